Background: an optimization exercise with open tools, aiming at small area and few clock cycles per item. Do not read the settings as production practice. At most, simulation tests tie the RTL to the original design; equivalence was not proved. Order is by start time. A run may have started before the one above it ended, and the first run may already hold edits. The series may have gaps, and a smaller design here may also do less where the tests do not look. The RTL of runs 4 and 5 was laid out without a check of its function. Power figures rest on the tool's default switching activity, not on a simulated workload.

<file path="flow/run.sh">
#!/bin/bash
# synth_recipe.tcl (not shown) runs the flow's synth.tcl, then flattens the netlist and writes it again
# the make line also repeats each setting of config.mk as NAME=value (left out here)
make -C /OpenROAD-flow-scripts/flow DESIGN_CONFIG=/design/flow/config.mk WORK_HOME=/design/flow/orfs CLKGATE_MAP_FILE= SYNTH_SCRIPT=/design/flow/synth_recipe.tcl finish
</file>
<file path="flow/config.mk">
export PLATFORM = sky130hd
export DESIGN_NAME = pedal_noise_and_drift_monitor
export DESIGN_NICKNAME = pedal_noise_and_drift_monitor
export VERILOG_FILES = /design/flow/design.v
export SDC_FILE = /design/flow/constraint.sdc
export NUM_CORES = 4
export LEC_CHECK = 0
export CAP_MARGIN = 20
export CORE_MARGIN = 2
export CORE_UTILIZATION = 40
export SLEW_MARGIN = 20
</file>
<file path="flow/constraint.sdc">
create_clock -name core_clock -period 12.0 [get_ports {aclk}]
set_input_delay 2.4000 -clock core_clock [delete_from_list [all_inputs] [get_ports {aclk}]]
set_output_delay 2.4000 -clock core_clock [all_outputs]
set_load 0.01 [all_outputs]
</file>
<file path="flow/design.v">
package pndm_pkg;
    typedef struct packed {
        logic        mode;
        logic [9:0]  raw_gas;
        logic [9:0]  raw_clutch;
        logic [31:0] now_ms;
    } in_t;
    typedef struct packed {
        logic       clutch_alert;
        logic       gas_alert;
        logic [6:0] gas_percent;
    } out_t;
    typedef struct packed {
        logic [2:0]  enables;
        logic [9:0]  gas_idle_max;
        logic [9:0]  gas_full_min;
        logic [9:0]  clutch_margin;
        logic [7:0]  clutch_repeat;
        logic [31:0] window_ms;
        logic [31:0] timeout_ms;
        logic [31:0] cooldown_ms;
    } cfg_t;
    localparam int PADDR_W = 5;
    localparam int REG_IDX_W = 3;
    localparam logic [REG_IDX_W-1:0] REG_ENABLES       = 3'd0;
    localparam logic [REG_IDX_W-1:0] REG_GAS_IDLE_MAX  = 3'd1;
    localparam logic [REG_IDX_W-1:0] REG_GAS_FULL_MIN  = 3'd2;
    localparam logic [REG_IDX_W-1:0] REG_CLUTCH_MARGIN = 3'd3;
    localparam logic [REG_IDX_W-1:0] REG_CLUTCH_REPEAT = 3'd4;
    localparam logic [REG_IDX_W-1:0] REG_WINDOW_MS     = 3'd5;
    localparam logic [REG_IDX_W-1:0] REG_TIMEOUT_MS    = 3'd6;
    localparam logic [REG_IDX_W-1:0] REG_COOLDOWN_MS   = 3'd7;
    localparam logic [2:0]  RST_ENABLES       = 3'd7;
    localparam logic [9:0]  RST_GAS_IDLE_MAX  = 10'd51;
    localparam logic [9:0]  RST_GAS_FULL_MIN  = 10'd951;
    localparam logic [9:0]  RST_CLUTCH_MARGIN = 10'd51;
    localparam logic [7:0]  RST_CLUTCH_REPEAT = 8'd4;
    localparam logic [31:0] RST_WINDOW_MS     = 32'd30000;
    localparam logic [31:0] RST_TIMEOUT_MS    = 32'd10000;
    localparam logic [31:0] RST_COOLDOWN_MS   = 32'd60000;
    localparam int EN_MIRROR = 0;
    localparam int EN_CLUTCH = 1;
    localparam int EN_GAS    = 2;
    localparam logic MODE_SAMPLE    = 1'b0;
    localparam logic MODE_RECONNECT = 1'b1;
    localparam int unsigned MIN_USAGE_PCT = 20;
    localparam int unsigned PCT_SCALE     = 100;
endpackage
module pndm_regs (
    input  logic                          aclk,
    input  logic                          aresetn,
    input  logic                          psel,
    input  logic                          penable,
    input  logic                          pwrite,
    input  logic [pndm_pkg::PADDR_W-1:0]  paddr,
    input  logic [31:0]                   pwdata,
    output logic [31:0]                   prdata,
    output logic                          pready,
    output pndm_pkg::cfg_t                cfg
);
    pndm_pkg::cfg_t                 cfg_reg;
    logic [pndm_pkg::REG_IDX_W-1:0] idx;
    logic                 wr_en;
    assign idx    = paddr[pndm_pkg::PADDR_W-1:2];
    assign wr_en  = psel && penable && pwrite;
    assign pready = 1'b1;
    assign cfg    = cfg_reg;
    always_ff @(posedge aclk) begin
        if (!aresetn) begin
            cfg_reg.enables       <= pndm_pkg::RST_ENABLES;
            cfg_reg.gas_idle_max  <= pndm_pkg::RST_GAS_IDLE_MAX;
            cfg_reg.gas_full_min  <= pndm_pkg::RST_GAS_FULL_MIN;
            cfg_reg.clutch_margin <= pndm_pkg::RST_CLUTCH_MARGIN;
            cfg_reg.clutch_repeat <= pndm_pkg::RST_CLUTCH_REPEAT;
            cfg_reg.window_ms     <= pndm_pkg::RST_WINDOW_MS;
            cfg_reg.timeout_ms    <= pndm_pkg::RST_TIMEOUT_MS;
            cfg_reg.cooldown_ms   <= pndm_pkg::RST_COOLDOWN_MS;
        end else if (wr_en) begin
            unique case (idx)
                pndm_pkg::REG_ENABLES:       cfg_reg.enables       <= pwdata[2:0];
                pndm_pkg::REG_GAS_IDLE_MAX:  cfg_reg.gas_idle_max  <= pwdata[9:0];
                pndm_pkg::REG_GAS_FULL_MIN:  cfg_reg.gas_full_min  <= pwdata[9:0];
                pndm_pkg::REG_CLUTCH_MARGIN: cfg_reg.clutch_margin <= pwdata[9:0];
                pndm_pkg::REG_CLUTCH_REPEAT: cfg_reg.clutch_repeat <= pwdata[7:0];
                pndm_pkg::REG_WINDOW_MS:     cfg_reg.window_ms     <= pwdata;
                pndm_pkg::REG_TIMEOUT_MS:    cfg_reg.timeout_ms    <= pwdata;
                pndm_pkg::REG_COOLDOWN_MS:   cfg_reg.cooldown_ms   <= pwdata;
            endcase
        end
    end
    always_comb begin
        unique case (idx)
            pndm_pkg::REG_ENABLES:       prdata = 32'(cfg_reg.enables);
            pndm_pkg::REG_GAS_IDLE_MAX:  prdata = 32'(cfg_reg.gas_idle_max);
            pndm_pkg::REG_GAS_FULL_MIN:  prdata = 32'(cfg_reg.gas_full_min);
            pndm_pkg::REG_CLUTCH_MARGIN: prdata = 32'(cfg_reg.clutch_margin);
            pndm_pkg::REG_CLUTCH_REPEAT: prdata = 32'(cfg_reg.clutch_repeat);
            pndm_pkg::REG_WINDOW_MS:     prdata = cfg_reg.window_ms;
            pndm_pkg::REG_TIMEOUT_MS:    prdata = cfg_reg.timeout_ms;
            pndm_pkg::REG_COOLDOWN_MS:   prdata = cfg_reg.cooldown_ms;
        endcase
    end
endmodule
module pndm_core #(
    parameter int unsigned TRAVEL_MAX = 1023
) (
    input  logic           aclk,
    input  logic           aresetn,
    input  pndm_pkg::cfg_t cfg,
    input  logic           step_en,
    input  pndm_pkg::in_t  item,
    output pndm_pkg::out_t result
);
    localparam int TW = $clog2(TRAVEL_MAX + 1);
    localparam int CW = (TW > 10) ? TW : 10;
    localparam int NW = $clog2(pndm_pkg::PCT_SCALE * TRAVEL_MAX + 1);
    localparam int LW = $clog2(TRAVEL_MAX);
    localparam int SH = NW + LW;
    localparam longint unsigned RECIP =
        ((longint'(1) << SH) + longint'(TRAVEL_MAX) - 1) / longint'(TRAVEL_MAX);
    localparam longint unsigned KMUL = longint'(pndm_pkg::PCT_SCALE) * RECIP;
    localparam int KW = $clog2(KMUL + 1);
    localparam int PW = TW + KW;
    localparam logic [KW-1:0] KMUL_V = KW'(KMUL);
    logic [TW-1:0] prev_clutch_reg,   prev_clutch_next;
    logic [7:0]    stuck_count_reg,   stuck_count_next;
    logic          racing_reg,        racing_next;
    logic [TW-1:0] peak_gas_reg,      peak_gas_next;
    logic [31:0]   full_time_reg,     full_time_next;
    logic [31:0]   activity_time_reg, activity_time_next;
    logic [31:0]   alert_time_reg,    alert_time_next;
    logic [TW-1:0] gas, clutch, diff, peak_base, peak_max;
    logic [7:0]    stuck_mid;
    logic          gas_idle, stuck_hit, clutch_fire;
    logic          restart, idle_expire, racing_new, at_full, window_due;
    logic          usage_ok, gas_fire;
    logic [31:0]   full_base;
    logic [PW-1:0] prod, pct_q;
    function automatic logic [TW-1:0] to_travel(input logic [9:0] raw, input logic mirror);
        logic [CW-1:0] raw_w;
        logic [TW-1:0] sat;
        raw_w = CW'(raw);
        if (raw_w > CW'(TRAVEL_MAX)) begin
            sat = TW'(TRAVEL_MAX);
        end else begin
            sat = TW'(raw);
        end
        to_travel = mirror ? TW'(TRAVEL_MAX) - sat : sat;
    endfunction
    always_comb begin
        gas    = to_travel(item.raw_gas, cfg.enables[pndm_pkg::EN_MIRROR]);
        clutch = to_travel(item.raw_clutch, cfg.enables[pndm_pkg::EN_MIRROR]);
        gas_idle  = CW'(gas) <= CW'(cfg.gas_idle_max);
        diff      = (clutch >= prev_clutch_reg) ? clutch - prev_clutch_reg
                                                : prev_clutch_reg - clutch;
        stuck_hit = gas_idle && (clutch != '0) && (CW'(diff) <= CW'(cfg.clutch_margin));
        if (!stuck_hit) begin
            stuck_mid = '0;
        end else if (stuck_count_reg == 8'hFF) begin
            stuck_mid = stuck_count_reg;
        end else begin
            stuck_mid = stuck_count_reg + 8'd1;
        end
        clutch_fire = stuck_mid >= cfg.clutch_repeat;
        restart     = !gas_idle && !racing_reg;
        idle_expire = racing_reg && ((item.now_ms - activity_time_reg) > cfg.timeout_ms);
        racing_new  = !gas_idle || (racing_reg && !idle_expire);
        full_base   = restart ? item.now_ms : full_time_reg;
        peak_base   = restart ? '0 : peak_gas_reg;
        peak_max    = (gas > peak_base) ? gas : peak_base;
        at_full     = CW'(gas) >= CW'(cfg.gas_full_min);
        window_due  = ((item.now_ms - full_base) > cfg.window_ms)
                   && ((item.now_ms - alert_time_reg) > cfg.cooldown_ms);
        prod        = PW'(peak_max) * KMUL_V;
        pct_q       = prod >> SH;
        usage_ok    = pct_q > PW'(pndm_pkg::MIN_USAGE_PCT);
        gas_fire    = racing_new && !at_full && window_due && usage_ok;
    end
    always_comb begin
        prev_clutch_next   = prev_clutch_reg;
        stuck_count_next   = stuck_count_reg;
        racing_next        = racing_reg;
        peak_gas_next      = peak_gas_reg;
        full_time_next     = full_time_reg;
        activity_time_next = activity_time_reg;
        alert_time_next    = alert_time_reg;
        result             = '0;
        if (item.mode == pndm_pkg::MODE_RECONNECT) begin
            prev_clutch_next   = '0;
            stuck_count_next   = '0;
            racing_next        = 1'b0;
            peak_gas_next      = '0;
            full_time_next     = item.now_ms;
            activity_time_next = item.now_ms;
        end else begin
            if (cfg.enables[pndm_pkg::EN_CLUTCH]) begin
                prev_clutch_next    = clutch;
                stuck_count_next    = clutch_fire ? 8'd0 : stuck_mid;
                result.clutch_alert = clutch_fire;
            end
            if (cfg.enables[pndm_pkg::EN_GAS]) begin
                racing_next    = racing_new;
                full_time_next = full_base;
                peak_gas_next  = peak_base;
                if (!gas_idle) begin
                    activity_time_next = item.now_ms;
                end
                if (racing_new) begin
                    if (at_full) begin
                        peak_gas_next  = '0;
                        full_time_next = item.now_ms;
                    end else begin
                        peak_gas_next = peak_max;
                    end
                end
                if (gas_fire) begin
                    alert_time_next    = item.now_ms;
                    result.gas_alert   = 1'b1;
                    result.gas_percent = pct_q[6:0];
                end
            end
        end
    end
    always_ff @(posedge aclk) begin
        if (!aresetn) begin
            prev_clutch_reg   <= '0;
            stuck_count_reg   <= '0;
            racing_reg        <= 1'b0;
            peak_gas_reg      <= '0;
            full_time_reg     <= '0;
            activity_time_reg <= '0;
            alert_time_reg    <= '0;
        end else if (step_en) begin
            prev_clutch_reg   <= prev_clutch_next;
            stuck_count_reg   <= stuck_count_next;
            racing_reg        <= racing_next;
            peak_gas_reg      <= peak_gas_next;
            full_time_reg     <= full_time_next;
            activity_time_reg <= activity_time_next;
            alert_time_reg    <= alert_time_next;
        end
    end
endmodule
module pedal_noise_and_drift_monitor #(
    parameter int unsigned TRAVEL_MAX = 1023
) (
    input  logic                          aclk,
    input  logic                          aresetn,
    input  logic                          s_valid,
    output logic                          s_ready,
    input  logic [52:0]                   s_data,
    output logic                          m_valid,
    input  logic                          m_ready,
    output logic [8:0]                    m_data,
    input  logic                          psel,
    input  logic                          penable,
    input  logic                          pwrite,
    input  logic [pndm_pkg::PADDR_W-1:0]  paddr,
    input  logic [31:0]                   pwdata,
    output logic [31:0]                   prdata,
    output logic                          pready
);
    pndm_pkg::cfg_t cfg;
    pndm_pkg::in_t  in_data_reg;
    logic in_valid_reg;
    pndm_pkg::out_t out_data_reg;
    logic out_valid_reg;
    pndm_pkg::out_t result;
    logic advance;
    pndm_pkg::in_t  s_item;
    assign s_item  = pndm_pkg::in_t'(s_data);
    assign advance = in_valid_reg && (!out_valid_reg || m_ready);
    assign s_ready = !in_valid_reg || advance;
    assign m_valid = out_valid_reg;
    assign m_data  = 9'(out_data_reg);
    pndm_regs u_regs (
        .aclk    (aclk),
        .aresetn (aresetn),
        .psel    (psel),
        .penable (penable),
        .pwrite  (pwrite),
        .paddr   (paddr),
        .pwdata  (pwdata),
        .prdata  (prdata),
        .pready  (pready),
        .cfg     (cfg)
    );
    pndm_core #(
        .TRAVEL_MAX (TRAVEL_MAX)
    ) u_core (
        .aclk    (aclk),
        .aresetn (aresetn),
        .cfg     (cfg),
        .step_en (advance),
        .item    (in_data_reg),
        .result  (result)
    );
    always_ff @(posedge aclk) begin
        if (!aresetn) begin
            in_valid_reg  <= 1'b0;
            out_valid_reg <= 1'b0;
        end else begin
            if (s_valid && s_ready) begin
                in_valid_reg <= 1'b1;
            end else if (advance) begin
                in_valid_reg <= 1'b0;
            end
            if (advance) begin
                out_valid_reg <= 1'b1;
            end else if (m_ready) begin
                out_valid_reg <= 1'b0;
            end
        end
    end
    always_ff @(posedge aclk) begin
        if (s_valid && s_ready) begin
            in_data_reg <= s_item;
        end
        if (advance) begin
            out_data_reg <= result;
        end
    end
endmodule
</file>
==> key figures, run 1 <==
Run status
  – Outcome: finished clean

Logic synthesis
  – Mapped Cells: 3079
  – Main synth FF type: dfxtp_1
  – Post-synthesis cell area: 25000 sq um
  – Synthesized area per cell: 8.10 sq um
  – Netlist cell types: 82
  – Ys Warns: 3
  – Area share of the largest cell type after synthesis: 0.212
  – Post-synthesis sequential area ratio: 0.286
  – Yosys reg bits: 326
  – EDFF count, synth: 62
  – Ranking of synthesized cells by area: dfxtp_1, ha_1, edfxtp_1
  – Top cell type by total area after synthesis: dfxtp_1
  – Asr flop ratio synth: 0

Placement
  – Placer Congestion: 0.929
  – DP HPWL: 58.9 mm
  – Port bufs: 137

Final layout
  – Antenna Cells: 0
  – Layout cell share with drive strength beyond 1: 0.0466
  – Max reg flops: approximately 140
  – Final-layout fill cell count: about 6.0k
  – Nets: 3632
  – Multi-input logic area: roughly 16000 sq um
  – Reg area: 7150 sq um
  – Synth-to-layout area growth: 14.4%

Floorplanning
  – Die height: about 250 microns
  – Die area: 64400 sq um
  – Rows: 91
  – Io pins: roughly 140
  – Chip width: 254 microns
  – Core Region: around 62000 sq um
  – Initial Util: 0.404

Run
  – Max-cap violation count: 0

Clock network
  – Clk Latency, worst-skew pair: slightly below 0.6 ns
  – Root buffer cell: clkbuf_16
  – H-tree depth: 2
  – Hold_buf cts: 0
  – # resized after CTS: 0
  – Clk slew on worst S/H paths: 0.06 ns
  – CTS sink cnt: 326
  – CTS tree: done
  – CTS Buffer Depth: 3
  – Post-CTS Repair Setup Buffers: 0
  – TritonCTS Buffers: 42

Drt
  – WL/cell: 19.4 microns
  – TritonRoute pass-1 iters: 6
  – Via count: 22.3k
  – Final antenna-violating net count: 0
  – Via-per-instance ratio: 5.53
  – Final wirelength: between 70 and 80 mm
  – Drc violations: 0
  – First DRT Iteration DRCs: about 1.9k

Critical path
  – Arrival @ worst endpoint: between 10 and 15 ns
  – Worst path required time: 12.49 ns
  – Worst-path cell with the longest stage delay: dfxtp_1
  – Crit Path Max Fanout: 33
  – Crit path largest cell delay: between 0.7 and 0.8 ns
  – CP Capture Type: register
  – Startpoint Class: register
  – Setup Crit Path Kind: reg -> reg

Min path
  – Worst min path class: reg -> reg

STA
  – Clock skew: between 0.03 and 0.04 ns
  – Max-Slew Margin vs Limit: 0.248
  – Final Hold Viols: 0
  – Fin crit period: 10.44 ns
  – Max Slew Vio Count: 0
  – Setup TNS: 0 ns
  – Final worst path period share: 0.870
  – # setup viols final: 0
  – Highest clock rate: 95.8 MHz
  – Slew @ Worst Pin: 1.13 ns
  – RSZ-0062 raised after global routing: false

Power
  – PwrDens: 137 nW/um^2
  – Total power draw: 0.00391 W
  – Maximum vdd ir drop: 0.122 mV
  – Pleak: ~11 nW

GRT
  – Total gr overflow: 0
  – Number of global-route vias before repair: between 20k and 25k
  – Initial antenna violation count: 1
  – GRT Util Overall: 0.241
  – First-pass GRT wire length: 122 mm
  – Largest net degree at the start of global routing: 131
-- Yosys cell counts, drive strengths merged (62+ instances only) --
cell and number:
clkbuf 113, ha 342, a21o 70, nand3 87, nand2 479, inv 320, edfxtp 62, dfxtp 264
nor2 136, o21ai 157, mux2i 81, a21oi 292, xnor2 63
-- stage by stage --
step	area (sq um)	util	setup slack, ns	instances	hold slack, ns
finish	28500	0.463	1.56	4032	0.454
global route	28500	0.463	0.993	4032	0.468
CTS	28500	0.462	1.62	4032	0.456
detailed placement	27100	0.439	1.71	3955	0.447
global placement	27100	0.439	1.79	3955	0.442
floorplan	25000	-	2.47	3079	0.435
-- layer usage --
layer / wire [microns] / up-vias / global-route usage / part of all wire
li1: - / 10900 / - / -
met1: 36700 / 10600 / 0.337 / 0.47
met2: 34900 / 690 / 0.390 / 0.45
met3: 4820 / 111 / 0.0319 / 0.062
met4: 1830 / 0 / 0.0624 / 0.023
met5: 0 / - / 0 / 0
-- cell usage in the layout (no fill, tap or decap), types with 63 or more instances in the layout --
cell type and instances:
xnor2_1 63, mux2i_1 81, clkdlybuf4s50_1 133, nor2_1 132
inv_1 319, a21oi_1 291, dfxtp_1 264, nand2_1 479
o21ai_0 149, a21o_1 70, nand3_1 87, ha_1 342
-- power by group --
part	switching, W	internal (W)	total (W)
combinational	0.000857	0.000565	0.00142
sequential	0.0000315	0.00115	0.00118
clock	0.000526	0.000781	0.00131
-- area by class of cell --
| cell class | instances | area share |
|---|---|---|
| Multi-Input combinational cell | 2304 | 0.565 |
| Sequential cell | 326 | 0.250 |
| Timing Repair Buffer | 167 | 0.0553 |
| Clock buffer | 60 | 0.0446 |
| Inverter | 321 | 0.0424 |
| Tap cell | 837 | 0.0367 |
| Clock inverter | 17 | 0.00552 |
-- path summary, 6_finish.rpt --
kind / startpoint / end / slack, ns / cells after the start
worst max-delay path: u_regs.cfg_reg[134] / u_core.alert_time_reg[10] / 1.56 / 34
worst min-delay path: u_core.activity_time_reg[23] / u_core.activity_time_reg[23] / 0.45 / 2
worst max register to register: u_regs.cfg_reg[134] / u_core.alert_time_reg[10] / 1.56 / 34
worst min register to register: u_core.activity_time_reg[23] / u_core.activity_time_reg[23] / 0.45 / 2
-- worst max-delay path: cells and delay by family, from the launching register on --
family	cells	cell delay (ns)
flops	1	0.72
buf+inv	4	1.48
simple gates	8	2.10
mux	1	0.26
fa+ha+maj	4	1.16
xor+xnor	2	0.47
compound gates	15	4.07
-- kinds of logic after synthesis --
| logic type | Yosys count | synth area share |
|---|---|---|
| other cells | 1 | 0.000150 |
| fa+ha+maj | 373 | 0.196 |
| compound gates | 774 | 0.192 |
| flops | 326 | 0.286 |
| mux | 96 | 0.0442 |
| simple gates | 947 | 0.172 |
| xor+xnor | 113 | 0.0397 |
| buf+inv | 449 | 0.0691 |
Testbench counts, summed over its fixed seeds: cycles 16,016, items 16,000.
==> run 2: changes to the inputs <==
==> flow/design.v (replaced) <==
package pndm_pkg;
    typedef struct packed {
        logic        mode;
        logic [9:0]  raw_gas;
        logic [9:0]  raw_clutch;
        logic [31:0] now_ms;
    } in_t;
    typedef struct packed {
        logic       clutch_alert;
        logic       gas_alert;
        logic [6:0] gas_percent;
    } out_t;
    typedef struct packed {
        logic [2:0]  enables;
        logic [9:0]  gas_idle_max;
        logic [9:0]  gas_full_min;
        logic [9:0]  clutch_margin;
        logic [7:0]  clutch_repeat;
        logic [31:0] window_ms;
        logic [31:0] timeout_ms;
        logic [31:0] cooldown_ms;
    } cfg_t;
    localparam int PADDR_W = 5;
    localparam int REG_IDX_W = 3;
    localparam logic [REG_IDX_W-1:0] REG_ENABLES       = 3'd0;
    localparam logic [REG_IDX_W-1:0] REG_GAS_IDLE_MAX  = 3'd1;
    localparam logic [REG_IDX_W-1:0] REG_GAS_FULL_MIN  = 3'd2;
    localparam logic [REG_IDX_W-1:0] REG_CLUTCH_MARGIN = 3'd3;
    localparam logic [REG_IDX_W-1:0] REG_CLUTCH_REPEAT = 3'd4;
    localparam logic [REG_IDX_W-1:0] REG_WINDOW_MS     = 3'd5;
    localparam logic [REG_IDX_W-1:0] REG_TIMEOUT_MS    = 3'd6;
    localparam logic [REG_IDX_W-1:0] REG_COOLDOWN_MS   = 3'd7;
    localparam logic [2:0]  RST_ENABLES       = 3'd7;
    localparam logic [9:0]  RST_GAS_IDLE_MAX  = 10'd51;
    localparam logic [9:0]  RST_GAS_FULL_MIN  = 10'd951;
    localparam logic [9:0]  RST_CLUTCH_MARGIN = 10'd51;
    localparam logic [7:0]  RST_CLUTCH_REPEAT = 8'd4;
    localparam logic [31:0] RST_WINDOW_MS     = 32'd30000;
    localparam logic [31:0] RST_TIMEOUT_MS    = 32'd10000;
    localparam logic [31:0] RST_COOLDOWN_MS   = 32'd60000;
    localparam int EN_MIRROR = 0;
    localparam int EN_CLUTCH = 1;
    localparam int EN_GAS    = 2;
    localparam logic MODE_SAMPLE    = 1'b0;
    localparam logic MODE_RECONNECT = 1'b1;
    localparam int unsigned MIN_USAGE_PCT = 20;
    localparam int unsigned PCT_SCALE     = 100;
endpackage
module pndm_regs (
    input  logic                          aclk,
    input  logic                          aresetn,
    input  logic                          psel,
    input  logic                          penable,
    input  logic                          pwrite,
    input  logic [pndm_pkg::PADDR_W-1:0]  paddr,
    input  logic [31:0]                   pwdata,
    output logic [31:0]                   prdata,
    output logic                          pready,
    output pndm_pkg::cfg_t                cfg
);
    pndm_pkg::cfg_t                 cfg_reg;
    logic [pndm_pkg::REG_IDX_W-1:0] idx;
    logic                 wr_en;
    assign idx    = paddr[pndm_pkg::PADDR_W-1:2];
    assign wr_en  = psel && penable && pwrite;
    assign pready = 1'b1;
    assign cfg    = cfg_reg;
    always_ff @(posedge aclk) begin
        if (!aresetn) begin
            cfg_reg.enables       <= pndm_pkg::RST_ENABLES;
            cfg_reg.gas_idle_max  <= pndm_pkg::RST_GAS_IDLE_MAX;
            cfg_reg.gas_full_min  <= pndm_pkg::RST_GAS_FULL_MIN;
            cfg_reg.clutch_margin <= pndm_pkg::RST_CLUTCH_MARGIN;
            cfg_reg.clutch_repeat <= pndm_pkg::RST_CLUTCH_REPEAT;
            cfg_reg.window_ms     <= pndm_pkg::RST_WINDOW_MS;
            cfg_reg.timeout_ms    <= pndm_pkg::RST_TIMEOUT_MS;
            cfg_reg.cooldown_ms   <= pndm_pkg::RST_COOLDOWN_MS;
        end else if (wr_en) begin
            unique case (idx)
                pndm_pkg::REG_ENABLES:       cfg_reg.enables       <= pwdata[2:0];
                pndm_pkg::REG_GAS_IDLE_MAX:  cfg_reg.gas_idle_max  <= pwdata[9:0];
                pndm_pkg::REG_GAS_FULL_MIN:  cfg_reg.gas_full_min  <= pwdata[9:0];
                pndm_pkg::REG_CLUTCH_MARGIN: cfg_reg.clutch_margin <= pwdata[9:0];
                pndm_pkg::REG_CLUTCH_REPEAT: cfg_reg.clutch_repeat <= pwdata[7:0];
                pndm_pkg::REG_WINDOW_MS:     cfg_reg.window_ms     <= pwdata;
                pndm_pkg::REG_TIMEOUT_MS:    cfg_reg.timeout_ms    <= pwdata;
                pndm_pkg::REG_COOLDOWN_MS:   cfg_reg.cooldown_ms   <= pwdata;
            endcase
        end
    end
    always_comb begin
        unique case (idx)
            pndm_pkg::REG_ENABLES:       prdata = 32'(cfg_reg.enables);
            pndm_pkg::REG_GAS_IDLE_MAX:  prdata = 32'(cfg_reg.gas_idle_max);
            pndm_pkg::REG_GAS_FULL_MIN:  prdata = 32'(cfg_reg.gas_full_min);
            pndm_pkg::REG_CLUTCH_MARGIN: prdata = 32'(cfg_reg.clutch_margin);
            pndm_pkg::REG_CLUTCH_REPEAT: prdata = 32'(cfg_reg.clutch_repeat);
            pndm_pkg::REG_WINDOW_MS:     prdata = cfg_reg.window_ms;
            pndm_pkg::REG_TIMEOUT_MS:    prdata = cfg_reg.timeout_ms;
            pndm_pkg::REG_COOLDOWN_MS:   prdata = cfg_reg.cooldown_ms;
        endcase
    end
endmodule
module pndm_core (
    input  logic           aclk,
    input  logic           aresetn,
    input  pndm_pkg::cfg_t cfg,
    input  logic           step_en,
    input  pndm_pkg::in_t  item,
    output pndm_pkg::out_t result
);
    logic [9:0]  prev_clutch_reg;
    logic [7:0]  stuck_count_reg;
    logic        racing_reg;
    logic [6:0]  peak_pct_reg;
    logic [31:0] full_time_reg;
    logic [31:0] activity_time_reg;
    logic [31:0] alert_time_reg;
    logic        clutch_alert_reg;
    logic        gas_alert_reg;
    logic [9:0]  gas, clutch;
    logic [10:0] dpos, dneg;
    logic [7:0]  stuck_mid;
    logic        gas_idle, near, stuck_hit, clutch_fire;
    logic        restart, idle_expire, racing_new, at_full, window_due;
    logic        gas_fire;
    logic [6:0]  gas_pct, peak_base, peak_max;
    logic [14:0] g25;
    logic [17:0] pct_sum;
    logic        is_rc, en_c, en_g;
    function automatic logic gt32(input logic [31:0] a, input logic [31:0] b);
        logic c;
        c = 1'b0;
        for (int i = 0; i < 32; i++) begin
            c = (a[i] & ~b[i]) | ((a[i] | ~b[i]) & c);
        end
        gt32 = c;
    endfunction
    function automatic logic [31:0] sub32(input logic [31:0] a, input logic [31:0] b);
        logic br;
        br = 1'b0;
        for (int i = 0; i < 32; i++) begin
            sub32[i] = a[i] ^ b[i] ^ br;
            br = (~a[i] & b[i]) | (~(a[i] ^ b[i]) & br);
        end
    endfunction
    function automatic logic [31:0] add32(input logic [31:0] a, input logic [31:0] b,
                                          input logic ci);
        logic c;
        c = ci;
        for (int i = 0; i < 32; i++) begin
            add32[i] = a[i] ^ b[i] ^ c;
            c = (a[i] & b[i]) | ((a[i] ^ b[i]) & c);
        end
    endfunction
    assign is_rc = item.mode;
    assign en_c  = cfg.enables[pndm_pkg::EN_CLUTCH];
    assign en_g  = cfg.enables[pndm_pkg::EN_GAS];
    always_comb begin
        gas    = item.raw_gas    ^ {10{cfg.enables[pndm_pkg::EN_MIRROR]}};
        clutch = item.raw_clutch ^ {10{cfg.enables[pndm_pkg::EN_MIRROR]}};
        g25     = 15'(add32(32'({gas, 4'd0}), add32(32'({gas, 3'd0}), 32'(gas), 1'b0), 1'b0));
        pct_sum = 18'(add32(32'({g25, 2'd0}), 32'(g25[14:8]), 1'b1));
        gas_pct = pct_sum[16:10];
        gas_idle  = !gt32(32'(gas), 32'(cfg.gas_idle_max));
        dpos      = 11'(sub32(32'(clutch), 32'(prev_clutch_reg)));
        dneg      = 11'(sub32(32'(prev_clutch_reg), 32'(clutch)));
        near      = !gt32(32'(dpos[10] ? dneg[9:0] : dpos[9:0]), 32'(cfg.clutch_margin));
        stuck_hit = gas_idle && (clutch != '0) && near;
        if (!stuck_hit) begin
            stuck_mid = '0;
        end else if (stuck_count_reg == 8'hFF) begin
            stuck_mid = stuck_count_reg;
        end else begin
            stuck_mid = 8'(add32(32'(stuck_count_reg), 32'd0, 1'b1));
        end
        clutch_fire = !gt32(32'(cfg.clutch_repeat), 32'(stuck_mid));
        restart     = !gas_idle && !racing_reg;
        idle_expire = gt32(sub32(item.now_ms, activity_time_reg), cfg.timeout_ms);
        racing_new  = !gas_idle || (racing_reg && !idle_expire);
        peak_base   = restart ? '0 : peak_pct_reg;
        peak_max    = gt32(32'(gas_pct), 32'(peak_base)) ? gas_pct : peak_base;
        at_full     = !gt32(32'(cfg.gas_full_min), 32'(gas));
        window_due  = !restart
                   && gt32(sub32(item.now_ms, full_time_reg), cfg.window_ms)
                   && gt32(sub32(item.now_ms, alert_time_reg), cfg.cooldown_ms);
        gas_fire    = racing_new && !at_full && window_due
                   && gt32(32'(peak_max), 32'(pndm_pkg::MIN_USAGE_PCT));
    end
    assign result.clutch_alert = clutch_alert_reg;
    assign result.gas_alert    = gas_alert_reg;
    assign result.gas_percent  = gas_alert_reg ? peak_pct_reg : 7'd0;
    always_ff @(posedge aclk) begin
        if (!aresetn) begin
            prev_clutch_reg   <= '0;
            stuck_count_reg   <= '0;
            racing_reg        <= 1'b0;
            peak_pct_reg      <= '0;
            full_time_reg     <= '0;
            activity_time_reg <= '0;
            alert_time_reg    <= '0;
            clutch_alert_reg  <= 1'b0;
            gas_alert_reg     <= 1'b0;
        end else if (step_en) begin
            clutch_alert_reg <= 1'b0;
            gas_alert_reg    <= 1'b0;
            if (is_rc) begin
                prev_clutch_reg   <= '0;
                stuck_count_reg   <= '0;
                racing_reg        <= 1'b0;
                peak_pct_reg      <= '0;
                full_time_reg     <= item.now_ms;
                activity_time_reg <= item.now_ms;
            end else begin
                if (en_c) begin
                    prev_clutch_reg  <= clutch;
                    stuck_count_reg  <= clutch_fire ? 8'd0 : stuck_mid;
                    clutch_alert_reg <= clutch_fire;
                end
                if (en_g) begin
                    racing_reg <= racing_new;
                    if (!gas_idle) begin
                        activity_time_reg <= item.now_ms;
                    end
                    if (restart || (racing_new && at_full)) begin
                        full_time_reg <= item.now_ms;
                    end
                    if (racing_new && at_full) begin
                        peak_pct_reg <= '0;
                    end else if (racing_new) begin
                        peak_pct_reg <= peak_max;
                    end else begin
                        peak_pct_reg <= peak_base;
                    end
                    if (gas_fire) begin
                        alert_time_reg <= item.now_ms;
                        gas_alert_reg  <= 1'b1;
                    end
                end
            end
        end
    end
endmodule
module pedal_noise_and_drift_monitor #(
    parameter int unsigned TRAVEL_MAX = 1023
) (
    input  logic                          aclk,
    input  logic                          aresetn,
    input  logic                          s_valid,
    output logic                          s_ready,
    input  logic [52:0]                   s_data,
    output logic                          m_valid,
    input  logic                          m_ready,
    output logic [8:0]                    m_data,
    input  logic                          psel,
    input  logic                          penable,
    input  logic                          pwrite,
    input  logic [pndm_pkg::PADDR_W-1:0]  paddr,
    input  logic [31:0]                   pwdata,
    output logic [31:0]                   prdata,
    output logic                          pready
);
    pndm_pkg::cfg_t cfg;
    pndm_pkg::out_t result;
    logic out_valid_reg;
    logic accept;
    assign s_ready = !out_valid_reg || m_ready;
    assign accept  = s_valid && s_ready;
    assign m_valid = out_valid_reg;
    assign m_data  = 9'(result);
    pndm_regs u_regs (
        .aclk    (aclk),
        .aresetn (aresetn),
        .psel    (psel),
        .penable (penable),
        .pwrite  (pwrite),
        .paddr   (paddr),
        .pwdata  (pwdata),
        .prdata  (prdata),
        .pready  (pready),
        .cfg     (cfg)
    );
    pndm_core u_core (
        .aclk    (aclk),
        .aresetn (aresetn),
        .cfg     (cfg),
        .step_en (accept),
        .item    (pndm_pkg::in_t'(s_data)),
        .result  (result)
    );
    always_ff @(posedge aclk) begin
        if (!aresetn) begin
            out_valid_reg <= 1'b0;
        end else if (s_ready) begin
            out_valid_reg <= s_valid;
        end
    end
endmodule
--- a/flow/config.mk
+++ b/flow/config.mk
@@ -5,7 +5,8 @@
 export SDC_FILE = /design/flow/constraint.sdc
 export NUM_CORES = 4
 export LEC_CHECK = 0
+export ABC_AREA = 1
 export CAP_MARGIN = 20
 export CORE_MARGIN = 2
-export CORE_UTILIZATION = 40
+export CORE_UTILIZATION = 60
 export SLEW_MARGIN = 20
==> run 2 against run 1 <==
The layout now fails its checks (setup timing). Clock-buffer cell count fell by 15. Worst setup slack got worse by 3.9 ns. Clock skew fell by 0.019 ns. Largest power group is now the clock network. Maximum frequency fell by 27%.
==> key figures, run 2 <==
Power
  – Maximum vdd ir drop: 0.141 mV (was 0.122 mV)
  – PwrDens: 126 nW/um^2 (was 137 nW/um^2)
  – Total power draw: 0.00258 W (was 0.00391 W)
  – Clk pwr share: 0.394 (was 0.334)
  – Pleak: 9.22 nW (was 11.4 nW)
  – Internal power: 0.00180 W (was 0.00250 W)
  – Switch Pwr: 0.000781 W (was 0.00141 W)
  – Sequential share of power: 0.363 (was 0.303)
  – Gate power share: 0.243 (was 0.363)
  – Switch share: 0.303 (was 0.361)

Placement
  – Port bufs: 137 (unchanged)
  – Placer Congestion: 0.930 (was 0.929)
  – DP HPWL: 34.1 mm (was 58.9 mm)
  – Dpl cells: 2737 (was 3955)
  – Placement Setup Slack: -3.33 ns (was 1.71 ns)

STA
  – # setup viols final: 73 (was 0)
  – Final Hold Viols: 0 (unchanged)
  – Clock skew: 0.0133 ns (was 0.0324 ns)
  – Highest clock rate: 69.7 MHz (was 95.8 MHz)
  – Fin crit period: 14.36 ns (was 10.44 ns)
  – RSZ-0062 raised after global routing: true (was false)
  – Max Slew Vio Count: 0 (unchanged)
  – Slew @ Worst Pin: 1.09 ns (was 1.13 ns)
  – Final WS setup: -2.36 ns (was 1.56 ns)
  – Final worst path period share: 1.20 (was 0.870)
  – Max-Slew Margin vs Limit: 0.271 (was 0.248)
  – Setup TNS: -164.75 ns (was 0 ns)

Floorplanning
  – Die area: 28700 sq um (was 64400 sq um)
  – Initial Util: 0.610 (was 0.404)
  – Chip width: 170 microns (was 254 microns)
  – Die height: 170 microns (was 254 microns)
  – Core Region: 27000 sq um (was 61700 sq um)
  – Rows: 60 (was 91)
  – Io pins: 141 (unchanged)

GRT
  – Number of global-route vias before repair: 15.5k (was 21.6k)
  – First-pass GRT wire length: 78.7 mm (was 122 mm)
  – Total gr overflow: 0 (unchanged)
  – Initial antenna violation count: 0 (was 1)
  – GRT Util Overall: 0.345 (was 0.241)
  – Largest net degree at the start of global routing: 149 (was 131)

Drt
  – First DRT Iteration DRCs: 1480 (was 1851)
  – Via-per-instance ratio: 5.72 (was 5.53)
  – Via count: 16.1k (was 22.3k)
  – WL/cell: 18.1 microns (was 19.4 microns)
  – Drc violations: 0 (unchanged)
  – Final wirelength: 51.1 mm (was 78.3 mm)
  – Final antenna-violating net count: 0 (unchanged)
  – TritonRoute pass-1 iters: 7 (was 6)

Run
  – Max-cap violation count: 0 (unchanged)

Final layout
  – Max reg flops: 137 (unchanged)
  – Final Non-Filler Cells: 2815 (was 4032)
  – Most frequent cells in the layout: nand2_1, inv_1, dfxtp_1, nor2_1, a21oi_1 (was nand2_1, ha_1, inv_1, a21oi_1, dfxtp_1)
  – Synth-to-layout area growth: 24.8% (was 14.4%)
  – Layout cell share with drive strength beyond 1: 0.136 (was 0.0466)
  – Most common cell after layout, fill and taps aside: nand2_1 (unchanged)
  – Nets: 2697 (was 3632)
  – Antenna Cells: 0 (unchanged)

Logic synthesis
  – Ys Warns: 3 (unchanged)
  – Post-synthesis sequential area ratio: 0.319 (was 0.286)
  – Top cell type by total area after synthesis: dfxtp_1 (unchanged)
  – Most numerous cell in the Yosys netlist: nand2_1 (unchanged)
  – Post-synthesis cell area: 16400 sq um (was 25000 sq um)
  – Yosys reg bits: 262 (was 326)
  – Netlist cell types: 47 (was 82)
  – EDFF count, synth: 0 (was 62)
  – Ranking of synthesized cells by area: dfxtp_1, fa_1, nand2_1 (was dfxtp_1, ha_1, edfxtp_1)
  – Commonest cells post-synth: nand2_1, inv_1, dfxtp_1 (was nand2_1, ha_1, inv_1)
  – Mapped Cells: 2300 (was 3079)
  – Area share of the largest cell type after synthesis: 0.319 (was 0.212)
  – Main synth FF type: dfxtp_1 (unchanged)
  – Synthesized area per cell: 7.15 sq um (was 8.10 sq um)
  – Asr flop ratio synth: 0 (unchanged)

Clock network
  – CTS Buffer Depth: 3 (unchanged)
  – H-tree depth: 1 (was 2)
  – Clk Latency, worst-skew pair: 0.57 ns (was 0.59 ns)
  – Root buffer cell: clkbuf_16 (unchanged)
  – CTS tree: done (unchanged)
  – CTS sink cnt: 262 (was 326)
  – Hold_buf cts: 0 (unchanged)
  – Clk slew on worst S/H paths: 0.06 ns (about the same)
  – TritonCTS Buffers: 30 (was 42)

Critical path
  – R2R Setup Slk: -0.69 ns (was 1.56 ns)
  – Worst reg2reg endpoint: u_core.alert_time_reg[15] (was u_core.alert_time_reg[10])
  – Reg2Reg Depth: 46 (was 34)
  – Worst r2r src: u_core.activity_time_reg[0] (was u_regs.cfg_reg[134])
  – Most common cell on crit path: fa_2
  – CP Capture Type: register (unchanged)
  – Crit Path Max Fanout: 5 (was 33)
  – Worst-path cell with the longest stage delay: fa_2 (was dfxtp_1)
  – Crit path largest cell delay: 0.38 ns (was 0.72 ns)
  – Worst path required time: 12.47 ns (was 12.49 ns)
  – Arrival @ worst endpoint: 14.82 ns (was 10.93 ns)
  – Setup Crit Path Kind: in -> reg (was reg -> reg)
  – Startpoint Class: input port (was register)

Min path
  – Worst min path class: reg -> reg (unchanged)
  – Hold Crit Depth: 2 (unchanged)
  – Hold Startpoint: u_core.clutch_alert_reg (was u_core.activity_time_reg[23])
  – Worst Hold Path EP: u_core.clutch_alert_reg (was u_core.activity_time_reg[23])

Run status
  – Layout Check Failures: setup timing
  – Outcome: failed layout checks (was finished clean)
## run 2: cell count changes after synthesis, sizes merged, moves of 42 or more
cell	previous run	this run
ha	342	46
nor2	136	233
nor2b	54	0
a21o	70	0
nand3	87	129
a21oi	292	214
mux2i	81	0
xnor2	63	18
nand2	479	533
edfxtp	62	0
fa	31	104
## run 2: area by class of cell
class | count | area (sq um)
Tap cell | 341 | 427
Clock buffer | 45 | 908
Clock inverter | 11 | 183
Timing Repair Buffer | 218 | 2370
Inverter | 326 | 1240
Fill cell | 2024 | 6450
Sequential cell | 262 | 5250
Multi-Input combinational cell | 1612 | 10100
## run 2: cell families (layout without fill, tap and decap cells)
| family | count (synthesis) | after routing | share of synthesized area |
|---|---|---|---|
| and+or+nand+nor | 937 | 938 | 0.234 |
| AOI/OAI and AO/OA | 494 | 494 | 0.167 |
| buffers and inverters | 427 | 600 | 0.101 |
| DFF | 262 | 262 | 0.319 |
| adders and majority gates | 152 | 152 | 0.163 |
| xor gates and xnor gates | 27 | 27 | 0.0153 |
| other | 1 | 1 | 0.000228 |
## run 2: per-stage QoR
step / utilization / cell area [sq um] / hold WS [ns]
CTS: 0.747 / 20100 / 0.475
detailed placement: 0.690 / 18600 / 0.466
floorplan: - / 16800 / 0.442
global placement: 0.690 / 18600 / 0.455
finish: 0.761 / 20500 / 0.470
global route: 0.761 / 20500 / 0.482
## run 2: worst max path at each step
stage / start / end / slack (ns) / cells past startpoint
final: s_data[0] / u_core.alert_time_reg[17] / -2.36 / 47
after global routing: s_data[0] / u_core.alert_time_reg[19] / -2.66 / 48
after CTS: s_data[0] / u_core.alert_time_reg[15] / -2.29 / 46
after detailed placement: s_data[0] / u_core.alert_time_reg[7] / -3.33 / 46
after global placement: s_data[0] / u_core.alert_time_reg[1] / -3.11 / 46
after floorplan: s_data[0] / u_core.alert_time_reg[25] / -2.12 / 44
## run 2: critical path: cells and delay by family
kind | cells | cell delay [ns]
compound gates | 2 | 0.38
fa+ha+maj | 31 | 10.59
simple gates | 5 | 0.44
xor+xnor | 2 | 0.42
buf+inv | 7 | 0.59
## run 2: power groups by stage
| stage | clock [W] | combinational [W] | sequential (W) |
|---|---|---|---|
| 4_1_cts | 0.00101 | 0.000604 | 0.000935 |
| 2_1_floorplan | 0 | 0.000404 | 0.000946 |
| 3_5_place_dp | 0 | 0.000579 | 0.000953 |
| 5_1_grt | 0.00105 | 0.000698 | 0.000940 |
| 6_report | 0.00102 | 0.000626 | 0.000936 |
| 3_3_place_gp | 0 | 0.000559 | 0.000951 |
## run 2: routing by layer
layer | vias up | global-route usage | share of wire
li1 | 7671 | - | -
met2 | 761 | 0.613 | 0.49
met4 | 0 | 0.145 | 0.045
met1 | 7511 | 0.417 | 0.38
met5 | - | 0 | 0
met3 | 172 | 0.0553 | 0.080
## run 2: what timing repair did
action,in CTS,in global routing
gates cloned,8,5
gates resized for setup,64,51
setup buffers,6,3
pin swaps,7,13
endpoints found under the setup margin,73,73
Testbench counts for the RTL of run 2, summed over its fixed seeds: cycles 16,008, items 16,000.
==> run 3: changes to the inputs <==
--- a/flow/design.v
+++ b/flow/design.v
@@ -109,6 +109,28 @@
     input  pndm_pkg::in_t  item,
     output pndm_pkg::out_t result
 );
+    function automatic logic cmp32(input logic [31:0] a, input logic [31:0] b,
+                                   input logic ci);
+        logic c;
+        c = ci;
+        for (int i = 0; i < 32; i++) begin
+            c = (a[i] & ~b[i]) | ((a[i] | ~b[i]) & c);
+        end
+        cmp32 = c;
+    endfunction
+    function automatic logic [31:0] add32(input logic [31:0] a, input logic [31:0] b,
+                                          input logic ci);
+        logic c;
+        c = ci;
+        for (int i = 0; i < 32; i++) begin
+            add32[i] = a[i] ^ b[i] ^ c;
+            c = (a[i] & b[i]) | (a[i] & c) | (b[i] & c);
+        end
+    endfunction
+    function automatic logic elapsed(input logic [31:0] now, input logic [31:0] t,
+                                     input logic [31:0] lim);
+        elapsed = cmp32(now - t, lim, 1'b0);
+    endfunction
     logic [9:0]  prev_clutch_reg;
     logic [7:0]  stuck_count_reg;
     logic        racing_reg;
@@ -119,7 +141,7 @@
     logic        clutch_alert_reg;
     logic        gas_alert_reg;
     logic [9:0]  gas, clutch;
-    logic [10:0] dpos, dneg;
+    logic [10:0] dc;
     logic [7:0]  stuck_mid;
     logic        gas_idle, near, stuck_hit, clutch_fire;
     logic        restart, idle_expire, racing_new, at_full, window_due;
@@ -127,104 +149,76 @@
     logic [6:0]  gas_pct, peak_base, peak_max;
     logic [14:0] g25;
     logic [17:0] pct_sum;
-    logic        is_rc, en_c, en_g;
-    function automatic logic gt32(input logic [31:0] a, input logic [31:0] b);
-        logic c;
-        c = 1'b0;
-        for (int i = 0; i < 32; i++) begin
-            c = (a[i] & ~b[i]) | ((a[i] | ~b[i]) & c);
-        end
-        gt32 = c;
-    endfunction
-    function automatic logic [31:0] sub32(input logic [31:0] a, input logic [31:0] b);
-        logic br;
-        br = 1'b0;
-        for (int i = 0; i < 32; i++) begin
-            sub32[i] = a[i] ^ b[i] ^ br;
-            br = (~a[i] & b[i]) | (~(a[i] ^ b[i]) & br);
-        end
-    endfunction
-    function automatic logic [31:0] add32(input logic [31:0] a, input logic [31:0] b,
-                                          input logic ci);
-        logic c;
-        c = ci;
-        for (int i = 0; i < 32; i++) begin
-            add32[i] = a[i] ^ b[i] ^ c;
-            c = (a[i] & b[i]) | ((a[i] ^ b[i]) & c);
-        end
-    endfunction
-    assign is_rc = item.mode;
-    assign en_c  = cfg.enables[pndm_pkg::EN_CLUTCH];
-    assign en_g  = cfg.enables[pndm_pkg::EN_GAS];
+    logic        is_rc, en_c, en_g, step_s, step_c, step_g;
+    logic [31:0] now_d;
+    logic        ld_full, ld_act, ld_alert, ld_prev;
+    assign is_rc  = item.mode;
+    assign en_c   = cfg.enables[pndm_pkg::EN_CLUTCH];
+    assign en_g   = cfg.enables[pndm_pkg::EN_GAS];
+    assign step_s = step_en && !is_rc;
+    assign step_c = step_s && en_c;
+    assign step_g = step_s && en_g;
     always_comb begin
         gas    = item.raw_gas    ^ {10{cfg.enables[pndm_pkg::EN_MIRROR]}};
         clutch = item.raw_clutch ^ {10{cfg.enables[pndm_pkg::EN_MIRROR]}};
         g25     = 15'(add32(32'({gas, 4'd0}), add32(32'({gas, 3'd0}), 32'(gas), 1'b0), 1'b0));
         pct_sum = 18'(add32(32'({g25, 2'd0}), 32'(g25[14:8]), 1'b1));
         gas_pct = pct_sum[16:10];
-        gas_idle  = !gt32(32'(gas), 32'(cfg.gas_idle_max));
-        dpos      = 11'(sub32(32'(clutch), 32'(prev_clutch_reg)));
-        dneg      = 11'(sub32(32'(prev_clutch_reg), 32'(clutch)));
-        near      = !gt32(32'(dpos[10] ? dneg[9:0] : dpos[9:0]), 32'(cfg.clutch_margin));
+        gas_idle  = !cmp32(32'(gas), 32'(cfg.gas_idle_max), 1'b0);
+        dc        = 11'(add32(32'(clutch), ~(32'(prev_clutch_reg)), 1'b1));
+        near      = cmp32(32'(cfg.clutch_margin),
+                          32'(dc[9:0] ^ {10{dc[10]}}), !dc[10]);
         stuck_hit = gas_idle && (clutch != '0) && near;
-        if (!stuck_hit) begin
-            stuck_mid = '0;
-        end else if (stuck_count_reg == 8'hFF) begin
-            stuck_mid = stuck_count_reg;
-        end else begin
-            stuck_mid = 8'(add32(32'(stuck_count_reg), 32'd0, 1'b1));
-        end
-        clutch_fire = !gt32(32'(cfg.clutch_repeat), 32'(stuck_mid));
+        stuck_mid = stuck_hit ? 8'(add32(32'(stuck_count_reg), 32'd0, 1'b1)) : 8'd0;
+        clutch_fire = cmp32(32'(stuck_mid), 32'(cfg.clutch_repeat), 1'b1);
         restart     = !gas_idle && !racing_reg;
-        idle_expire = gt32(sub32(item.now_ms, activity_time_reg), cfg.timeout_ms);
+        idle_expire = elapsed(item.now_ms, activity_time_reg, cfg.timeout_ms);
         racing_new  = !gas_idle || (racing_reg && !idle_expire);
         peak_base   = restart ? '0 : peak_pct_reg;
-        peak_max    = gt32(32'(gas_pct), 32'(peak_base)) ? gas_pct : peak_base;
-        at_full     = !gt32(32'(cfg.gas_full_min), 32'(gas));
+        peak_max    = cmp32(32'(gas_pct), 32'(peak_base), 1'b0) ? gas_pct : peak_base;
+        at_full     = cmp32(32'(gas), 32'(cfg.gas_full_min), 1'b1);
         window_due  = !restart
-                   && gt32(sub32(item.now_ms, full_time_reg), cfg.window_ms)
-                   && gt32(sub32(item.now_ms, alert_time_reg), cfg.cooldown_ms);
+                   && elapsed(item.now_ms, full_time_reg, cfg.window_ms)
+                   && elapsed(item.now_ms, alert_time_reg, cfg.cooldown_ms);
         gas_fire    = racing_new && !at_full && window_due
-                   && gt32(32'(peak_max), 32'(pndm_pkg::MIN_USAGE_PCT));
+                   && cmp32(32'(peak_max), 32'(pndm_pkg::MIN_USAGE_PCT), 1'b0);
     end
     assign result.clutch_alert = clutch_alert_reg;
     assign result.gas_alert    = gas_alert_reg;
     assign result.gas_percent  = gas_alert_reg ? peak_pct_reg : 7'd0;
+    assign now_d    = aresetn ? item.now_ms : 32'd0;
+    assign ld_full  = !aresetn || (step_en && is_rc)
+                   || (step_g && (restart || (racing_new && at_full)));
+    assign ld_act   = !aresetn || (step_en && is_rc) || (step_g && !gas_idle);
+    assign ld_alert = !aresetn || (step_g && gas_fire);
+    assign ld_prev  = !aresetn || (step_en && is_rc) || step_c;
+    always_ff @(posedge aclk) begin
+        if (ld_full) full_time_reg <= now_d;
+        if (ld_act) activity_time_reg <= now_d;
+        if (ld_alert) alert_time_reg <= now_d;
+        if (ld_prev) prev_clutch_reg <= (aresetn && !is_rc) ? clutch : 10'd0;
+    end
     always_ff @(posedge aclk) begin
         if (!aresetn) begin
-            prev_clutch_reg   <= '0;
             stuck_count_reg   <= '0;
             racing_reg        <= 1'b0;
             peak_pct_reg      <= '0;
-            full_time_reg     <= '0;
-            activity_time_reg <= '0;
-            alert_time_reg    <= '0;
             clutch_alert_reg  <= 1'b0;
             gas_alert_reg     <= 1'b0;
         end else if (step_en) begin
             clutch_alert_reg <= 1'b0;
             gas_alert_reg    <= 1'b0;
             if (is_rc) begin
-                prev_clutch_reg   <= '0;
                 stuck_count_reg   <= '0;
                 racing_reg        <= 1'b0;
                 peak_pct_reg      <= '0;
-                full_time_reg     <= item.now_ms;
-                activity_time_reg <= item.now_ms;
             end else begin
                 if (en_c) begin
-                    prev_clutch_reg  <= clutch;
                     stuck_count_reg  <= clutch_fire ? 8'd0 : stuck_mid;
                     clutch_alert_reg <= clutch_fire;
                 end
                 if (en_g) begin
                     racing_reg <= racing_new;
-                    if (!gas_idle) begin
-                        activity_time_reg <= item.now_ms;
-                    end
-                    if (restart || (racing_new && at_full)) begin
-                        full_time_reg <= item.now_ms;
-                    end
                     if (racing_new && at_full) begin
                         peak_pct_reg <= '0;
                     end else if (racing_new) begin
@@ -233,7 +227,6 @@
                         peak_pct_reg <= peak_base;
                     end
                     if (gas_fire) begin
-                        alert_time_reg <= item.now_ms;
                         gas_alert_reg  <= 1'b1;
                     end
                 end
--- a/flow/config.mk
+++ b/flow/config.mk
@@ -8,5 +8,5 @@
 export ABC_AREA = 1
 export CAP_MARGIN = 20
 export CORE_MARGIN = 2
-export CORE_UTILIZATION = 60
+export CORE_UTILIZATION = 55
 export SLEW_MARGIN = 20
==> run 3 against run 2 <==
Now clean on timing, DRC and antenna. Power up 5.3%. Worst setup slack better by 3.3 ns. Clock-buffer cell count fell by 4. Area after synthesis is 8.0% higher. Combinational power increased by 24%.
==> key figures, run 3 <==
Run status
  – Outcome: finished clean (was failed layout checks)

Drt
  – WL/cell: 16.7 microns (was 18.1 microns)
  – Final wirelength: 48.9 mm (was 51.1 mm)
  – First DRT Iteration DRCs: 1064 (was 1480)
  – Via count: 15.9k (was 16.1k)
  – Via-per-instance ratio: 5.46 (was 5.72)
  – Final antenna-violating net count: 0 (unchanged)
  – TritonRoute pass-1 iters: 7 (unchanged)
  – Drc violations: 0 (unchanged)

GRT
  – Number of global-route vias before repair: 15.2k (was 15.5k)
  – Largest net degree at the start of global routing: 92 (was 149)
  – First-pass GRT wire length: 78.1 mm (was 78.7 mm)
  – Initial antenna violation count: 0 (unchanged)
  – Total gr overflow: 0 (unchanged)
  – GRT Util Overall: 0.290 (was 0.345)

Power
  – Total power draw: 0.00271 W (was 0.00258 W)
  – Pleak: 9.57 nW (was 9.22 nW)
  – Maximum vdd ir drop: 0.115 mV (was 0.141 mV)
  – PwrDens: 132 nW/um^2 (was 126 nW/um^2)

Clock network
  – CTS sink cnt: 262 (unchanged)
  – Root buffer cell: clkbuf_16 (unchanged)
  – CTS tree: done (unchanged)
  – Clk Latency, worst-skew pair: 0.57 ns (about the same)
  – TritonCTS Buffers: 30 (unchanged)
  – H-tree depth: 1 (unchanged)
  – CTS Buffer Depth: 3 (unchanged)
  – Clk slew on worst S/H paths: 0.06 ns (about the same)
  – Post-CTS Repair Setup Buffers: 0 (was 6)
  – Hold_buf cts: 0 (unchanged)
  – # resized after CTS: 0 (was 64)

Critical path
  – Reg2Reg Depth: 44 (was 46)
  – Arrival @ worst endpoint: 11.34 ns (was 14.82 ns)
  – Worst-path cell with the longest stage delay: fa_1 (was fa_2)
  – Most common cell on crit path: fa_1 (was fa_2)
  – CP Capture Type: register (unchanged)
  – Crit path largest cell delay: 0.52 ns (was 0.38 ns)
  – Startpoint Class: input port (unchanged)
  – Worst path required time: 12.24 ns (was 12.47 ns)
  – Crit Path Max Fanout: 32 (was 5)
  – Setup Crit Path Kind: in -> reg (unchanged)

STA
  – Final worst path period share: 0.925 (was 1.20)
  – RSZ-0062 raised after global routing: false (was true)
  – Final Hold Viols: 0 (unchanged)
  – Max Slew Vio Count: 0 (unchanged)
  – Max-Slew Margin vs Limit: 0.282 (was 0.271)
  – Slew @ Worst Pin: 1.07 ns (was 1.09 ns)
  – Clock skew: 0.00803 ns (was 0.0133 ns)
  – Setup TNS: 0 ns (was -164.75 ns)
  – # setup viols final: 0 (was 73)
  – Fin crit period: 11.10 ns (was 14.36 ns)
  – Highest clock rate: 90.1 MHz (was 69.7 MHz)

Floorplanning
  – Die height: 184 microns (was 170 microns)
  – Initial Util: 0.561 (was 0.610)
  – Io pins: 141 (unchanged)
  – Core Region: 31600 sq um (was 27000 sq um)
  – Rows: 65 (was 60)
  – Die area: 33700 sq um (was 28700 sq um)
  – Chip width: 184 microns (was 170 microns)

Run
  – Max-cap violation count: 0 (unchanged)

Logic synthesis
  – Top cell type by total area after synthesis: edfxtp_1 (was dfxtp_1)
  – Netlist cell types: 56 (was 47)
  – Most numerous cell in the Yosys netlist: nand2_1 (unchanged)
  – Ranking of synthesized cells by area: edfxtp_1, dfxtp_1, nand2_1 (was dfxtp_1, fa_1, nand2_1)
  – Ys Warns: 3 (unchanged)
  – Area share of the largest cell type after synthesis: 0.179 (was 0.319)
  – Synthesized area per cell: 7.48 sq um (was 7.15 sq um)
  – Mapped Cells: 2374 (was 2300)
  – Post-synthesis sequential area ratio: 0.355 (was 0.319)
  – Commonest cells post-synth: nand2_1, inv_1, a21oi_1 (was nand2_1, inv_1, dfxtp_1)
  – Asr flop ratio synth: 0 (unchanged)
  – Yosys reg bits: 262 (unchanged)
  – Main synth FF type: dfxtp_1 (unchanged)
  – EDFF count, synth: 106 (was 0)
  – Post-synthesis cell area: 17800 sq um (was 16400 sq um)

Final layout
  – Most common cell after layout, fill and taps aside: nand2_1 (unchanged)
  – Max reg flops: 137 (unchanged)
  – Layout cell share with drive strength beyond 1: 0.0627 (was 0.136)
  – Synth-to-layout area growth: 15.6% (was 24.8%)
  – Nets: 2729 (was 2697)
  – Antenna Cells: 0 (unchanged)
  – Most frequent cells in the layout: nand2_1, inv_1, a21oi_1, o21ai_0, dfxtp_1 (was nand2_1, inv_1, dfxtp_1, nor2_1, a21oi_1)

Min path
  – Hold Crit Depth: 2 (unchanged)
  – Worst min path class: reg -> reg (unchanged)

Placement
  – Port bufs: 137 (unchanged)
  – Placer Congestion: 0.951 (was 0.930)
  – DP HPWL: 36.4 mm (was 34.1 mm)
-- run 3: cell count changes after synthesis, sizes merged, moves of 66 or more --
cell,before,now
inv,321,404
dfxtp,262,156
fa,104,26
ha,46,112
nor2,233,126
edfxtp,0,106
-- run 3: final cells by class --
type	count	area, sq um
timing repair buffer	149	1470
sequential	262	6310
clock buffer	41	885
fill	2822	11100
inverter	407	1530
tap	402	503
clock inverter	15	136
multi-input combinational	1644	9680
-- run 3: logic make-up after synthesis --
group,synth area share
adders and majority gates,0.117
xor gates and xnor gates,0.0547
and+or+nand+nor,0.208
DFF,0.355
other,0.000211
buffers and inverters,0.101
AOI/OAI and AO/OA,0.164
-- run 3: critical path, delay by kind of cell --
family	cells	cell delay, ns
XOR/XNOR	1	0.19
buffers and inverters	7	1.05
AO/OA/AOI/OAI	4	0.60
AND/OR/NAND/NOR	16	1.92
adder cells (fa/ha/maj)	17	5.13
-- run 3: path summary, 6_finish.rpt --
check / start / endpoint / slack [ns]
min: u_core.stuck_count_reg[2] / u_core.stuck_count_reg[2] / 0.46
min reg2reg: u_core.stuck_count_reg[2] / u_core.stuck_count_reg[2] / 0.46
max reg2reg: u_regs.cfg_reg[134] / u_core.alert_time_reg[2] / 2.55
max: s_data[45] / u_core.alert_time_reg[2] / 0.90
-- run 3: per-layer routing --
metal	wire [microns]	vias up	global-route usage
met5	0	-	0
met4	1630	0	0.0989
met3	2640	96	0.0331
met2	23100	464	0.498
met1	21600	7355	0.380
li1	-	8026	-
-- run 3: power by group --
part	internal (W)	leakage [nW]	switching [W]
Clock	0.000557	0.501	0.000388
Sequential	0.000974	2.37	0.0000173
Combinational	0.000312	6.70	0.000466
Total	0.00184	9.57	0.000872
-- run 3: per-stage QoR --
step	worst slack [ns]	util	hold WS (ns)	cells	instance area, sq um
floorplan	1.01	-	0.427	2374	17800
global route	0.363	0.648	0.488	2920	20500
detailed placement	0.373	0.616	0.456	2864	19500
finish	0.899	0.648	0.463	2920	20500
CTS	0.924	0.648	0.466	2920	20500
global placement	0.569	0.616	0.444	2864	19500
Testbench counts for the RTL of run 3, summed over its fixed seeds: cycles 16,008, items 16,000.
==> run 4: changes to the inputs <==
==> flow/design.v (replaced) <==
package pndm_pkg;
    typedef struct packed {
        logic        mode;
        logic [9:0]  raw_gas;
        logic [9:0]  raw_clutch;
        logic [31:0] now_ms;
    } in_t;
    typedef struct packed {
        logic       clutch_alert;
        logic       gas_alert;
        logic [6:0] gas_percent;
    } out_t;
    typedef struct packed {
        logic [2:0]  enables;
        logic [9:0]  gas_idle_max;
        logic [9:0]  gas_full_min;
        logic [9:0]  clutch_margin;
        logic [7:0]  clutch_repeat;
        logic [31:0] window_ms_q;      
        logic [31:0] timeout_ms_q;
        logic [31:0] cooldown_ms_q;
    } cfg_t;
    localparam int PADDR_W = 5;
    localparam logic [31:0] TQ_MASK = 32'hAAAA_AAAA;
    localparam int REG_IDX_W = 3;
    localparam logic [REG_IDX_W-1:0] REG_ENABLES       = 3'd0;
    localparam logic [REG_IDX_W-1:0] REG_GAS_IDLE_MAX  = 3'd1;
    localparam logic [REG_IDX_W-1:0] REG_GAS_FULL_MIN  = 3'd2;
    localparam logic [REG_IDX_W-1:0] REG_CLUTCH_MARGIN = 3'd3;
    localparam logic [REG_IDX_W-1:0] REG_CLUTCH_REPEAT = 3'd4;
    localparam logic [REG_IDX_W-1:0] REG_WINDOW_MS     = 3'd5;
    localparam logic [REG_IDX_W-1:0] REG_TIMEOUT_MS    = 3'd6;
    localparam logic [REG_IDX_W-1:0] REG_COOLDOWN_MS   = 3'd7;
    localparam logic [2:0]  RST_ENABLES       = 3'd7;
    localparam logic [9:0]  RST_GAS_IDLE_MAX  = 10'd51;
    localparam logic [9:0]  RST_GAS_FULL_MIN  = 10'd951;
    localparam logic [9:0]  RST_CLUTCH_MARGIN = 10'd51;
    localparam logic [7:0]  RST_CLUTCH_REPEAT = 8'd4;
    localparam logic [31:0] RST_WINDOW_MS     = 32'd30000;
    localparam logic [31:0] RST_TIMEOUT_MS    = 32'd10000;
    localparam logic [31:0] RST_COOLDOWN_MS   = 32'd60000;
    localparam int EN_MIRROR = 0;
    localparam int EN_CLUTCH = 1;
    localparam int EN_GAS    = 2;
    localparam logic MODE_SAMPLE    = 1'b0;
    localparam logic MODE_RECONNECT = 1'b1;
    localparam int unsigned MIN_USAGE_PCT = 20;
    localparam int unsigned PCT_SCALE     = 100;
endpackage
module pndm_fa (
    input  logic a,
    input  logic b,
    input  logic c,
    output logic s,
    output logic k
);
    assign s = a ^ b ^ c;
    assign k = (a & b) | (a & c) | (b & c);
endmodule
module pndm_nand2 (input logic a, input logic b, output logic y);
    assign y = ~(a & b);
endmodule
module pndm_nor2 (input logic a, input logic b, output logic y);
    assign y = ~(a | b);
endmodule
module pndm_o21ai (input logic a1, input logic a2, input logic b1, output logic y);
    assign y = ~((a1 | a2) & b1);
endmodule
module pndm_elapsed (
    input  logic [31:0] now_q,
    input  logic [31:0] t_q,
    input  logic [31:0] lim_q,
    output logic        over
);
    logic [31:0] s_q, k_q;
    logic [31:0] tx, ty;
    logic        w, c32;
    for (genvar i = 0; i < 32; i++) begin : g_fa
        pndm_fa u_fa (.a(now_q[i]), .b(t_q[i]), .c(lim_q[i]), .s(s_q[i]), .k(k_q[i]));
    end
    pndm_chain #(.N(32)) u_w (.xq(now_q), .yq(t_q), .ci(1'b1), .co(w));
    assign tx = s_q;
    assign ty = {~k_q[30:0], 1'b1};
    pndm_chain #(.N(32)) u_t (.xq(tx), .yq(ty), .ci(1'b1), .co(c32));
    assign over = w ? (k_q[31] & c32) : (k_q[31] ^ c32);
endmodule
module pndm_chain #(
    parameter int N = 32
) (
    input  logic [N-1:0] xq,
    input  logic [N-1:0] yq,
    input  logic         ci,
    output logic         co
);
    logic [N:0] c;     
    assign c[0] = ci;
    for (genvar i = 0; i < N; i++) begin : g_st
        logic g, p;
        if (i % 2 == 0) begin : g_even
            pndm_nor2  u_g (.a(xq[i]), .b(yq[i]), .y(g));
            pndm_nand2 u_p (.a(xq[i]), .b(yq[i]), .y(p));
            pndm_o21ai u_c (.a1(c[i]), .a2(g), .b1(p), .y(c[i+1]));
        end else begin : g_odd
            pndm_nand2 u_g (.a(xq[i]), .b(yq[i]), .y(g));
            pndm_nor2  u_p (.a(xq[i]), .b(yq[i]), .y(p));
            pndm_o21ai u_c (.a1(p), .a2(c[i]), .b1(g), .y(c[i+1]));
        end
    end
    assign co = c[N];
endmodule
module pedal_noise_and_drift_monitor #(
    parameter int unsigned TRAVEL_MAX = 1023
) (
    input  logic                          aclk,
    input  logic                          aresetn,
    input  logic                          s_valid,
    output logic                          s_ready,
    input  logic [52:0]                   s_data,
    output logic                          m_valid,
    input  logic                          m_ready,
    output logic [8:0]                    m_data,
    input  logic                          psel,
    input  logic                          penable,
    input  logic                          pwrite,
    input  logic [pndm_pkg::PADDR_W-1:0]  paddr,
    input  logic [31:0]                   pwdata,
    output logic [31:0]                   prdata,
    output logic                          pready
);
    pndm_pkg::in_t  s_item;
    pndm_pkg::out_t result;
    logic out_valid_reg;
    logic accept;
    assign s_item  = pndm_pkg::in_t'(s_data);
    assign s_ready = !out_valid_reg || m_ready;
    assign accept  = s_valid && s_ready;
    assign m_valid = out_valid_reg;
    assign m_data  = 9'(result);
    always_ff @(posedge aclk) begin
        if (!aresetn) begin
            out_valid_reg <= 1'b0;
        end else if (s_ready) begin
            out_valid_reg <= s_valid;
        end
    end
    pndm_pkg::cfg_t                 cfg_reg;
    logic [pndm_pkg::REG_IDX_W-1:0] idx;
    logic                 wr_en;
    assign idx    = paddr[pndm_pkg::PADDR_W-1:2];
    assign wr_en  = psel && penable && pwrite;
    assign pready = 1'b1;
    always_ff @(posedge aclk) begin
        if (!aresetn) begin
            cfg_reg.enables       <= pndm_pkg::RST_ENABLES;
            cfg_reg.gas_idle_max  <= pndm_pkg::RST_GAS_IDLE_MAX;
            cfg_reg.gas_full_min  <= pndm_pkg::RST_GAS_FULL_MIN;
            cfg_reg.clutch_margin <= pndm_pkg::RST_CLUTCH_MARGIN;
            cfg_reg.clutch_repeat <= pndm_pkg::RST_CLUTCH_REPEAT;
            cfg_reg.window_ms_q   <= pndm_pkg::RST_WINDOW_MS ^ pndm_pkg::TQ_MASK;
            cfg_reg.timeout_ms_q  <= pndm_pkg::RST_TIMEOUT_MS ^ pndm_pkg::TQ_MASK;
            cfg_reg.cooldown_ms_q <= pndm_pkg::RST_COOLDOWN_MS ^ pndm_pkg::TQ_MASK;
        end else if (wr_en) begin
            unique case (idx)
                pndm_pkg::REG_ENABLES:       cfg_reg.enables       <= pwdata[2:0];
                pndm_pkg::REG_GAS_IDLE_MAX:  cfg_reg.gas_idle_max  <= pwdata[9:0];
                pndm_pkg::REG_GAS_FULL_MIN:  cfg_reg.gas_full_min  <= pwdata[9:0];
                pndm_pkg::REG_CLUTCH_MARGIN: cfg_reg.clutch_margin <= pwdata[9:0];
                pndm_pkg::REG_CLUTCH_REPEAT: cfg_reg.clutch_repeat <= pwdata[7:0];
                pndm_pkg::REG_WINDOW_MS:     cfg_reg.window_ms_q   <= pwdata ^ pndm_pkg::TQ_MASK;
                pndm_pkg::REG_TIMEOUT_MS:    cfg_reg.timeout_ms_q  <= pwdata ^ pndm_pkg::TQ_MASK;
                pndm_pkg::REG_COOLDOWN_MS:   cfg_reg.cooldown_ms_q <= pwdata ^ pndm_pkg::TQ_MASK;
            endcase
        end
    end
    always_comb begin
        unique case (idx)
            pndm_pkg::REG_ENABLES:       prdata = 32'(cfg_reg.enables);
            pndm_pkg::REG_GAS_IDLE_MAX:  prdata = 32'(cfg_reg.gas_idle_max);
            pndm_pkg::REG_GAS_FULL_MIN:  prdata = 32'(cfg_reg.gas_full_min);
            pndm_pkg::REG_CLUTCH_MARGIN: prdata = 32'(cfg_reg.clutch_margin);
            pndm_pkg::REG_CLUTCH_REPEAT: prdata = 32'(cfg_reg.clutch_repeat);
            pndm_pkg::REG_WINDOW_MS:     prdata = cfg_reg.window_ms_q ^ pndm_pkg::TQ_MASK;
            pndm_pkg::REG_TIMEOUT_MS:    prdata = cfg_reg.timeout_ms_q ^ pndm_pkg::TQ_MASK;
            pndm_pkg::REG_COOLDOWN_MS:   prdata = cfg_reg.cooldown_ms_q ^ pndm_pkg::TQ_MASK;
        endcase
    end
    function automatic logic cmp32(input logic [31:0] a, input logic [31:0] b,
                                   input logic ci);
        logic c;
        c = ci;
        for (int i = 0; i < 32; i++) begin
            c = (a[i] & ~b[i]) | ((a[i] | ~b[i]) & c);
        end
        cmp32 = c;
    endfunction
    function automatic logic [31:0] add32(input logic [31:0] a, input logic [31:0] b,
                                          input logic ci);
        logic c;
        c = ci;
        for (int i = 0; i < 32; i++) begin
            add32[i] = a[i] ^ b[i] ^ c;
            c = (a[i] & b[i]) | (a[i] & c) | (b[i] & c);
        end
    endfunction
    logic [9:0]  prev_clutch_reg;
    logic [7:0]  stuck_count_reg;
    logic        racing_reg;
    logic [6:0]  peak_pct_reg;
    logic [31:0] full_time_q_reg;
    logic [31:0] activity_time_q_reg;
    logic [31:0] alert_time_q_reg;
    logic        clutch_alert_reg;
    logic        gas_alert_reg;
    logic [9:0]  gas, clutch;
    logic [10:0] dc;
    logic [7:0]  stuck_mid;
    logic        gas_idle, near, stuck_hit, clutch_fire;
    logic        restart, idle_expire, racing_new, at_full, window_due;
    logic        gas_fire;
    logic [6:0]  gas_pct, peak_base, peak_max;
    logic [14:0] g25;
    logic [17:0] pct_sum;
    logic        is_rc, en_c, en_g, step_s, step_c, step_g;
    logic [31:0] now_dq, now_q;
    logic        exp_act, exp_full, exp_alert;
    logic        ld_full, ld_act, ld_alert, ld_prev;
    assign is_rc  = s_item.mode;
    assign en_c   = cfg_reg.enables[pndm_pkg::EN_CLUTCH];
    assign en_g   = cfg_reg.enables[pndm_pkg::EN_GAS];
    assign step_s = accept && !is_rc;
    assign step_c = step_s && en_c;
    assign step_g = step_s && en_g;
    assign now_q = s_item.now_ms ^ ~pndm_pkg::TQ_MASK;
    pndm_elapsed u_exp_act (
        .now_q (now_q), .t_q (activity_time_q_reg), .lim_q (cfg_reg.timeout_ms_q), .over (exp_act)
    );
    pndm_elapsed u_exp_full (
        .now_q (now_q), .t_q (full_time_q_reg), .lim_q (cfg_reg.window_ms_q), .over (exp_full)
    );
    pndm_elapsed u_exp_alert (
        .now_q (now_q), .t_q (alert_time_q_reg), .lim_q (cfg_reg.cooldown_ms_q), .over (exp_alert)
    );
    always_comb begin
        gas    = s_item.raw_gas    ^ {10{cfg_reg.enables[pndm_pkg::EN_MIRROR]}};
        clutch = s_item.raw_clutch ^ {10{cfg_reg.enables[pndm_pkg::EN_MIRROR]}};
        g25     = 15'(add32(32'({gas, 4'd0}), add32(32'({gas, 3'd0}), 32'(gas), 1'b0), 1'b0));
        pct_sum = 18'(add32(32'({g25, 2'd0}), 32'(g25[14:8]), 1'b1));
        gas_pct = pct_sum[16:10];
        gas_idle  = !cmp32(32'(gas), 32'(cfg_reg.gas_idle_max), 1'b0);
        dc        = 11'(add32(32'(clutch), ~(32'(prev_clutch_reg)), 1'b1));
        near      = cmp32(32'(cfg_reg.clutch_margin),
                          32'(dc[9:0] ^ {10{dc[10]}}), !dc[10]);
        stuck_hit = gas_idle && (clutch != '0) && near;
        stuck_mid = stuck_hit ? 8'(add32(32'(stuck_count_reg), 32'd0, 1'b1)) : 8'd0;
        clutch_fire = cmp32(32'(stuck_mid), 32'(cfg_reg.clutch_repeat), 1'b1);
        restart     = !gas_idle && !racing_reg;
        idle_expire = exp_act;
        racing_new  = !gas_idle || (racing_reg && !idle_expire);
        peak_base   = restart ? '0 : peak_pct_reg;
        peak_max    = cmp32(32'(gas_pct), 32'(peak_base), 1'b0) ? gas_pct : peak_base;
        at_full     = cmp32(32'(gas), 32'(cfg_reg.gas_full_min), 1'b1);
        window_due  = !restart
                   && exp_full && exp_alert;
        gas_fire    = racing_new && !at_full && window_due
                   && cmp32(32'(peak_max), 32'(pndm_pkg::MIN_USAGE_PCT), 1'b0);
    end
    assign result.clutch_alert = clutch_alert_reg;
    assign result.gas_alert    = gas_alert_reg;
    assign result.gas_percent  = gas_alert_reg ? peak_pct_reg : 7'd0;
    assign now_dq   = (s_item.now_ms & {32{aresetn}}) ^ pndm_pkg::TQ_MASK;
    assign ld_full  = !aresetn || (accept && is_rc)
                   || (step_g && (restart || (racing_new && at_full)));
    assign ld_act   = !aresetn || (accept && is_rc) || (step_g && !gas_idle);
    assign ld_alert = !aresetn || (step_g && gas_fire);
    assign ld_prev  = !aresetn || (accept && is_rc) || step_c;
    always_ff @(posedge aclk) begin
        if (ld_full) full_time_q_reg <= now_dq;
        if (ld_act) activity_time_q_reg <= now_dq;
        if (ld_alert) alert_time_q_reg <= now_dq;
        if (ld_prev) prev_clutch_reg <= (aresetn && !is_rc) ? clutch : 10'd0;
    end
    always_ff @(posedge aclk) begin
        if (!aresetn) begin
            stuck_count_reg   <= '0;
            racing_reg        <= 1'b0;
            peak_pct_reg      <= '0;
            clutch_alert_reg  <= 1'b0;
            gas_alert_reg     <= 1'b0;
        end else if (accept) begin
            clutch_alert_reg <= 1'b0;
            gas_alert_reg    <= 1'b0;
            if (is_rc) begin
                stuck_count_reg   <= '0;
                racing_reg        <= 1'b0;
                peak_pct_reg      <= '0;
            end else begin
                if (en_c) begin
                    stuck_count_reg  <= clutch_fire ? 8'd0 : stuck_mid;
                    clutch_alert_reg <= clutch_fire;
                end
                if (en_g) begin
                    racing_reg <= racing_new;
                    if (racing_new && at_full) begin
                        peak_pct_reg <= '0;
                    end else if (racing_new) begin
                        peak_pct_reg <= peak_max;
                    end else begin
                        peak_pct_reg <= peak_base;
                    end
                    if (gas_fire) begin
                        gas_alert_reg  <= 1'b1;
                    end
                end
            end
        end
    end
endmodule
==> flow/flow/run.sh (new file) <==
#!/bin/bash
# Layout flow: the standard ORFS flow, with smaller port buffers and a
# clock tree without dummy loads. Each step's output goes to a log of its own.
set -euo pipefail
bash standard.sh synth > synth.log 2>&1
bash standard.sh \
    "BUFFER_PORTS_ARGS=-buffer_cell sky130_fd_sc_hd__buf_1" \
    "CTS_ARGS=-sink_clustering_enable -repair_clock_nets -dont_use_dummy_load -root_buf sky130_fd_sc_hd__clkbuf_8 -buf_list sky130_fd_sc_hd__clkbuf_4 -sink_clustering_size 10 -sink_clustering_max_diameter 35" \
    finish > layout.log 2>&1
==> flow/standard.sh (new file) <==
#!/bin/bash
# synth_recipe.tcl (not shown) runs the flow's synth.tcl, then flattens the netlist and writes it again
# the make line also repeats each setting of config.mk as NAME=value (left out here)
make -C /OpenROAD-flow-scripts/flow DESIGN_CONFIG=/design/flow/config.mk WORK_HOME=/design/flow/orfs CLKGATE_MAP_FILE= SYNTH_SCRIPT=/design/flow/synth_recipe.tcl "${@:-finish}"
--- a/flow/config.mk
+++ b/flow/config.mk
@@ -10,3 +10,4 @@
 export CORE_MARGIN = 2
 export CORE_UTILIZATION = 55
 export SLEW_MARGIN = 20
+export SYNTH_HIERARCHICAL = 1
removed: flow/run.sh
==> run 4 against run 3 <==
Synthesized cell count down 10%. Non-clock buffer count up 4. Routed wire length down 4.2%. Maximum frequency up 5.2%. Largest power group unchanged. Power down 25%. Largest cell class unchanged. Hold slack worse by 0.0045 ns. Combinational power down 38%. Die area down 6.1%. Area after synthesis down 6.2%. Worst setup slack better by 0.55 ns.
==> key figures, run 4 <==
Final layout
  – Final-layout fill cell count: 2736 (was 2822)
  – Layout cell share with drive strength beyond 1: 0.0478 (was 0.0627)
  – Max reg flops: 137 (unchanged)
  – Most frequent cells in the layout: nand2_1, nor2_1, inv_1, o21ai_1, dfxtp_1 (was nand2_1, inv_1, a21oi_1, o21ai_0, dfxtp_1)
  – Synth-to-layout area growth: 8.13% (was 15.6%)
  – Nets: 2522 (was 2729)
  – Antenna Cells: 0 (unchanged)
  – Most common cell after layout, fill and taps aside: nand2_1 (unchanged)

GRT
  – Initial antenna violation count: 1 (was 0)
  – Total gr overflow: 0 (unchanged)
  – GRT Util Overall: 0.300 (was 0.290)
  – First-pass GRT wire length: 72.7 mm (was 78.1 mm)
  – Largest net degree at the start of global routing: 65 (was 92)
  – Number of global-route vias before repair: 13.8k (was 15.2k)

Drt
  – First DRT Iteration DRCs: 1189 (was 1064)
  – Via count: 14.5k (was 15.9k)
  – TritonRoute pass-1 iters: 7 (unchanged)
  – Final wirelength: 46.9 mm (was 48.9 mm)
  – Drc violations: 0 (unchanged)
  – WL/cell: 17.5 microns (was 16.7 microns)
  – Via-per-instance ratio: 5.44 (was 5.46)
  – Final antenna-violating net count: 0 (unchanged)

Power
  – Switch Pwr: 0.000664 W (was 0.000872 W)
  – Gate power share: 0.240 (was 0.287)
  – Total power draw: 0.00203 W (was 0.00271 W)
  – Clk pwr share: 0.264 (was 0.348)
  – Switch share: 0.328 (was 0.321)
  – Sequential share of power: 0.496 (was 0.365)
  – Pleak: 7.88 nW (was 9.57 nW)
  – Internal power: 0.00136 W (was 0.00184 W)
  – Maximum vdd ir drop: 0.0872 mV (was 0.115 mV)
  – PwrDens: 113 nW/um^2 (was 132 nW/um^2)

Floorplanning
  – Die height: 178 microns (was 184 microns)
  – Initial Util: 0.560 (was 0.561)
  – Rows: 63 (was 65)
  – Io pins: 141 (unchanged)
  – Core Region: 29700 sq um (was 31600 sq um)
  – Die area: 31700 sq um (was 33700 sq um)
  – Chip width: 178 microns (was 184 microns)

Logic synthesis
  – Commonest cells post-synth: nand2_1, nor2_1, inv_1 (was nand2_1, inv_1, a21oi_1)
  – Main synth FF type: dfxtp_1 (unchanged)
  – Asr flop ratio synth: 0 (unchanged)
  – Area share of the largest cell type after synthesis: 0.191 (was 0.179)
  – Post-synthesis sequential area ratio: 0.379 (was 0.355)
  – Ys Warns: 7 (was 3)
  – Post-synthesis cell area: 16600 sq um (was 17800 sq um)
  – EDFF count, synth: 106 (unchanged)
  – Ranking of synthesized cells by area: edfxtp_1, dfxtp_1, fa_1 (was edfxtp_1, dfxtp_1, nand2_1)
  – Yosys reg bits: 262 (unchanged)
  – Netlist cell types: 47 (was 56)
  – Top cell type by total area after synthesis: edfxtp_1 (unchanged)
  – Most numerous cell in the Yosys netlist: nand2_1 (unchanged)
  – Synthesized area per cell: 7.83 sq um (was 7.48 sq um)
  – Mapped Cells: 2127 (was 2374)

Critical path
  – Setup Crit Path Kind: in -> reg (unchanged)
  – Worst-path cell with the longest stage delay: fa_1 (unchanged)
  – Arrival @ worst endpoint: 10.73 ns (was 11.34 ns)
  – Worst path required time: 12.17 ns (was 12.24 ns)
  – Crit path largest cell delay: 0.49 ns (was 0.52 ns)
  – Crit Path Max Fanout: 32 (unchanged)
  – Crit path from: s_data[42] (was s_data[45])
  – CP Capture Type: register (unchanged)
  – Startpoint Class: input port (unchanged)
  – Worst r2r src: cfg_reg[134] (was u_regs.cfg_reg[134])

Placement
  – Port bufs: 137 (unchanged)
  – DP HPWL: 33.4 mm (was 36.4 mm)
  – Placer Congestion: 0.890 (was 0.951)

Min path
  – Hold Startpoint: stuck_count_reg[3] (was u_core.stuck_count_reg[2])
  – Worst min path class: reg -> reg (unchanged)

Clock network
  – Clk Latency, worst-skew pair: 0.60 ns (was 0.57 ns)
  – Clk slew on worst S/H paths: 0.05 ns (was 0.06 ns)
  – CTS tree: done (unchanged)
  – Hold_buf cts: 0 (unchanged)
  – Root buffer cell: clkbuf_8 (was clkbuf_16)
  – # resized after CTS: 0 (unchanged)
  – H-tree depth: 2 (was 1)
  – Post-CTS Repair Setup Buffers: 0 (unchanged)
  – CTS sink cnt: 262 (unchanged)
  – TritonCTS Buffers: 51 (was 30)
  – CTS Buffer Depth: 3 (unchanged)

STA
  – Worst hold slack: 0.458 ns (was 0.463 ns)
  – Setup TNS: 0 ns (unchanged)
  – Max-Slew Margin vs Limit: 0.266 (was 0.282)
  – Max Slew Vio Count: 0 (unchanged)
  – Fin crit period: 10.55 ns (was 11.10 ns)
  – Final Hold Viols: 0 (unchanged)
  – Highest clock rate: 94.7 MHz (was 90.1 MHz)
  – # setup viols final: 0 (unchanged)
  – Slew @ Worst Pin: 1.10 ns (was 1.07 ns)
  – RSZ-0062 raised after global routing: false (unchanged)
  – Final worst path period share: 0.880 (was 0.925)
  – Clock skew: 0.0917 ns (was 0.00803 ns)

Run status
  – Outcome: finished clean (unchanged)

Run
  – Max-cap violation count: 0 (unchanged)
[run 4: layout make-up]
type | count | area (sq um) | area share
clock buffer | 51 | 414 | 0.0230
inverter | 246 | 926 | 0.0514
multi-input combinational | 1570 | 9230 | 0.513
sequential | 262 | 6310 | 0.350
tap | 390 | 488 | 0.0271
timing repair buffer | 153 | 638 | 0.0355
[run 4: cells by family after synthesis]
| kind of cell | count (synthesis) | synth area share |
|---|---|---|
| and+or+nand+nor | 898 | 0.216 |
| AOI/OAI and AO/OA | 493 | 0.160 |
| buffers and inverters | 304 | 0.0710 |
| DFF | 262 | 0.379 |
| adders and majority gates | 143 | 0.160 |
| xor gates and xnor gates | 23 | 0.0132 |
| other | 4 | 0.000902 |
[run 4: power groups by stage]
stage / sequential, W / clock [W] / combinational, W
final: 0.00100 / 0.000536 / 0.000486
after global routing: 0.00101 / 0.000582 / 0.000556
after CTS: 0.00101 / 0.000549 / 0.000485
after detailed placement: 0.00103 / 0 / 0.000482
after global placement: 0.00102 / 0 / 0.000471
after floorplan: 0.00102 / 0 / 0.000348
[run 4: critical path, delay by kind of cell]
family	cells	cell delay (ns)
adders and majority gates	17	5.33
buffers and inverters	7	0.94
xor gates and xnor gates	1	0.18
AOI/OAI and AO/OA	4	0.68
and+or+nand+nor	15	1.13
[run 4: path summary, 6_finish.rpt]
kind / cells after the start / slack (ns) / end
setup / recovery: 44 / 1.45 / alert_time_q_reg[4]
hold / removal: 2 / 0.46 / stuck_count_reg[3]
setup reg to reg: 44 / 2.66 / alert_time_q_reg[4]
hold reg to reg: 2 / 0.46 / stuck_count_reg[3]
[run 4: modules after synthesis (local to each module, per instance), excerpt]
module	cells inside	flops+latches	area [sq um]	copies in the design
pedal_noise_and_drift_monitor	1344	262	11900	1
pndm_elapsed	37	0	148	3
pndm_fa	1	0	20.0	96
pndm_o21ai	1	0	5.00	192
pndm_nand2	1	0	3.75	192
pndm_nor2	1	0	3.75	192
[run 4: per-layer routing]
metal,up-vias,GRT usage,part of all wire
li1,7232,-,-
met1,6716,0.400,0.43
met2,498,0.500,0.47
met3,88,0.0471,0.069
met4,2,0.0994,0.026
met5,-,0,0.00028
[run 4: stage by stage]
step	area (sq um)	utilization	worst slack, ns	instances
6_report	18000	0.606	1.45	2672
5_1_grt	18000	0.606	0.944	2672
4_1_cts	18000	0.605	1.49	2672
3_5_place_dp	17600	0.592	0.918	2621
3_3_place_gp	17600	0.592	1.10	2621
2_1_floorplan	16700	-	1.44	2136
==> run 5: changes to the inputs <==
==> flow/flow/run.sh (replaced) <==
#!/bin/bash
# Layout flow: the standard ORFS flow, with smaller port buffers and a
# clock tree without dummy loads. Each step's output goes to a log of its own.
set -euo pipefail
bash standard.sh synth > synth.log 2>&1
bash standard.sh \
    "BUFFER_PORTS_ARGS=-buffer_cell sky130_fd_sc_hd__buf_1" \
    "CTS_ARGS=-sink_clustering_enable -repair_clock_nets -dont_use_dummy_load -buf_list sky130_fd_sc_hd__clkbuf_8 -sink_clustering_size 16 -sink_clustering_max_diameter 40" \
    finish > layout.log 2>&1
==> run 5 against run 4 <==
Still clean. Routed wire length about the same. Non-clock buffer count is the same. Sequential power about the same. Utilization up 0.55 points. Global-route usage fell by 0.059 points. Flip-flop and latch count stayed put. Area after synthesis unchanged. Register-to-register slack about the same. Synthesized cell count stayed put. Largest cell class unchanged.
==> key figures, run 5 <==
Run status
  – Outcome: finished clean (unchanged)

GRT
  – Top Usage Layer GRT: met2 (unchanged)
  – Number of global-route vias before repair: 13.6k (was 13.8k)
  – Met2 Use GR: 0.504 (was 0.500)
  – Largest net degree at the start of global routing: 65 (unchanged)
  – Met3 Resource Use GR: 0.0371 (was 0.0471)
  – GRT Util Overall: 0.299 (was 0.300)
  – Total gr overflow: 0 (unchanged)
  – Initial antenna violation count: 1 (unchanged)
  – First-pass GRT wire length: 72.4 mm (was 72.7 mm)
  – Met1 Usage GRT: 0.405 (was 0.400)

Clock network
  – Post-CTS Repair Setup Buffers: 0 (unchanged)
  – CTS sink cnt: 262 (unchanged)
  – # resized after CTS: 0 (unchanged)
  – H-tree depth: 2 (unchanged)
  – TritonCTS Buffers: 42 (was 51)
  – CTS tree: done (unchanged)
  – Hold_buf cts: 0 (unchanged)
  – CTS Buffer Depth: 3 (unchanged)
  – Clk Latency, worst-skew pair: 0.58 ns (was 0.60 ns)
  – Root buffer cell: clkbuf_8 (unchanged)
  – Clk slew on worst S/H paths: 0.04 ns (was 0.05 ns)

Power
  – Clk pwr share: 0.301 (was 0.264)
  – Switch Pwr: 0.000677 W (was 0.000664 W)
  – Pleak: 7.94 nW (was 7.88 nW)
  – Maximum vdd ir drop: 0.0987 mV (was 0.0872 mV)
  – Internal power: 0.00146 W (was 0.00136 W)
  – Total power draw: 0.00213 W (was 0.00203 W)
  – Gate power share: 0.228 (was 0.240)
  – PwrDens: 118 nW/um^2 (was 113 nW/um^2)
  – Switch share: 0.317 (was 0.328)
  – Sequential share of power: 0.471 (was 0.496)

Final layout
  – Final Non-Filler Cells: 2663 (was 2672)
  – Synth-to-layout area growth: 9.11% (was 8.13%)
  – Reg area: 6310 sq um (unchanged)
  – Max reg flops: 137 (unchanged)
  – Nets: 2513 (was 2522)
  – Most common cell after layout, fill and taps aside: nand2_1 (unchanged)
  – Multi-input logic area: 9230 sq um (unchanged)
  – Layout cell share with drive strength beyond 1: 0.0440 (was 0.0478)
  – Final-layout fill cell count: 2723 (was 2736)
  – Antenna Cells: 0 (unchanged)
  – Most frequent cells in the layout: nand2_1, nor2_1, inv_1, o21ai_1, dfxtp_1 (unchanged)

Drt
  – TritonRoute pass-1 iters: 5 (was 7)
  – Via count: 14.5k (about the same)
  – Drc violations: 0 (unchanged)
  – Via-per-instance ratio: 5.44 (about the same)
  – Final wirelength: 46.8 mm (was 46.9 mm)
  – Final antenna-violating net count: 0 (unchanged)
  – WL/cell: 17.6 microns (was 17.5 microns)
  – First DRT Iteration DRCs: 1250 (was 1189)

Logic synthesis
  – Post-synthesis adder-cell area fraction: 0.160 (unchanged)
  – EDFF count, synth: 106 (unchanged)
  – Netlist cell types: 47 (unchanged)
  – Area share of the largest cell type after synthesis: 0.191 (unchanged)
  – Simple-gate portion of the synthesized area: 0.216 (unchanged)
  – Post-synthesis mux area share: 0 (unchanged)
  – Commonest cells post-synth: nand2_1, nor2_1, inv_1 (unchanged)
  – Ranking of synthesized cells by area: edfxtp_1, dfxtp_1, fa_1 (unchanged)
  – Post-synthesis sequential area ratio: 0.379 (unchanged)
  – Most numerous cell in the Yosys netlist: nand2_1 (unchanged)
  – Post-synthesis cell area: 16600 sq um (unchanged)
  – Ys Warns: 7 (unchanged)
  – Synthesized area per cell: 7.83 sq um (unchanged)
  – Main synth FF type: dfxtp_1 (unchanged)
  – Yosys reg bits: 262 (unchanged)
  – Top cell type by total area after synthesis: edfxtp_1 (unchanged)
  – Largest family of logic cells by synthesized area: simple AND/OR/NAND/NOR gates (unchanged)
  – Post-synthesis compound-gate area fraction: 0.160 (unchanged)
  – Xor/xnor cell area share of the yosys netlist: 0.0132 (unchanged)
  – Asr flop ratio synth: 0 (unchanged)
  – Mapped Cells: 2127 (unchanged)

Floorplanning
  – Io pins: 141 (unchanged)
  – Die area: 31700 sq um (unchanged)
  – Rows: 63 (unchanged)
  – Initial Util: 0.560 (unchanged)
  – Chip width: 178 microns (unchanged)
  – Core Region: 29700 sq um (unchanged)
  – Die height: 178 microns (unchanged)

Critical path
  – Buf+Inv Stages, Crit Path: 7 (unchanged)
  – Worst reg2reg endpoint: alert_time_q_reg[10] (was alert_time_q_reg[4])
  – CP Capture Type: register (unchanged)
  – Startpoint Class: input port (unchanged)
  – R2R Setup Slk: 2.67 ns (was 2.66 ns)
  – Crit path largest cell delay: 0.49 ns (about the same)
  – Worst path required time: 12.18 ns (was 12.17 ns)
  – Crit Path Max Fanout: 32 (unchanged)
  – Setup Crit Path Kind: in -> reg (unchanged)
  – Reg2Reg Depth: 44 (unchanged)
  – Worst r2r src: cfg_reg[134] (unchanged)
  – Arrival @ worst endpoint: 10.72 ns (was 10.73 ns)
  – Cell family with most CP delay: adder cells (unchanged)
  – Worst-path cell with the longest stage delay: fa_1 (unchanged)

Min path
  – Hold Crit Depth: 2 (unchanged)
  – Hold Startpoint: stuck_count_reg[5] (was stuck_count_reg[3])
  – Worst Hold Path EP: stuck_count_reg[5] (was stuck_count_reg[3])
  – Worst min path class: reg -> reg (unchanged)

STA
  – Slew @ Worst Pin: 1.12 ns (was 1.10 ns)
  – Worst hold slack: 0.460 ns (was 0.458 ns)
  – Final Hold Viols: 0 (unchanged)
  – Max Slew Vio Count: 0 (unchanged)
  – RSZ-0062 raised after global routing: false (unchanged)
  – Final worst path period share: 0.879 (was 0.880)
  – Clock skew: 0.0639 ns (was 0.0917 ns)
  – Fin crit period: 10.54 ns (was 10.55 ns)
  – # setup viols final: 0 (unchanged)
  – Highest clock rate: 94.9 MHz (was 94.7 MHz)
  – Setup TNS: 0 ns (unchanged)
  – Max-Slew Margin vs Limit: 0.251 (was 0.266)

Placement
  – Dpl cells: 2621 (unchanged)
  – Placer Congestion: 0.890 (unchanged)
  – DP HPWL: 33.4 mm (unchanged)
  – Port bufs: 137 (unchanged)

Run
  – Max-cap violation count: 0 (unchanged)
-- run 5: cell counts after synthesis --
No cell type changed its count.
-- run 5: per-stage QoR --
| stage | setup slack [ns] | utilization | cell area, sq um |
|---|---|---|---|
| 2_1_floorplan | 1.44 | - | 16700 |
| 3_3_place_gp | 1.10 | 0.592 | 17600 |
| 3_5_place_dp | 0.918 | 0.592 | 17600 |
| 4_1_cts | 1.49 | 0.611 | 18200 |
| 5_1_grt | 0.949 | 0.611 | 18200 |
| 6_report | 1.46 | 0.611 | 18200 |
-- run 5: logic make-up (layout without fill, tap and decap cells) --
group / after synthesis / after routing
buf+inv: 304 / 441
simple gates: 898 / 898
fa+ha+maj: 143 / 143
xor+xnor: 23 / 23
compound gates: 493 / 493
flops: 262 / 262
other cells: 4 / 13
-- run 5: area by class of cell --
class / count / area share
well taps: 390 / 0.0269
inverters: 246 / 0.0510
clock buffers: 42 / 0.0318
flip-flops and latches: 262 / 0.347
repair buffers: 153 / 0.0351
multi-input cells: 1570 / 0.508
-- run 5: metal layers --
metal	wire length, microns	vias to the layer above
li1	-	7197
met1	20600	6727
met2	22100	473
met3	2910	90
met4	1250	0
met5	0	-
-- run 5: worst max path at each step --
stage	startpoint	endpoint	slack (ns)	cells after the start
detailed placement	s_data[42]	alert_time_q_reg[0]	0.92	44
global route	s_data[42]	alert_time_q_reg[10]	0.95	44
global placement	s_data[42]	alert_time_q_reg[0]	1.10	44
CTS	s_data[42]	alert_time_q_reg[10]	1.49	44
finish	s_data[42]	alert_time_q_reg[10]	1.46	44
floorplan	s_data[42]	alert_time_q_reg[0]	1.44	42
-- run 5: power by group through the flow --
stage,Clock (W),Sequential [W],Combinational (W)
floorplan,0,0.00102,0.000348
global placement,0,0.00102,0.000471
detailed placement,0,0.00103,0.000482
CTS,0.000651,0.00101,0.000485
global route,0.000683,0.00101,0.000555
finish,0.000642,0.00101,0.000487
-- run 5: modules after synthesis (local to each module, per instance), excerpt --
| module | cells inside | area, sq um | times used |
|---|---|---|---|
| pndm_nor2 | 1 | 3.75 | 192 |
| pedal_noise_and_drift_monitor | 1344 | 11900 | 1 |
| pndm_nand2 | 1 | 3.75 | 192 |
| pndm_elapsed | 37 | 148 | 3 |
| pndm_fa | 1 | 20.0 | 96 |
| pndm_o21ai | 1 | 5.00 | 192 |
-- run 5: worst register-to-register path: cells and delay by family, from the launching register on --
family,cells,cell delay (ns)
AO/OA/AOI/OAI,4,0.69
flip-flops,1,0.30
buffers and inverters,7,1.27
adder cells (fa/ha/maj),17,5.33
XOR/XNOR,1,0.18
AND/OR/NAND/NOR,15,1.15
==> run 6: changes to the inputs <==
--- a/flow/design.v
+++ b/flow/design.v
@@ -22,6 +22,7 @@
     } cfg_t;
     localparam int PADDR_W = 5;
     localparam logic [31:0] TQ_MASK = 32'hAAAA_AAAA;
+    localparam logic [31:0] LQ_MASK = 32'h5555_5555;
     localparam int REG_IDX_W = 3;
     localparam logic [REG_IDX_W-1:0] REG_ENABLES       = 3'd0;
     localparam logic [REG_IDX_W-1:0] REG_GAS_IDLE_MAX  = 3'd1;
@@ -72,35 +73,39 @@
     input  logic [31:0] lim_q,
     output logic        over
 );
-    logic [31:0] s_q, k_q;
-    logic [31:0] tx, ty;
-    logic        w, c32;
-    for (genvar i = 0; i < 32; i++) begin : g_fa
-        pndm_fa u_fa (.a(now_q[i]), .b(t_q[i]), .c(lim_q[i]), .s(s_q[i]), .k(k_q[i]));
+    logic [32:0] c;       
+    logic [31:0] d_q;     
+    logic [31:0] unused_k;
+    logic        c_out, gt_n;
+    pndm_chain #(.N(32), .ODD_FIRST(0)) u_sub (
+        .xq(now_q), .yq(t_q), .ci(1'b1), .c(c), .co(c_out)
+    );
+    for (genvar i = 0; i < 32; i++) begin : g_d
+        pndm_fa u_d (.a(now_q[i]), .b(t_q[i]), .c(c[i]), .s(d_q[i]), .k(unused_k[i]));
     end
-    pndm_chain #(.N(32)) u_w (.xq(now_q), .yq(t_q), .ci(1'b1), .co(w));
-    assign tx = s_q;
-    assign ty = {~k_q[30:0], 1'b1};
-    pndm_chain #(.N(32)) u_t (.xq(tx), .yq(ty), .ci(1'b1), .co(c32));
-    assign over = w ? (k_q[31] & c32) : (k_q[31] ^ c32);
+    pndm_chain #(.N(32), .ODD_FIRST(1)) u_cmp (
+        .xq(d_q), .yq(lim_q), .ci(1'b1), .c(), .co(gt_n)
+    );
+    assign over = ~gt_n;
 endmodule
 module pndm_chain #(
-    parameter int N = 32
+    parameter int N = 32,
+    parameter int ODD_FIRST = 0
 ) (
     input  logic [N-1:0] xq,
     input  logic [N-1:0] yq,
     input  logic         ci,
+    output logic [N:0]   c,
     output logic         co
 );
-    logic [N:0] c;     
     assign c[0] = ci;
     for (genvar i = 0; i < N; i++) begin : g_st
         logic g, p;
-        if (i % 2 == 0) begin : g_even
+        if ((i + ODD_FIRST) % 2 == 0) begin : g_inv
             pndm_nor2  u_g (.a(xq[i]), .b(yq[i]), .y(g));
             pndm_nand2 u_p (.a(xq[i]), .b(yq[i]), .y(p));
             pndm_o21ai u_c (.a1(c[i]), .a2(g), .b1(p), .y(c[i+1]));
-        end else begin : g_odd
+        end else begin : g_true
             pndm_nand2 u_g (.a(xq[i]), .b(yq[i]), .y(g));
             pndm_nor2  u_p (.a(xq[i]), .b(yq[i]), .y(p));
             pndm_o21ai u_c (.a1(p), .a2(c[i]), .b1(g), .y(c[i+1]));
@@ -156,9 +161,9 @@
             cfg_reg.gas_full_min  <= pndm_pkg::RST_GAS_FULL_MIN;
             cfg_reg.clutch_margin <= pndm_pkg::RST_CLUTCH_MARGIN;
             cfg_reg.clutch_repeat <= pndm_pkg::RST_CLUTCH_REPEAT;
-            cfg_reg.window_ms_q   <= pndm_pkg::RST_WINDOW_MS ^ pndm_pkg::TQ_MASK;
-            cfg_reg.timeout_ms_q  <= pndm_pkg::RST_TIMEOUT_MS ^ pndm_pkg::TQ_MASK;
-            cfg_reg.cooldown_ms_q <= pndm_pkg::RST_COOLDOWN_MS ^ pndm_pkg::TQ_MASK;
+            cfg_reg.window_ms_q   <= pndm_pkg::RST_WINDOW_MS ^ pndm_pkg::LQ_MASK;
+            cfg_reg.timeout_ms_q  <= pndm_pkg::RST_TIMEOUT_MS ^ pndm_pkg::LQ_MASK;
+            cfg_reg.cooldown_ms_q <= pndm_pkg::RST_COOLDOWN_MS ^ pndm_pkg::LQ_MASK;
         end else if (wr_en) begin
             unique case (idx)
                 pndm_pkg::REG_ENABLES:       cfg_reg.enables       <= pwdata[2:0];
@@ -166,9 +171,9 @@
                 pndm_pkg::REG_GAS_FULL_MIN:  cfg_reg.gas_full_min  <= pwdata[9:0];
                 pndm_pkg::REG_CLUTCH_MARGIN: cfg_reg.clutch_margin <= pwdata[9:0];
                 pndm_pkg::REG_CLUTCH_REPEAT: cfg_reg.clutch_repeat <= pwdata[7:0];
-                pndm_pkg::REG_WINDOW_MS:     cfg_reg.window_ms_q   <= pwdata ^ pndm_pkg::TQ_MASK;
-                pndm_pkg::REG_TIMEOUT_MS:    cfg_reg.timeout_ms_q  <= pwdata ^ pndm_pkg::TQ_MASK;
-                pndm_pkg::REG_COOLDOWN_MS:   cfg_reg.cooldown_ms_q <= pwdata ^ pndm_pkg::TQ_MASK;
+                pndm_pkg::REG_WINDOW_MS:     cfg_reg.window_ms_q   <= pwdata ^ pndm_pkg::LQ_MASK;
+                pndm_pkg::REG_TIMEOUT_MS:    cfg_reg.timeout_ms_q  <= pwdata ^ pndm_pkg::LQ_MASK;
+                pndm_pkg::REG_COOLDOWN_MS:   cfg_reg.cooldown_ms_q <= pwdata ^ pndm_pkg::LQ_MASK;
             endcase
         end
     end
@@ -179,9 +184,9 @@
             pndm_pkg::REG_GAS_FULL_MIN:  prdata = 32'(cfg_reg.gas_full_min);
             pndm_pkg::REG_CLUTCH_MARGIN: prdata = 32'(cfg_reg.clutch_margin);
             pndm_pkg::REG_CLUTCH_REPEAT: prdata = 32'(cfg_reg.clutch_repeat);
-            pndm_pkg::REG_WINDOW_MS:     prdata = cfg_reg.window_ms_q ^ pndm_pkg::TQ_MASK;
-            pndm_pkg::REG_TIMEOUT_MS:    prdata = cfg_reg.timeout_ms_q ^ pndm_pkg::TQ_MASK;
-            pndm_pkg::REG_COOLDOWN_MS:   prdata = cfg_reg.cooldown_ms_q ^ pndm_pkg::TQ_MASK;
+            pndm_pkg::REG_WINDOW_MS:     prdata = cfg_reg.window_ms_q ^ pndm_pkg::LQ_MASK;
+            pndm_pkg::REG_TIMEOUT_MS:    prdata = cfg_reg.timeout_ms_q ^ pndm_pkg::LQ_MASK;
+            pndm_pkg::REG_COOLDOWN_MS:   prdata = cfg_reg.cooldown_ms_q ^ pndm_pkg::LQ_MASK;
         endcase
     end
     function automatic logic cmp32(input logic [31:0] a, input logic [31:0] b,
==> flow/flow/run.sh (replaced) <==
#!/bin/bash
# Layout flow: the standard ORFS flow, with smaller port buffers and a
# clock tree without dummy loads. Each step's output goes to a log of its own.
set -euo pipefail
bash standard.sh synth > synth.log 2>&1
bash standard.sh \
    "BUFFER_PORTS_ARGS=-buffer_cell sky130_fd_sc_hd__buf_1" \
    "CTS_ARGS=-sink_clustering_enable -repair_clock_nets -dont_use_dummy_load -root_buf sky130_fd_sc_hd__clkbuf_8 -buf_list sky130_fd_sc_hd__clkbuf_4 -sink_clustering_size 10 -sink_clustering_max_diameter 35" \
    finish > layout.log 2>&1
==> run 6 against run 5 <==
Critical path depth did not move. Flip-flop and latch count stayed put. Clock-buffer cell count up 9. Area after synthesis down 2.8%. Clock power is 19% lower. Cell count fell by 4.3%. Power decreased by 3.4%. Largest power group unchanged. Maximum frequency is 0.57% lower. First-iteration DRC count fell by 17%. Routed wire length decreased by 6.8%. Clock skew grew 0.017 ns.
==> key figures, run 6 <==
Drt
  – First DRT Iteration DRCs: 1036 (was 1250)
  – Via-per-instance ratio: 5.39 (was 5.44)
  – TritonRoute pass-1 iters: 5 (unchanged)
  – WL/cell: 17.1 microns (was 17.6 microns)
  – Drc violations: 0 (unchanged)
  – Final antenna-violating net count: 0 (unchanged)
  – Via count: 13.7k (was 14.5k)
  – Final wirelength: 43.7 mm (was 46.8 mm)

STA
  – RSZ-0062 raised after global routing: false (unchanged)
  – Final Hold Viols: 0 (unchanged)
  – Max-Slew Margin vs Limit: 0.308 (was 0.251)
  – Clock skew: 0.0810 ns (was 0.0639 ns)
  – Final worst path period share: 0.884 (was 0.879)
  – # setup viols final: 0 (unchanged)
  – Max Slew Vio Count: 0 (unchanged)
  – Highest clock rate: 94.3 MHz (was 94.9 MHz)
  – Setup TNS: 0 ns (unchanged)
  – Slew @ Worst Pin: 1.03 ns (was 1.12 ns)
  – Fin crit period: 10.60 ns (was 10.54 ns)

Critical path
  – Setup Crit Path Kind: in -> reg (unchanged)
  – Worst path required time: 12.16 ns (was 12.18 ns)
  – Most common cell on crit path: nand2_1
  – Arrival @ worst endpoint: 10.76 ns (was 10.72 ns)
  – Worst-path cell with the longest stage delay: fa_1 (unchanged)
  – Crit Path Max Fanout: 32 (unchanged)
  – R2R Setup Slk: 2.62 ns (was 2.67 ns)
  – CP Capture Type: register (unchanged)
  – Startpoint Class: input port (unchanged)
  – Crit path largest cell delay: 0.48 ns (was 0.49 ns)

Clock network
  – CTS Buffer Depth: 3 (unchanged)
  – Post-CTS Repair Setup Buffers: 0 (unchanged)
  – # resized after CTS: 0 (unchanged)
  – TritonCTS Buffers: 51 (was 42)
  – CTS sink cnt: 262 (unchanged)
  – H-tree depth: 2 (unchanged)
  – Clk Latency, worst-skew pair: 0.57 ns (was 0.58 ns)
  – Hold_buf cts: 0 (unchanged)
  – Root buffer cell: clkbuf_8 (unchanged)
  – CTS tree: done (unchanged)
  – Clk slew on worst S/H paths: 0.07 ns (was 0.04 ns)

Power
  – Maximum vdd ir drop: 0.0698 mV (was 0.0987 mV)
  – PwrDens: 118 nW/um^2 (about the same)
  – Total power draw: 0.00206 W (was 0.00213 W)
  – Pleak: 7.27 nW (was 7.94 nW)

Run status
  – Outcome: finished clean (unchanged)

Floorplanning
  – Core Region: 28900 sq um (was 29700 sq um)
  – Die area: 30800 sq um (was 31700 sq um)
  – Rows: 62 (was 63)
  – Io pins: 141 (unchanged)
  – Chip width: 176 microns (was 178 microns)
  – Initial Util: 0.561 (was 0.560)
  – Die height: 176 microns (was 178 microns)

GRT
  – Met3 Resource Use GR: 0.0461 (was 0.0371)
  – Met1 Usage GRT: 0.372 (was 0.405)
  – Number of global-route vias before repair: 13.2k (was 13.6k)
  – GRT Util Overall: 0.286 (was 0.299)
  – Initial antenna violation count: 2 (was 1)
  – First-pass GRT wire length: 69.0 mm (was 72.4 mm)
  – Met2 Use GR: 0.490 (was 0.504)
  – Total gr overflow: 0 (unchanged)
  – Top Usage Layer GRT: met2 (unchanged)
  – Largest net degree at the start of global routing: 88 (was 65)

Placement
  – Port bufs: 137 (unchanged)
  – Dpl cells: 2495 (was 2621)
  – Placer Congestion: 0.890 (about the same)
  – DP HPWL: 31.6 mm (was 33.4 mm)

Final layout
  – Most frequent cells in the layout: nand2_1, nor2_1, o21ai_1, dfxtp_1, inv_1 (was nand2_1, nor2_1, inv_1, o21ai_1, dfxtp_1)
  – Multi-input logic area: 9070 sq um (was 9230 sq um)
  – Reg area: 6310 sq um (unchanged)
  – Final-layout fill cell count: 2678 (was 2723)
  – Max reg flops: 137 (unchanged)
  – Nets: 2399 (was 2513)
  – Synth-to-layout area growth: 8.10% (was 9.11%)
  – Most common cell after layout, fill and taps aside: nand2_1 (unchanged)
  – Final Non-Filler Cells: 2548 (was 2663)
  – Layout cell share with drive strength beyond 1: 0.0472 (was 0.0440)

Run
  – Max-cap violation count: 0 (unchanged)

Logic synthesis
  – Post-synthesis cell area: 16200 sq um (was 16600 sq um)
  – Mapped Cells: 2012 (was 2127)
  – Ys Warns: 7 (unchanged)
  – Synthesized area per cell: 8.04 sq um (was 7.83 sq um)

Min path
  – Worst min path class: reg -> reg (unchanged)
## run 6: final timing paths
kind | startpoint | cells after the start | end
setup / recovery | s_data[42] | 44 | alert_time_q_reg[2]
hold / removal | clutch_alert_reg | 2 | clutch_alert_reg
setup reg to reg | cfg_reg[134] | 44 | alert_time_q_reg[2]
hold reg to reg | clutch_alert_reg | 2 | clutch_alert_reg
## run 6: metal layers
metal | part of all wire | routed length (microns) | vias to the layer above
met2 | 0.48 | 20900 | 396
met5 | 0 | 0 | -
met1 | 0.43 | 18900 | 6400
met4 | 0.030 | 1320 | 0
met3 | 0.059 | 2600 | 93
li1 | - | - | 6854
## run 6: final cells by class
class / instances / area share
multi-input combinational: 1543 / 0.518
timing repair buffer: 154 / 0.0369
antenna: 2 / 0.000286
tap: 384 / 0.0275
sequential: 262 / 0.360
clock buffer: 51 / 0.0237
inverter: 152 / 0.0328
## run 6: metrics by stage
step	worst slack, ns	util	cell area [sq um]	hold WS (ns)
detailed placement	0.927	0.592	17100	0.449
floorplan	1.45	-	16200	0.427
global route	0.392	0.606	17500	0.477
global placement	1.05	0.592	17100	0.447
finish	1.40	0.606	17500	0.462
CTS	1.45	0.606	17500	0.462
## run 6: critical path, delay by kind of cell
kind | cells | cell delay, ns
AO/OA/AOI/OAI | 4 | 0.69
buffers and inverters | 7 | 0.92
XOR/XNOR | 1 | 0.18
AND/OR/NAND/NOR | 15 | 1.15
adder cells (fa/ha/maj) | 17 | 5.40
## run 6: power breakdown
group	switching [W]	internal (W)	total, W
clock	0.000308	0.000214	0.000522
sequential	0.0000357	0.000971	0.00101
combinational	0.000336	0.000197	0.000533
total	0.000679	0.00138	0.00206
Testbench counts for the RTL of run 6, summed over its fixed seeds: cycles 16,008, items 16,000.
==> run 7: changes to the inputs <==
--- a/flow/config.mk
+++ b/flow/config.mk
@@ -8,6 +8,6 @@
 export ABC_AREA = 1
 export CAP_MARGIN = 20
 export CORE_MARGIN = 2
-export CORE_UTILIZATION = 55
+export CORE_UTILIZATION = 70
 export SLEW_MARGIN = 20
 export SYNTH_HIERARCHICAL = 1
==> run 7 against run 6 <==
Global-route usage is 6.2 points higher. Area after synthesis stayed put. Via count is 2.9% higher. Combinational power hardly changed. Clock power is 4.8% lower. Sequential power hardly changed. Sequential share of layout area is 0.38 points higher. Critical endpoint is now alert_time_q_reg[13]. Largest power group unchanged. Highest routed layer unchanged.
==> key figures, run 7 <==
Critical path
  – Most common cell on crit path: nand2_1 (unchanged)
  – Arrival @ worst endpoint: 10.74 ns (was 10.76 ns)
  – CP Capture Type: register (unchanged)
  – Worst-path cell with the longest stage delay: fa_1 (unchanged)
  – Crit path largest cell delay: 0.49 ns (was 0.48 ns)
  – Crit Path Max Fanout: 32 (unchanged)
  – Startpoint Class: input port (unchanged)
  – Setup Crit Path Kind: in -> reg (unchanged)
  – Worst path required time: 12.15 ns (was 12.16 ns)
  – Crit path from: s_data[42] (unchanged)
  – Worst r2r src: cfg_reg[134] (unchanged)

Power
  – PwrDens: 118 nW/um^2 (about the same)
  – Maximum vdd ir drop: 0.109 mV (was 0.0698 mV)
  – Pleak: 7.23 nW (was 7.27 nW)

GRT
  – Number of global-route vias before repair: 13.5k (was 13.2k)
  – Largest net degree at the start of global routing: 74 (was 88)
  – Total gr overflow: 0 (unchanged)
  – Initial antenna violation count: 1 (was 2)
  – GRT Util Overall: 0.348 (was 0.286)
  – First-pass GRT wire length: 66.7 mm (was 69.0 mm)

Clock network
  – Clk slew on worst S/H paths: 0.06 ns (was 0.07 ns)
  – Post-CTS Repair Setup Buffers: 0 (unchanged)
  – CTS sink cnt: 262 (unchanged)
  – # resized after CTS: 0 (unchanged)
  – Hold_buf cts: 0 (unchanged)
  – Clk Latency, worst-skew pair: 0.58 ns (was 0.57 ns)
  – CTS Buffer Depth: 3 (unchanged)
  – H-tree depth: 2 (unchanged)
  – Root buffer cell: clkbuf_8 (unchanged)
  – CTS tree: done (unchanged)
  – TritonCTS Buffers: 45 (was 51)

Placement
  – DP HPWL: 30.2 mm (was 31.6 mm)
  – Port bufs: 137 (unchanged)
  – Placer Congestion: 0.989 (was 0.890)

Run status
  – Outcome: finished clean (unchanged)

Logic synthesis
  – Synthesized area per cell: 8.04 sq um (unchanged)
  – Post-synthesis cell area: 16200 sq um (unchanged)
  – Ys Warns: 7 (unchanged)
  – Mapped Cells: 2012 (unchanged)

STA
  – Worst hold slack: 0.467 ns (was 0.462 ns)
  – Highest clock rate: 94.5 MHz (was 94.3 MHz)
  – Fin crit period: 10.58 ns (was 10.60 ns)
  – RSZ-0062 raised after global routing: false (unchanged)
  – Final Hold Viols: 0 (unchanged)
  – Clock skew: 0.0870 ns (was 0.0810 ns)
  – Max Slew Vio Count: 0 (unchanged)
  – Slew @ Worst Pin: 1.06 ns (was 1.03 ns)
  – Final worst path period share: 0.882 (was 0.884)
  – # setup viols final: 0 (unchanged)
  – Max-Slew Margin vs Limit: 0.294 (was 0.308)
  – Setup TNS: 0 ns (unchanged)

Min path
  – Worst min path class: reg -> reg (unchanged)
  – Hold Startpoint: stuck_count_reg[3] (was clutch_alert_reg)

Floorplanning
  – Chip width: 156 microns (was 176 microns)
  – Die height: 156 microns (was 176 microns)
  – Io pins: 141 (unchanged)
  – Initial Util: 0.715 (was 0.561)
  – Die area: 24300 sq um (was 30800 sq um)
  – Rows: 55 (was 62)
  – Core Region: 22600 sq um (was 28900 sq um)

Final layout
  – Synth-to-layout area growth: 6.97% (was 8.10%)
  – Nets: 2392 (was 2399)
  – Most frequent cells in the layout: nand2_1, nor2_1, o21ai_1, dfxtp_1, inv_1 (unchanged)
  – Max reg flops: 137 (unchanged)
  – Multi-input logic area: 9060 sq um (was 9070 sq um)
  – Layout cell share with drive strength beyond 1: 0.0422 (was 0.0472)
  – Reg area: 6310 sq um (unchanged)
  – Final-layout fill cell count: 1771 (was 2678)
  – Most common cell after layout, fill and taps aside: nand2_1 (unchanged)

Run
  – Max-cap violation count: 0 (unchanged)

Drt
  – Via count: 14.1k (was 13.7k)
  – TritonRoute pass-1 iters: 5 (unchanged)
  – Final wirelength: 41.8 mm (was 43.7 mm)
  – Drc violations: 0 (unchanged)
  – Via-per-instance ratio: 5.79 (was 5.39)
  – Final antenna-violating net count: 0 (unchanged)
  – First DRT Iteration DRCs: 1235 (was 1036)
  – WL/cell: 17.1 microns (about the same)
-- run 7: per-stage QoR --
step                      power (W)  instance area [sq um]  setup WS, ns  cells   util
after global routing        0.00216                  17300         0.583   2440  0.764
after CTS                   0.00204                  17300          1.52   2440  0.764
after floorplan             0.00140                  16200          1.45   2018      -
after detailed placement    0.00155                  16900          1.00   2395  0.748
final                       0.00204                  17300          1.42   2441  0.765
after global placement      0.00153                  16900          1.14   2395  0.748
-- run 7: layout make-up --
cell class                 instances  area share
clock buffer                      45      0.0213
tap                              285      0.0206
sequential                       262       0.364
multi-input combinational       1543       0.524
antenna                            1    0.000145
inverter                         152      0.0331
timing repair buffer             153      0.0369
-- run 7: report_power, final --
group / internal [W] / switching [W]
clock: 0.000192 / 0.000305
sequential: 0.000970 / 0.0000360
combinational: 0.000197 / 0.000337
total: 0.00136 / 0.000678
-- run 7: path summary, 6_finish.rpt --
kind / endpoint / cells after the start / slack, ns
max: alert_time_q_reg[13] / 44 / 1.42
min: stuck_count_reg[3] / 2 / 0.47
max reg2reg: alert_time_q_reg[13] / 44 / 2.63
min reg2reg: stuck_count_reg[3] / 2 / 0.47
-- run 7: per-layer routing --
layer | track usage | routed length [microns]
met5 | 0 | 0
met4 | 0.151 | 1780
met3 | 0.0639 | 3400
met2 | 0.597 | 20000
met1 | 0.435 | 16600
-- run 7: critical path: cells and delay by family --
family / cells / cell delay [ns]
adder cells (fa/ha/maj): 17 / 5.38
AO/OA/AOI/OAI: 4 / 0.67
AND/OR/NAND/NOR: 15 / 1.11
buffers and inverters: 7 / 0.94
XOR/XNOR: 1 / 0.19
==> run 8: changes to the inputs <==
--- a/flow/design.v
+++ b/flow/design.v
@@ -67,6 +67,15 @@
 module pndm_o21ai (input logic a1, input logic a2, input logic b1, output logic y);
     assign y = ~((a1 | a2) & b1);
 endmodule
+module pndm_ha (
+    input  logic a,
+    input  logic b,
+    output logic s,
+    output logic k
+);
+    assign s = a ^ b;
+    assign k = a & b;
+endmodule
 module pndm_elapsed (
     input  logic [31:0] now_q,
     input  logic [31:0] t_q,
@@ -177,18 +186,18 @@
             endcase
         end
     end
-    always_comb begin
-        unique case (idx)
-            pndm_pkg::REG_ENABLES:       prdata = 32'(cfg_reg.enables);
-            pndm_pkg::REG_GAS_IDLE_MAX:  prdata = 32'(cfg_reg.gas_idle_max);
-            pndm_pkg::REG_GAS_FULL_MIN:  prdata = 32'(cfg_reg.gas_full_min);
-            pndm_pkg::REG_CLUTCH_MARGIN: prdata = 32'(cfg_reg.clutch_margin);
-            pndm_pkg::REG_CLUTCH_REPEAT: prdata = 32'(cfg_reg.clutch_repeat);
-            pndm_pkg::REG_WINDOW_MS:     prdata = cfg_reg.window_ms_q ^ pndm_pkg::LQ_MASK;
-            pndm_pkg::REG_TIMEOUT_MS:    prdata = cfg_reg.timeout_ms_q ^ pndm_pkg::LQ_MASK;
-            pndm_pkg::REG_COOLDOWN_MS:   prdata = cfg_reg.cooldown_ms_q ^ pndm_pkg::LQ_MASK;
-        endcase
-    end
+    logic [7:0] rsel;
+    for (genvar k = 0; k < 8; k++) begin : g_rsel
+        assign rsel[k] = (idx == 3'(k));
+    end
+    assign prdata = ({32{rsel[pndm_pkg::REG_ENABLES]}}       & 32'(cfg_reg.enables))
+                  | ({32{rsel[pndm_pkg::REG_GAS_IDLE_MAX]}}  & 32'(cfg_reg.gas_idle_max))
+                  | ({32{rsel[pndm_pkg::REG_GAS_FULL_MIN]}}  & 32'(cfg_reg.gas_full_min))
+                  | ({32{rsel[pndm_pkg::REG_CLUTCH_MARGIN]}} & 32'(cfg_reg.clutch_margin))
+                  | ({32{rsel[pndm_pkg::REG_CLUTCH_REPEAT]}} & 32'(cfg_reg.clutch_repeat))
+                  | ({32{rsel[pndm_pkg::REG_WINDOW_MS]}}     & (cfg_reg.window_ms_q ^ pndm_pkg::LQ_MASK))
+                  | ({32{rsel[pndm_pkg::REG_TIMEOUT_MS]}}    & (cfg_reg.timeout_ms_q ^ pndm_pkg::LQ_MASK))
+                  | ({32{rsel[pndm_pkg::REG_COOLDOWN_MS]}}   & (cfg_reg.cooldown_ms_q ^ pndm_pkg::LQ_MASK));
     function automatic logic cmp32(input logic [31:0] a, input logic [31:0] b,
                                    input logic ci);
         logic c;
@@ -236,6 +245,13 @@
     assign step_c = step_s && en_c;
     assign step_g = step_s && en_g;
     assign now_q = s_item.now_ms ^ ~pndm_pkg::TQ_MASK;
+    for (genvar i = 0; i < 10; i++) begin : g_mirror
+        logic unused_g, unused_c;
+        pndm_ha u_g (.a(s_item.raw_gas[i]), .b(cfg_reg.enables[pndm_pkg::EN_MIRROR]),
+                     .s(gas[i]), .k(unused_g));
+        pndm_ha u_c (.a(s_item.raw_clutch[i]), .b(cfg_reg.enables[pndm_pkg::EN_MIRROR]),
+                     .s(clutch[i]), .k(unused_c));
+    end
     pndm_elapsed u_exp_act (
         .now_q (now_q), .t_q (activity_time_q_reg), .lim_q (cfg_reg.timeout_ms_q), .over (exp_act)
     );
@@ -246,8 +262,6 @@
         .now_q (now_q), .t_q (alert_time_q_reg), .lim_q (cfg_reg.cooldown_ms_q), .over (exp_alert)
     );
     always_comb begin
-        gas    = s_item.raw_gas    ^ {10{cfg_reg.enables[pndm_pkg::EN_MIRROR]}};
-        clutch = s_item.raw_clutch ^ {10{cfg_reg.enables[pndm_pkg::EN_MIRROR]}};
         g25     = 15'(add32(32'({gas, 4'd0}), add32(32'({gas, 3'd0}), 32'(gas), 1'b0), 1'b0));
         pct_sum = 18'(add32(32'({g25, 2'd0}), 32'(g25[14:8]), 1'b1));
         gas_pct = pct_sum[16:10];
@@ -272,7 +286,13 @@
     assign result.clutch_alert = clutch_alert_reg;
     assign result.gas_alert    = gas_alert_reg;
     assign result.gas_percent  = gas_alert_reg ? peak_pct_reg : 7'd0;
-    assign now_dq   = (s_item.now_ms & {32{aresetn}}) ^ pndm_pkg::TQ_MASK;
+    for (genvar i = 0; i < 32; i++) begin : g_now_d
+        if (pndm_pkg::TQ_MASK[i]) begin : g_inv
+            pndm_nand2 u_d (.a(now_q[i]), .b(aresetn), .y(now_dq[i]));
+        end else begin : g_true
+            pndm_nor2 u_d (.a(now_q[i]), .b(!aresetn), .y(now_dq[i]));
+        end
+    end
     assign ld_full  = !aresetn || (accept && is_rc)
                    || (step_g && (restart || (racing_new && at_full)));
     assign ld_act   = !aresetn || (accept && is_rc) || (step_g && !gas_idle);
==> run 8 against run 7 <==
Via count fell by 0.25%. Hold slack lost 0.0067 ns. Clock power is 3% lower. Register-to-register slack worse by 0.22 ns. Routed wire length down 0.82%. Cell count shrank 0.57%. Maximum frequency decreased by 2.3%. Synthesized cell count down 0.94%. Clock skew down 0.0076 ns. Non-clock buffer count shrank 1. Largest power group unchanged. Highest routed layer unchanged.
==> key figures, run 8 <==
Min path
  – Worst Hold Path EP: stuck_count_reg[5] (was stuck_count_reg[3])
  – Hold Startpoint: stuck_count_reg[5] (was stuck_count_reg[3])
  – Hold Crit Depth: 2 (unchanged)
  – Worst min path class: reg -> reg (unchanged)

STA
  – Final worst path period share: 0.902 (was 0.882)
  – Highest clock rate: 92.3 MHz (was 94.5 MHz)
  – Max Slew Vio Count: 0 (unchanged)
  – Clock skew: 0.0794 ns (was 0.0870 ns)
  – Setup TNS: 0 ns (unchanged)
  – Final Hold Viols: 0 (unchanged)
  – # setup viols final: 0 (unchanged)
  – Fin crit period: 10.83 ns (was 10.58 ns)
  – Worst hold slack: 0.460 ns (was 0.467 ns)
  – Max-Slew Margin vs Limit: 0.244 (was 0.294)
  – Final WS setup: 1.17 ns (was 1.42 ns)
  – Slew @ Worst Pin: 1.13 ns (was 1.06 ns)
  – RSZ-0062 raised after global routing: false (unchanged)

Drt
  – Drc violations: 0 (unchanged)
  – First DRT Iteration DRCs: 1528 (was 1235)
  – Via-per-instance ratio: 5.81 (was 5.79)
  – Via count: 14.1k (about the same)
  – Final wirelength: 41.4 mm (was 41.8 mm)
  – TritonRoute pass-1 iters: 8 (was 5)
  – Final antenna-violating net count: 0 (unchanged)
  – WL/cell: 17.1 microns (about the same)

Critical path
  – Arrival @ worst endpoint: 10.95 ns (was 10.74 ns)
  – Worst path required time: 12.12 ns (was 12.15 ns)
  – Reg2Reg Depth: 42 (was 44)
  – Worst-path cell with the longest stage delay: fa_1 (unchanged)
  – Setup Crit Path Kind: in -> reg (unchanged)
  – Worst reg2reg endpoint: alert_time_q_reg[9] (was alert_time_q_reg[13])
  – Crit path largest cell delay: 0.51 ns (was 0.49 ns)
  – CP Capture Type: register (unchanged)
  – Startpoint Class: input port (unchanged)
  – R2R Setup Slk: 2.41 ns (was 2.63 ns)
  – Crit Path Max Fanout: 32 (unchanged)
  – Worst r2r src: cfg_reg[134] (unchanged)
  – Most common cell on crit path: o21ai_1 (was nand2_1)

Clock network
  – Root buffer cell: clkbuf_8 (unchanged)
  – Post-CTS Repair Setup Buffers: 0 (unchanged)
  – CTS tree: done (unchanged)
  – TritonCTS Buffers: 44 (was 45)
  – H-tree depth: 2 (unchanged)
  – Clk slew on worst S/H paths: 0.06 ns (about the same)
  – CTS Buffer Depth: 3 (unchanged)
  – Clk Latency, worst-skew pair: 0.57 ns (was 0.58 ns)
  – CTS sink cnt: 262 (unchanged)
  – Hold_buf cts: 0 (unchanged)
  – # resized after CTS: 0 (unchanged)

GRT
  – Total gr overflow: 0 (unchanged)
  – Initial antenna violation count: 2 (was 1)
  – Number of global-route vias before repair: 13.4k (was 13.5k)
  – First-pass GRT wire length: 66.3 mm (was 66.7 mm)
  – Largest net degree at the start of global routing: 99 (was 74)
  – GRT Util Overall: 0.346 (was 0.348)

Placement
  – Placer Congestion: 0.880 (was 0.989)
  – Port bufs: 137 (unchanged)
  – DP HPWL: 30.0 mm (was 30.2 mm)
  – Placement Setup Slack: 0.809 ns (was 1.00 ns)

Floorplanning
  – Initial Util: 0.714 (was 0.715)
  – Core Region: 22600 sq um (unchanged)
  – Rows: 55 (unchanged)
  – Io pins: 141 (unchanged)
  – Die area: 24300 sq um (about the same)
  – Die height: 156 microns (about the same)
  – Chip width: 156 microns (about the same)

Run
  – Max-cap violation count: 0 (unchanged)

Final layout
  – Layout cell share with drive strength beyond 1: 0.0435 (was 0.0422)
  – Most frequent cells in the layout: nand2_1, nor2_1, o21ai_1, dfxtp_1, inv_1 (unchanged)
  – Synth-to-layout area growth: 7.08% (was 6.97%)
  – Max reg flops: 137 (unchanged)
  – Final Util: 0.765 (about the same)
  – Most common cell after layout, fill and taps aside: nand2_1 (unchanged)
  – Nets: 2397 (was 2392)

Power
  – Pleak: 7.19 nW (was 7.23 nW)
  – Maximum vdd ir drop: 0.0985 mV (was 0.109 mV)
  – PwrDens: 117 nW/um^2 (was 118 nW/um^2)

Logic synthesis
  – Synthesized area per cell: 8.11 sq um (was 8.04 sq um)
  – Ys Warns: 7 (unchanged)
  – Mapped Cells: 1993 (was 2012)
  – Post-synthesis cell area: 16200 sq um (about the same)

Run status
  – Outcome: finished clean (unchanged)
run 8: cell count changes in the layout (fill, tap and decap cells not counted), moves of 5 or more:
cell      delta
a221oi_1     +5
a22oi_1      -6
ha_1        +19
nand2_1     -37
nor2_1      +16
o211ai_1     -5
o21ai_0      +8
xnor2_1      -8
run 8: how the worst max path moves through the flow:
stage | to | from | cells after the start
after floorplan | alert_time_q_reg[0] | s_data[45] | 39
after global placement | full_time_q_reg[4] | s_data[0] | 44
after detailed placement | full_time_q_reg[5] | s_data[1] | 42
after CTS | full_time_q_reg[8] | s_data[1] | 42
after global routing | full_time_q_reg[8] | s_data[0] | 44
final | full_time_q_reg[8] | s_data[1] | 42
run 8: worst max-delay path: cells and delay by family:
kind	cells	cell delay (ns)
AOI/OAI and AO/OA	33	6.46
adders and majority gates	1	0.51
buffers and inverters	4	1.28
and+or+nand+nor	4	0.25
run 8: where the power goes:
part	leakage [nW]	internal (W)	switching [W]
sequential	2.30	0.000970	0.0000358
combinational	4.67	0.000198	0.000338
clock	0.215	0.000188	0.000297
total	7.19	0.00136	0.000670
run 8: layer usage:
metal | up-vias | share of wire | global-route usage
li1 | 6795 | - | -
met4 | 0 | 0.031 | 0.129
met2 | 675 | 0.48 | 0.595
met3 | 99 | 0.086 | 0.0617
met1 | 6530 | 0.40 | 0.441
met5 | - | 0 | 0
run 8: final cells by class:
type | instances | area, sq um
inverters | 152 | 571
repair buffers | 152 | 631
clock buffers | 44 | 362
flip-flops and latches | 262 | 6310
well taps | 285 | 357
diodes | 2 | 5.00
multi-input cells | 1530 | 9090
fillers | 1717 | 5320
run 8: through the flow:
stage	total power [W]	instances	instance area, sq um
detailed placement	0.00155	2381	17000
CTS	0.00203	2425	17300
global placement	0.00153	2381	17000
global route	0.00215	2427	17300
finish	0.00203	2427	17300
floorplan	0.00140	1999	16200
Testbench counts for the RTL of run 8, summed over its fixed seeds: cycles 16,008, items 16,000.
==> run 9: changes to the inputs <==
--- a/flow/config.mk
+++ b/flow/config.mk
@@ -8,6 +8,6 @@
 export ABC_AREA = 1
 export CAP_MARGIN = 20
 export CORE_MARGIN = 2
-export CORE_UTILIZATION = 70
+export CORE_UTILIZATION = 80
 export SLEW_MARGIN = 20
 export SYNTH_HIERARCHICAL = 1
==> run 9 against run 8 <==
Synthesized cell count did not move. Power rose by 0.19%. Hold slack improved by 0.0025 ns. Largest cell class unchanged. First-iteration DRC count rose by 10%.
==> key figures, run 9 <==
Floorplanning
  – Io pins: 141 (unchanged)
  – Rows: 52 (was 55)
  – Die area: 21400 sq um (was 24300 sq um)
  – Initial Util: 0.807 (was 0.714)
  – Chip width: 146 microns (was 156 microns)
  – Core Region: 20000 sq um (was 22600 sq um)
  – Die height: 146 microns (was 156 microns)

Critical path
  – Arrival @ worst endpoint: 10.94 ns (was 10.95 ns)
  – Crit Path Max Fanout: 32 (unchanged)
  – Worst-path cell with the longest stage delay: buf_4 (was fa_1)
  – Crit path largest cell delay: 0.47 ns (was 0.51 ns)
  – Reg2Reg Depth: 40 (was 42)
  – Worst reg2reg endpoint: alert_time_q_reg[17] (was alert_time_q_reg[9])
  – R2R Setup Slk: 2.52 ns (was 2.41 ns)
  – CP Capture Type: register (unchanged)
  – Setup Crit Path Kind: in -> reg (unchanged)
  – Worst r2r src: cfg_reg[134] (unchanged)
  – Most common cell on crit path: o21ai_1 (unchanged)
  – Startpoint Class: input port (unchanged)
  – Worst path required time: 12.16 ns (was 12.12 ns)

Final layout
  – Final-layout fill cell count: 1146 (was 1717)
  – Nets: 2395 (was 2397)
  – Final Non-Filler Cells: 2408 (was 2427)
  – Reg area: 6310 sq um (unchanged)
  – Most common cell after layout, fill and taps aside: nand2_1 (unchanged)
  – Most frequent cells in the layout: nand2_1, nor2_1, o21ai_1, dfxtp_1, inv_1 (unchanged)
  – Synth-to-layout area growth: 6.82% (was 7.08%)
  – Multi-input logic area: 9080 sq um (was 9090 sq um)
  – Antenna Cells: 0 (was 2)
  – Max reg flops: 137 (unchanged)
  – Layout cell share with drive strength beyond 1: 0.0421 (was 0.0435)

Drt
  – First DRT Iteration DRCs: 1684 (was 1528)
  – Final wirelength: 43.0 mm (was 41.4 mm)
  – WL/cell: 17.9 microns (was 17.1 microns)
  – TritonRoute pass-1 iters: 6 (was 8)
  – Drc violations: 0 (unchanged)
  – Via count: 14.7k (was 14.1k)
  – Via-per-instance ratio: 6.10 (was 5.81)
  – Final antenna-violating net count: 0 (unchanged)

Logic synthesis
  – Synthesized area per cell: 8.11 sq um (unchanged)
  – Post-synthesis cell area: 16200 sq um (unchanged)
  – Mapped Cells: 1993 (unchanged)
  – Ys Warns: 7 (unchanged)

Clock network
  – Post-CTS Repair Setup Buffers: 0 (unchanged)
  – Clk Latency, worst-skew pair: 0.57 ns (about the same)
  – Root buffer cell: clkbuf_8 (unchanged)
  – Hold_buf cts: 0 (unchanged)
  – # resized after CTS: 0 (unchanged)
  – Clk slew on worst S/H paths: 0.08 ns (was 0.06 ns)
  – CTS Buffer Depth: 3 (unchanged)
  – H-tree depth: 2 (unchanged)
  – TritonCTS Buffers: 41 (was 44)
  – CTS sink cnt: 262 (unchanged)
  – CTS tree: done (unchanged)

GRT
  – Total gr overflow: 0 (unchanged)
  – Largest net degree at the start of global routing: 98 (was 99)
  – First-pass GRT wire length: 68.4 mm (was 66.3 mm)
  – Initial antenna violation count: 1 (was 2)
  – GRT Util Overall: 0.401 (was 0.346)
  – Number of global-route vias before repair: 14.2k (was 13.4k)

Run status
  – Outcome: finished clean (unchanged)

Placement
  – Port bufs: 137 (unchanged)
  – Placement Setup Slack: 1.01 ns (was 0.809 ns)
  – Placer Congestion: 0.918 (was 0.880)
  – DP HPWL: 30.0 mm (about the same)
  – Dpl cells: 2367 (was 2381)

Power
  – Total power draw: 0.00203 W (about the same)
  – Pleak: 7.18 nW (was 7.19 nW)
  – Maximum vdd ir drop: 0.111 mV (was 0.0985 mV)
  – PwrDens: 118 nW/um^2 (was 117 nW/um^2)

Min path
  – Hold Startpoint: stuck_count_reg[5] (unchanged)
  – Worst min path class: reg -> reg (unchanged)
  – Worst Hold Path EP: stuck_count_reg[5] (unchanged)
  – Hold Crit Depth: 2 (unchanged)

STA
  – Setup TNS: 0 ns (unchanged)
  – # setup viols final: 0 (unchanged)
  – Highest clock rate: 92.7 MHz (was 92.3 MHz)
  – Max Slew Vio Count: 0 (unchanged)
  – Final WS setup: 1.21 ns (was 1.17 ns)
  – Max-Slew Margin vs Limit: 0.316 (was 0.244)
  – Final worst path period share: 0.899 (was 0.902)
  – Slew @ Worst Pin: 1.02 ns (was 1.13 ns)
  – Clock skew: 0.0775 ns (was 0.0794 ns)
  – Final Hold Viols: 0 (unchanged)
  – RSZ-0062 raised after global routing: false (unchanged)
  – Fin crit period: 10.79 ns (was 10.83 ns)

Run
  – Max-cap violation count: 0 (unchanged)
run 9: routing by layer:
| layer | track usage | routed length [microns] | share of wire | vias up |
|---|---|---|---|---|
| met5 | 0 | 15 | 0.00035 | - |
| met1 | 0.494 | 15600 | 0.36 | 6817 |
| li1 | - | - | - | 6794 |
| met2 | 0.685 | 20800 | 0.48 | 873 |
| met4 | 0.200 | 2130 | 0.050 | 2 |
| met3 | 0.0741 | 4430 | 0.10 | 195 |
run 9: stage by stage:
step	hold WS, ns	utilization	area (sq um)
finish	0.462	0.862	17300
global route	0.495	0.862	17300
global placement	0.446	0.845	16900
floorplan	0.427	-	16200
detailed placement	0.450	0.845	16900
CTS	0.463	0.862	17300
run 9: where the power goes:
group | switching [W] | internal (W) | total [W]
Clock | 0.000298 | 0.000177 | 0.000475
Combinational | 0.000348 | 0.000200 | 0.000548
Sequential | 0.0000371 | 0.000970 | 0.00101
Total | 0.000684 | 0.00135 | 0.00203
run 9: critical path: cells and delay by family:
family,cells,cell delay (ns)
AOI/OAI and AO/OA,34,6.45
adders and majority gates,1,0.46
buffers and inverters,5,1.23
and+or+nand+nor,4,0.32
run 9: how the worst max path moves through the flow:
stage | slack [ns] | from | end
after floorplan | 1.45 | s_data[45] | alert_time_q_reg[0]
after global placement | 1.22 | s_data[45] | alert_time_q_reg[6]
after detailed placement | 1.01 | s_data[0] | full_time_q_reg[8]
after CTS | 1.41 | s_data[0] | full_time_q_reg[18]
after global routing | 0.45 | s_data[0] | full_time_q_reg[7]
final | 1.21 | s_data[0] | full_time_q_reg[18]
run 9: final cells by class:
cell class	count	share of cell area
clock buffer	41	0.0196
inverter	152	0.0330
multi-input combinational	1530	0.526
sequential	262	0.365
tap	270	0.0196
timing repair buffer	153	0.0369
==> run 10: changes to the inputs <==
==> flow/flow/run.sh (replaced) <==
#!/bin/bash
# Layout flow: the standard ORFS flow, with smaller port buffers and a
# clock tree without dummy loads. Each step's output goes to a log of its own.
set -euo pipefail
bash standard.sh synth > synth.log 2>&1
bash standard.sh \
    "BUFFER_PORTS_ARGS=-buffer_cell sky130_fd_sc_hd__buf_1" \
    "CTS_ARGS=-sink_clustering_enable -repair_clock_nets -dont_use_dummy_load -root_buf sky130_fd_sc_hd__clkbuf_8 -buf_list sky130_fd_sc_hd__clkbuf_4 -sink_clustering_size 10 -sink_clustering_max_diameter 80" \
    finish > layout.log 2>&1
==> run 10 against run 9 <==
Still clean on timing, DRC and antenna. First-iteration DRC count is 13% lower. Sequential power hardly changed. Die area stayed put. Clock power is 14% lower. Critical path depth stayed put. Combinational power hardly changed. Largest cell class unchanged.
==> key figures, run 10 <==
Run status
  – Outcome: finished clean (unchanged)

Critical path
  – Crit Path Max Fanout: 32 (unchanged)
  – Setup Crit Path Kind: in -> reg (unchanged)
  – Most common cell on crit path: o21ai_1 (unchanged)
  – CP Capture Type: register (unchanged)
  – Worst-path cell with the longest stage delay: buf_4 (unchanged)
  – Worst path required time: 12.17 ns (was 12.16 ns)
  – Startpoint Class: input port (unchanged)
  – Crit path largest cell delay: 0.47 ns (about the same)
  – Arrival @ worst endpoint: 10.85 ns (was 10.94 ns)

Clock network
  – Hold_buf cts: 0 (unchanged)
  – Clk Latency, worst-skew pair: 0.57 ns (about the same)
  – # resized after CTS: 0 (unchanged)
  – CTS sink cnt: 262 (unchanged)
  – TritonCTS Buffers: 30 (was 41)
  – Root buffer cell: clkbuf_8 (unchanged)
  – Post-CTS Repair Setup Buffers: 0 (unchanged)
  – CTS tree: done (unchanged)
  – H-tree depth: 1 (was 2)
  – CTS Buffer Depth: 3 (unchanged)
  – Clk slew on worst S/H paths: 0.10 ns (was 0.08 ns)

STA
  – Worst hold slack: 0.466 ns (was 0.462 ns)
  – Final Hold Viols: 0 (unchanged)
  – Final worst path period share: 0.890 (was 0.899)
  – Slew @ Worst Pin: 0.990 ns (was 1.02 ns)
  – Highest clock rate: 93.6 MHz (was 92.7 MHz)
  – RSZ-0062 raised after global routing: false (unchanged)
  – Final WS setup: 1.32 ns (was 1.21 ns)
  – Fin crit period: 10.68 ns (was 10.79 ns)
  – Clock skew: 0.0462 ns (was 0.0775 ns)
  – # setup viols final: 0 (unchanged)
  – Max Slew Vio Count: 0 (unchanged)
  – Setup TNS: 0 ns (unchanged)
  – Max-Slew Margin vs Limit: 0.335 (was 0.316)

Placement
  – Port bufs: 137 (unchanged)
  – Placement Setup Slack: 1.01 ns (unchanged)
  – Area after DPL: 16900 sq um (unchanged)
  – Placer Congestion: 0.918 (unchanged)
  – DP HPWL: 30.0 mm (unchanged)

Logic synthesis
  – Post-synthesis cell area: 16200 sq um (unchanged)
  – Ys Warns: 7 (unchanged)
  – Mapped Cells: 1993 (unchanged)
  – Synthesized area per cell: 8.11 sq um (unchanged)

Final layout
  – Final instance area: 17200 sq um (was 17300 sq um)
  – Antenna Cells: 0 (unchanged)
  – Max reg flops: 137 (unchanged)
  – Most common cell after layout, fill and taps aside: nand2_1 (unchanged)
  – Nets: 2384 (was 2395)
  – Most frequent cells in the layout: nand2_1, nor2_1, o21ai_1, dfxtp_1, inv_1 (unchanged)
  – Final Util: 0.857 (was 0.862)
  – Layout cell share with drive strength beyond 1: 0.0371 (was 0.0421)
  – Final-layout fill cell count: 1177 (was 1146)
  – Synth-to-layout area growth: 6.24% (was 6.82%)

GRT
  – GRT Util Overall: 0.393 (was 0.401)
  – Largest net degree at the start of global routing: 98 (unchanged)
  – Number of global-route vias before repair: 13.9k (was 14.2k)
  – Top Usage Layer GRT: met2 (unchanged)
  – First-pass GRT wire length: 67.4 mm (was 68.4 mm)
  – Met2 Use GR: 0.677 (was 0.685)
  – Met1 Usage GRT: 0.501 (was 0.494)
  – Met3 Resource Use GR: 0.0506 (was 0.0741)
  – Initial antenna violation count: 1 (unchanged)
  – Total gr overflow: 0 (unchanged)

Floorplanning
  – Die area: 21400 sq um (unchanged)
  – Die height: 146 microns (unchanged)
  – Chip width: 146 microns (unchanged)
  – Initial Util: 0.807 (unchanged)
  – Rows: 52 (unchanged)
  – Io pins: 141 (unchanged)
  – Core Region: 20000 sq um (unchanged)

Power
  – Clk pwr share: 0.209 (was 0.234)
  – Internal power: 0.00130 W (was 0.00135 W)
  – Gate power share: 0.278 (was 0.270)
  – Switch Pwr: 0.000665 W (was 0.000684 W)
  – PwrDens: 114 nW/um^2 (was 118 nW/um^2)
  – Pleak: 7.13 nW (was 7.18 nW)
  – Maximum vdd ir drop: 0.137 mV (was 0.111 mV)
  – Sequential share of power: 0.513 (was 0.496)
  – Switch share: 0.339 (was 0.337)

Drt
  – Via-per-instance ratio: 6.06 (was 6.10)
  – Via count: 14.5k (was 14.7k)
  – WL/cell: 17.6 microns (was 17.9 microns)
  – Final wirelength: 42.2 mm (was 43.0 mm)
  – TritonRoute pass-1 iters: 6 (unchanged)
  – First DRT Iteration DRCs: 1471 (was 1684)
  – Final antenna-violating net count: 0 (unchanged)
  – Drc violations: 0 (unchanged)

Run
  – Max-cap violation count: 0 (unchanged)

Min path
  – Worst min path class: reg -> reg (unchanged)
==> run 10: stage by stage <==
stage                     power, W  instances
final                      0.00196       2397
after global routing       0.00206       2397
after CTS                  0.00195       2397
after detailed placement   0.00155       2367
after global placement     0.00152       2367
after floorplan            0.00140       1999
==> run 10: layout make-up <==
cell class                      instances  area [sq um]  share of cell area
Timing Repair Buffer                  153           638              0.0371
Clock buffer                           30           244              0.0142
Multi-Input combinational cell       1530          9080               0.529
Tap cell                              270           338              0.0197
Sequential cell                       262          6310               0.367
Inverter                              152           571              0.0332
==> run 10: worst max-delay path: cells and delay by family <==
family,cells,cell delay [ns]
and+or+nand+nor,4,0.33
adders and majority gates,1,0.46
buffers and inverters,5,1.24
AOI/OAI and AO/OA,34,6.39
==> run 10: worst paths after layout <==
path	from	end	slack [ns]	cells past startpoint
min reg2reg	stuck_count_reg[5]	stuck_count_reg[5]	0.47	2
max	s_data[0]	full_time_q_reg[9]	1.32	44
min	stuck_count_reg[5]	stuck_count_reg[5]	0.47	2
max reg2reg	cfg_reg[134]	alert_time_q_reg[8]	2.47	40
==> run 10: routing by layer <==
layer	part of all wire	vias up	wire length, microns
met5	0.00036	-	15
met1	0.37	6717	15500
li1	-	6772	-
met4	0.052	2	2190
met3	0.098	189	4120
met2	0.48	834	20400
==> run 10: power groups by stage <==
stage | registers, W | clock network (W) | logic (W)
global placement | 0.00102 | 0 | 0.000500
CTS | 0.00101 | 0.000408 | 0.000531
detailed placement | 0.00103 | 0 | 0.000527
global route | 0.00101 | 0.000437 | 0.000607
finish | 0.00101 | 0.000409 | 0.000546
floorplan | 0.00102 | 0 | 0.000382
==> run 11: changes to the inputs <==
==> flow/flow/run.sh (replaced) <==
#!/bin/bash
# Layout flow: the standard ORFS flow, with smaller port buffers and a
# clock tree without dummy loads. Each step's output goes to a log of its own.
set -euo pipefail
bash standard.sh synth > synth.log 2>&1
bash standard.sh \
    "BUFFER_PORTS_ARGS=-buffer_cell sky130_fd_sc_hd__buf_1" \
    "CTS_ARGS=-sink_clustering_enable -repair_clock_nets -dont_use_dummy_load -root_buf sky130_fd_sc_hd__clkbuf_8 -buf_list sky130_fd_sc_hd__clkbuf_4 -sink_clustering_size 8 -sink_clustering_max_diameter 80" \
    finish > layout.log 2>&1
==> run 11 against run 10 <==
Still clean. Non-clock buffer count stayed put. Cell count is 0.33% higher. Die area stayed put. Synthesized cell count stayed put. Critical path type unchanged. Critical endpoint is now full_time_q_reg[27]. Largest cell class unchanged.
==> key figures, run 11 <==
Critical path
  – CP Capture Type: register (unchanged)
  – Worst reg2reg endpoint: alert_time_q_reg[27] (was alert_time_q_reg[8])
  – Crit Path Max Fanout: 32 (unchanged)
  – Crit path largest cell delay: 0.46 ns (was 0.47 ns)
  – Worst path required time: 12.15 ns (was 12.17 ns)
  – Reg2Reg Depth: 40 (unchanged)
  – Worst-path cell with the longest stage delay: fa_1 (was buf_4)
  – R2R Setup Slk: 2.48 ns (was 2.47 ns)
  – Setup Crit Path Kind: in -> reg (unchanged)
  – Most common cell on crit path: o21ai_1 (unchanged)
  – Worst r2r src: cfg_reg[134] (unchanged)
  – Arrival @ worst endpoint: 10.77 ns (was 10.85 ns)
  – Startpoint Class: input port (unchanged)

STA
  – Final WS setup: 1.38 ns (was 1.32 ns)
  – RSZ-0062 raised after global routing: false (unchanged)
  – Highest clock rate: 94.2 MHz (was 93.6 MHz)
  – Worst hold slack: 0.464 ns (was 0.466 ns)
  – Final worst path period share: 0.885 (was 0.890)
  – Slew @ Worst Pin: 0.995 ns (was 0.990 ns)
  – Fin crit period: 10.62 ns (was 10.68 ns)
  – Max-Slew Margin vs Limit: 0.331 (was 0.335)
  – # setup viols final: 0 (unchanged)
  – Max Slew Vio Count: 0 (unchanged)
  – Setup TNS: 0 ns (unchanged)
  – Clock skew: 0.0721 ns (was 0.0462 ns)
  – Final Hold Viols: 0 (unchanged)

Floorplanning
  – Io pins: 141 (unchanged)
  – Die area: 21400 sq um (unchanged)
  – Rows: 52 (unchanged)
  – Die height: 146 microns (unchanged)
  – Initial Util: 0.807 (unchanged)
  – Chip width: 146 microns (unchanged)
  – Core Region: 20000 sq um (unchanged)

GRT
  – Number of global-route vias before repair: 14.1k (was 13.9k)
  – Total gr overflow: 0 (unchanged)
  – GRT Util Overall: 0.398 (was 0.393)
  – Largest net degree at the start of global routing: 98 (unchanged)
  – First-pass GRT wire length: 68.0 mm (was 67.4 mm)
  – Initial antenna violation count: 0 (was 1)

Drt
  – Drc violations: 0 (unchanged)
  – Via-per-instance ratio: 6.06 (about the same)
  – Final antenna-violating net count: 0 (unchanged)
  – WL/cell: 17.6 microns (about the same)
  – Via count: 14.6k (was 14.5k)
  – Final wirelength: 42.3 mm (was 42.2 mm)
  – First DRT Iteration DRCs: 1415 (was 1471)
  – TritonRoute pass-1 iters: 5 (was 6)

Power
  – PwrDens: 117 nW/um^2 (was 114 nW/um^2)
  – Pleak: 7.17 nW (was 7.13 nW)
  – Maximum vdd ir drop: 0.0979 mV (was 0.137 mV)
  – Total power draw: 0.00201 W (was 0.00196 W)
  – Gate power share: 0.271 (was 0.278)
  – Clk pwr share: 0.230 (was 0.209)
  – Internal power: 0.00134 W (was 0.00130 W)
  – Sequential share of power: 0.500 (was 0.513)
  – Switch Pwr: 0.000679 W (was 0.000665 W)
  – Switch share: 0.337 (was 0.339)

Min path
  – Worst Hold Path EP: stuck_count_reg[5] (unchanged)
  – Hold Startpoint: stuck_count_reg[5] (unchanged)
  – Hold Crit Depth: 2 (unchanged)
  – Worst min path class: reg -> reg (unchanged)

Placement
  – Placer Congestion: 0.918 (unchanged)
  – DP HPWL: 30.0 mm (unchanged)
  – Placement Setup Slack: 1.01 ns (unchanged)
  – Port bufs: 137 (unchanged)
  – Dpl cells: 2367 (unchanged)

Logic synthesis
  – Post-synthesis cell area: 16200 sq um (unchanged)
  – Mapped Cells: 1993 (unchanged)
  – Synthesized area per cell: 8.11 sq um (unchanged)
  – Ys Warns: 7 (unchanged)

Clock network
  – Root buffer cell: clkbuf_8 (unchanged)
  – CTS Buffer Depth: 3 (unchanged)
  – CTS sink cnt: 262 (unchanged)
  – TritonCTS Buffers: 38 (was 30)
  – Post-CTS Repair Setup Buffers: 0 (unchanged)
  – Clk Latency, worst-skew pair: 0.57 ns (about the same)
  – CTS tree: done (unchanged)
  – # resized after CTS: 0 (unchanged)
  – Clk slew on worst S/H paths: 0.09 ns (was 0.10 ns)
  – Hold_buf cts: 0 (unchanged)
  – H-tree depth: 2 (was 1)

Final layout
  – Reg area: 6310 sq um (unchanged)
  – Final Non-Filler Cells: 2405 (was 2397)
  – Most frequent cells in the layout: nand2_1, nor2_1, o21ai_1, dfxtp_1, inv_1 (unchanged)
  – Antenna Cells: 0 (unchanged)
  – Multi-input logic area: 9080 sq um (unchanged)
  – Synth-to-layout area growth: 6.68% (was 6.24%)
  – Max reg flops: 137 (unchanged)
  – Final-layout fill cell count: 1165 (was 1177)
  – Nets: 2392 (was 2384)
  – Most common cell after layout, fill and taps aside: nand2_1 (unchanged)
  – Layout cell share with drive strength beyond 1: 0.0407 (was 0.0371)

Run
  – Max-cap violation count: 0 (unchanged)

Run status
  – Outcome: finished clean (unchanged)
## run 11: worst max path at each step
stage / endpoint / start / slack [ns]
after floorplan: alert_time_q_reg[0] / s_data[45] / 1.45
final: full_time_q_reg[27] / s_data[0] / 1.38
after global placement: alert_time_q_reg[6] / s_data[45] / 1.22
after global routing: full_time_q_reg[27] / s_data[0] / 0.54
after CTS: full_time_q_reg[27] / s_data[0] / 1.47
after detailed placement: full_time_q_reg[8] / s_data[0] / 1.01
## run 11: critical path, delay by kind of cell
kind / cells / cell delay (ns)
adder cells (fa/ha/maj): 1 / 0.46
buffers and inverters: 5 / 1.22
AO/OA/AOI/OAI: 34 / 6.32
AND/OR/NAND/NOR: 4 / 0.33
## run 11: power groups by stage
stage	registers, W	logic, W	clock network, W
2_1_floorplan	0.00102	0.000382	0
3_3_place_gp	0.00102	0.000500	0
3_5_place_dp	0.00103	0.000527	0
4_1_cts	0.00101	0.000533	0.000460
5_1_grt	0.00101	0.000608	0.000489
6_report	0.00101	0.000546	0.000462
## run 11: area by class of cell
cell class,instances,share of cell area
Tap cell,270,0.0196
Inverter,152,0.0331
Sequential cell,262,0.366
Clock buffer,38,0.0183
Multi-Input combinational cell,1530,0.527
Timing Repair Buffer,153,0.0370
## run 11: layer usage
metal,GRT usage,wire (microns)
met5,0,0
met4,0.202,2260
met2,0.679,20500
met3,0.0650,4200
met1,0.495,15400
## run 11: stage by stage
step	util	instance area [sq um]
CTS	0.861	17300
floorplan	-	16200
global route	0.861	17300
detailed placement	0.845	16900
finish	0.861	17300
global placement	0.845	16900
==> run 12: changes to the inputs <==
--- a/flow/design.v
+++ b/flow/design.v
@@ -85,17 +85,18 @@
     logic [32:0] c;       
     logic [31:0] d_q;     
     logic [31:0] unused_k;
-    logic        c_out, gt_n;
+    logic [32:1] gt_n;
+    assign c[0] = 1'b1;
     pndm_chain #(.N(32), .ODD_FIRST(0)) u_sub (
-        .xq(now_q), .yq(t_q), .ci(1'b1), .c(c), .co(c_out)
+        .xq(now_q), .yq(t_q), .ci(1'b1), .co(c[32:1])
     );
     for (genvar i = 0; i < 32; i++) begin : g_d
         pndm_fa u_d (.a(now_q[i]), .b(t_q[i]), .c(c[i]), .s(d_q[i]), .k(unused_k[i]));
     end
     pndm_chain #(.N(32), .ODD_FIRST(1)) u_cmp (
-        .xq(d_q), .yq(lim_q), .ci(1'b1), .c(), .co(gt_n)
+        .xq(d_q), .yq(lim_q), .ci(1'b1), .co(gt_n)
     );
-    assign over = ~gt_n;
+    assign over = ~gt_n[32];
 endmodule
 module pndm_chain #(
     parameter int N = 32,
@@ -104,10 +105,11 @@
     input  logic [N-1:0] xq,
     input  logic [N-1:0] yq,
     input  logic         ci,
-    output logic [N:0]   c,
-    output logic         co
+    output logic [N:1]   co      
 );
+    logic [N:0] c;
     assign c[0] = ci;
+    assign co   = c[N:1];
     for (genvar i = 0; i < N; i++) begin : g_st
         logic g, p;
         if ((i + ODD_FIRST) % 2 == 0) begin : g_inv
@@ -120,7 +122,6 @@
             pndm_o21ai u_c (.a1(p), .a2(c[i]), .b1(g), .y(c[i+1]));
         end
     end
-    assign co = c[N];
 endmodule
 module pedal_noise_and_drift_monitor #(
     parameter int unsigned TRAVEL_MAX = 1023
@@ -261,17 +262,35 @@
     pndm_elapsed u_exp_alert (
         .now_q (now_q), .t_q (alert_time_q_reg), .lim_q (cfg_reg.cooldown_ms_q), .over (exp_alert)
     );
+    logic [9:0]  near_x, near_y;
+    logic [10:1] near_c;
+    logic [7:0]  fire_x, fire_y;
+    logic [8:1]  fire_c;
+    for (genvar i = 0; i < 10; i++) begin : g_near
+        logic unused_k;
+        assign near_x[i] = cfg_reg.clutch_margin[i] ^ (i % 2 == 0);
+        pndm_ha u_y (.a(dc[i]), .b(dc[10] ^ (i % 2 == 1)), .s(near_y[i]), .k(unused_k));
+    end
+    pndm_chain #(.N(10), .ODD_FIRST(0)) u_near (
+        .xq(near_x), .yq(near_y), .ci(!dc[10]), .co(near_c)
+    );
+    assign near = near_c[10];
+    for (genvar i = 0; i < 8; i++) begin : g_fire
+        assign fire_x[i] = stuck_mid[i] ^ (i % 2 == 0);
+        assign fire_y[i] = cfg_reg.clutch_repeat[i] ^ (i % 2 == 1);
+    end
+    pndm_chain #(.N(8), .ODD_FIRST(0)) u_fire (
+        .xq(fire_x), .yq(fire_y), .ci(1'b1), .co(fire_c)
+    );
+    assign clutch_fire = fire_c[8];
     always_comb begin
         g25     = 15'(add32(32'({gas, 4'd0}), add32(32'({gas, 3'd0}), 32'(gas), 1'b0), 1'b0));
         pct_sum = 18'(add32(32'({g25, 2'd0}), 32'(g25[14:8]), 1'b1));
         gas_pct = pct_sum[16:10];
         gas_idle  = !cmp32(32'(gas), 32'(cfg_reg.gas_idle_max), 1'b0);
         dc        = 11'(add32(32'(clutch), ~(32'(prev_clutch_reg)), 1'b1));
-        near      = cmp32(32'(cfg_reg.clutch_margin),
-                          32'(dc[9:0] ^ {10{dc[10]}}), !dc[10]);
         stuck_hit = gas_idle && (clutch != '0) && near;
         stuck_mid = stuck_hit ? 8'(add32(32'(stuck_count_reg), 32'd0, 1'b1)) : 8'd0;
-        clutch_fire = cmp32(32'(stuck_mid), 32'(cfg_reg.clutch_repeat), 1'b1);
         restart     = !gas_idle && !racing_reg;
         idle_expire = exp_act;
         racing_new  = !gas_idle || (racing_reg && !idle_expire);
==> run 12 against run 11 <==
Highest routed layer unchanged. Still clean on timing, DRC and antenna. Clock-buffer cell count did not move. Die area shrank 0.30%. Utilization rose by 2.0 points.
==> key figures, run 12 <==
Run status
  – Outcome: finished clean (unchanged)

Clock network
  – CTS sink cnt: 262 (unchanged)
  – CTS Buffer Depth: 3 (unchanged)
  – Clk Latency, worst-skew pair: 0.54 ns (was 0.57 ns)
  – Root buffer cell: clkbuf_8 (unchanged)
  – Clk slew on worst S/H paths: 0.11 ns (was 0.09 ns)
  – CTS tree: done (unchanged)
  – Hold_buf cts: 0 (unchanged)
  – # resized after CTS: 0 (unchanged)
  – H-tree depth: 2 (unchanged)
  – TritonCTS Buffers: 38 (unchanged)
  – Post-CTS Repair Setup Buffers: 0 (unchanged)

Logic synthesis
  – Synthesized area per cell: 8.15 sq um (was 8.11 sq um)
  – Ys Warns: 7 (unchanged)
  – Mapped Cells: 1979 (was 1993)
  – Post-synthesis cell area: 16100 sq um (was 16200 sq um)

Floorplanning
  – Core Region: 19600 sq um (was 20000 sq um)
  – Rows: 51 (was 52)
  – Die area: 21300 sq um (was 21400 sq um)
  – Initial Util: 0.823 (was 0.807)
  – Die height: 146 microns (about the same)
  – Io pins: 141 (unchanged)
  – Chip width: 146 microns (about the same)

STA
  – RSZ-0062 raised after global routing: false (unchanged)
  – Max-Slew Margin vs Limit: 0.267 (was 0.331)
  – Max Slew Vio Count: 0 (unchanged)
  – Setup TNS: 0 ns (unchanged)
  – Final worst path period share: 0.943 (was 0.885)
  – Fin crit period: 11.32 ns (was 10.62 ns)
  – Slew @ Worst Pin: 1.09 ns (was 0.995 ns)
  – Clock skew: 0.0389 ns (was 0.0721 ns)
  – Final Hold Viols: 0 (unchanged)
  – Highest clock rate: 88.3 MHz (was 94.2 MHz)
  – # setup viols final: 0 (unchanged)

Drt
  – WL/cell: 19.0 microns (was 17.6 microns)
  – Final wirelength: 45.5 mm (was 42.3 mm)
  – First DRT Iteration DRCs: 2131 (was 1415)
  – Via-per-instance ratio: 6.39 (was 6.06)
  – Drc violations: 0 (unchanged)
  – TritonRoute pass-1 iters: 8 (was 5)
  – Final antenna-violating net count: 0 (unchanged)
  – Via count: 15.3k (was 14.6k)

Critical path
  – Startpoint Class: input port (unchanged)
  – Arrival @ worst endpoint: 11.47 ns (was 10.77 ns)
  – Crit Path Max Fanout: 32 (unchanged)
  – Most common cell on crit path: o21ai_1 (unchanged)
  – Cell family with most CP delay: compound AO/OA/AOI/OAI gates (unchanged)
  – Worst path required time: 12.15 ns (about the same)
  – Setup Crit Path Kind: in -> reg (unchanged)
  – Crit path largest cell delay: 0.49 ns (was 0.46 ns)
  – Buf+Inv Stages, Crit Path: 5 (unchanged)
  – R2R Setup Slk: 2.44 ns (was 2.48 ns)
  – CP Capture Type: register (unchanged)
  – Worst-path cell with the longest stage delay: buf_4 (was fa_1)

Final layout
  – Final Util: 0.881 (was 0.861)
  – Synth-to-layout area growth: 7.05% (was 6.68%)
  – Max reg flops: 137 (unchanged)
  – Most common cell after layout, fill and taps aside: nand2_1 (unchanged)
  – Nets: 2394 (was 2392)
  – Most frequent cells in the layout: nand2_1, nor2_1, o21ai_1, dfxtp_1, inv_1 (unchanged)
  – Final instance area: 17300 sq um (about the same)
  – Layout cell share with drive strength beyond 1: 0.0367 (was 0.0407)

Power
  – Pleak: 7.19 nW (was 7.17 nW)
  – PwrDens: 118 nW/um^2 (was 117 nW/um^2)
  – Switch share: 0.343 (was 0.337)
  – Gate power share: 0.276 (was 0.271)
  – Clk pwr share: 0.228 (was 0.230)
  – Internal power: 0.00134 W (about the same)
  – Switch Pwr: 0.000697 W (was 0.000679 W)
  – Sequential share of power: 0.496 (was 0.500)
  – Maximum vdd ir drop: 0.112 mV (was 0.0979 mV)

Placement
  – Placer Congestion: 0.949 (was 0.918)
  – Port bufs: 137 (unchanged)
  – Area after DPL: 16900 sq um (unchanged)
  – DP HPWL: 31.8 mm (was 30.0 mm)

Run
  – Max-cap violation count: 0 (unchanged)

GRT
  – First-pass GRT wire length: 71.7 mm (was 68.0 mm)
  – Number of global-route vias before repair: 14.7k (was 14.1k)
  – Initial antenna violation count: 0 (unchanged)
  – GRT Util Overall: 0.420 (was 0.398)
  – Total gr overflow: 0 (unchanged)
  – Largest net degree at the start of global routing: 68 (was 98)

Min path
  – Worst min path class: reg -> reg (unchanged)
-- run 12: cell count changes in the layout (fill, tap and decap cells not counted), sizes merged, moves of 5 or more --
| cell | before | now |
|---|---|---|
| o22ai | 30 | 37 |
| a21oi | 89 | 84 |
| o21ai | 326 | 337 |
| or2 | 12 | 5 |
| inv | 148 | 154 |
| nor2 | 329 | 340 |
| nand2 | 445 | 422 |
| xor2 | 8 | 0 |
| nand3 | 54 | 43 |
| ha | 39 | 49 |
-- run 12: tightest hold or removal path: stages (launching register included) --
cell     delay, ns
dfxtp_1       0.33
nand2_1       0.06
a21oi_1       0.06
-- run 12: area by class of cell --
class,count,area (sq um)
antenna,1,2.50
clock buffer,38,317
fill,1023,2330
inverter,159,597
multi-input combinational,1515,9070
sequential,262,6310
tap,265,332
timing repair buffer,153,638
-- run 12: routing by layer --
layer,GRT usage,wire (microns),up-vias
met5,0,0,-
met4,0.222,2640,0
met3,0.0721,5390,275
met2,0.707,21800,1215
met1,0.525,15700,7043
li1,-,-,6764
-- run 12: final timing paths --
check | end | start | cells past startpoint
setup / recovery | full_time_q_reg[9] | s_data[0] | 45
hold / removal | racing_reg | racing_reg | 2
setup reg to reg | full_time_q_reg[9] | activity_time_q_reg[0] | 43
hold reg to reg | racing_reg | racing_reg | 2
-- run 12: power groups by stage --
stage / registers, W / logic (W) / clock network, W
final: 0.00101 / 0.000562 / 0.000464
after global routing: 0.00101 / 0.000618 / 0.000494
after CTS: 0.00101 / 0.000543 / 0.000464
after detailed placement: 0.00103 / 0.000536 / 0
after global placement: 0.00102 / 0.000503 / 0
after floorplan: 0.00102 / 0.000379 / 0
-- run 12: through the flow --
step	hold slack, ns	worst slack, ns	std cells	total power (W)
2_1_floorplan	0.445	1.41	1986	0.00140
3_3_place_gp	0.453	1.10	2354	0.00153
3_5_place_dp	0.472	0.769	2354	0.00156
4_1_cts	0.488	1.11	2392	0.00201
5_1_grt	0.495	0.110	2392	0.00213
6_report	0.491	0.681	2393	0.00203
Testbench counts for the RTL of run 12, summed over its fixed seeds: cycles 16,008, items 16,000.
==> run 13: changes to the inputs <==
--- a/flow/config.mk
+++ b/flow/config.mk
@@ -8,6 +8,6 @@
 export ABC_AREA = 1
 export CAP_MARGIN = 20
 export CORE_MARGIN = 2
-export CORE_UTILIZATION = 80
+export CORE_UTILIZATION = 88
 export SLEW_MARGIN = 20
 export SYNTH_HIERARCHICAL = 1
==> run 13 against run 12 <==
The flow now stops in 3_1_place_gp_skip_io. Synthesized cell count unchanged. Area after synthesis unchanged.
==> key figures, run 13 <==
Run status
  – Outcome: stopped before the end (was finished clean)
  – Last stage: 3_1_place_gp_skip_io
  – Stop Error: [ERROR GPL-0301] Utilization 100.692 % exceeds 100%.

Logic synthesis
  – Mapped Cells: 1979 (unchanged)
  – Post-synthesis cell area: 16100 sq um (unchanged)
  – Ys Warns: 7 (unchanged)
  – Synthesized area per cell: 8.15 sq um (unchanged)

Floorplanning
  – Die height: 139 microns (was 146 microns)
  – Rows: 49 (was 51)
  – Initial Util: 0.897 (was 0.823)
  – Chip width: 139 microns (was 146 microns)
==> run 14: changes to the inputs <==
--- a/flow/config.mk
+++ b/flow/config.mk
@@ -8,6 +8,8 @@
 export ABC_AREA = 1
 export CAP_MARGIN = 20
 export CORE_MARGIN = 2
-export CORE_UTILIZATION = 88
+export CORE_UTILIZATION = 80
+export GPL_ROUTABILITY_DRIVEN = 0
+export GPL_TIMING_DRIVEN = 0
 export SLEW_MARGIN = 20
 export SYNTH_HIERARCHICAL = 1
==> run 14 against run 13 <==
The run now finishes clean. Synthesized cell count unchanged. Area after synthesis did not move.
==> key figures, run 14 <==
Run status
  – Outcome: finished clean (was stopped before the end)

Power
  – Sequential share of power: 0.494
  – Switch Pwr: 0.000698 W
  – Switch share: 0.342
  – Gate power share: 0.277
  – Internal power: approximately 0.0013 W
  – Clk pwr share: 0.229
  – PwrDens: 117 nW/um^2
  – Pleak: between 7 and 8 nW
  – Maximum vdd ir drop: 0.102 mV

Drt
  – First DRT Iteration DRCs: 2095
  – TritonRoute pass-1 iters: 8
  – WL/cell: 19.1 microns
  – Final antenna-violating net count: 0
  – Via-per-instance ratio: about 6.3
  – Drc violations: 0
  – Via count: 15.4k
  – Final wirelength: roughly 47 mm

Placement
  – DP HPWL: 34.4 mm
  – Area after DPL: around 17000 sq um
  – Dpl cells: 2391
  – Port bufs: around 140

STA
  – Final Hold Viols: 0
  – Fin crit period: 10.95 ns
  – Max-Slew Margin vs Limit: 0.272
  – Highest clock rate: 91.3 MHz
  – RSZ-0062 raised after global routing: false
  – Final worst path period share: 0.913
  – # setup viols final: 0
  – Clock skew: roughly 0.052 ns
  – Slew @ Worst Pin: 1.08 ns
  – Max Slew Vio Count: 0
  – Setup TNS: 0 ns

Final layout
  – Final Util: 0.890
  – Multi-input logic area: 9070 sq um
  – Synth-to-layout area growth: 8.16%
  – Final-layout fill cell count: 1008
  – Nets: between 2k and 2.5k
  – Reg area: 6310 sq um
  – Final Non-Filler Cells: 2432
  – Layout cell share with drive strength beyond 1: 0.0328
  – Most frequent cells in the layout: nand2_1, nor2_1, o21ai_1, dfxtp_1, inv_1
  – Max reg flops: 137
  – Most common cell after layout, fill and taps aside: nand2_1
  – Final instance area: ~17000 sq um

Critical path
  – Worst reg2reg endpoint: alert_time_q_reg[8]
  – Startpoint Class: input port
  – Crit path largest cell delay: 0.46 ns
  – Setup Crit Path Kind: in -> reg
  – Worst-path cell with the longest stage delay: fa_1
  – Crit path from: s_data[0]
  – Worst r2r src: cfg_reg[134]
  – Most common cell on crit path: o21ai_1
  – Arrival @ worst endpoint: 11.18 ns
  – R2R Setup Slk: 2.36 ns
  – Crit Path Max Fanout: 27
  – CP Capture Type: register
  – Worst path required time: 12.22 ns
  – Reg2Reg Depth: 42

Floorplanning
  – Die height: 146 microns (was 139 microns)
  – Core Region: 19600 sq um
  – Initial Util: 0.823 (was 0.897)
  – Die area: 21300 sq um
  – Chip width: 146 microns (was 139 microns)
  – Rows: 51 (was 49)
  – Io pins: 141

Min path
  – Hold Crit Depth: 2
  – Worst Hold Path EP: clutch_alert_reg
  – Worst min path class: reg -> reg
  – Hold Startpoint: clutch_alert_reg

GRT
  – Number of global-route vias before repair: 15.1k
  – Total gr overflow: 0
  – Largest net degree at the start of global routing: 28
  – First-pass GRT wire length: between 70 and 80 mm
  – Initial antenna violation count: 1
  – GRT Util Overall: 0.437

Clock network
  – Hold_buf cts: 0
  – Root buffer cell: clkbuf_8
  – CTS sink cnt: 262
  – TritonCTS Buffers: 38
  – Clk slew on worst S/H paths: 0.09 ns
  – CTS tree: done
  – Post-CTS Repair Setup Buffers: 0
  – CTS Buffer Depth: 3
  – # resized after CTS: 0
  – Clk Latency, worst-skew pair: 0.56 ns
  – H-tree depth: 2

Logic synthesis
  – Synthesized area per cell: 8.15 sq um (unchanged)
  – Mapped Cells: 1979 (unchanged)
  – Post-synthesis cell area: 16100 sq um (unchanged)
  – Ys Warns: 7 (unchanged)

Run
  – Max-cap violation count: 0
-- run 14: power by group through the flow --
stage	sequential [W]	clock (W)	combinational, W
floorplan	0.00102	0	0.000379
CTS	0.00101	0.000457	0.000547
finish	0.00101	0.000466	0.000565
global placement	0.00103	0	0.000502
detailed placement	0.00103	0	0.000542
global route	0.00101	0.000497	0.000629
-- run 14: per-stage QoR --
step / hold slack (ns) / total power, W / setup WS [ns]
finish: 0.475 / 0.00204 / 1.05
global route: 0.496 / 0.00214 / 0.269
CTS: 0.475 / 0.00201 / 1.31
detailed placement: 0.463 / 0.00157 / 0.875
global placement: 0.454 / 0.00153 / 0.414
floorplan: 0.445 / 0.00140 / 1.41
-- run 14: per-layer routing --
layer	routed length, microns	track usage
met4	3090	0.260
met2	21600	0.711
met5	0	0
met3	5860	0.113
met1	16000	0.528
-- run 14: area by class of cell --
type / count / area share
plain buffers: 50 / 0.0116
inverters: 159 / 0.0342
well taps: 265 / 0.0190
clock buffers: 38 / 0.0182
diodes: 3 / 0.000431
multi-input cells: 1515 / 0.520
flip-flops and latches: 262 / 0.362
repair buffers: 140 / 0.0348
-- run 14: critical path: cells and delay by family --
kind / cells / cell delay, ns
simple gates: 6 / 0.95
fa+ha+maj: 1 / 0.46
buf+inv: 5 / 0.84
compound gates: 33 / 6.48
-- run 14: worst max path at each step --
stage,to,slack (ns),cells past startpoint
global placement,alert_time_q_reg[8],0.41,40
CTS,full_time_q_reg[8],1.31,45
detailed placement,full_time_q_reg[5],0.87,45
finish,full_time_q_reg[8],1.05,45
global route,alert_time_q_reg[8],0.27,44
floorplan,alert_time_q_reg[0],1.41,39
==> run 15: changes to the inputs <==
==> flow/design.v: back to that of run 8 <==
--- a/flow/flow/run.sh
+++ b/flow/flow/run.sh
@@ -6,4 +6,5 @@
 bash standard.sh \
     "BUFFER_PORTS_ARGS=-buffer_cell sky130_fd_sc_hd__buf_1" \
     "CTS_ARGS=-sink_clustering_enable -repair_clock_nets -dont_use_dummy_load -root_buf sky130_fd_sc_hd__clkbuf_8 -buf_list sky130_fd_sc_hd__clkbuf_4 -sink_clustering_size 8 -sink_clustering_max_diameter 80" \
+    RECOVER_POWER=100 \
     finish > layout.log 2>&1
--- a/flow/config.mk
+++ b/flow/config.mk
@@ -9,7 +9,5 @@
 export CAP_MARGIN = 20
 export CORE_MARGIN = 2
 export CORE_UTILIZATION = 80
-export GPL_ROUTABILITY_DRIVEN = 0
-export GPL_TIMING_DRIVEN = 0
 export SLEW_MARGIN = 20
 export SYNTH_HIERARCHICAL = 1
==> run 15 against run 14 <==
Area after synthesis up 0.31%. Non-clock buffer count down 37. Global-route usage down 3.9 points. Sequential power about the same. Die area up 0.30%. The layout now fails its checks (capacitance limit, slew limit). Highest routed layer unchanged. Largest power group unchanged. Combinational power down 3%. Clock power down 0.9%.
==> key figures, run 15 <==
Run
  – Max-cap violation count: 3 (was 0)

Clock network
  – Clk slew on worst S/H paths: 0.09 ns (about the same)
  – # resized after CTS: 0 (unchanged)
  – CTS sink cnt: 262 (unchanged)
  – TritonCTS Buffers: 38 (unchanged)
  – CTS tree: done (unchanged)
  – Clk Latency, worst-skew pair: 0.55 ns (was 0.56 ns)
  – CTS Buffer Depth: 3 (unchanged)
  – Post-CTS Repair Setup Buffers: 0 (unchanged)
  – Hold_buf cts: 0 (unchanged)
  – Root buffer cell: clkbuf_8 (unchanged)
  – H-tree depth: 2 (unchanged)

Drt
  – TritonRoute pass-1 iters: 7 (was 8)
  – First DRT Iteration DRCs: 1577 (was 2095)
  – Drc violations: 0 (unchanged)
  – Final wirelength: 42.4 mm (was 46.6 mm)
  – Via count: 14.6k (was 15.4k)
  – WL/cell: 17.6 microns (was 19.1 microns)
  – Via-per-instance ratio: 6.07 (was 6.34)
  – Final antenna-violating net count: 0 (unchanged)

Floorplanning
  – Core Region: 20000 sq um (was 19600 sq um)
  – Die area: 21400 sq um (was 21300 sq um)
  – Chip width: 146 microns (about the same)
  – Io pins: 141 (unchanged)
  – Die height: 146 microns (about the same)
  – Rows: 52 (was 51)
  – Initial Util: 0.807 (was 0.823)

GRT
  – Largest net degree at the start of global routing: 98 (was 28)
  – GRT Util Overall: 0.398 (was 0.437)
  – First-pass GRT wire length: 68.0 mm (was 73.7 mm)
  – Initial antenna violation count: 0 (was 1)
  – Total gr overflow: 0 (unchanged)
  – Number of global-route vias before repair: 14.1k (was 15.1k)

Critical path
  – Setup Crit Path Kind: in -> reg (unchanged)
  – Worst r2r src: cfg_reg[134] (unchanged)
  – Arrival @ worst endpoint: 11.03 ns (was 11.18 ns)
  – Startpoint Class: input port (unchanged)
  – Worst-path cell with the longest stage delay: buf_4 (was fa_1)
  – Most common cell on crit path: o21ai_1 (unchanged)
  – Worst reg2reg endpoint: alert_time_q_reg[27] (was alert_time_q_reg[8])
  – CP Capture Type: register (unchanged)
  – R2R Setup Slk: 2.39 ns (was 2.36 ns)
  – Crit path largest cell delay: 0.48 ns (was 0.46 ns)
  – Crit path from: s_data[0] (unchanged)
  – Crit Path Max Fanout: 32 (was 27)
  – Reg2Reg Depth: 40 (was 42)
  – Worst path required time: 12.15 ns (was 12.22 ns)

Placement
  – DP HPWL: 30.0 mm (was 34.4 mm)
  – Dpl cells: 2367 (was 2391)
  – Port bufs: 137 (was 136)
  – Placer Congestion: between 0.9 and 1

Power
  – Switch Pwr: 0.000679 W (was 0.000698 W)
  – Switch share: 0.337 (was 0.342)
  – Total power draw: 0.00201 W (was 0.00204 W)
  – Maximum vdd ir drop: 0.0982 mV (was 0.102 mV)
  – Clk pwr share: 0.229 (about the same)
  – Internal power: 0.00134 W (about the same)
  – Pleak: 7.14 nW (was 7.23 nW)
  – PwrDens: 117 nW/um^2 (about the same)
  – Gate power share: 0.271 (was 0.277)
  – Sequential share of power: 0.500 (was 0.494)

STA
  – Fin crit period: 10.88 ns (was 10.95 ns)
  – Max Slew Vio Count: 201 (was 0)
  – Max-Slew Margin vs Limit: -1.64 (was 0.272)
  – Final worst path period share: 0.907 (was 0.913)
  – Final Hold Viols: 0 (unchanged)
  – Setup TNS: 0 ns (unchanged)
  – # setup viols final: 0 (unchanged)
  – Clock skew: 0.0577 ns (was 0.0518 ns)
  – Highest clock rate: 91.9 MHz (was 91.3 MHz)
  – RSZ-0062 raised after global routing: false (unchanged)
  – Slew @ Worst Pin: 3.95 ns (was 1.08 ns)

Final layout
  – Most common cell after layout, fill and taps aside: nand2_1 (unchanged)
  – Most frequent cells in the layout: nand2_1, nor2_1, o21ai_1, dfxtp_1, inv_1 (unchanged)
  – Final Non-Filler Cells: 2406 (was 2432)
  – Layout cell share with drive strength beyond 1: 0.0328 (about the same)
  – Synth-to-layout area growth: 6.40% (was 8.16%)
  – Max reg flops: 137 (unchanged)
  – Nets: 2392 (was 2431)

Min path
  – Worst Hold Path EP: stuck_count_reg[5] (was clutch_alert_reg)
  – Hold Crit Depth: 2 (unchanged)
  – Worst min path class: reg -> reg (unchanged)
  – Hold Startpoint: stuck_count_reg[5] (was clutch_alert_reg)

Logic synthesis
  – Synthesized area per cell: 8.11 sq um (was 8.15 sq um)
  – Post-synthesis cell area: 16200 sq um (was 16100 sq um)
  – Ys Warns: 7 (unchanged)
  – Mapped Cells: 1993 (was 1979)

Run status
  – Layout Check Failures: capacitance limit, slew limit
  – Outcome: failed layout checks (was finished clean)
run 15: how the worst max path moves through the flow:
stage                     endpoint  slack, ns  cells after the start
2_1_floorplan  alert_time_q_reg[0]       1.45                     39
3_3_place_gp   alert_time_q_reg[6]       1.22                     41
3_5_place_dp    full_time_q_reg[8]       1.01                     44
4_1_cts        full_time_q_reg[27]       1.47                     44
5_1_grt        full_time_q_reg[27]       0.27                     44
6_report       full_time_q_reg[27]       1.12                     44
run 15: layout make-up:
type	count	area, sq um
well taps	270	338
flip-flops and latches	262	6310
diodes	1	2.50
repair buffers	153	604
inverters	152	571
clock buffers	38	317
multi-input cells	1530	9070
fillers	1183	2830
run 15: power by group through the flow:
stage | combinational, W | clock, W | sequential (W)
after floorplan | 0.000382 | 0 | 0.00102
after global placement | 0.000500 | 0 | 0.00102
after detailed placement | 0.000527 | 0 | 0.00103
after CTS | 0.000533 | 0.000460 | 0.00101
after global routing | 0.000607 | 0.000489 | 0.00101
final | 0.000546 | 0.000462 | 0.00101
run 15: metrics by stage:
stage / area (sq um) / utilization / setup slack, ns / hold slack [ns]
after floorplan: 16200 / - / 1.45 / 0.427
final: 17200 / 0.859 / 1.12 / 0.464
after global placement: 16900 / 0.845 / 1.22 / 0.446
after global routing: 17200 / 0.859 / 0.272 / 0.496
after detailed placement: 16900 / 0.845 / 1.01 / 0.450
after CTS: 17300 / 0.861 / 1.47 / 0.464
run 15: critical path: cells and delay by family:
| family | cells | cell delay, ns |
|---|---|---|
| AO/OA/AOI/OAI | 34 | 6.55 |
| buffers and inverters | 5 | 1.24 |
| adder cells (fa/ha/maj) | 1 | 0.46 |
| AND/OR/NAND/NOR | 4 | 0.32 |
run 15: metal layers:
metal | up-vias | GRT usage | wire (microns)
li1 | 6792 | - | -
met2 | 875 | 0.679 | 20500
met4 | 0 | 0.202 | 2150
met5 | - | 0 | 0
met3 | 188 | 0.0650 | 4320
met1 | 6741 | 0.495 | 15400
Testbench counts for the RTL of run 15, summed over its fixed seeds: cycles 16,008, items 16,000.
==> run 16: changes to the inputs <==
==> flow/flow/run.sh (replaced) <==
#!/bin/bash
# Layout flow: the standard ORFS flow, with smaller port buffers and a
# clock tree without dummy loads. Each step's output goes to a log of its own.
set -euo pipefail
bash standard.sh synth > synth.log 2>&1
bash standard.sh \
    "BUFFER_PORTS_ARGS=-buffer_cell sky130_fd_sc_hd__buf_1" \
    "CTS_ARGS=-sink_clustering_enable -repair_clock_nets -dont_use_dummy_load -root_buf sky130_fd_sc_hd__clkbuf_8 -buf_list sky130_fd_sc_hd__clkbuf_4 -sink_clustering_size 9 -sink_clustering_max_diameter 60" \
    finish > layout.log 2>&1
==> run 16 against run 15 <==
Now clean on timing, DRC and antenna. Combinational power about the same. Global-route usage up 0.13 points. Non-clock buffer count did not move. First-iteration DRC count increased by 1.1%. Largest power group unchanged. Area after synthesis stayed put. Highest routed layer is now met5. Clock power fell by 3%. Critical endpoint is now full_time_q_reg[25].
==> key figures, run 16 <==
Floorplanning
  – Die height: 146 microns (unchanged)
  – Core Region: 20000 sq um (unchanged)
  – Chip width: 146 microns (unchanged)
  – Io pins: 141 (unchanged)
  – Rows: 52 (unchanged)
  – Die area: 21400 sq um (unchanged)
  – Initial Util: 0.807 (unchanged)

Critical path
  – Crit Path Max Fanout: 32 (unchanged)
  – Worst r2r src: cfg_reg[134] (unchanged)
  – Worst path required time: 12.16 ns (was 12.15 ns)
  – CP Capture Type: register (unchanged)
  – Most common cell on crit path: o21ai_1 (unchanged)
  – Setup Crit Path Kind: in -> reg (unchanged)
  – Worst-path cell with the longest stage delay: fa_1 (was buf_4)
  – Startpoint Class: input port (unchanged)
  – Crit path largest cell delay: 0.46 ns (was 0.48 ns)
  – Crit path from: s_data[0] (unchanged)
  – Arrival @ worst endpoint: 10.81 ns (was 11.03 ns)

Final layout
  – Synth-to-layout area growth: 6.55% (was 6.40%)
  – Most frequent cells in the layout: nand2_1, nor2_1, o21ai_1, dfxtp_1, inv_1 (unchanged)
  – Layout cell share with drive strength beyond 1: 0.0394 (was 0.0328)
  – Max reg flops: 137 (unchanged)
  – Antenna Cells: 0 (was 1)
  – Nets: 2389 (was 2392)
  – Most common cell after layout, fill and taps aside: nand2_1 (unchanged)

Clock network
  – Clk slew on worst S/H paths: 0.10 ns (was 0.09 ns)
  – Hold_buf cts: 0 (unchanged)
  – Post-CTS Repair Setup Buffers: 0 (unchanged)
  – TritonCTS Buffers: 35 (was 38)
  – CTS tree: done (unchanged)
  – CTS Buffer Depth: 3 (unchanged)
  – # resized after CTS: 0 (unchanged)
  – Root buffer cell: clkbuf_8 (unchanged)
  – H-tree depth: 2 (unchanged)
  – Clk Latency, worst-skew pair: 0.55 ns (about the same)
  – CTS sink cnt: 262 (unchanged)

STA
  – Fin crit period: 10.65 ns (was 10.88 ns)
  – Max Slew Vio Count: 0 (was 201)
  – RSZ-0062 raised after global routing: false (unchanged)
  – Final worst path period share: 0.888 (was 0.907)
  – Setup TNS: 0 ns (unchanged)
  – # setup viols final: 0 (unchanged)
  – Max-Slew Margin vs Limit: 0.318 (was -1.64)
  – Highest clock rate: 93.9 MHz (was 91.9 MHz)
  – Final Hold Viols: 0 (unchanged)
  – Slew @ Worst Pin: 1.02 ns (was 3.95 ns)
  – Clock skew: 0.0775 ns (was 0.0577 ns)

GRT
  – Met2 Use GR: 0.681 (was 0.679)
  – First-pass GRT wire length: 68.2 mm (was 68.0 mm)
  – Initial antenna violation count: 1 (was 0)
  – Top Usage Layer GRT: met2 (unchanged)
  – Total gr overflow: 0 (unchanged)
  – Met1 Usage GRT: 0.497 (was 0.495)
  – Number of global-route vias before repair: 14.2k (was 14.1k)
  – GRT Util Overall: 0.399 (was 0.398)
  – Largest net degree at the start of global routing: 98 (unchanged)
  – Met3 Resource Use GR: 0.0622 (was 0.0650)

Power
  – Pleak: 7.15 nW (was 7.14 nW)
  – PwrDens: 116 nW/um^2 (was 117 nW/um^2)
  – Maximum vdd ir drop: 0.109 mV (was 0.0982 mV)
  – Total power draw: 0.00200 W (was 0.00201 W)

Min path
  – Hold Startpoint: stuck_count_reg[5] (unchanged)
  – Worst min path class: reg -> reg (unchanged)

Drt
  – TritonRoute pass-1 iters: 6 (was 7)
  – WL/cell: 17.8 microns (was 17.6 microns)
  – Final wirelength: 42.7 mm (was 42.4 mm)
  – Drc violations: 0 (unchanged)
  – Final antenna-violating net count: 0 (unchanged)
  – First DRT Iteration DRCs: 1594 (was 1577)
  – Via count: 14.7k (was 14.6k)
  – Via-per-instance ratio: 6.11 (was 6.07)

Placement
  – DP HPWL: 30.0 mm (unchanged)
  – Placer Congestion: 0.918 (unchanged)
  – Port bufs: 137 (unchanged)

Logic synthesis
  – Post-synthesis cell area: 16200 sq um (unchanged)
  – Synthesized area per cell: 8.11 sq um (unchanged)
  – Ys Warns: 7 (unchanged)
  – Mapped Cells: 1993 (unchanged)

Run
  – Max-cap violation count: 0 (was 3)

Run status
  – Outcome: finished clean (was failed layout checks)
## run 16: layout make-up
type	count	area, sq um
repair buffers	153	638
fillers	1152	2810
clock buffers	35	294
inverters	152	571
multi-input cells	1530	9080
well taps	270	338
flip-flops and latches	262	6310
## run 16: layer usage
layer  vias up  part of all wire
met5         -           0.00035
met4         2             0.052
met2       848              0.49
li1       6772                 -
met1      6874              0.36
met3       188             0.099
## run 16: final timing paths
kind	slack (ns)	cells past startpoint	to
worst max-delay path	1.35	44	full_time_q_reg[25]
worst min-delay path	0.46	2	stuck_count_reg[5]
worst max register to register	2.50	40	alert_time_q_reg[15]
worst min register to register	0.46	2	stuck_count_reg[5]
## run 16: power by group
part	total (W)	leakage (nW)	switching, W	internal [W]
Sequential	0.00101	2.30	0.0000369	0.000970
Clock	0.000446	0.174	0.000292	0.000155
Combinational	0.000546	4.68	0.000346	0.000200
Total	0.00200	7.15	0.000675	0.00132
## run 16: through the flow
stage	hold WS (ns)	instances	worst slack, ns	util	cell area (sq um)
6_report	0.465	2402	1.35	0.860	17200
5_1_grt	0.498	2402	0.451	0.860	17200
4_1_cts	0.465	2402	1.48	0.860	17200
3_5_place_dp	0.450	2367	1.01	0.845	16900
3_3_place_gp	0.446	2367	1.22	0.845	16900
2_1_floorplan	0.427	1999	1.45	-	16200
## run 16: worst max-delay path: cells and delay by family
family          cells  cell delay, ns
fa+ha+maj           1            0.46
simple gates        4            0.32
compound gates     34            6.39
buf+inv             5            1.23

[re-timing with driven ports]
The results above use ideal ports. As a check the final layouts listed here were re-extracted and re-timed, cells and wires unchanged.
Step 1 assumes that a clkbuf_16 drives the clock port and a buf_2 every other input.
Step 2 also shifts input and output timing later by t, the mid clock arrival at the registers, as if the neighbouring blocks saw the same clock.
Three values: no drivers, after step 1, after step 2; two values: the first two.
run	t, ns	setup slack, ns	worst register clock-pin slew, ns	cell pins on the clock port's net
run 1	0.635	1.563 / 1.563 / 1.563	0.06 / 0.06	1
run 2	0.615	-2.356 / -2.342 / -2.957	0.07 / 0.07	1
run 3	0.615	0.899 / 0.927 / 0.311	0.06 / 0.06	1
run 4	0.611	1.445 / 1.474 / 0.864	0.11 / 0.11	1
run 5	0.604	1.458 / 1.486 / 0.882	0.08 / 0.08	1
run 6	0.575	1.397 / 1.418 / 0.843	0.10 / 0.10	1
run 7	0.585	1.416 / 1.439 / 0.854	0.11 / 0.11	1
run 8	0.573	1.170 / 1.193 / 0.620	0.11 / 0.11	1
run 9	0.583	1.211 / 1.231 / 0.648	0.11 / 0.11	1
run 10	0.596	1.321 / 1.341 / 0.745	0.12 / 0.12	1
run 11	0.576	1.382 / 1.400 / 0.824	0.11 / 0.11	1
run 12	0.572	0.681 / 0.699 / 0.127	0.11 / 0.11	1
run 14	0.579	1.046 / 1.068 / 0.489	0.11 / 0.11	1
run 15	0.569	1.120 / 1.138 / 0.570	0.11 / 0.11	1
run 16	0.556	1.348 / 1.367 / 0.810	0.12 / 0.12	1
For run 2, which loses most, drivers alone change the setup slack by +0.014 ns; drivers and shift together by -0.601 ns.
